This is an optimization exercise on Yosys and OpenROAD, whose aim is small area, a short achievable clock period and few clock cycles per item, not a production implementation.
Function was checked by simulation only, so behaviour that the tests miss may differ from the original.
The runs stand in the order in which they began. Some may have run side by side, so a run need not build on the results above it, and the first need not be the original design.
The series may have gaps, and a smaller design here may also do less where the tests do not look.

$ cat design/flow/config.mk
export PLATFORM = sky130hd
export DESIGN_NAME = xdrop_aligner
export DESIGN_NICKNAME = xdrop_aligner
export VERILOG_FILES = /design/flow/design.v
export SDC_FILE = /design/flow/constraint.sdc
export NUM_CORES = 4
export LEC_CHECK = 0
export CAP_MARGIN = 20
export CORE_MARGIN = 2
export CORE_UTILIZATION = 40
export SLEW_MARGIN = 20
$ cat design/flow/constraint.sdc
create_clock -name core_clock -period 11.5 [get_ports {clk}]
set_input_delay 2.3000 -clock core_clock [delete_from_list [all_inputs] [get_ports {clk}]]
set_output_delay 2.3000 -clock core_clock [all_outputs]
set_load 0.01 [all_outputs]
$ cat design/flow/design.v
`timescale 1ns/100ps
module align_fsm (
    input  wire clk,
    input  wire rst,
    input  wire start,
    input  wire query_loaded,
    input  wire ref_done,
    input  wire array_empty,
    input  wire xdrop_hit,
    output wire clear,
    output wire load_en,
    output wire stream_en,
    output wire busy,
    output wire done
);
    localparam [2:0] IDLE = 3'd0;
    localparam [2:0] LOAD_QUERY = 3'd1;
    localparam [2:0] STREAM = 3'd2;
    localparam [2:0] DRAIN = 3'd3;
    localparam [2:0] DONE = 3'd4;
    reg [2:0] state;
    always @(posedge clk) begin
        if (rst) begin
            state <= IDLE;
        end else begin
            case (state)
                IDLE: begin
                    if (start) begin
                        state <= LOAD_QUERY;
                    end
                end
                LOAD_QUERY: begin
                    if (query_loaded) begin
                        state <= STREAM;
                    end
                end
                STREAM: begin
                    if (xdrop_hit) begin
                        state <= DONE;
                    end else if (ref_done) begin
                        state <= DRAIN;
                    end
                end
                DRAIN: begin
                    if (array_empty) begin
                        state <= DONE;
                    end
                end
                default: begin
                    state <= IDLE;
                end
            endcase
        end
    end
    assign clear = (state == IDLE) && start;
    assign load_en = (state == LOAD_QUERY);
    assign stream_en = (state == STREAM);
    assign busy = (state != IDLE);
    assign done = (state == DONE);
endmodule
`timescale 1ns/100ps
module stream_counter #(
    parameter integer IDX_W = 8,
    parameter integer PE_IDX_W = 4
) (
    input  wire clk,
    input  wire rst,
    input  wire clear,
    input  wire load_en,
    input  wire stream_en,
    input  wire [IDX_W-1:0] ref_len,
    input  wire [IDX_W-1:0] query_len,
    output reg  [IDX_W-1:0] query_addr,
    output reg  [IDX_W-1:0] ref_addr,
    output reg  [PE_IDX_W-1:0] load_slot,
    output reg  load_write,
    output reg  [IDX_W-1:0] ref_idx,
    output reg  ref_valid,
    output wire query_loaded,
    output wire ref_done
);
    wire q_more;
    wire r_more;
    assign q_more = query_addr < query_len;
    assign r_more = ref_addr < ref_len;
    always @(posedge clk) begin
        if (rst || clear) begin
            query_addr <= {IDX_W{1'b0}};
            ref_addr <= {IDX_W{1'b0}};
            load_write <= 1'b0;
            ref_valid <= 1'b0;
        end else begin
            load_write <= load_en && q_more;
            ref_valid <= stream_en && r_more;
            if (load_en && q_more) begin
                query_addr <= query_addr + 1'b1;
            end
            if (stream_en && r_more) begin
                ref_addr <= ref_addr + 1'b1;
            end
        end
    end
    always @(posedge clk) begin
        load_slot <= query_addr[PE_IDX_W-1:0];
        ref_idx <= ref_addr + 1'b1;
    end
    assign query_loaded = !q_more;
    assign ref_done = !r_more;
endmodule
`timescale 1ns/100ps
module pe #(
    parameter integer ROW = 0,
    parameter integer SCORE_W = 10,
    parameter integer IDX_W = 8
) (
    input  wire clk,
    input  wire rst,
    input  wire clear,
    input  wire signed [SCORE_W-1:0] p_match,
    input  wire signed [SCORE_W-1:0] p_mismatch,
    input  wire signed [SCORE_W-1:0] p_n_score,
    input  wire signed [SCORE_W-1:0] p_gap_open,
    input  wire signed [SCORE_W-1:0] p_gap_extend,
    input  wire q_write,
    input  wire [2:0] q_nt,
    input  wire up_valid,
    input  wire [2:0] up_ref_nt,
    input  wire [IDX_W-1:0] up_ref_idx,
    input  wire signed [SCORE_W-1:0] up_h,
    input  wire signed [SCORE_W-1:0] up_i_gap,
    input  wire signed [SCORE_W-1:0] up_h_diag,
    output wire down_valid,
    output reg  [2:0] down_ref_nt,
    output reg  [IDX_W-1:0] down_ref_idx,
    output wire signed [SCORE_W-1:0] down_h,
    output reg  signed [SCORE_W-1:0] down_i_gap,
    output reg  signed [SCORE_W-1:0] down_h_diag,
    output reg  signed [SCORE_W-1:0] h,
    output reg  valid
);
    localparam [2:0] NT_N = 3'd4;
    localparam signed [SCORE_W-1:0] NEG_INF = -(2 ** (SCORE_W - 2));
    function signed [SCORE_W-1:0] sat_add;
        input signed [SCORE_W-1:0] a;
        input signed [SCORE_W-1:0] b;
        reg signed [SCORE_W:0] sum;
        begin
            sum = a + b;
            if (sum < NEG_INF) begin
                sat_add = NEG_INF;
            end else begin
                sat_add = sum[SCORE_W-1:0];
            end
        end
    endfunction
    function signed [SCORE_W-1:0] max2;
        input signed [SCORE_W-1:0] a;
        input signed [SCORE_W-1:0] b;
        begin
            max2 = (a > b) ? a : b;
        end
    endfunction
    reg [2:0] q_base;
    reg signed [SCORE_W-1:0] i_reg;
    reg signed [SCORE_W-1:0] s;
    wire signed [SCORE_W-1:0] row_sc;
    wire signed [SCORE_W-1:0] row_ext;
    wire signed [SCORE_W-1:0] h_boundary;
    reg signed [SCORE_W-1:0] i_new;
    reg signed [SCORE_W-1:0] d_new;
    reg signed [SCORE_W-1:0] h_new;
    assign row_sc = ROW;
    assign row_ext = row_sc * p_gap_extend;
    assign h_boundary = sat_add(p_gap_open, row_ext);
    always @(*) begin
        if (q_base == NT_N || up_ref_nt == NT_N) begin
            s = p_n_score;
        end else if (q_base == up_ref_nt) begin
            s = p_match;
        end else begin
            s = p_mismatch;
        end
        i_new = max2(sat_add(h, p_gap_open), sat_add(i_reg, p_gap_extend));
        d_new = max2(sat_add(up_h, p_gap_open), sat_add(up_i_gap, p_gap_extend));
        h_new = max2(sat_add(up_h_diag, s), max2(i_new, d_new));
    end
    always @(posedge clk) begin
        if (rst || clear) begin
            valid <= 1'b0;
            h <= h_boundary;
            i_reg <= NEG_INF;
        end else begin
            valid <= up_valid;
            if (up_valid) begin
                h <= h_new;
                i_reg <= i_new;
            end
        end
    end
    always @(posedge clk) begin
        if (up_valid) begin
            down_h_diag <= h;
            down_i_gap <= d_new;
            down_ref_nt <= up_ref_nt;
            down_ref_idx <= up_ref_idx;
        end
    end
    always @(posedge clk) begin
        if (q_write) begin
            q_base <= q_nt;
        end
    end
    assign down_valid = valid;
    assign down_h = h;
endmodule
`timescale 1ns/100ps
module pe_array #(
    parameter integer NUM_PE = 16,
    parameter integer PE_IDX_W = 4,
    parameter integer SCORE_W = 10,
    parameter integer IDX_W = 8
) (
    input  wire clk,
    input  wire rst,
    input  wire clear,
    input  wire signed [SCORE_W-1:0] p_match,
    input  wire signed [SCORE_W-1:0] p_mismatch,
    input  wire signed [SCORE_W-1:0] p_n_score,
    input  wire signed [SCORE_W-1:0] p_gap_open,
    input  wire signed [SCORE_W-1:0] p_gap_extend,
    input  wire complement_ref,
    input  wire complement_query,
    input  wire [7:0] query_data,
    input  wire [PE_IDX_W-1:0] load_slot,
    input  wire load_write,
    input  wire [7:0] ref_data,
    input  wire [IDX_W-1:0] ref_idx,
    input  wire ref_valid,
    input  wire [IDX_W-1:0] query_len,
    output wire [NUM_PE*SCORE_W-1:0] h_col,
    output wire [NUM_PE-1:0] cell_valid,
    output wire [NUM_PE*IDX_W-1:0] ref_idx_col,
    output wire array_empty
);
    localparam signed [SCORE_W-1:0] NEG_INF = -(2 ** (SCORE_W - 2));
    function signed [SCORE_W-1:0] sat_add;
        input signed [SCORE_W-1:0] a;
        input signed [SCORE_W-1:0] b;
        reg signed [SCORE_W:0] sum;
        begin
            sum = a + b;
            if (sum < NEG_INF) begin
                sat_add = NEG_INF;
            end else begin
                sat_add = sum[SCORE_W-1:0];
            end
        end
    endfunction
    function [2:0] ascii_to_nt;
        input [7:0] ch;
        input complement;
        begin
            case (ch)
                8'h41, 8'h61: ascii_to_nt = complement ? 3'd3 : 3'd0;
                8'h43, 8'h63: ascii_to_nt = complement ? 3'd2 : 3'd1;
                8'h47, 8'h67: ascii_to_nt = complement ? 3'd1 : 3'd2;
                8'h54, 8'h74: ascii_to_nt = complement ? 3'd0 : 3'd3;
                default: ascii_to_nt = 3'd4;
            endcase
        end
    endfunction
    wire [2:0] q_nt;
    reg signed [SCORE_W-1:0] row0_prev;
    wire signed [SCORE_W-1:0] row0_h;
    reg row0_first;
    wire [NUM_PE-1:0] pe_valid;
    wire [NUM_PE:0] l_valid;
    wire [3*(NUM_PE+1)-1:0] l_ref_nt;
    wire [IDX_W*(NUM_PE+1)-1:0] l_ref_idx;
    wire [SCORE_W*(NUM_PE+1)-1:0] l_h;
    wire [SCORE_W*(NUM_PE+1)-1:0] l_i_gap;
    wire [SCORE_W*(NUM_PE+1)-1:0] l_h_diag;
    assign q_nt = ascii_to_nt(query_data, complement_query);
    assign row0_h = row0_first ? p_gap_open : sat_add(row0_prev, p_gap_extend);
    always @(posedge clk) begin
        if (rst || clear) begin
            row0_prev <= {SCORE_W{1'b0}};
            row0_first <= 1'b1;
        end else if (ref_valid) begin
            row0_prev <= row0_h;
            row0_first <= 1'b0;
        end
    end
    assign l_valid[0] = ref_valid;
    assign l_ref_nt[2:0] = ascii_to_nt(ref_data, complement_ref);
    assign l_ref_idx[IDX_W-1:0] = ref_idx;
    assign l_h[SCORE_W-1:0] = row0_h;
    assign l_h_diag[SCORE_W-1:0] = row0_prev;
    assign l_i_gap[SCORE_W-1:0] = NEG_INF;
    genvar k;
    generate
        for (k = 0; k < NUM_PE; k = k + 1) begin : g_pe
            wire signed [SCORE_W-1:0] h_k;
            pe #(
                .ROW(k),
                .SCORE_W(SCORE_W),
                .IDX_W(IDX_W)
            ) u_pe (
                .clk(clk),
                .rst(rst),
                .clear(clear),
                .p_match(p_match),
                .p_mismatch(p_mismatch),
                .p_n_score(p_n_score),
                .p_gap_open(p_gap_open),
                .p_gap_extend(p_gap_extend),
                .q_write(load_write && (load_slot == k)),
                .q_nt(q_nt),
                .up_valid(l_valid[k]),
                .up_ref_nt(l_ref_nt[3*k +: 3]),
                .up_ref_idx(l_ref_idx[IDX_W*k +: IDX_W]),
                .up_h(l_h[SCORE_W*k +: SCORE_W]),
                .up_i_gap(l_i_gap[SCORE_W*k +: SCORE_W]),
                .up_h_diag(l_h_diag[SCORE_W*k +: SCORE_W]),
                .down_valid(l_valid[k+1]),
                .down_ref_nt(l_ref_nt[3*(k+1) +: 3]),
                .down_ref_idx(l_ref_idx[IDX_W*(k+1) +: IDX_W]),
                .down_h(l_h[SCORE_W*(k+1) +: SCORE_W]),
                .down_i_gap(l_i_gap[SCORE_W*(k+1) +: SCORE_W]),
                .down_h_diag(l_h_diag[SCORE_W*(k+1) +: SCORE_W]),
                .h(h_k),
                .valid(pe_valid[k])
            );
            assign h_col[SCORE_W*k +: SCORE_W] = h_k;
            assign cell_valid[k] = pe_valid[k] && (k < query_len);
            assign ref_idx_col[IDX_W*k +: IDX_W] = l_ref_idx[IDX_W*(k+1) +: IDX_W];
        end
    endgenerate
    assign array_empty = ~|cell_valid;
endmodule
`timescale 1ns/100ps
module max_tracker #(
    parameter integer NUM_PE = 16,
    parameter integer PE_IDX_W = 4,
    parameter integer SCORE_W = 10,
    parameter integer IDX_W = 8
) (
    input  wire clk,
    input  wire rst,
    input  wire clear,
    input  wire signed [SCORE_W-1:0] xdrop,
    input  wire [NUM_PE*SCORE_W-1:0] h_col,
    input  wire [NUM_PE-1:0] cell_valid,
    input  wire [NUM_PE*IDX_W-1:0] ref_idx_col,
    output reg  xdrop_hit,
    output reg  signed [SCORE_W-1:0] max_score,
    output reg  [IDX_W-1:0] max_ref_idx,
    output reg  [IDX_W-1:0] max_query_idx
);
    reg signed [SCORE_W-1:0] node_score [1:2*NUM_PE-1];
    reg node_valid [1:2*NUM_PE-1];
    reg [PE_IDX_W-1:0] node_pe [1:2*NUM_PE-1];
    reg signed [SCORE_W-1:0] ad_score;
    reg [IDX_W-1:0] ad_ref;
    reg [IDX_W-1:0] ad_query;
    reg ad_valid;
    wire signed [SCORE_W:0] floor_score;
    integer n;
    always @(*) begin
        for (n = 0; n < NUM_PE; n = n + 1) begin
            node_score[NUM_PE+n] = h_col[SCORE_W*n +: SCORE_W];
            node_valid[NUM_PE+n] = cell_valid[n];
            node_pe[NUM_PE+n] = n;
        end
        for (n = NUM_PE - 1; n > 0; n = n - 1) begin
            if (node_valid[2*n+1] &&
                (!node_valid[2*n] || node_score[2*n+1] > node_score[2*n])) begin
                node_score[n] = node_score[2*n+1];
                node_valid[n] = 1'b1;
                node_pe[n] = node_pe[2*n+1];
            end else begin
                node_score[n] = node_score[2*n];
                node_valid[n] = node_valid[2*n];
                node_pe[n] = node_pe[2*n];
            end
        end
    end
    always @(posedge clk) begin
        if (rst || clear) begin
            ad_valid <= 1'b0;
        end else begin
            ad_valid <= node_valid[1];
        end
    end
    always @(posedge clk) begin
        ad_score <= node_score[1];
        ad_ref <= ref_idx_col[IDX_W*node_pe[1] +: IDX_W];
        ad_query <= node_pe[1] + 1'b1;
    end
    assign floor_score = max_score - xdrop;
    always @(posedge clk) begin
        if (rst || clear) begin
            xdrop_hit <= 1'b0;
            max_score <= {SCORE_W{1'b0}};
            max_ref_idx <= {IDX_W{1'b0}};
            max_query_idx <= {IDX_W{1'b0}};
        end else if (ad_valid && !xdrop_hit) begin
            if (ad_score >= max_score) begin
                max_score <= ad_score;
                max_ref_idx <= ad_ref;
                max_query_idx <= ad_query;
            end else if (ad_score < floor_score) begin
                xdrop_hit <= 1'b1;
            end
        end
    end
endmodule
`timescale 1ns/100ps
module xdrop_aligner (
    input  wire clk,
    input  wire rst,
    input  wire start,
    input  wire complement_ref,
    input  wire complement_query,
    input  wire signed [9:0] match,
    input  wire signed [9:0] mismatch,
    input  wire signed [9:0] n_score,
    input  wire signed [9:0] gap_open,
    input  wire signed [9:0] gap_extend,
    input  wire signed [9:0] xdrop,
    input  wire [7:0] ref_len,
    input  wire [7:0] query_len,
    input  wire [7:0] ref_data,
    input  wire [7:0] query_data,
    output wire [7:0] ref_addr,
    output wire [7:0] query_addr,
    output wire busy,
    output wire done,
    output wire xdropped,
    output wire signed [9:0] max_score,
    output wire [7:0] max_ref_idx,
    output wire [7:0] max_query_idx
);
    localparam integer NUM_PE = 16;
    localparam integer PE_IDX_W = 4;
    localparam integer SCORE_W = 10;
    localparam integer IDX_W = 8;
    wire clear;
    wire load_en;
    wire stream_en;
    wire query_loaded;
    wire ref_done;
    wire array_empty;
    wire xdrop_hit;
    wire [PE_IDX_W-1:0] load_slot;
    wire load_write;
    wire [IDX_W-1:0] ref_idx;
    wire ref_valid;
    wire [NUM_PE*SCORE_W-1:0] h_col;
    wire [NUM_PE-1:0] cell_valid;
    wire [NUM_PE*IDX_W-1:0] ref_idx_col;
    assign xdropped = xdrop_hit;
    align_fsm u_fsm (
        .clk(clk), .rst(rst), .start(start),
        .query_loaded(query_loaded), .ref_done(ref_done),
        .array_empty(array_empty), .xdrop_hit(xdrop_hit),
        .clear(clear), .load_en(load_en), .stream_en(stream_en),
        .busy(busy), .done(done)
    );
    stream_counter #(
        .IDX_W(IDX_W), .PE_IDX_W(PE_IDX_W)
    ) u_cnt (
        .clk(clk), .rst(rst), .clear(clear),
        .load_en(load_en), .stream_en(stream_en),
        .ref_len(ref_len), .query_len(query_len),
        .query_addr(query_addr), .ref_addr(ref_addr),
        .load_slot(load_slot), .load_write(load_write),
        .ref_idx(ref_idx), .ref_valid(ref_valid),
        .query_loaded(query_loaded), .ref_done(ref_done)
    );
    pe_array #(
        .NUM_PE(NUM_PE), .PE_IDX_W(PE_IDX_W), .SCORE_W(SCORE_W), .IDX_W(IDX_W)
    ) u_array (
        .clk(clk), .rst(rst), .clear(clear),
        .p_match(match), .p_mismatch(mismatch), .p_n_score(n_score),
        .p_gap_open(gap_open), .p_gap_extend(gap_extend),
        .complement_ref(complement_ref), .complement_query(complement_query),
        .query_data(query_data), .load_slot(load_slot), .load_write(load_write),
        .ref_data(ref_data), .ref_idx(ref_idx), .ref_valid(ref_valid),
        .query_len(query_len), .h_col(h_col), .cell_valid(cell_valid),
        .ref_idx_col(ref_idx_col), .array_empty(array_empty)
    );
    max_tracker #(
        .NUM_PE(NUM_PE), .PE_IDX_W(PE_IDX_W), .SCORE_W(SCORE_W), .IDX_W(IDX_W)
    ) u_max (
        .clk(clk), .rst(rst), .clear(clear), .xdrop(xdrop),
        .h_col(h_col), .cell_valid(cell_valid), .ref_idx_col(ref_idx_col),
        .xdrop_hit(xdrop_hit), .max_score(max_score),
        .max_ref_idx(max_ref_idx), .max_query_idx(max_query_idx)
    );
endmodule
$ cat design/flow/run.sh
#!/bin/bash
# synth_recipe.tcl (not shown) runs the flow's synth.tcl, then flattens the netlist and writes it again
# the make line also repeats each setting of config.mk as NAME=value (left out here)
make -C /OpenROAD-flow-scripts/flow DESIGN_CONFIG=/design/flow/config.mk WORK_HOME=/design/flow/orfs CLKGATE_MAP_FILE= SYNTH_SCRIPT=/design/flow/synth_recipe.tcl finish
==> metrics.md, run 1 <==
| Metric | Value |
|---|---|
| Syn_area_per_cell | `about 8.6 um2` |
| Max Freq | `around 92 MHz` |
| Post-synth EDFFs | `between 600 and 700` |
| CP Max Fanout | `10` |
| Via density | `around 5.9` |
| Placed cell area | `~120000 um2` |
| Critical Path RT | `approximately 12 ns` |
| Crit. End Element | `register` |
| Largest net degree at the start of global routing | `between 50 and 60` |
| Num CTS Buffers | `around 120` |
| M1 wire length | `173 mm` |
| Final Cell Area | `approximately 120000 um2` |
| CP startpoint | `query_len[7]` |
| Final worst setup slack | `~0.64 ns` |
| Status | `complete, no violations` |
| Top Metal Used | `met5` |
| Floorplan row count | `approximately 190` |
| Reg2reg end | `u_max.ad_ref[0]` |
| Tightest Pin Transition | `about 1.2 ns` |
| P&R area growth vs syn | `14.7%` |
| Hold Fails Final Rpt | `0` |
| Hold crit path type | `reg -> reg` |
| Post-Syn Instances | `between 10000 and 15000` |
| Register area share after synthesis | `between 20% and 30%` |
| Hold buffer count at cts | `0` |
| Kind of cell adding the most delay to the critical path | `compound AO/OA/AOI/OAI gates` |
| Io pins | `142` |
| Chip height | `around 520 um` |
| Critical path's most frequent cell | `buf_4` |
| Main synth FF type | `edfxtp_1` |
| Drt total wl | `roughly 410 mm` |
| Hold path depth | `0` |
| RR Startpoint | `u_array.g_pe[12].u_pe.h[7]` |
| RSZ-0062 raised after global routing | `true` |
| Mapped Area | `106000 um2` |
| Yosys reg bits | `between 900 and 1000` |
| Share of cells above drive strength 1 | `10.9%` |
| Post-CTS Setup Bufs | `0` |
| CTS Buffer Depth | `3` |
| Data arrival, critical path | `between 10 and 15 ns` |
| Total number of yosys warnings | `23` |
| Final setup vio count | `0` |
| Max Cap Viol | `0` |
| CP Depth | `39` |
| Post-synth ARST share | `0%` |
| Pre-antenna DRT Iters | `6` |
| Routed wl met2 | `179 mm` |
| Most frequent cells in the layout | `ha_1 (1678), nor2_1 (1102), inv_1 (1036)` |
| Yosys top cell by area | `ha_1` |
| Drt drc | `0` |
| Starting density of the core | `about two fifths` |
| Die W | `519 um` |
| Reg2reg path depth | `36` |
| Most common cell after layout, fill and taps aside | `ha_1` |
| Crit Path Category | `in -> reg` |
| Worst skew pair latency | `~0.85 ns` |
| All-Layer GR Usage | `29.6%` |
| Clock skew | `about 0.093 ns` |
| Wire length on met3 | `34.5 mm` |
| Synth top area cells | `ha_1 (20%), edfxtp_1 (19%), dfxtp_1 (5.1%), mux2i_1 (4.5%), a21oi_1 (4.3%)` |
| Post-synthesis cell type count | `107` |
| Dpl ws | `-0.283 ns` |
| Final hold slack | `roughly 0.4 ns` |
| Clk slew on worst S/H paths | `about 0.060 ns` |
| Routed Antenna Nets | `0` |
| # fillers | `~26000` |
| GP Congestion | `around 1` |
| Relative slew slack | `between 10% and 20%` |
| Final min period | `10.86 ns` |
| Slew Viols, Final | `0` |
| CTS tree | `built` |
| Critical-path top delay cell | `clkdlybuf4s50_1` |
| Final net count | `15000` |
| Via Count | `roughly 99000` |
| Synth top area share | `19.8%` |
| Antenna violations before repair | `37` |
| Vias in the first global route | `a little over 90000` |
| Die area | `270000 um2` |
| Number of I/O port buffers | `about 140` |
| CTS H-tree lvls | `3` |
| CP peak stage delay | `approximately 0.47 ns` |
| Global-route wire length before repair | `about 600 mm` |
| Bufs and invs on worst path | `10` |
| TritonCTS Sinks | `between 900 and 1000` |
| Worst R2R Setup Slack | `1.58 ns` |
| DR WL/cell | `24.8 um` |
| Root Driver | `clkbuf_16` |
| Worst Setup Start Kind | `input pin` |
| GRT Residual Overflow | `0` |
| Crit share post-route | `a little over nine tenths` |
| CORE AREA | `around 260000 um2` |
| DRT iter0 DRCs | `around 9700` |
| Crit path to | `u_max.ad_ref[0]` |
| Hpwl dp | `between 300 and 400 mm` |
==> stage by stage <==
step	instances	utilization, %	TNS [ns]
final	16800	46.0	0
after global routing	16700	46.0	-0.0407
after CTS	16700	46.0	0
after detailed placement	16500	44.4	-2.46
after global placement	16500	44.4	-2.21
after floorplan	12300	-	0
==> per-layer routing <==
metal	up-vias	track usage, %
li1	47400	-
met2	3935	46.1
met5	-	0.196
met1	46600	38.6
met3	907	4.82
met4	8	17.4
==> cell usage after synthesis, types with 50 or more instances <==
master	n
o21a_1	258
o211ai_1	138
o221ai_1	67
ha_1	1678
clkbuf_1	242
nand2b_1	168
or3_1	78
a22oi_1	171
dfxtp_1	268
inv_1	1036
and3_1	77
a22o_1	68
nand3_1	234
o21bai_1	125
a211oi_1	162
nor2_1	1105
a21oi_1	916
xor2_1	161
mux2_2	138
xnor2_1	387
nor3_1	283
edfxtp_1	681
and2_1	166
o22ai_1	50
a21o_1	279
nand4_1	136
o21ai_0	561
nor2b_1	247
nand2_1	754
a31oi_1	84
or2_2	66
mux2i_1	480
fa_1	105
==> worst reg2reg max path, delay by kind of cell, from the launching register on <==
| family | cells | cell delay, ns |
|---|---|---|
| buffers and inverters | 7 | 1.28 |
| muxes | 3 | 0.85 |
| DFF | 1 | 0.47 |
| AOI/OAI and AO/OA | 18 | 5.33 |
| adders and majority gates | 4 | 1.24 |
| and+or+nand+nor | 4 | 0.61 |
==> worst min path at each step <==
stage,endpoint,startpoint,slack (ns)
2_1_floorplan,u_array.g_pe[0].u_pe.down_ref_idx[0],u_cnt.ref_idx[0],0.39
4_1_cts,u_array.g_pe[0].u_pe.down_ref_idx[3],u_cnt.ref_idx[3],0.40
3_3_place_gp,u_array.g_pe[0].u_pe.down_ref_idx[1],u_cnt.ref_idx[1],0.39
5_1_grt,u_array.g_pe[0].u_pe.down_ref_idx[7],u_cnt.ref_idx[7],0.41
6_report,u_array.g_pe[0].u_pe.down_ref_idx[3],u_cnt.ref_idx[3],0.40
3_5_place_dp,u_array.g_pe[0].u_pe.down_ref_idx[3],u_cnt.ref_idx[3],0.39
==> layout make-up <==
class	count	area (um2)	area share, %
antenna	16	40.0	0.0329
clock buffer	147	3190	2.62
clock inverter	81	933	0.767
inverter	1037	3890	3.20
multi-input combinational	10000	75500	62.0
sequential	949	25800	21.2
tap	3533	4420	3.63
timing repair buffer	986	7980	6.56
==> repair_timing <==
| action | CTS | global route |
|---|---|---|
| gates resized for setup | 0 | 12 |
| endpoints found under the setup margin | 0 | 12 |
| endpoints found under the hold margin | 0 | 0 |
==> cells by family (layout without fill, tap and decap cells) <==
| family | Yosys count | after routing | share of synthesized area [%] |
|---|---|---|---|
| compound gates | 3553 | 3553 | 22.7 |
| simple gates | 3490 | 3490 | 15.9 |
| fa+ha+maj | 1783 | 1783 | 21.8 |
| buf+inv | 1339 | 2251 | 4.79 |
| flops | 949 | 949 | 24.3 |
| mux | 625 | 625 | 6.09 |
| xor+xnor | 548 | 548 | 4.52 |
| other cells | 1 | 19 | 0.00353 |
Testbench counts, summed over its fixed seeds: cycles 15,292, alignments 320.
Power of run 1 is not shown: the default activity estimate is doubtful for this run.
==> inputs of run 2 (changes only) <==
==> design/flow/design.v (replaced) <==
`timescale 1ns/100ps
module align_fsm (
    input  wire clk,
    input  wire rst,
    input  wire start,
    input  wire done,
    output wire go,
    output reg  busy
);
    assign go = start & ~busy;
    always @(posedge clk) begin
        if (rst) begin
            busy <= 1'b0;
        end else if (go) begin
            busy <= 1'b1;
        end else if (done) begin
            busy <= 1'b0;
        end
    end
endmodule
`timescale 1ns/100ps
module stream_counter (
    input  wire clk,
    input  wire rst,
    input  wire go,
    input  wire run,
    input  wire complement_ref,
    input  wire complement_query,
    input  wire [7:0] ref_len,
    input  wire [4:0] query_len,
    input  wire [7:0] ref_data,
    input  wire [7:0] query_data,
    output reg  [7:0] ref_addr,
    output reg  [4:0] query_addr,
    output reg  [2:0] tok0,
    output wire [2:0] q_code
);
    function [2:0] ascii_to_nt;
        input [7:0] ch;
        input complement;
        begin
            case (ch)
                8'h41, 8'h61: ascii_to_nt = {1'b0, {2{complement}} ^ 2'd0};
                8'h43, 8'h63: ascii_to_nt = {1'b0, {2{complement}} ^ 2'd1};
                8'h47, 8'h67: ascii_to_nt = {1'b0, {2{complement}} ^ 2'd2};
                8'h54, 8'h74: ascii_to_nt = {1'b0, {2{complement}} ^ 2'd3};
                default: ascii_to_nt = 3'd4;
            endcase
        end
    endfunction
    reg r_valid;
    reg q_valid;
    always @(posedge clk) begin
        if (rst) begin
            ref_addr <= 8'd0;
            query_addr <= 5'd0;
            r_valid <= 1'b0;
            q_valid <= 1'b0;
        end else if (go) begin
            ref_addr <= 8'd1;
            query_addr <= 5'd1;
            r_valid <= 1'b1;
            q_valid <= 1'b1;
        end else if (run) begin
            r_valid <= (ref_addr < ref_len);
            if (ref_addr < ref_len) begin
                ref_addr <= ref_addr + 1'b1;
            end
            q_valid <= (query_addr < query_len);
            if (~query_addr[4]) begin
                query_addr <= query_addr + 1'b1;
            end
        end else begin
            ref_addr <= 8'd0;
            query_addr <= 5'd0;
            r_valid <= 1'b0;
            q_valid <= 1'b0;
        end
    end
    always @(posedge clk) begin
        if (go) begin
            tok0 <= 3'd5;
        end else if (r_valid) begin
            tok0 <= ascii_to_nt(ref_data, complement_ref);
        end else begin
            tok0 <= 3'd7;
        end
    end
    assign q_code = q_valid ? ascii_to_nt(query_data, complement_query) : 3'd5;
endmodule
`timescale 1ns/100ps
module pe #(
    parameter integer ROW = 0
) (
    input  wire clk,
    input  wire flush,
    input  wire signed [5:0] p_match,
    input  wire signed [5:0] p_mismatch,
    input  wire signed [5:0] p_n_score,
    input  wire signed [5:0] p_gap_open,
    input  wire signed [5:0] p_gap_extend,
    input  wire [2:0] q_code,
    input  wire [2:0] up_tok,
    input  wire [9:0] up_h,
    input  wire [9:0] up_hg,
    input  wire [9:0] up_d,
    output reg  [2:0] tok,
    output reg  [9:0] h,
    output wire [9:0] hg,
    output reg  [9:0] d,
    output wire cell_valid,
    output wire next_valid
);
    function [9:0] sat_add;
        input [9:0] a;
        input signed [5:0] b;
        reg [10:0] sum;
        begin
            sum = {1'b0, a} + {{5{b[5]}}, b};
            sat_add = sum[10] ? 10'd0 : sum[9:0];
        end
    endfunction
    reg [2:0] q;
    reg [9:0] i_reg;
    reg [9:0] hd;
    wire up_col0 = (up_tok == 3'd5);
    wire up_real = ~up_tok[2] | (up_tok[1:0] == 2'b00);
    wire q_present = ~(q[2] & q[0]);
    wire is_n = q[2] | up_tok[2];
    wire is_eq = (q[1:0] == up_tok[1:0]);
    wire signed [5:0] s = is_n ? p_n_score : (is_eq ? p_match : p_mismatch);
    assign hg = sat_add(h, p_gap_open);
    wire [9:0] i_ext = sat_add(i_reg, p_gap_extend);
    wire [9:0] d_ext = sat_add(up_d, p_gap_extend);
    wire [9:0] diag = sat_add(hd, s);
    wire [9:0] i_new = (hg >= i_ext) ? hg : i_ext;
    wire d_pick_ext;
    generate
        if (ROW == 0) begin : g_top
            assign d_pick_ext = (d_ext >= up_hg);
        end else begin : g_low
            assign d_pick_ext = up_col0 | (d_ext >= up_hg);
        end
    endgenerate
    wire [9:0] d_new = d_pick_ext ? d_ext : up_hg;
    wire [9:0] id_max = (i_new >= d_new) ? i_new : d_new;
    wire [9:0] h_new = (up_col0 || id_max >= diag) ? (up_col0 ? d_new : id_max) : diag;
    always @(posedge clk) begin
        tok <= {up_tok[2] | flush, up_tok[1] | flush, up_tok[0]};
        h <= h_new;
        i_reg <= up_col0 ? 10'd0 : i_new;
        d <= d_new;
        hd <= up_h;
        if (up_col0) begin
            q <= q_code;
        end
    end
    assign cell_valid = (~tok[2] | (tok[1:0] == 2'b00)) & q_present;
    assign next_valid = up_real & q_present;
endmodule
`timescale 1ns/100ps
module pe_array #(
    parameter integer NUM_PE = 16
) (
    input  wire clk,
    input  wire flush,
    input  wire first,
    input  wire signed [5:0] p_match,
    input  wire signed [5:0] p_mismatch,
    input  wire signed [5:0] p_n_score,
    input  wire signed [5:0] p_gap_open,
    input  wire signed [5:0] p_gap_extend,
    input  wire [2:0] q_code,
    input  wire [2:0] tok0,
    input  wire h0_init,
    output wire [NUM_PE*10-1:0] h_col,
    output wire [NUM_PE-1:0] cell_valid,
    output wire [NUM_PE-1:0] next_valid
);
    function [9:0] sat_add;
        input [9:0] a;
        input signed [5:0] b;
        reg [10:0] sum;
        begin
            sum = {1'b0, a} + {{5{b[5]}}, b};
            sat_add = sum[10] ? 10'd0 : sum[9:0];
        end
    endfunction
    reg [9:0] h0;
    always @(posedge clk) begin
        h0 <= h0_init ? 10'd256 : sat_add(h0, first ? p_gap_open : p_gap_extend);
    end
    wire [3*(NUM_PE+1)-1:0] l_tok;
    wire [10*(NUM_PE+1)-1:0] l_h;
    wire [10*(NUM_PE+1)-1:0] l_hg;
    wire [10*(NUM_PE+1)-1:0] l_d;
    assign l_tok[2:0] = tok0;
    assign l_h[9:0] = h0;
    assign l_hg[9:0] = sat_add(h0, p_gap_open);
    assign l_d[9:0] = 10'd0;
    genvar k;
    generate
        for (k = 0; k < NUM_PE; k = k + 1) begin : g_pe
            pe #(.ROW(k)) u_pe (
                .clk(clk), .flush(flush),
                .p_match(p_match), .p_mismatch(p_mismatch), .p_n_score(p_n_score),
                .p_gap_open(p_gap_open), .p_gap_extend(p_gap_extend),
                .q_code(q_code),
                .up_tok(l_tok[3*k +: 3]),
                .up_h(l_h[10*k +: 10]),
                .up_hg(l_hg[10*k +: 10]),
                .up_d(l_d[10*k +: 10]),
                .tok(l_tok[3*(k+1) +: 3]),
                .h(l_h[10*(k+1) +: 10]),
                .hg(l_hg[10*(k+1) +: 10]),
                .d(l_d[10*(k+1) +: 10]),
                .cell_valid(cell_valid[k]),
                .next_valid(next_valid[k])
            );
            assign h_col[10*k +: 10] = l_h[10*(k+1) +: 10];
        end
    endgenerate
endmodule
`timescale 1ns/100ps
module max_tracker #(
    parameter integer NUM_PE = 16,
    parameter integer PIPE = 1
) (
    input  wire clk,
    input  wire rst,
    input  wire init,
    input  wire busy,
    input  wire [8:0] xdrop,
    input  wire [7:0] diag_cnt,
    input  wire [NUM_PE*10-1:0] h_col,
    input  wire [NUM_PE-1:0] cell_valid,
    input  wire [NUM_PE-1:0] next_valid,
    output reg  done,
    output reg  xdrop_hit,
    output reg  [9:0] best,
    output reg  [7:0] best_ref,
    output reg  [4:0] best_query
);
    wire [9:0] key [0:NUM_PE-1];
    genvar g;
    generate
        for (g = 0; g < NUM_PE; g = g + 1) begin : g_key
            assign key[g] = h_col[10*g +: 10] & {10{cell_valid[g]}};
        end
    endgenerate
    reg [9:0] l1_v [0:7];
    reg [0:0] l1_i [0:7];
    reg [9:0] l2_v [0:3];
    reg [1:0] l2_i [0:3];
    integer n;
    always @(*) begin
        for (n = 0; n < 8; n = n + 1) begin
            if (key[2*n+1] > key[2*n]) begin
                l1_v[n] = key[2*n+1];
                l1_i[n] = 1'b1;
            end else begin
                l1_v[n] = key[2*n];
                l1_i[n] = 1'b0;
            end
        end
        for (n = 0; n < 4; n = n + 1) begin
            if (l1_v[2*n+1] > l1_v[2*n]) begin
                l2_v[n] = l1_v[2*n+1];
                l2_i[n] = {1'b1, l1_i[2*n+1]};
            end else begin
                l2_v[n] = l1_v[2*n];
                l2_i[n] = {1'b0, l1_i[2*n]};
            end
        end
    end
    wire any_now = |cell_valid;
    wire last_now = any_now & ~(|next_valid);
    reg [9:0] s_v [0:3];
    reg [1:0] s_i [0:3];
    reg s_any;
    reg s_last;
    generate
        if (PIPE) begin : g_pipe
            always @(posedge clk) begin
                for (n = 0; n < 4; n = n + 1) begin
                    s_v[n] <= l2_v[n];
                    s_i[n] <= l2_i[n];
                end
                s_any <= any_now & busy;
                s_last <= last_now;
            end
        end else begin : g_comb
            always @(*) begin
                for (n = 0; n < 4; n = n + 1) begin
                    s_v[n] = l2_v[n];
                    s_i[n] = l2_i[n];
                end
                s_any = any_now;
                s_last = last_now;
            end
        end
    endgenerate
    reg [9:0] l3_v [0:1];
    reg [2:0] l3_i [0:1];
    reg [9:0] m;
    reg [3:0] mk;
    always @(*) begin
        for (n = 0; n < 2; n = n + 1) begin
            if (s_v[2*n+1] > s_v[2*n]) begin
                l3_v[n] = s_v[2*n+1];
                l3_i[n] = {1'b1, s_i[2*n+1]};
            end else begin
                l3_v[n] = s_v[2*n];
                l3_i[n] = {1'b0, s_i[2*n]};
            end
        end
        if (l3_v[1] > l3_v[0]) begin
            m = l3_v[1];
            mk = {1'b1, l3_i[1]};
        end else begin
            m = l3_v[0];
            mk = {1'b0, l3_i[0]};
        end
    end
    wire [10:0] floor_score = {1'b0, best} - {2'b00, xdrop};
    wire ge_best = (m >= best);
    wire below = ~floor_score[10] & (m < floor_score[9:0]);
    wire active = busy & ~done & s_any;
    always @(posedge clk) begin
        if (rst) begin
            done <= 1'b0;
        end else begin
            done <= active & ((~ge_best & below) | s_last);
        end
    end
    always @(posedge clk) begin
        if (init) begin
            xdrop_hit <= 1'b0;
            best <= 10'd256;
            best_ref <= 8'd0;
            best_query <= 5'd0;
        end else if (active) begin
            if (ge_best) begin
                best <= m;
                best_ref <= diag_cnt + {4'hf, ~mk};
                best_query <= {1'b0, mk} + 5'd1;
            end else if (below) begin
                xdrop_hit <= 1'b1;
            end
        end
    end
endmodule
`timescale 1ns/100ps
module xdrop_aligner (
    input  wire clk,
    input  wire rst,
    input  wire start,
    input  wire complement_ref,
    input  wire complement_query,
    input  wire signed [9:0] match,
    input  wire signed [9:0] mismatch,
    input  wire signed [9:0] n_score,
    input  wire signed [9:0] gap_open,
    input  wire signed [9:0] gap_extend,
    input  wire signed [9:0] xdrop,
    input  wire [7:0] ref_len,
    input  wire [7:0] query_len,
    input  wire [7:0] ref_data,
    input  wire [7:0] query_data,
    output wire [7:0] ref_addr,
    output wire [7:0] query_addr,
    output wire busy,
    output wire done,
    output wire xdropped,
    output wire signed [9:0] max_score,
    output wire [7:0] max_ref_idx,
    output wire [7:0] max_query_idx
);
    localparam integer NUM_PE = 16;
    localparam integer PIPE = 1;
    reg signed [5:0] p_match;
    reg signed [5:0] p_mismatch;
    reg signed [5:0] p_n_score;
    reg signed [5:0] p_gap_open;
    reg signed [5:0] p_gap_extend;
    reg [8:0] p_xdrop;
    reg [7:0] p_ref_len;
    reg [4:0] p_query_len;
    always @(posedge clk) begin
        p_match <= match[5:0];
        p_mismatch <= mismatch[5:0];
        p_n_score <= n_score[5:0];
        p_gap_open <= gap_open[5:0];
        p_gap_extend <= gap_extend[5:0];
        p_xdrop <= xdrop[8:0];
        p_ref_len <= ref_len;
        p_query_len <= query_len[4:0];
    end
    wire go;
    wire run;
    reg first;
    reg [7:0] diag_cnt;
    wire [2:0] tok0;
    wire [2:0] q_code;
    wire [4:0] qa;
    wire [NUM_PE*10-1:0] h_col;
    wire [NUM_PE-1:0] cell_valid;
    wire [NUM_PE-1:0] next_valid;
    wire [9:0] best;
    wire [4:0] best_query;
    assign run = busy & ~done;
    always @(posedge clk) begin
        first <= go;
        diag_cnt <= go ? (PIPE ? 8'hff : 8'h00) : diag_cnt + 1'b1;
    end
    align_fsm u_fsm (
        .clk(clk), .rst(rst), .start(start), .done(done),
        .go(go), .busy(busy)
    );
    stream_counter u_cnt (
        .clk(clk), .rst(rst), .go(go), .run(run),
        .complement_ref(complement_ref), .complement_query(complement_query),
        .ref_len(p_ref_len), .query_len(p_query_len),
        .ref_data(ref_data), .query_data(query_data),
        .ref_addr(ref_addr), .query_addr(qa),
        .tok0(tok0), .q_code(q_code)
    );
    assign query_addr = {3'b000, qa};
    pe_array #(.NUM_PE(NUM_PE)) u_array (
        .clk(clk), .flush(~busy), .first(first),
        .p_match(p_match), .p_mismatch(p_mismatch), .p_n_score(p_n_score),
        .p_gap_open(p_gap_open), .p_gap_extend(p_gap_extend),
        .q_code(q_code), .tok0(tok0), .h0_init(go),
        .h_col(h_col), .cell_valid(cell_valid), .next_valid(next_valid)
    );
    max_tracker #(.NUM_PE(NUM_PE), .PIPE(PIPE)) u_max (
        .clk(clk), .rst(rst), .init(go), .busy(busy),
        .xdrop(p_xdrop), .diag_cnt(diag_cnt),
        .h_col(h_col), .cell_valid(cell_valid), .next_valid(next_valid),
        .done(done), .xdrop_hit(xdropped),
        .best(best), .best_ref(max_ref_idx), .best_query(best_query)
    );
    assign max_score = {best[9:8] - 2'd1, best[7:0]};
    assign max_query_idx = {3'b000, best_query};
endmodule
==> run 2 against run 1 <==
Compared with the run above:
- clock-buffer cell count down 1
- clock skew down 0.035 ns
- flip-flop and latch count down 58
==> metrics.md, run 2 <==
| Metric | Value |
|---|---|
| # fillers | `20600` |
| Wire length on met3 | `approximately 14 mm` |
| Most frequent cell after synthesis | `ha_1` |
| CTS H-tree lvls | `3` |
| Compound-gate portion of the synthesized area | `18.9%` |
| CORE AREA | `~210000 um2` |
| Data arrival, critical path | `around 11 ns` |
| Floorplan row count | `168` |
| Routed Antenna Nets | `0` |
| Final worst setup slack | `~1.4 ns` |
| Post-synth EDFFs | `48` |
| Post-CTS Setup Bufs | `0` |
| RSZ-0062 raised after global routing | `false` |
| Starting density of the core | `a little over 40%` |
| Most common cell after layout, fill and taps aside | `ha_1` |
| Reg area | `about 18000 um2` |
| Placed cell area | `between 80000 and 90000 um2` |
| Die area | `~210000 um2` |
| Post-synthesis cell type count | `around 110` |
| Yosys reg bits | `approximately 890` |
| Die W | `463 um` |
| Fraction of the mapped netlist area in adder cells | `23.6%` |
| Routed wl met2 | `125 mm` |
| Hold Fails Final Rpt | `0` |
| Crit Path Category | `reg -> reg` |
| Status | `complete, no violations` |
| M1 wire length | `between 100 and 150 mm` |
| Worst skew pair latency | `approximately 0.81 ns` |
| GRT Residual Overflow | `0` |
| Yosys top cell by area | `ha_1` |
| Relative slew slack | `25.3%` |
| Critical-path top delay cell | `dfxtp_4` |
| Mapped Area | `about 84000 um2` |
| Clk slew on worst S/H paths | `0.06 ns` |
| Final net count | `approximately 12000` |
| XOR/XNOR share of the synthesized area | `approximately 5.7%` |
| Crit. End Element | `register` |
| Crit share post-route | `87.7%` |
| Pre-antenna DRT Iters | `6` |
| Global-route wire length before repair | `roughly 420 mm` |
| Synth top area cells | `ha_1 (22%), dfxtp_1 (20%), mux2i_1 (4.8%), nand2_1 (4.6%), xnor2_1 (4.3%)` |
| Top Metal Used | `met4` |
| GP Congestion | `~0.94` |
| TritonCTS Sinks | `between 800 and 900` |
| Mux share of post-synthesis cell area | `under 10%` |
| Most frequent cells in the layout | `ha_1 (1480), nand2_1 (1036), inv_1 (888)` |
| Total number of yosys warnings | `29` |
| Via density | `around 5.6` |
| Hold crit path type | `reg -> reg` |
| Slew Viols, Final | `0` |
| Drt drc | `0` |
| Main synth FF type | `dfxtp_1` |
| DRT iter0 DRCs | `~5400` |
| CTS Buffer Depth | `3` |
| Footprint of the multi-input gates | `about 62000 um2` |
| Hold path depth | `0` |
| CP Max Fanout | `14` |
| Final Cell Area | `about 93000 um2` |
| Synth top area share | `between 20% and 30%` |
| Reg2reg path depth | `34` |
| Final core utilization | `44.3%` |
| Hold buffer count at cts | `0` |
| Hpwl dp | `~210 mm` |
| Chip height | `463 um` |
| Critical Path RT | `12.15 ns` |
| Max Cap Viol | `0` |
| Final setup vio count | `0` |
| DR WL/cell | `approximately 21 um` |
| Dpl ws | `1.50 ns` |
| Max Freq | `a little under 100 MHz` |
| Post-synth ARST share | `0%` |
| Share of cells above drive strength 1 | `6.12%` |
| Io pins | `about 140` |
| Tightest Pin Transition | `1.12 ns` |
| TNS Setup | `0 ns` |
| Syn_area_per_cell | `8.14 um2` |
| Drt total wl | `between 200 and 300 mm` |
| CP peak stage delay | `~0.67 ns` |
| Root Driver | `clkbuf_16` |
| Clock skew | `approximately 0.058 ns` |
| Largest net degree at the start of global routing | `49` |
| Number of I/O port buffers | `~110` |
| Post-synth top cells | `ha_1 (1480), nand2_1 (1036), inv_1 (890)` |
| Final min period | `10.09 ns` |
| CTS tree | `built` |
| P&R area growth vs syn | `10.3%` |
| Post-Syn Instances | `~10000` |
| Antenna violations before repair | `5` |
| Vias in the first global route | `roughly 73000` |
| Num CTS Buffers | `between 100 and 150` |
| Via Count | `74900` |
| Simple-Gate Fraction of Synth Area | `~18%` |
| Register area share after synthesis | `21.7%` |
| Worst Setup Start Kind | `register` |
| Largest family of logic cells by synthesized area | `adder cells` |
| Post_cts resized | `0` |
| All-Layer GR Usage | `between 20 and 25%` |
run 2: cell types whose count changed after synthesis, sizes merged, moves of 135 or more:
cell	previous run	this run
dfxtp	268	843
ha	1678	1480
inv	1036	901
a21oi	917	696
nand2	755	1037
nor2	1106	739
a22oi	171	21
edfxtp	681	48
run 2: final timing paths:
check,startpoint,to,slack (ns)
max,p_gap_extend[1],u_array.g_pe[7].u_pe.h[5],1.41
min,u_array.g_pe[11].u_pe.h[4],u_array.g_pe[12].u_pe.hd[4],0.38
max reg2reg,p_gap_extend[1],u_array.g_pe[7].u_pe.h[5],1.41
min reg2reg,u_array.g_pe[11].u_pe.h[4],u_array.g_pe[12].u_pe.hd[4],0.38
run 2: cells by family (layout without fill, tap and decap cells):
group	after synthesis	in the layout
and+or+nand+nor	3223	3223
AOI/OAI and AO/OA	2436	2436
adders and majority gates	1548	1548
buffers and inverters	1174	1358
DFF	891	891
xor gates and xnor gates	552	552
muxes	524	524
other	1	9
run 2: layout make-up:
class / count / area share (%)
Clock buffer: 146 / 3.34
Clock inverter: 68 / 0.985
Inverter: 904 / 3.66
Antenna cell: 3 / 0.00808
Sequential cell: 891 / 19.7
Tap cell: 2805 / 3.78
Timing Repair Buffer: 240 / 2.29
Multi-Input combinational cell: 8289 / 66.2
run 2: per-layer routing:
layer  global-route usage [%]  vias up
li1                         -    37100
met1                     32.1    35500
met2                     41.2     1871
met3                     2.89      494
met4                     9.70        0
met5                        0        -
run 2: stage by stage:
stage / std cells / hold WS [ns]
global route: 13300 / 0.390
CTS: 13300 / 0.382
detailed placement: 13100 / 0.374
floorplan: 10400 / 0.347
finish: 13300 / 0.382
global placement: 13100 / 0.380
run 2: worst max-delay path, delay by kind of cell (launching register included):
kind                     cells  cell delay (ns)
AO/OA/AOI/OAI               18             3.63
XOR/XNOR                     1             0.61
adder cells (fa/ha/maj)      4             1.45
buffers and inverters        2             0.82
flip-flops                   1             0.67
multiplexers                 2             0.99
AND/OR/NAND/NOR              7             1.67
Testbench counts for the RTL of run 2, summed over its fixed seeds: cycles 11,306, alignments 320.
Power of run 2 is not shown: default switching activity piles up to over one toggle a cycle in this logic, so the estimate is an artifact.
==> inputs of run 3 (changes only) <==
--- a/design/flow/design.v
+++ b/design/flow/design.v
@@ -379,3 +379,3 @@
     localparam integer NUM_PE = 16;
-    localparam integer PIPE = 1;
+    localparam integer PIPE = 0;
     reg signed [5:0] p_match;
==> run 3 against run 2 <==
Compared with the run above:
- still clean
- synthesized area decreased by 1.4%
- register-to-register slack got worse by 0.67 ns
- critical path depth increased by 12
- routed wire length grew 2.6%
- non-clock buffer count increased by 21
- via count about the same
- sequential share of layout area decreased by 0.79 points
- highest routed layer is now met5
==> metrics.md, run 3 <==
| Metric | Value |
|---|---|
| Crit share post-route | `93.6%` |
| Syn_area_per_cell | `8.14 um2` |
| Post-synth ARST share | `0%` |
| Total number of yosys warnings | `29` |
| Slew Viols, Final | `0` |
| Drt drc | `0` |
| Post-synthesis cell type count | `~110` |
| Crit. End Element | `register` |
| CTS H-tree lvls | `3` |
| Synth top area cells | `ha_1 (22%), dfxtp_1 (19%), xnor2_1 (4.9%), nand2_1 (4.9%), mux2i_1 (4.5%)` |
| Final setup vio count | `0` |
| DRT iter0 DRCs | `5754` |
| Worst skew pair latency | `slightly below 0.8 ns` |
| Floorplan row count | `167` |
| Hold Fails Final Rpt | `0` |
| Via Count | `74900` |
| Most common cell after layout, fill and taps aside | `ha_1` |
| Hpwl dp | `around 220 mm` |
| All-Layer GR Usage | `25.8%` |
| Data arrival, critical path | `roughly 11 ns` |
| Yosys reg bits | `roughly 840` |
| Antenna violations before repair | `12` |
| Critical Path RT | `between 10 and 15 ns` |
| Post_cts resized | `0` |
| Number of I/O port buffers | `about 110` |
| CP peak stage delay | `between 0.5 and 0.6 ns` |
| Via density | `~5.7` |
| Hold buffer count at cts | `0` |
| Drt total wl | `about 280 mm` |
| Vias in the first global route | `between 70000 and 80000` |
| TNS Setup | `0 ns` |
| Starting density of the core | `between 40% and 50%` |
| TritonCTS Sinks | `between 800 and 900` |
| Final net count | `12000` |
| CORE AREA | `approximately 210000 um2` |
| Synth top area share | `22.3%` |
| Clock skew | `0.0514 ns` |
| Status | `complete, no violations` |
| Most frequent cell after synthesis | `ha_1` |
| Chip height | `between 400 and 500 um` |
| Largest net degree at the start of global routing | `68` |
| GP Congestion | `~0.95` |
| Share of cells above drive strength 1 | `under 10%` |
| DR WL/cell | `21.4 um` |
| Relative slew slack | `between 20% and 30%` |
| P&R area growth vs syn | `10.2%` |
| Post-synth EDFFs | `48` |
| CTS tree | `built` |
| Max Cap Viol | `0` |
| Die area | `between 200000 and 250000 um2` |
| CP Max Fanout | `24` |
| Mapped Area | `83100 um2` |
| Final min period | `~11 ns` |
| Crit Path Category | `reg -> reg` |
| RSZ-0062 raised after global routing | `false` |
| Clk slew on worst S/H paths | `about 0.06 ns` |
| Yosys top cell by area | `ha_1` |
| Post-Syn Instances | `between 10000 and 15000` |
| Max Freq | `about 93 MHz` |
| GRT Residual Overflow | `0` |
| CTS Buffer Depth | `3` |
| Routed Antenna Nets | `0` |
| Die W | `approximately 460 um` |
| Hold crit path type | `reg -> reg` |
| Worst Setup Start Kind | `register` |
| Main synth FF type | `dfxtp_1` |
| Post-synth top cells | `ha_1 (1482), nand2_1 (1082), inv_1 (828)` |
| Num CTS Buffers | `about 110` |
| Register area share after synthesis | `20.8%` |
| Post-CTS Setup Bufs | `0` |
| Most frequent cells in the layout | `ha_1 (1482), nand2_1 (1082), inv_1 (826)` |
| Critical-path top delay cell | `o21ai_1` |
| Global-route wire length before repair | `423 mm` |
| Pre-antenna DRT Iters | `6` |
| Root Driver | `clkbuf_16` |
| Tightest Pin Transition | `1.11 ns` |
| Io pins | `142` |
==> run 3: layout make-up <==
cell class | instances | area, um2
Antenna cell | 2 | 5.00
Clock buffer | 138 | 2990
Clock inverter | 61 | 704
Fill cell | 20500 | 115000
Inverter | 838 | 3150
Multi-Input combinational cell | 8283 | 61700
Sequential cell | 841 | 17400
Tap cell | 2704 | 3380
Timing Repair Buffer | 261 | 2320
==> run 3: cells by family (layout without fill, tap and decap cells) <==
group | count (synthesis) | after routing | synth area share (%)
muxes | 532 | 532 | 6.66
DFF | 841 | 841 | 20.8
adders and majority gates | 1549 | 1549 | 23.9
other | 1 | 8 | 0.00451
and+or+nand+nor | 3245 | 3245 | 18.5
xor gates and xnor gates | 584 | 584 | 6.16
buffers and inverters | 1091 | 1298 | 5.06
AOI/OAI and AO/OA | 2367 | 2367 | 18.9
==> run 3: metrics by stage <==
| step | util, % | hold WS, ns | worst slack (ns) | instances | instance area, um2 |
|---|---|---|---|---|---|
| after floorplan | - | 0.347 | 0.312 | 10200 | 83100 |
| after global placement | 42.4 | 0.379 | 0.0542 | 12900 | 87800 |
| after detailed placement | 42.4 | 0.377 | 0.106 | 12900 | 87800 |
| after CTS | 44.2 | 0.386 | 0.0155 | 13100 | 91500 |
| after global routing | 44.3 | 0.397 | 0.0174 | 13100 | 91600 |
| final | 44.3 | 0.388 | 0.741 | 13100 | 91600 |
==> run 3: worst max-delay path: cells and delay by family, from the launching register on <==
family	cells	cell delay (ns)
AO/OA/AOI/OAI	20	4.43
flip-flops	1	0.34
adder cells (fa/ha/maj)	5	1.25
multiplexers	2	0.52
AND/OR/NAND/NOR	11	2.60
buffers and inverters	8	1.48
==> run 3: final timing paths <==
path	from	to	slack [ns]	cells past startpoint
setup / recovery	u_array.g_pe[9].u_pe.tok[0]	u_max.best_query[1]	0.74	46
hold / removal	u_array.h0[6]	u_array.g_pe[0].u_pe.hd[6]	0.39	0
setup reg to reg	u_array.g_pe[9].u_pe.tok[0]	u_max.best_query[1]	0.74	46
hold reg to reg	u_array.h0[6]	u_array.g_pe[0].u_pe.hd[6]	0.39	0
==> run 3: metal layers <==
| layer | GRT usage [%] | up-vias | wire length (um) |
|---|---|---|---|
| met5 | 0 | - | 26 |
| met4 | 11.9 | 4 | 14000 |
| met3 | 3.52 | 572 | 15000 |
| met1 | 32.7 | 35400 | 123000 |
| li1 | - | 36900 | - |
| met2 | 43.1 | 2014 | 129000 |
Testbench counts for the RTL of run 3, summed over its fixed seeds: cycles 10,986, alignments 320.
Power of run 3 is left out for the same reason.
==> inputs of run 4 (changes only) <==
--- a/design/flow/design.v
+++ b/design/flow/design.v
@@ -34,4 +34,4 @@
     output reg  [4:0] query_addr,
-    output reg  [2:0] tok0,
-    output wire [2:0] q_code
+    output reg  [2:0] ref_code,
+    output reg  [2:0] q_code
 );
@@ -80,11 +80,5 @@
     always @(posedge clk) begin
-        if (go) begin
-            tok0 <= 3'd5;
-        end else if (r_valid) begin
-            tok0 <= ascii_to_nt(ref_data, complement_ref);
-        end else begin
-            tok0 <= 3'd7;
-        end
+        ref_code <= r_valid ? ascii_to_nt(ref_data, complement_ref) : 3'd7;
+        q_code <= q_valid ? ascii_to_nt(query_data, complement_query) : 3'd5;
     end
-    assign q_code = q_valid ? ascii_to_nt(query_data, complement_query) : 3'd5;
 endmodule
@@ -103,2 +97,3 @@
     input  wire [2:0] up_tok,
+    input  wire [2:0] next_tok,
     input  wire [9:0] up_h,
@@ -124,3 +119,3 @@
     reg [9:0] i_reg;
-    reg [9:0] hd;
+    reg [9:0] dg;
     wire up_col0 = (up_tok == 3'd5);
@@ -128,21 +123,37 @@
     wire q_present = ~(q[2] & q[0]);
-    wire is_n = q[2] | up_tok[2];
-    wire is_eq = (q[1:0] == up_tok[1:0]);
+    wire [2:0] q_eff = up_col0 ? q_code : q;
+    wire is_n = q_eff[2] | next_tok[2];
+    wire is_eq = (q_eff[1:0] == next_tok[1:0]);
     wire signed [5:0] s = is_n ? p_n_score : (is_eq ? p_match : p_mismatch);
-    assign hg = sat_add(h, p_gap_open);
-    wire [9:0] i_ext = sat_add(i_reg, p_gap_extend);
-    wire [9:0] d_ext = sat_add(up_d, p_gap_extend);
-    wire [9:0] diag = sat_add(hd, s);
-    wire [9:0] i_new = (hg >= i_ext) ? hg : i_ext;
-    wire d_pick_ext;
+    wire [9:0] a = sat_add(h, p_gap_open);
+    wire [9:0] b = sat_add(i_reg, p_gap_extend);
+    wire [9:0] c = up_hg;
+    wire [9:0] e = sat_add(up_d, p_gap_extend);
+    assign hg = a;
+    wire ab = (a >= b);
+    wire ce = (c >= e);
+    wire ac = (h >= up_h);
+    wire ae = (a >= e);
+    wire bc = (b >= c);
+    wire be = (i_reg >= up_d);
+    wire ga = (dg >= a);
+    wire gb = (dg >= b);
+    wire gc = (dg >= c);
+    wire ge = (dg >= e);
+    wire [9:0] i_new = ab ? a : b;
+    wire d_pick_c;
     generate
         if (ROW == 0) begin : g_top
-            assign d_pick_ext = (d_ext >= up_hg);
+            assign d_pick_c = ce;
         end else begin : g_low
-            assign d_pick_ext = up_col0 | (d_ext >= up_hg);
+            assign d_pick_c = ce & ~up_col0;
         end
     endgenerate
-    wire [9:0] d_new = d_pick_ext ? d_ext : up_hg;
-    wire [9:0] id_max = (i_new >= d_new) ? i_new : d_new;
-    wire [9:0] h_new = (up_col0 || id_max >= diag) ? (up_col0 ? d_new : id_max) : diag;
+    wire [9:0] d_new = d_pick_c ? c : e;
+    wire i_ge_d = ab ? (ce ? ac : ae) : (ce ? bc : be);
+    wire g_top_pick = ga & gb & gc & ge;
+    wire sel_g = ~up_col0 & g_top_pick;
+    wire sel_i = ~up_col0 & ~g_top_pick & i_ge_d;
+    wire sel_d = up_col0 | (~g_top_pick & ~i_ge_d);
+    wire [9:0] h_new = ({10{sel_g}} & dg) | ({10{sel_i}} & i_new) | ({10{sel_d}} & d_new);
     always @(posedge clk) begin
@@ -152,3 +163,3 @@
         d <= d_new;
-        hd <= up_h;
+        dg <= sat_add(up_h, s);
         if (up_col0) begin
@@ -166,3 +177,4 @@
     input  wire flush,
-    input  wire first,
+    input  wire h0_init,
+    input  wire h0_first,
     input  wire signed [5:0] p_match,
@@ -174,3 +186,3 @@
     input  wire [2:0] tok0,
-    input  wire h0_init,
+    input  wire [2:0] tok0_next,
     output wire [NUM_PE*10-1:0] h_col,
@@ -190,5 +202,5 @@
     always @(posedge clk) begin
-        h0 <= h0_init ? 10'd256 : sat_add(h0, first ? p_gap_open : p_gap_extend);
+        h0 <= h0_init ? 10'd256 : sat_add(h0, h0_first ? p_gap_open : p_gap_extend);
     end
-    wire [3*(NUM_PE+1)-1:0] l_tok;
+    wire [3*(NUM_PE+2)-1:0] l_tok;
     wire [10*(NUM_PE+1)-1:0] l_h;
@@ -196,3 +208,4 @@
     wire [10*(NUM_PE+1)-1:0] l_d;
-    assign l_tok[2:0] = tok0;
+    assign l_tok[2:0] = tok0_next;
+    assign l_tok[5:3] = tok0;
     assign l_h[9:0] = h0;
@@ -208,3 +221,4 @@
                 .q_code(q_code),
-                .up_tok(l_tok[3*k +: 3]),
+                .up_tok(l_tok[3*(k+1) +: 3]),
+                .next_tok(l_tok[3*k +: 3]),
                 .up_h(l_h[10*k +: 10]),
@@ -212,3 +226,3 @@
                 .up_d(l_d[10*k +: 10]),
-                .tok(l_tok[3*(k+1) +: 3]),
+                .tok(l_tok[3*(k+2) +: 3]),
                 .h(l_h[10*(k+1) +: 10]),
@@ -225,4 +239,3 @@
 module max_tracker #(
-    parameter integer NUM_PE = 16,
-    parameter integer PIPE = 1
+    parameter integer NUM_PE = 16
 ) (
@@ -243,2 +256,21 @@
 );
+    function [3:0] pick4;
+        input [9:0] x0;
+        input [9:0] x1;
+        input [9:0] x2;
+        input [9:0] x3;
+        reg c01, c02, c03, c12, c13, c23;
+        begin
+            c01 = x1 > x0;
+            c02 = x2 > x0;
+            c03 = x3 > x0;
+            c12 = x2 > x1;
+            c13 = x3 > x1;
+            c23 = x3 > x2;
+            pick4[0] = ~c01 & ~c02 & ~c03;
+            pick4[1] = c01 & ~c12 & ~c13;
+            pick4[2] = c02 & c12 & ~c23;
+            pick4[3] = c03 & c13 & c23;
+        end
+    endfunction
     wire [9:0] key [0:NUM_PE-1];
@@ -250,79 +282,31 @@
     endgenerate
-    reg [9:0] l1_v [0:7];
-    reg [0:0] l1_i [0:7];
-    reg [9:0] l2_v [0:3];
-    reg [1:0] l2_i [0:3];
-    integer n;
-    always @(*) begin
-        for (n = 0; n < 8; n = n + 1) begin
-            if (key[2*n+1] > key[2*n]) begin
-                l1_v[n] = key[2*n+1];
-                l1_i[n] = 1'b1;
-            end else begin
-                l1_v[n] = key[2*n];
-                l1_i[n] = 1'b0;
-            end
-        end
-        for (n = 0; n < 4; n = n + 1) begin
-            if (l1_v[2*n+1] > l1_v[2*n]) begin
-                l2_v[n] = l1_v[2*n+1];
-                l2_i[n] = {1'b1, l1_i[2*n+1]};
-            end else begin
-                l2_v[n] = l1_v[2*n];
-                l2_i[n] = {1'b0, l1_i[2*n]};
-            end
-        end
-    end
-    wire any_now = |cell_valid;
-    wire last_now = any_now & ~(|next_valid);
-    reg [9:0] s_v [0:3];
-    reg [1:0] s_i [0:3];
+    reg [9:0] grp_v [0:3];
+    reg [1:0] grp_i [0:3];
     reg s_any;
     reg s_last;
-    generate
-        if (PIPE) begin : g_pipe
-            always @(posedge clk) begin
-                for (n = 0; n < 4; n = n + 1) begin
-                    s_v[n] <= l2_v[n];
-                    s_i[n] <= l2_i[n];
-                end
-                s_any <= any_now & busy;
-                s_last <= last_now;
-            end
-        end else begin : g_comb
-            always @(*) begin
-                for (n = 0; n < 4; n = n + 1) begin
-                    s_v[n] = l2_v[n];
-                    s_i[n] = l2_i[n];
-                end
-                s_any = any_now;
-                s_last = last_now;
-            end
-        end
-    endgenerate
-    reg [9:0] l3_v [0:1];
-    reg [2:0] l3_i [0:1];
-    reg [9:0] m;
-    reg [3:0] mk;
-    always @(*) begin
-        for (n = 0; n < 2; n = n + 1) begin
-            if (s_v[2*n+1] > s_v[2*n]) begin
-                l3_v[n] = s_v[2*n+1];
-                l3_i[n] = {1'b1, s_i[2*n+1]};
-            end else begin
-                l3_v[n] = s_v[2*n];
-                l3_i[n] = {1'b0, s_i[2*n]};
-            end
-        end
-        if (l3_v[1] > l3_v[0]) begin
-            m = l3_v[1];
-            mk = {1'b1, l3_i[1]};
-        end else begin
-            m = l3_v[0];
-            mk = {1'b0, l3_i[0]};
+    integer n;
+    reg [3:0] p;
+    always @(posedge clk) begin
+        for (n = 0; n < 4; n = n + 1) begin
+            p = pick4(key[4*n], key[4*n+1], key[4*n+2], key[4*n+3]);
+            grp_v[n] <= ({10{p[0]}} & key[4*n]) | ({10{p[1]}} & key[4*n+1]) |
+                        ({10{p[2]}} & key[4*n+2]) | ({10{p[3]}} & key[4*n+3]);
+            grp_i[n] <= {p[3] | p[2], p[3] | p[1]};
         end
+        s_any <= busy & (|cell_valid);
+        s_last <= ~(|next_valid);
     end
+    wire [3:0] gp = pick4(grp_v[0], grp_v[1], grp_v[2], grp_v[3]);
+    wire [9:0] m = ({10{gp[0]}} & grp_v[0]) | ({10{gp[1]}} & grp_v[1]) |
+                   ({10{gp[2]}} & grp_v[2]) | ({10{gp[3]}} & grp_v[3]);
+    wire [1:0] m_grp = {gp[3] | gp[2], gp[3] | gp[1]};
+    wire [1:0] m_sub = ({2{gp[0]}} & grp_i[0]) | ({2{gp[1]}} & grp_i[1]) |
+                       ({2{gp[2]}} & grp_i[2]) | ({2{gp[3]}} & grp_i[3]);
+    wire [3:0] mk = {m_grp, m_sub};
     wire [10:0] floor_score = {1'b0, best} - {2'b00, xdrop};
-    wire ge_best = (m >= best);
-    wire below = ~floor_score[10] & (m < floor_score[9:0]);
+    wire ge_best = (grp_v[0] >= best) | (grp_v[1] >= best) |
+                   (grp_v[2] >= best) | (grp_v[3] >= best);
+    wire below = ~floor_score[10] &
+                 (grp_v[0] < floor_score[9:0]) & (grp_v[1] < floor_score[9:0]) &
+                 (grp_v[2] < floor_score[9:0]) & (grp_v[3] < floor_score[9:0]);
     wire active = busy & ~done & s_any;
@@ -379,3 +363,2 @@
     localparam integer NUM_PE = 16;
-    localparam integer PIPE = 0;
     reg signed [5:0] p_match;
@@ -400,5 +383,8 @@
     wire run;
-    reg first;
+    reg go1;
+    reg go2;
     reg [7:0] diag_cnt;
-    wire [2:0] tok0;
+    reg [2:0] tok0;
+    wire [2:0] tok0_next;
+    wire [2:0] ref_code;
     wire [2:0] q_code;
@@ -412,4 +398,9 @@
     always @(posedge clk) begin
-        first <= go;
-        diag_cnt <= go ? (PIPE ? 8'hff : 8'h00) : diag_cnt + 1'b1;
+        go1 <= go;
+        go2 <= go1;
+        diag_cnt <= go ? 8'hfe : diag_cnt + 1'b1;
+    end
+    assign tok0_next = go1 ? 3'd5 : ref_code;
+    always @(posedge clk) begin
+        tok0 <= {tok0_next[2] | ~busy, tok0_next[1] | ~busy, tok0_next[0]};
     end
@@ -425,3 +416,3 @@
         .ref_addr(ref_addr), .query_addr(qa),
-        .tok0(tok0), .q_code(q_code)
+        .ref_code(ref_code), .q_code(q_code)
     );
@@ -429,9 +420,9 @@
     pe_array #(.NUM_PE(NUM_PE)) u_array (
-        .clk(clk), .flush(~busy), .first(first),
+        .clk(clk), .flush(~busy), .h0_init(go1), .h0_first(go2),
         .p_match(p_match), .p_mismatch(p_mismatch), .p_n_score(p_n_score),
         .p_gap_open(p_gap_open), .p_gap_extend(p_gap_extend),
-        .q_code(q_code), .tok0(tok0), .h0_init(go),
+        .q_code(q_code), .tok0(tok0), .tok0_next(tok0_next),
         .h_col(h_col), .cell_valid(cell_valid), .next_valid(next_valid)
     );
-    max_tracker #(.NUM_PE(NUM_PE), .PIPE(PIPE)) u_max (
+    max_tracker #(.NUM_PE(NUM_PE)) u_max (
         .clk(clk), .rst(rst), .init(go), .busy(busy),
==> run 4 against run 3 <==
Compared with the run above:
- clock skew grew 0.012 ns
- critical path depth decreased by 26
- final cell count increased by 29%
- die area rose by 29%
- sequential share of layout area decreased by 3.6 points
- design area up 28%
- setup slack better by 3.2 ns
- global-route usage is 1.0 points higher
- synthesized area rose by 29%
- hold slack got worse by 0.00064 ns
- routed wire length increased by 35%
==> metrics.md, run 4 <==
| Metric | Value |
|---|---|
| Synth top area share | `between 30% and 40%` |
| Tightest Pin Transition | `around 1.2 ns` |
| Mapped Area | `between 100000 and 150000 um2` |
| # fillers | `approximately 27000` |
| Global-route wire length before repair | `about 570 mm` |
| Most common cell after layout, fill and taps aside | `ha_1` |
| Crit. End Element | `register` |
| Worst skew pair latency | `~0.84 ns` |
| Post_cts resized | `0` |
| Die area | `273000 um2` |
| Kind of cell adding the most delay to the critical path | `compound AO/OA/AOI/OAI gates` |
| Floorplan row count | `between 150 and 200` |
| Hold crit path type | `reg -> reg` |
| Io pins | `142` |
| TritonCTS Sinks | `898` |
| Data arrival, critical path | `roughly 8.3 ns` |
| Syn_area_per_cell | `approximately 8 um2` |
| Drt total wl | `roughly 380 mm` |
| Global-route met3 utilization | `~3.7%` |
| Post-CTS Setup Bufs | `0` |
| Number of I/O port buffers | `109` |
| RSZ-0062 raised after global routing | `false` |
| Bufs and invs on worst path | `3` |
| Starting density of the core | `about 40%` |
| All-Layer GR Usage | `26.8%` |
| Crit share post-route | `approximately two thirds` |
| Root Driver | `clkbuf_16` |
| GRT Residual Overflow | `0` |
| CORE AREA | `roughly 270000 um2` |
| Via density | `between 5 and 6` |
| P&R area growth vs syn | `8.97%` |
| CTS Buffer Depth | `3` |
| Post-synth EDFFs | `0` |
| Busiest grt layer | `met2` |
| TNS Setup | `0 ns` |
| DR WL/cell | `22.3 um` |
| Drt drc | `0` |
| Most frequent cells in the layout | `ha_1 (2629), inv_1 (1067), nand2_1 (1046)` |
| Post-synth top cells | `ha_1 (2629), inv_1 (1069), nand2_1 (1046)` |
| Clock skew | `approximately 0.064 ns` |
| Post-synth ARST share | `0%` |
| Vias in the first global route | `a little over 90000` |
| Pre-antenna DRT Iters | `8` |
| DRT iter0 DRCs | `between 7000 and 8000` |
| Total number of yosys warnings | `23` |
| CP Cell Sequence | `clkinv_2 > buf_4 > fa_1 > and2b_1 > o2111ai_1 > a31oi_4 > mux2i_1 > a2111o_1 > nor3_1 > inv_1 > ha_1 > a21o_1 > a31oi_1 > o21ai_1 > o22ai_1 > nor2_1 > a211o_1 > and2_1 > and3_1 > a211oi_1` |
| Slew Viols, Final | `0` |
| GP Congestion | `about 1` |
| Post-synthesis cell type count | `around 110` |
| Final setup vio count | `0` |
| Via Count | `around 98000` |
| Post-Syn Instances | `roughly 13000` |
| Yosys top cell by area | `ha_1` |
| Clk slew on worst S/H paths | `about 0.060 ns` |
| Max Cap Viol | `0` |
| Relative slew slack | `around a fifth` |
| Worst Setup Start Kind | `register` |
| CP Max Fanout | `21` |
| Num CTS Buffers | `roughly 120` |
| Critical Path RT | `between 10 and 15 ns` |
| Status | `complete, no violations` |
| Hold buffer count at cts | `0` |
| Synth top area cells | `ha_1 (31%), dfxtp_1 (17%), a21oi_1 (3.9%), inv_1 (3.7%), nand2_1 (3.7%)` |
| Chip height | `between 500 and 600 um` |
| Register area share after synthesis | `approximately 17%` |
| Die W | `roughly 520 um` |
| Max Freq | `around 130 MHz` |
| CP peak stage delay | `0.78 ns` |
| Crit Path Category | `reg -> reg` |
| CTS H-tree lvls | `3` |
| Main synth FF type | `dfxtp_1` |
| Hpwl dp | `between 200 and 300 mm` |
| Critical-path top delay cell | `clkinv_2` |
| CTS tree | `built` |
| Yosys reg bits | `898` |
| Antenna violations before repair | `17` |
| Hold Fails Final Rpt | `0` |
| Routed Antenna Nets | `0` |
| Most frequent cell after synthesis | `ha_1` |
| Met1 Track Usage GR | `between 30% and 40%` |
| Largest net degree at the start of global routing | `a little under 80` |
| Final net count | `16000` |
| Share of cells above drive strength 1 | `between 4 and 5%` |
| Final min period | `~7.6 ns` |
| Grt met2 use | `a little over two fifths` |
==> run 4: changes by cell type in the layout (fill, tap and decap cells not counted), moves of 127 or more <==
cell / change
o21a_1: +127
o21ai_0: +183
nor2_1: +211
nand2b_1: +137
inv_1: +241
mux2i_1: -133
nand3_1: +200
ha_1: +1147
a21oi_1: +264
a21o_1: +174
==> run 4: final timing paths <==
check	start	end	slack [ns]	cells after the start
min	u_array.g_pe[6].u_pe.tok[0]	u_array.g_pe[7].u_pe.tok[0]	0.39	0
max reg2reg	p_gap_extend[1]	u_array.g_pe[13].u_pe.h[2]	3.90	20
max	p_gap_extend[1]	u_array.g_pe[13].u_pe.h[2]	3.90	20
min reg2reg	u_array.g_pe[6].u_pe.tok[0]	u_array.g_pe[7].u_pe.tok[0]	0.39	0
==> run 4: through the flow <==
step	util, %	setup WS, ns	hold slack [ns]	area, um2	cells
finish	43.8	3.90	0.388	117000	16900
global route	43.7	3.49	0.405	117000	16900
CTS	43.7	3.91	0.391	117000	16900
detailed placement	42.2	3.98	0.353	113000	16700
global placement	42.2	3.82	0.356	113000	16700
floorplan	-	3.40	0.341	107000	13200
==> run 4: kinds of logic (layout without fill, tap and decap cells) <==
kind of cell    after synthesis  in the layout  share of synthesized area [%]
simple gates               3879           3879                           17.4
xor+xnor                    551            551                           4.50
compound gates             3462           3462                           21.4
fa+ha+maj                  2696           2696                           31.9
flops                       898            898                           16.7
other cells                   1             36                        0.00349
buf+inv                    1361           1519                           4.87
mux                         334            334                           3.23
==> run 4: routing by layer <==
| layer | up-vias | part of all wire (%) |
|---|---|---|
| met5 | - | 0 |
| met4 | 0 | 4.7 |
| met3 | 802 | 6.7 |
| met2 | 3166 | 44 |
| met1 | 45700 | 44 |
| li1 | 48500 | - |
==> run 4: final cells by class <==
type                            count  area, um2  share of cell area [%]
Antenna cell                       30       75.1                  0.0641
Clock buffer                      144       3140                    2.68
Clock inverter                     69        991                   0.846
Inverter                         1076       4050                    3.46
Multi-Input combinational cell  10900      84400                    72.0
Sequential cell                   898      18000                    15.4
Tap cell                         3552       4440                    3.79
Timing Repair Buffer              230       2020                    1.73
Testbench counts for the RTL of run 4, summed over its fixed seeds: cycles 11,626, alignments 320.
Power of run 4 is not shown: the default activity estimate is doubtful for this run.
==> inputs of run 5 (changes only) <==
--- a/design/flow/design.v
+++ b/design/flow/design.v
@@ -99,3 +99,3 @@
     input  wire [9:0] up_h,
-    input  wire [9:0] up_hg,
+    input  wire signed [10:0] up_ra,
     input  wire [9:0] up_d,
@@ -103,3 +103,3 @@
     output reg  [9:0] h,
-    output wire [9:0] hg,
+    output wire signed [10:0] out_ra,
     output reg  [9:0] d,
@@ -127,17 +127,25 @@
     wire signed [5:0] s = is_n ? p_n_score : (is_eq ? p_match : p_mismatch);
-    wire [9:0] a = sat_add(h, p_gap_open);
-    wire [9:0] b = sat_add(i_reg, p_gap_extend);
-    wire [9:0] c = up_hg;
-    wire [9:0] e = sat_add(up_d, p_gap_extend);
-    assign hg = a;
-    wire ab = (a >= b);
-    wire ce = (c >= e);
+    wire signed [10:0] h_s = {1'b0, h};
+    wire signed [10:0] i_s = {1'b0, i_reg};
+    wire signed [10:0] d_s = {1'b0, up_d};
+    wire signed [10:0] ra = h_s + p_gap_open;
+    wire signed [10:0] rb = i_s + p_gap_extend;
+    wire signed [10:0] re = d_s + p_gap_extend;
+    wire signed [10:0] rc = up_ra;
+    wire signed [10:0] rg = {1'b0, dg};
+    wire [9:0] a = ra[10] ? 10'd0 : ra[9:0];
+    wire [9:0] b = rb[10] ? 10'd0 : rb[9:0];
+    wire [9:0] c = rc[10] ? 10'd0 : rc[9:0];
+    wire [9:0] e = re[10] ? 10'd0 : re[9:0];
+    assign out_ra = ra;
+    wire ab = (ra >= rb);
+    wire ce = (rc >= re);
     wire ac = (h >= up_h);
-    wire ae = (a >= e);
-    wire bc = (b >= c);
+    wire ae = (ra >= re);
+    wire bc = (rb >= rc);
     wire be = (i_reg >= up_d);
-    wire ga = (dg >= a);
-    wire gb = (dg >= b);
-    wire gc = (dg >= c);
-    wire ge = (dg >= e);
+    wire ga = (rg >= ra);
+    wire gb = (rg >= rb);
+    wire gc = (rg >= rc);
+    wire ge = (rg >= re);
     wire [9:0] i_new = ab ? a : b;
@@ -204,5 +212,16 @@
     end
+    localparam integer NUM_GRP = (NUM_PE + 3) / 4;
+    reg [29:0] sc [0:NUM_GRP];
+    integer gi;
+    always @(*) begin
+        sc[0] = {p_match, p_mismatch, p_n_score, p_gap_open, p_gap_extend};
+    end
+    always @(posedge clk) begin
+        for (gi = 0; gi < NUM_GRP; gi = gi + 1) begin
+            sc[gi+1] <= sc[gi];
+        end
+    end
     wire [3*(NUM_PE+2)-1:0] l_tok;
     wire [10*(NUM_PE+1)-1:0] l_h;
-    wire [10*(NUM_PE+1)-1:0] l_hg;
+    wire [11*(NUM_PE+1)-1:0] l_ra;
     wire [10*(NUM_PE+1)-1:0] l_d;
@@ -211,3 +230,4 @@
     assign l_h[9:0] = h0;
-    assign l_hg[9:0] = sat_add(h0, p_gap_open);
+    wire signed [10:0] h0_s = {1'b0, h0};
+    assign l_ra[10:0] = h0_s + p_gap_open;
     assign l_d[9:0] = 10'd0;
@@ -218,4 +238,5 @@
                 .clk(clk), .flush(flush),
-                .p_match(p_match), .p_mismatch(p_mismatch), .p_n_score(p_n_score),
-                .p_gap_open(p_gap_open), .p_gap_extend(p_gap_extend),
+                .p_match(sc[k/4+1][29:24]), .p_mismatch(sc[k/4+1][23:18]),
+                .p_n_score(sc[k/4+1][17:12]),
+                .p_gap_open(sc[k/4+1][11:6]), .p_gap_extend(sc[k/4+1][5:0]),
                 .q_code(q_code),
@@ -224,3 +245,3 @@
                 .up_h(l_h[10*k +: 10]),
-                .up_hg(l_hg[10*k +: 10]),
+                .up_ra(l_ra[11*k +: 11]),
                 .up_d(l_d[10*k +: 10]),
@@ -228,3 +249,3 @@
                 .h(l_h[10*(k+1) +: 10]),
-                .hg(l_hg[10*(k+1) +: 10]),
+                .out_ra(l_ra[11*(k+1) +: 11]),
                 .d(l_d[10*(k+1) +: 10]),
@@ -256,57 +277,67 @@
 );
-    function [3:0] pick4;
-        input [9:0] x0;
-        input [9:0] x1;
-        input [9:0] x2;
-        input [9:0] x3;
-        reg c01, c02, c03, c12, c13, c23;
-        begin
-            c01 = x1 > x0;
-            c02 = x2 > x0;
-            c03 = x3 > x0;
-            c12 = x2 > x1;
-            c13 = x3 > x1;
-            c23 = x3 > x2;
-            pick4[0] = ~c01 & ~c02 & ~c03;
-            pick4[1] = c01 & ~c12 & ~c13;
-            pick4[2] = c02 & c12 & ~c23;
-            pick4[3] = c03 & c13 & c23;
+    reg [9:0] l1_v [0:7];
+    reg l1_i [0:7];
+    reg l1_ok [0:7];
+    reg [9:0] l2_v [0:3];
+    reg [1:0] l2_i [0:3];
+    reg l2_ok [0:3];
+    reg right;
+    reg right_b;
+    integer n2, n3, n4;
+    integer n;
+    always @(*) begin
+        for (n = 0; n < 8; n = n + 1) begin
+            right = cell_valid[2*n+1] &
+                    (~cell_valid[2*n] | (h_col[10*(2*n+1) +: 10] > h_col[10*(2*n) +: 10]));
+            l1_v[n] = right ? h_col[10*(2*n+1) +: 10] : h_col[10*(2*n) +: 10];
+            l1_i[n] = right;
+            l1_ok[n] = cell_valid[2*n] | cell_valid[2*n+1];
         end
-    endfunction
-    wire [9:0] key [0:NUM_PE-1];
-    genvar g;
-    generate
-        for (g = 0; g < NUM_PE; g = g + 1) begin : g_key
-            assign key[g] = h_col[10*g +: 10] & {10{cell_valid[g]}};
+        for (n = 0; n < 4; n = n + 1) begin
+            right = l1_ok[2*n+1] & (~l1_ok[2*n] | (l1_v[2*n+1] > l1_v[2*n]));
+            l2_v[n] = right ? l1_v[2*n+1] : l1_v[2*n];
+            l2_i[n] = right ? {1'b1, l1_i[2*n+1]} : {1'b0, l1_i[2*n]};
+            l2_ok[n] = l1_ok[2*n] | l1_ok[2*n+1];
         end
-    endgenerate
+    end
     reg [9:0] grp_v [0:3];
     reg [1:0] grp_i [0:3];
-    reg s_any;
+    reg grp_ok [0:3];
     reg s_last;
-    integer n;
-    reg [3:0] p;
     always @(posedge clk) begin
-        for (n = 0; n < 4; n = n + 1) begin
-            p = pick4(key[4*n], key[4*n+1], key[4*n+2], key[4*n+3]);
-            grp_v[n] <= ({10{p[0]}} & key[4*n]) | ({10{p[1]}} & key[4*n+1]) |
-                        ({10{p[2]}} & key[4*n+2]) | ({10{p[3]}} & key[4*n+3]);
-            grp_i[n] <= {p[3] | p[2], p[3] | p[1]};
+        for (n4 = 0; n4 < 4; n4 = n4 + 1) begin
+            grp_v[n4] <= l2_v[n4];
+            grp_i[n4] <= l2_i[n4];
+            grp_ok[n4] <= l2_ok[n4] & busy;
         end
-        s_any <= busy & (|cell_valid);
         s_last <= ~(|next_valid);
     end
-    wire [3:0] gp = pick4(grp_v[0], grp_v[1], grp_v[2], grp_v[3]);
-    wire [9:0] m = ({10{gp[0]}} & grp_v[0]) | ({10{gp[1]}} & grp_v[1]) |
-                   ({10{gp[2]}} & grp_v[2]) | ({10{gp[3]}} & grp_v[3]);
-    wire [1:0] m_grp = {gp[3] | gp[2], gp[3] | gp[1]};
-    wire [1:0] m_sub = ({2{gp[0]}} & grp_i[0]) | ({2{gp[1]}} & grp_i[1]) |
-                       ({2{gp[2]}} & grp_i[2]) | ({2{gp[3]}} & grp_i[3]);
-    wire [3:0] mk = {m_grp, m_sub};
+    reg [9:0] l3_v [0:1];
+    reg [2:0] l3_i [0:1];
+    reg l3_ok [0:1];
+    reg [9:0] m;
+    reg [3:0] mk;
+    always @(*) begin
+        for (n2 = 0; n2 < 2; n2 = n2 + 1) begin
+            right_b = grp_ok[2*n2+1] & (~grp_ok[2*n2] | (grp_v[2*n2+1] > grp_v[2*n2]));
+            l3_v[n2] = right_b ? grp_v[2*n2+1] : grp_v[2*n2];
+            l3_i[n2] = right_b ? {1'b1, grp_i[2*n2+1]} : {1'b0, grp_i[2*n2]};
+            l3_ok[n2] = grp_ok[2*n2] | grp_ok[2*n2+1];
+        end
+        right_b = l3_ok[1] & (~l3_ok[0] | (l3_v[1] > l3_v[0]));
+        m = right_b ? l3_v[1] : l3_v[0];
+        mk = right_b ? {1'b1, l3_i[1]} : {1'b0, l3_i[0]};
+    end
     wire [10:0] floor_score = {1'b0, best} - {2'b00, xdrop};
-    wire ge_best = (grp_v[0] >= best) | (grp_v[1] >= best) |
-                   (grp_v[2] >= best) | (grp_v[3] >= best);
-    wire below = ~floor_score[10] &
-                 (grp_v[0] < floor_score[9:0]) & (grp_v[1] < floor_score[9:0]) &
-                 (grp_v[2] < floor_score[9:0]) & (grp_v[3] < floor_score[9:0]);
+    reg ge_best;
+    reg below;
+    always @(*) begin
+        ge_best = 1'b0;
+        below = ~floor_score[10];
+        for (n3 = 0; n3 < 4; n3 = n3 + 1) begin
+            ge_best = ge_best | (grp_ok[n3] & (grp_v[n3] >= best));
+            below = below & (~grp_ok[n3] | (grp_v[n3] < floor_score[9:0]));
+        end
+    end
+    wire s_any = grp_ok[0] | grp_ok[1] | grp_ok[2] | grp_ok[3];
     wire active = busy & ~done & s_any;
==> run 5 against run 4 <==
Compared with the run above:
- critical path type unchanged
- clock skew fell by 0.024 ns
- clock-buffer cell count up 9
- still clean on timing, DRC and antenna
- hold slack worse by 0.062 ns
- critical endpoint is now u_max.best_ref[7]
==> metrics.md, run 5 <==
| Metric | Value |
|---|---|
| Status | `complete, no violations` |
| Share of cells above drive strength 1 | `under 10%` |
| Num CTS Buffers | `about 120` |
| Reg2reg path depth | `21` |
| Post-synthesis cell type count | `about 130` |
| Most frequent cell after synthesis | `ha_1` |
| RR Startpoint | `u_max.grp_v[2][5]` |
| Reg area | `between 20000 and 25000 um2` |
| Yosys reg bits | `around 1000` |
| Final setup vio count | `0` |
| Hpwl dp | `approximately 270 mm` |
| CTS tree | `built` |
| Top Metal Used | `met5` |
| Chip height | `513 um` |
| Final worst setup slack | `~5.4 ns` |
| Pre-antenna DRT Iters | `6` |
| Crit. End Element | `register` |
| Most common cell after layout, fill and taps aside | `ha_1` |
| Tightest Pin Transition | `between 1 and 1.5 ns` |
| Mapped Area | `between 100000 and 150000 um2` |
| Routed Antenna Nets | `0` |
| Clock skew | `roughly 0.040 ns` |
| Synth top area share | `around 30%` |
| Synth top area cells | `ha_1 (30%), dfxtp_1 (20%), a21oi_1 (4.1%), inv_1 (4.1%), nor2_1 (3.3%)` |
| CTS H-tree lvls | `3` |
| Io pins | `around 140` |
| Crit share post-route | `53.3%` |
| Post-synth top cells | `ha_1 (2478), inv_1 (1118), dfxtp_1 (1021)` |
| Max Cap Viol | `0` |
| Starting density of the core | `40.3%` |
| Root Driver | `clkbuf_16` |
| Wire length on met3 | `approximately 21 mm` |
| # fillers | `between 20000 and 30000` |
| P&R area growth vs syn | `9.50%` |
| Final hold slack | `approximately 0.33 ns` |
| Die area | `263000 um2` |
| Relative slew slack | `19.1%` |
| Final net count | `14900` |
| DRT iter0 DRCs | `around 7700` |
| Via Count | `between 90000 and 100k` |
| All-Layer GR Usage | `between 20% and 30%` |
| Main synth FF type | `dfxtp_1` |
| CP Max Fanout | `25` |
| Hold Fails Final Rpt | `0` |
| DR WL/cell | `21.9 um` |
| Global-route wire length before repair | `around 520 mm` |
| Syn_area_per_cell | `approximately 8.5 um2` |
| Critical Path RT | `~12 ns` |
| GP Congestion | `roughly 0.97` |
| Worst Setup Start Kind | `register` |
| Floorplan row count | `186` |
| GRT Residual Overflow | `0` |
| Die W | `roughly 510 um` |
| Hold buffer count at cts | `0` |
| Register area share after synthesis | `around a fifth` |
| Worst R2R Setup Slack | `~5.4 ns` |
| Hold path startpoint | `p_n_score[3]` |
| Max Freq | `roughly 160 MHz` |
| Post_cts resized | `0` |
| TNS Setup | `0 ns` |
| Yosys top cell by area | `ha_1` |
| Slew Viols, Final | `0` |
| Post-CTS Setup Bufs | `0` |
| Post-Syn Instances | `12100` |
| Clk slew on worst S/H paths | `approximately 0.060 ns` |
| Routed wl met2 | `154 mm` |
| Data arrival, critical path | `between 6 and 7 ns` |
| Hold path depth | `0` |
| Final min period | `6.13 ns` |
| Antenna violations before repair | `17` |
| Largest net degree at the start of global routing | `between 50 and 60` |
| Reg2reg end | `u_max.best_ref[7]` |
| Footprint of the multi-input gates | `about 78000 um2` |
| Most frequent cells in the layout | `ha_1 (2478), inv_1 (1118), dfxtp_1 (1016)` |
| RSZ-0062 raised after global routing | `false` |
| TritonCTS Sinks | `~1000` |
| Vias in the first global route | `between 80000 and 90000` |
| CTS Buffer Depth | `3` |
| Drt total wl | `between 300 and 400 mm` |
| Post-synth ARST share | `0%` |
| Number of I/O port buffers | `between 100 and 150` |
| CORE AREA | `257000 um2` |
| Crit Path Category | `reg -> reg` |
| Dpl ws | `approximately 5.4 ns` |
| Total number of yosys warnings | `35` |
| M1 wire length | `156 mm` |
| Hold crit path type | `reg -> reg` |
| Via density | `5.77` |
| Post-synth EDFFs | `0` |
| Hold Crit Endpoint | `u_array.sc[1][15]` |
| Worst skew pair latency | `0.81 ns` |
| Drt drc | `0` |
[run 5: final cells by class]
cell class | instances | share of cell area, %
multi-input combinational | 9805 | 68.9
sequential | 1021 | 18.0
tap | 3384 | 3.73
inverter | 1122 | 3.71
clock buffer | 153 | 2.97
timing repair buffer | 213 | 1.65
clock inverter | 76 | 0.959
antenna | 7 | 0.0154
[run 5: worst max path at each step]
| stage | endpoint | slack, ns | start | cells past startpoint |
|---|---|---|---|---|
| after floorplan | u_max.best_ref[7] | 6.46 | u_max.grp_v[2][8] | 23 |
| after global placement | u_max.best_ref[7] | 5.47 | u_max.grp_v[2][7] | 21 |
| after detailed placement | u_max.best_ref[7] | 5.43 | u_max.grp_v[2][7] | 21 |
| after CTS | u_max.best_ref[7] | 5.39 | u_max.grp_v[2][7] | 21 |
| after global routing | u_max.best_ref[7] | 4.78 | u_max.grp_v[2][5] | 21 |
| final | u_max.best_ref[7] | 5.37 | u_max.grp_v[2][5] | 21 |
[run 5: cell families (layout without fill, tap and decap cells)]
family,after synthesis,in the layout,synth area share [%]
xor gates and xnor gates,571,571,4.84
muxes,244,244,2.45
DFF,1021,1021,19.7
and+or+nand+nor,2989,2989,14.3
buffers and inverters,1304,1564,4.87
other,1,13,0.00362
adders and majority gates,2547,2547,31.2
AOI/OAI and AO/OA,3448,3448,22.5
[run 5: per-stage QoR]
stage               std cells  util [%]  instance area [um2]
floorplan               12100         -               104000
global placement        15500      42.4               109000
detailed placement      15500      42.4               109000
CTS                     15800      44.1               113000
global route            15800      44.1               113000
finish                  15800      44.1               113000
[run 5: worst max-delay path, stage by stage (launching register included)]
cell and delay [ns]:
dfxtp_1 0.42, inv_1 0.09, ha_1 0.32, nand4_1 0.13, o311ai_0 0.34, o311a_1 0.83, o21ai_0 0.32, ha_1 0.38
nand4_1 0.13, or3_1 0.41, o32ai_1 0.42, a41oi_4 0.14, inv_1 0.55, nand2_1 0.09, and2_1 0.22, inv_1 0.07
ha_1 0.23, a21o_1 0.18, maj3_2 0.31, o32ai_1 0.26, nor2_1 0.07, a21oi_1 0.11
[run 5: per-layer routing]
layer,vias up,global-route usage [%]
met5,-,0
met4,2,9.57
met3,666,3.13
met2,2823,41.4
met1,42500,34.1
li1,45000,-
Testbench counts for the RTL of run 5, summed over its fixed seeds: cycles 11,626, alignments 320.
Power of run 5 is not shown: the default activity estimate is doubtful for this run.
==> inputs of run 6 (changes only) <==
--- a/design/flow/config.mk
+++ b/design/flow/config.mk
@@ -10,2 +10,3 @@
 export CORE_UTILIZATION = 40
+export SETUP_SLACK_MARGIN = 5
 export SLEW_MARGIN = 20
==> run 6 against run 5 <==
Compared with the run above:
- core utilization unchanged
- sequential share of layout area did not move
- die area stayed put
- clock skew is 0.0038 ns higher
- non-clock buffer count did not move
- critical path depth fell by 3
- still clean on timing, DRC and antenna
- register-to-register slack gained 0.04 ns
- via count is 0.12% higher
- routed wire length hardly changed
==> metrics.md, run 6 <==
| Metric | Value |
|---|---|
| GRT Residual Overflow | `0` |
| CTS tree | `built` |
| Final core utilization | `between 40 and 50%` |
| GP Congestion | `approximately 0.97` |
| Synth top area share | `29.9%` |
| DRT iter0 DRCs | `~7700` |
| Crit Path Category | `reg -> reg` |
| Worst Setup Start Kind | `register` |
| Drt total wl | `between 300 and 400 mm` |
| Final net count | `about 15000` |
| P&R area growth vs syn | `9.50%` |
| Num CTS Buffers | `roughly 120` |
| Max Cap Viol | `0` |
| Hold Fails Final Rpt | `0` |
| DR WL/cell | `between 20 and 25 um` |
| Routed Antenna Nets | `0` |
| Mapped Area | `104000 um2` |
| Starting density of the core | `between 40 and 50%` |
| CP Max Fanout | `10` |
| Final min period | `between 6 and 7 ns` |
| Largest net degree at the start of global routing | `53` |
| Total number of yosys warnings | `35` |
| Root Driver | `clkbuf_16` |
| Final setup vio count | `0` |
| Relative slew slack | `around 17%` |
| CTS Buffer Depth | `3` |
| Vias in the first global route | `~86000` |
| Status | `complete, no violations` |
| Synth top area cells | `ha_1 (30%), dfxtp_1 (20%), a21oi_1 (4.1%), inv_1 (4.1%), nor2_1 (3.3%)` |
| Antenna violations before repair | `17` |
| Drt drc | `0` |
| Via Count | `between 90000 and 100k` |
| # fillers | `~25000` |
| Post-synthesis cell type count | `~130` |
| Bufs and invs on worst path | `2` |
| Critical-path top delay cell | `dfxtp_1` |
| Crit. End Element | `register` |
| TritonCTS Sinks | `approximately 1000` |
| Critical path's most frequent cell | `ha_1` |
| Dpl ws | `roughly 5.4 ns` |
| Yosys top cell by area | `ha_1` |
| Post-synth ARST share | `0%` |
| CTS H-tree lvls | `3` |
| Floorplan row count | `roughly 190` |
| Chip height | `between 500 and 600 um` |
| Share of cells above drive strength 1 | `roughly 4.4%` |
| Clk slew on worst S/H paths | `0.07 ns` |
| Post-Syn Instances | `between 10000 and 15000` |
| Yosys reg bits | `slightly above 1000` |
| Pre-antenna DRT Iters | `6` |
| Post-synth top cells | `ha_1 (2478), inv_1 (1118), dfxtp_1 (1021)` |
| Tightest Pin Transition | `approximately 1.2 ns` |
| CORE AREA | `roughly 260000 um2` |
| Worst skew pair latency | `0.81 ns` |
| Critical Path RT | `around 12 ns` |
| Max Freq | `approximately 160 MHz` |
| Number of I/O port buffers | `between 100 and 150` |
| Via density | `around 5.8` |
| Most frequent cells in the layout | `ha_1 (2478), inv_1 (1118), dfxtp_1 (1016)` |
| Clock skew | `~0.043 ns` |
| Final worst setup slack | `about 5.4 ns` |
| Kind of cell adding the most delay to the critical path | `compound AO/OA/AOI/OAI gates` |
| All-Layer GR Usage | `25.4%` |
| Most frequent cell after synthesis | `ha_1` |
| Hpwl dp | `approximately 270 mm` |
| Most common cell after layout, fill and taps aside | `ha_1` |
| Die area | `263000 um2` |
| Io pins | `around 140` |
| RSZ-0062 raised after global routing | `false` |
| Syn_area_per_cell | `between 8 and 9 um2` |
| Hold crit path type | `reg -> reg` |
| CP peak stage delay | `approximately 0.9 ns` |
| Register area share after synthesis | `slightly below 20%` |
| Main synth FF type | `dfxtp_1` |
| Post-synth EDFFs | `0` |
| Data arrival, critical path | `between 6 and 7 ns` |
| CP Cell Sequence | `buf_4 > ha_1 > a21o_1 > a22o_1 > o211a_1 > nor2_1 > xnor2_1 > inv_1 > ha_1 > nand2_1 > o41ai_1 > o22ai_1 > a21oi_1 > o31a_1 > a211o_1 > o211ai_1 > and3_1 > a221o_1` |
| Die W | `about 500 um` |
| TNS Setup | `0 ns` |
| Crit share post-route | `a little over half` |
| Final hold slack | `roughly 0.33 ns` |
| Global-route wire length before repair | `around 520 mm` |
| Slew Viols, Final | `0` |
| Hold buffer count at cts | `0` |
==> run 6: final cells by class <==
| cell class | instances | area [um2] | share of cell area, % |
|---|---|---|---|
| Antenna cell | 6 | 15.0 | 0.0132 |
| Clock buffer | 153 | 3370 | 2.97 |
| Clock inverter | 76 | 1090 | 0.959 |
| Inverter | 1122 | 4210 | 3.71 |
| Multi-Input combinational cell | 9805 | 78200 | 68.9 |
| Sequential cell | 1021 | 20400 | 18.0 |
| Tap cell | 3384 | 4230 | 3.73 |
| Timing Repair Buffer | 213 | 1870 | 1.65 |
==> run 6: logic make-up after synthesis <==
family,share of synthesized area (%)
flip-flops,19.7
XOR/XNOR,4.84
AO/OA/AOI/OAI,22.5
other,0.00362
AND/OR/NAND/NOR,14.3
multiplexers,2.45
adder cells (fa/ha/maj),31.2
buffers and inverters,4.87
==> run 6: routing by layer <==
| layer | vias to the layer above | GRT usage, % | share of wire (%) |
|---|---|---|---|
| met3 | 685 | 3.13 | 6.2 |
| li1 | 45100 | - | - |
| met1 | 42500 | 34.1 | 45 |
| met5 | - | 0 | 0.0038 |
| met4 | 2 | 9.57 | 4.2 |
| met2 | 2903 | 41.4 | 44 |
==> run 6: timing repair <==
action | CTS | global route
hold endpoints to repair | 0 | 0
setup endpoints to repair | 0 | 4
gates resized for setup | 0 | 2
setup buffers | 0 | 0
==> run 6: path summary, 6_finish.rpt <==
| path | start | to | slack [ns] | cells after the start |
|---|---|---|---|---|
| worst max register to register | u_array.sc[1][2] | u_array.g_pe[1].u_pe.h[5] | 5.42 | 18 |
| worst max-delay path | u_array.sc[1][2] | u_array.g_pe[1].u_pe.h[5] | 5.42 | 18 |
| worst min register to register | p_n_score[3] | u_array.sc[1][15] | 0.33 | 0 |
| worst min-delay path | p_n_score[3] | u_array.sc[1][15] | 0.33 | 0 |
==> run 6: through the flow <==
step	instance area, um2	instances
after detailed placement	109000	15500
final	113000	15800
after CTS	113000	15800
after floorplan	104000	12100
after global placement	109000	15500
after global routing	113000	15800
==> run 6: worst register-to-register path: stages, from the launching register on <==
cell and delay (ns):
dfxtp_1 0.88, buf_4 0.32, ha_1 0.29, a21o_1 0.19, a22o_1 0.23, o211a_1 0.25
nor2_1 0.12, xnor2_1 0.26, inv_1 0.14, ha_1 0.32, nand2_1 0.07, o41ai_1 0.51
o22ai_1 0.17, a21oi_1 0.74, o31a_1 0.43, a211o_1 0.17, o211ai_1 0.29, and3_1 0.30
a221o_1 0.27
Power of run 6 is not shown: the default activity estimate is doubtful for this run.
==> inputs of run 7 (changes only) <==
--- a/design/flow/design.v
+++ b/design/flow/design.v
@@ -97,10 +97,16 @@
     input  wire [2:0] up_tok,
+    input  wire up_col0,
     input  wire [2:0] next_tok,
     input  wire [9:0] up_h,
-    input  wire signed [10:0] up_ra,
-    input  wire [9:0] up_d,
+    input  wire [9:0] up_a,
+    input  wire [9:0] up_a_go,
+    input  wire [9:0] up_a_ge,
+    input  wire [9:0] up_e,
     output reg  [2:0] tok,
+    output reg  col0,
     output reg  [9:0] h,
-    output wire signed [10:0] out_ra,
-    output reg  [9:0] d,
+    output reg  [9:0] a,
+    output wire [9:0] a_go,
+    output wire [9:0] a_ge,
+    output reg  [9:0] e,
     output wire cell_valid,
@@ -109,7 +115,7 @@
     function [9:0] sat_add;
-        input [9:0] a;
-        input signed [5:0] b;
+        input [9:0] x;
+        input signed [5:0] y;
         reg [10:0] sum;
         begin
-            sum = {1'b0, a} + {{5{b[5]}}, b};
+            sum = {1'b0, x} + {{5{y[5]}}, y};
             sat_add = sum[10] ? 10'd0 : sum[9:0];
@@ -118,5 +124,4 @@
     reg [2:0] q;
-    reg [9:0] i_reg;
-    reg [9:0] dg;
-    wire up_col0 = (up_tok == 3'd5);
+    reg [9:0] b;
+    reg [9:0] g;
     wire up_real = ~up_tok[2] | (up_tok[1:0] == 2'b00);
@@ -127,47 +132,56 @@
     wire signed [5:0] s = is_n ? p_n_score : (is_eq ? p_match : p_mismatch);
-    wire signed [10:0] h_s = {1'b0, h};
-    wire signed [10:0] i_s = {1'b0, i_reg};
-    wire signed [10:0] d_s = {1'b0, up_d};
-    wire signed [10:0] ra = h_s + p_gap_open;
-    wire signed [10:0] rb = i_s + p_gap_extend;
-    wire signed [10:0] re = d_s + p_gap_extend;
-    wire signed [10:0] rc = up_ra;
-    wire signed [10:0] rg = {1'b0, dg};
-    wire [9:0] a = ra[10] ? 10'd0 : ra[9:0];
-    wire [9:0] b = rb[10] ? 10'd0 : rb[9:0];
-    wire [9:0] c = rc[10] ? 10'd0 : rc[9:0];
-    wire [9:0] e = re[10] ? 10'd0 : re[9:0];
-    assign out_ra = ra;
-    wire ab = (ra >= rb);
-    wire ce = (rc >= re);
-    wire ac = (h >= up_h);
-    wire ae = (ra >= re);
-    wire bc = (rb >= rc);
-    wire be = (i_reg >= up_d);
-    wire ga = (rg >= ra);
-    wire gb = (rg >= rb);
-    wire gc = (rg >= rc);
-    wire ge = (rg >= re);
-    wire [9:0] i_new = ab ? a : b;
-    wire d_pick_c;
-    generate
-        if (ROW == 0) begin : g_top
-            assign d_pick_c = ce;
-        end else begin : g_low
-            assign d_pick_c = ce & ~up_col0;
-        end
-    endgenerate
-    wire [9:0] d_new = d_pick_c ? c : e;
-    wire i_ge_d = ab ? (ce ? ac : ae) : (ce ? bc : be);
-    wire g_top_pick = ga & gb & gc & ge;
-    wire sel_g = ~up_col0 & g_top_pick;
-    wire sel_i = ~up_col0 & ~g_top_pick & i_ge_d;
-    wire sel_d = up_col0 | (~g_top_pick & ~i_ge_d);
-    wire [9:0] h_new = ({10{sel_g}} & dg) | ({10{sel_i}} & i_new) | ({10{sel_d}} & d_new);
+    wire [9:0] c = up_a;
+    wire [9:0] e_in = up_e;
+    wire ga = (g >= a);
+    wire gb = (g >= b);
+    wire gc = (g >= c);
+    wire ge = (g >= e_in);
+    wire ab = (a >= b);
+    wire ac = (a >= c);
+    wire ae = (a >= e_in);
+    wire bc = (b >= c);
+    wire be = (b >= e_in);
+    wire ce = (c >= e_in);
+    wire pick_g = ga & gb & gc & ge;
+    wire pick_a = ~ga & ab & ac & ae;
+    wire pick_b = ~gb & ~ab & bc & be;
+    wire pick_c = ~gc & ~ac & ~bc & ce;
+    reg sel_g, sel_a, sel_b, sel_c, sel_e;
+    always @(*) begin
+        if (up_col0) begin
+            sel_g = 1'b0;
+            sel_a = 1'b0;
+            sel_b = 1'b0;
+            sel_c = (ROW == 0) ? ce : 1'b0;
+            sel_e = (ROW == 0) ? ~ce : 1'b1;
+        end else begin
+            sel_g = pick_g;
+            sel_a = pick_a;
+            sel_b = pick_b;
+            sel_c = pick_c;
+            sel_e = ~pick_g & ~pick_a & ~pick_b & ~pick_c;
+        end
+    end
+    assign a_go = sat_add(a, p_gap_open);
+    assign a_ge = sat_add(a, p_gap_extend);
+    wire [9:0] g_go = sat_add(g, p_gap_open);
+    wire [9:0] b_go = sat_add(b, p_gap_open);
+    wire [9:0] b_ge = sat_add(b, p_gap_extend);
+    wire [9:0] e_go = sat_add(e_in, p_gap_open);
+    wire [9:0] e_ge = sat_add(e_in, p_gap_extend);
+    wire [9:0] h_new = ({10{sel_g}} & g) | ({10{sel_a}} & a) | ({10{sel_b}} & b) |
+                       ({10{sel_c}} & c) | ({10{sel_e}} & e_in);
+    wire [9:0] a_new = ({10{sel_g}} & g_go) | ({10{sel_a}} & a_go) | ({10{sel_b}} & b_go) |
+                       ({10{sel_c}} & up_a_go) | ({10{sel_e}} & e_go);
+    wire [9:0] b_new = (up_col0 ? 10'd0 : (ab ? a_ge : b_ge));
+    wire pick_up_c = ce & ~(up_col0 & (ROW != 0));
+    wire [9:0] e_new = pick_up_c ? up_a_ge : e_ge;
     always @(posedge clk) begin
         tok <= {up_tok[2] | flush, up_tok[1] | flush, up_tok[0]};
+        col0 <= up_col0 & ~flush;
         h <= h_new;
-        i_reg <= up_col0 ? 10'd0 : i_new;
-        d <= d_new;
-        dg <= sat_add(up_h, s);
+        a <= a_new;
+        b <= b_new;
+        e <= e_new;
+        g <= sat_add(up_h, s);
         if (up_col0) begin
@@ -194,2 +208,3 @@
     input  wire [2:0] tok0,
+    input  wire col0_0,
     input  wire [2:0] tok0_next,
@@ -209,4 +224,7 @@
     reg [9:0] h0;
+    reg [9:0] a0;
     always @(posedge clk) begin
         h0 <= h0_init ? 10'd256 : sat_add(h0, h0_first ? p_gap_open : p_gap_extend);
+        a0 <= h0_init ? sat_add(10'd256, p_gap_open) :
+              sat_add(a0, h0_first ? p_gap_open : p_gap_extend);
     end
@@ -224,11 +242,16 @@
     wire [3*(NUM_PE+2)-1:0] l_tok;
+    wire [NUM_PE:0] l_col0;
     wire [10*(NUM_PE+1)-1:0] l_h;
-    wire [11*(NUM_PE+1)-1:0] l_ra;
-    wire [10*(NUM_PE+1)-1:0] l_d;
+    wire [10*(NUM_PE+1)-1:0] l_a;
+    wire [10*(NUM_PE+1)-1:0] l_a_go;
+    wire [10*(NUM_PE+1)-1:0] l_a_ge;
+    wire [10*(NUM_PE+1)-1:0] l_e;
     assign l_tok[2:0] = tok0_next;
     assign l_tok[5:3] = tok0;
+    assign l_col0[0] = col0_0;
     assign l_h[9:0] = h0;
-    wire signed [10:0] h0_s = {1'b0, h0};
-    assign l_ra[10:0] = h0_s + p_gap_open;
-    assign l_d[9:0] = 10'd0;
+    assign l_a[9:0] = a0;
+    assign l_a_go[9:0] = sat_add(a0, p_gap_open);
+    assign l_a_ge[9:0] = sat_add(a0, p_gap_extend);
+    assign l_e[9:0] = 10'd0;
     genvar k;
@@ -243,10 +266,16 @@
                 .up_tok(l_tok[3*(k+1) +: 3]),
+                .up_col0(l_col0[k]),
+                .col0(l_col0[k+1]),
                 .next_tok(l_tok[3*k +: 3]),
                 .up_h(l_h[10*k +: 10]),
-                .up_ra(l_ra[11*k +: 11]),
-                .up_d(l_d[10*k +: 10]),
+                .up_a(l_a[10*k +: 10]),
+                .up_a_go(l_a_go[10*k +: 10]),
+                .up_a_ge(l_a_ge[10*k +: 10]),
+                .up_e(l_e[10*k +: 10]),
                 .tok(l_tok[3*(k+2) +: 3]),
                 .h(l_h[10*(k+1) +: 10]),
-                .out_ra(l_ra[11*(k+1) +: 11]),
-                .d(l_d[10*(k+1) +: 10]),
+                .a(l_a[10*(k+1) +: 10]),
+                .a_go(l_a_go[10*(k+1) +: 10]),
+                .a_ge(l_a_ge[10*(k+1) +: 10]),
+                .e(l_e[10*(k+1) +: 10]),
                 .cell_valid(cell_valid[k]),
@@ -277,27 +306,27 @@
 );
-    reg [9:0] l1_v [0:7];
-    reg l1_i [0:7];
-    reg l1_ok [0:7];
-    reg [9:0] l2_v [0:3];
-    reg [1:0] l2_i [0:3];
-    reg l2_ok [0:3];
-    reg right;
-    reg right_b;
-    integer n2, n3, n4;
-    integer n;
-    always @(*) begin
-        for (n = 0; n < 8; n = n + 1) begin
-            right = cell_valid[2*n+1] &
-                    (~cell_valid[2*n] | (h_col[10*(2*n+1) +: 10] > h_col[10*(2*n) +: 10]));
-            l1_v[n] = right ? h_col[10*(2*n+1) +: 10] : h_col[10*(2*n) +: 10];
-            l1_i[n] = right;
-            l1_ok[n] = cell_valid[2*n] | cell_valid[2*n+1];
+    function [3:0] pick4;
+        input [39:0] x;
+        input [3:0] v;
+        reg [5:0] w;
+        begin
+            w[0] = v[1] & (~v[0] | (x[19:10] > x[9:0]));
+            w[1] = v[2] & (~v[0] | (x[29:20] > x[9:0]));
+            w[2] = v[3] & (~v[0] | (x[39:30] > x[9:0]));
+            w[3] = v[2] & (~v[1] | (x[29:20] > x[19:10]));
+            w[4] = v[3] & (~v[1] | (x[39:30] > x[19:10]));
+            w[5] = v[3] & (~v[2] | (x[39:30] > x[29:20]));
+            pick4[0] = ~w[0] & ~w[1] & ~w[2];
+            pick4[1] = w[0] & ~w[3] & ~w[4];
+            pick4[2] = w[1] & w[3] & ~w[5];
+            pick4[3] = w[2] & w[4] & w[5];
         end
-        for (n = 0; n < 4; n = n + 1) begin
-            right = l1_ok[2*n+1] & (~l1_ok[2*n] | (l1_v[2*n+1] > l1_v[2*n]));
-            l2_v[n] = right ? l1_v[2*n+1] : l1_v[2*n];
-            l2_i[n] = right ? {1'b1, l1_i[2*n+1]} : {1'b0, l1_i[2*n]};
-            l2_ok[n] = l1_ok[2*n] | l1_ok[2*n+1];
+    endfunction
+    function [9:0] mux4;
+        input [39:0] x;
+        input [3:0] p;
+        begin
+            mux4 = ({10{p[0]}} & x[9:0]) | ({10{p[1]}} & x[19:10]) |
+                   ({10{p[2]}} & x[29:20]) | ({10{p[3]}} & x[39:30]);
         end
-    end
+    endfunction
     reg [9:0] grp_v [0:3];
@@ -306,7 +335,15 @@
     reg s_last;
+    reg [3:0] p1 [0:3];
+    integer n;
+    always @(*) begin
+        for (n = 0; n < 4; n = n + 1) begin
+            p1[n] = pick4(h_col[40*n +: 40], cell_valid[4*n +: 4]);
+        end
+    end
+    integer n1;
     always @(posedge clk) begin
-        for (n4 = 0; n4 < 4; n4 = n4 + 1) begin
-            grp_v[n4] <= l2_v[n4];
-            grp_i[n4] <= l2_i[n4];
-            grp_ok[n4] <= l2_ok[n4] & busy;
+        for (n1 = 0; n1 < 4; n1 = n1 + 1) begin
+            grp_v[n1] <= mux4(h_col[40*n1 +: 40], p1[n1]);
+            grp_i[n1] <= {p1[n1][3] | p1[n1][2], p1[n1][3] | p1[n1][1]};
+            grp_ok[n1] <= (|cell_valid[4*n1 +: 4]) & busy;
         end
@@ -314,17 +351,20 @@
     end
-    reg [9:0] l3_v [0:1];
-    reg [2:0] l3_i [0:1];
-    reg l3_ok [0:1];
-    reg [9:0] m;
-    reg [3:0] mk;
+    wire [39:0] gv = {grp_v[3], grp_v[2], grp_v[1], grp_v[0]};
+    wire [3:0] gok = {grp_ok[3], grp_ok[2], grp_ok[1], grp_ok[0]};
+    wire [3:0] p2 = pick4(gv, gok);
+    wire [9:0] m = mux4(gv, p2);
+    reg [7:0] ref_c [0:3];
+    reg [4:0] qry_c [0:3];
+    reg [7:0] m_ref;
+    reg [4:0] m_qry;
+    integer n2;
     always @(*) begin
-        for (n2 = 0; n2 < 2; n2 = n2 + 1) begin
-            right_b = grp_ok[2*n2+1] & (~grp_ok[2*n2] | (grp_v[2*n2+1] > grp_v[2*n2]));
-            l3_v[n2] = right_b ? grp_v[2*n2+1] : grp_v[2*n2];
-            l3_i[n2] = right_b ? {1'b1, grp_i[2*n2+1]} : {1'b0, grp_i[2*n2]};
-            l3_ok[n2] = grp_ok[2*n2] | grp_ok[2*n2+1];
-        end
-        right_b = l3_ok[1] & (~l3_ok[0] | (l3_v[1] > l3_v[0]));
-        m = right_b ? l3_v[1] : l3_v[0];
-        mk = right_b ? {1'b1, l3_i[1]} : {1'b0, l3_i[0]};
+        m_ref = 8'd0;
+        m_qry = 5'd0;
+        for (n2 = 0; n2 < 4; n2 = n2 + 1) begin
+            ref_c[n2] = diag_cnt + {4'hf, ~n2[1:0], ~grp_i[n2]};
+            qry_c[n2] = {1'b0, n2[1:0], grp_i[n2]} + 5'd1;
+            m_ref = m_ref | ({8{p2[n2]}} & ref_c[n2]);
+            m_qry = m_qry | ({5{p2[n2]}} & qry_c[n2]);
+        end
     end
@@ -333,2 +373,3 @@
     reg below;
+    integer n3;
     always @(*) begin
@@ -341,3 +382,3 @@
     end
-    wire s_any = grp_ok[0] | grp_ok[1] | grp_ok[2] | grp_ok[3];
+    wire s_any = |gok;
     wire active = busy & ~done & s_any;
@@ -359,4 +400,4 @@
                 best <= m;
-                best_ref <= diag_cnt + {4'hf, ~mk};
-                best_query <= {1'b0, mk} + 5'd1;
+                best_ref <= m_ref;
+                best_query <= m_qry;
             end else if (below) begin
@@ -418,2 +459,3 @@
     reg [2:0] tok0;
+    reg col0_0;
     wire [2:0] tok0_next;
@@ -436,2 +478,3 @@
         tok0 <= {tok0_next[2] | ~busy, tok0_next[1] | ~busy, tok0_next[0]};
+        col0_0 <= go1 & busy;
     end
@@ -454,3 +497,3 @@
         .p_gap_open(p_gap_open), .p_gap_extend(p_gap_extend),
-        .q_code(q_code), .tok0(tok0), .tok0_next(tok0_next),
+        .q_code(q_code), .tok0(tok0), .col0_0(col0_0), .tok0_next(tok0_next),
         .h_col(h_col), .cell_valid(cell_valid), .next_valid(next_valid)
--- a/design/flow/config.mk
+++ b/design/flow/config.mk
@@ -10,3 +10,2 @@
 export CORE_UTILIZATION = 40
-export SETUP_SLACK_MARGIN = 5
 export SLEW_MARGIN = 20
==> run 7 against run 6 <==
Compared with the run above:
- synthesized area grew 31%
- hold slack gained 0.030 ns
- fmax grew 11%
- routed wire length up 44%
- via count rose by 37%
- design area up 30%
- largest cell class unchanged
- final cell count up 31%
- clock-buffer cell count is 43 higher
- first-iteration DRC count rose by 59%
- still clean on timing, DRC and antenna
- clock skew is 0.0078 ns higher
- global-route usage up 2.6 points
- core utilization shrank 0.23 points
==> metrics.md, run 7 <==
| Metric | Value |
|---|---|
| Io pins | `approximately 140` |
| CTS H-tree lvls | `4` |
| Slew Viols, Final | `0` |
| Max Cap Viol | `0` |
| CTS tree | `built` |
| Global-route wire length before repair | `about 740 mm` |
| Post-synth ARST share | `0%` |
| Die W | `~600 um` |
| Most frequent cell after synthesis | `ha_1` |
| Starting density of the core | `about 40%` |
| Synth top area share | `between 30 and 40%` |
| Crit. End Element | `register` |
| CP startpoint | `col0_0` |
| Drt drc | `0` |
| Routed Antenna Nets | `0` |
| Reg2reg end | `u_array.g_pe[0].u_pe.g[5]` |
| Post_cts resized | `0` |
| Post-CTS Setup Bufs | `0` |
| Worst R2R Setup Slack | `6.00 ns` |
| P&R area growth vs syn | `9.04%` |
| Num CTS Buffers | `~160` |
| Register area share after synthesis | `about 18%` |
| TNS Setup | `0 ns` |
| Total number of yosys warnings | `29` |
| Tightest Pin Transition | `~1.1 ns` |
| Yosys reg bits | `roughly 1200` |
| Yosys top cell by area | `ha_1` |
| Post-synth EDFFs | `0` |
| Root Driver | `clkbuf_16` |
| Relative slew slack | `about 25%` |
| Worst skew pair latency | `a little under 0.9 ns` |
| Crit path to | `u_array.g_pe[0].u_pe.g[5]` |
| Post-Syn Instances | `between 15000 and 20000` |
| Post-synth top cells | `ha_1 (3257), dfxtp_1 (1207), a21oi_1 (1191)` |
| Floorplan row count | `213` |
| Final net count | `about 20000` |
| Pre-antenna DRT Iters | `14` |
| CP Max Fanout | `10` |
| CTS Buffer Depth | `4` |
| Status | `complete, no violations` |
| Vias in the first global route | `about 120k` |
| Hpwl dp | `between 300 and 400 mm` |
| DR WL/cell | `24.2 um` |
| GP Congestion | `approximately 1` |
| RR Startpoint | `col0_0` |
| TritonCTS Sinks | `about 1200` |
| Final min period | `roughly 5.5 ns` |
| Critical Path RT | `between 10 and 15 ns` |
| Share of cells above drive strength 1 | `4.27%` |
| GRT Residual Overflow | `0` |
| CORE AREA | `337000 um2` |
| Hold Fails Final Rpt | `0` |
| Post-synthesis cell type count | `approximately 110` |
| Antenna violations before repair | `29` |
| Synth top area cells | `ha_1 (30%), dfxtp_1 (18%), xnor2_1 (4.8%), a21oi_1 (4.4%), a21o_1 (3.5%)` |
| Max Freq | `between 150 and 200 MHz` |
| Via Count | `between 100k and 150k` |
| Die area | `about 340000 um2` |
| Mapped Area | `~140000 um2` |
| All-Layer GR Usage | `approximately 28%` |
| DRT iter0 DRCs | `between 10000 and 15000` |
| Number of I/O port buffers | `about 110` |
| Syn_area_per_cell | `8.59 um2` |
| Clk slew on worst S/H paths | `about 0.07 ns` |
| Drt total wl | `roughly 500 mm` |
| Main synth FF type | `dfxtp_1` |
| Final setup vio count | `0` |
| Hold path startpoint | `u_array.g_pe[14].u_pe.tok[0]` |
| Crit Path Category | `reg -> reg` |
| Crit share post-route | `47.8%` |
| Most frequent cells in the layout | `ha_1 (3257), a21oi_1 (1191), dfxtp_1 (1189)` |
| Clock skew | `about 0.051 ns` |
| RSZ-0062 raised after global routing | `false` |
| Data arrival, critical path | `6.21 ns` |
| Hold buffer count at cts | `0` |
| Reg2reg path depth | `17` |
| Hold crit path type | `reg -> reg` |
| Largest net degree at the start of global routing | `67` |
| Chip height | `about 590 um` |
| Worst Setup Start Kind | `register` |
| Most common cell after layout, fill and taps aside | `ha_1` |
| Via density | `roughly 6` |
[run 7: cell types whose count changed in the layout (fill, tap and decap cells not counted), sizes merged, moves of 102 or more]
cell    previous run  this run
dfxtp           1021      1207
nor3             200       338
a21oi            864      1197
nand3            193       340
a21o             327       640
ha              2478      3257
a222oi             1       184
inv             1135      1033
xnor2            351       745
xor2             220       386
nand2            618      1025
[run 7: cell families (layout without fill, tap and decap cells)]
kind of cell | count (synthesis) | in the layout | share of synthesized area, %
compound gates | 4809 | 4809 | 24.4
xor+xnor | 1131 | 1131 | 7.32
fa+ha+maj | 3392 | 3392 | 32.0
buf+inv | 1303 | 1566 | 3.69
flops | 1207 | 1207 | 17.8
mux | 169 | 169 | 1.30
other cells | 1 | 13 | 0.00276
simple gates | 3792 | 3792 | 13.5
[run 7: worst max-delay path: stages (launching register included)]
cell and delay (ns):
dfxtp_1 0.86, mux2i_2 0.41, mux2i_1 0.24, a221oi_1 0.09, nor2b_1 0.63, mux2i_1 0.24
o21ai_0 0.27, ha_1 0.34, fa_1 0.43, a21o_1 0.20, a21oi_1 0.23, o21bai_1 0.10
a21oi_1 0.22, o21ai_0 0.18, a21o_1 0.21, a21oi_1 0.16, xnor2_1 0.35, nor2_1 0.14
[run 7: metrics by stage]
stage | hold WS, ns | cells | instance area [um2] | utilization, % | worst slack [ns]
finish | 0.355 | 20600 | 148000 | 43.9 | 6.00
global route | 0.368 | 20600 | 148000 | 43.9 | 5.65
CTS | 0.356 | 20600 | 148000 | 43.9 | 6.01
detailed placement | 0.346 | 20300 | 143000 | 42.3 | 6.06
global placement | 0.341 | 20300 | 143000 | 42.3 | 6.14
floorplan | 0.310 | 15800 | 136000 | - | 7.15
[run 7: worst min path at each step]
stage / endpoint / slack, ns / depth (start not counted)
detailed placement: u_array.g_pe[15].u_pe.tok[0] / 0.35 / 0
finish: u_array.g_pe[15].u_pe.tok[0] / 0.36 / 0
global route: u_array.g_pe[15].u_pe.tok[0] / 0.37 / 0
global placement: u_array.g_pe[15].u_pe.tok[0] / 0.34 / 0
CTS: u_array.g_pe[15].u_pe.tok[0] / 0.36 / 0
floorplan: u_array.sc[1][12] / 0.31 / 0
[run 7: area by class of cell]
type / count / area, um2
clock inverters: 82 / 933
clock buffers: 196 / 4340
inverters: 1017 / 3820
flip-flops and latches: 1207 / 24200
repair buffers: 271 / 2310
well taps: 4515 / 5650
multi-input cells: 13300 / 107000
diodes: 7 / 17.5
fillers: 33400 / 189000
[run 7: routing by layer]
| metal | track usage [%] | routed length (um) |
|---|---|---|
| met5 | 0 | 80 |
| met4 | 13.8 | 27400 |
| met2 | 44.5 | 218000 |
| met3 | 4.54 | 41200 |
| met1 | 36.6 | 212000 |
Testbench counts for the RTL of run 7, summed over its fixed seeds: cycles 11,626, alignments 320.
Power of run 7 is not shown: the default activity estimate is doubtful for this run.
==> inputs of run 8 (changes only) <==
--- a/design/flow/design.v
+++ b/design/flow/design.v
@@ -97,16 +97,10 @@
     input  wire [2:0] up_tok,
-    input  wire up_col0,
     input  wire [2:0] next_tok,
     input  wire [9:0] up_h,
-    input  wire [9:0] up_a,
-    input  wire [9:0] up_a_go,
-    input  wire [9:0] up_a_ge,
-    input  wire [9:0] up_e,
+    input  wire signed [10:0] up_ra,
+    input  wire [9:0] up_d,
     output reg  [2:0] tok,
-    output reg  col0,
     output reg  [9:0] h,
-    output reg  [9:0] a,
-    output wire [9:0] a_go,
-    output wire [9:0] a_ge,
-    output reg  [9:0] e,
+    output wire signed [10:0] out_ra,
+    output reg  [9:0] d,
     output wire cell_valid,
@@ -115,7 +109,7 @@
     function [9:0] sat_add;
-        input [9:0] x;
-        input signed [5:0] y;
+        input [9:0] a;
+        input signed [5:0] b;
         reg [10:0] sum;
         begin
-            sum = {1'b0, x} + {{5{y[5]}}, y};
+            sum = {1'b0, a} + {{5{b[5]}}, b};
             sat_add = sum[10] ? 10'd0 : sum[9:0];
@@ -124,4 +118,5 @@
     reg [2:0] q;
-    reg [9:0] b;
-    reg [9:0] g;
+    reg [9:0] i_reg;
+    reg [9:0] dg;
+    wire up_col0 = (up_tok == 3'd5);
     wire up_real = ~up_tok[2] | (up_tok[1:0] == 2'b00);
@@ -132,56 +127,47 @@
     wire signed [5:0] s = is_n ? p_n_score : (is_eq ? p_match : p_mismatch);
-    wire [9:0] c = up_a;
-    wire [9:0] e_in = up_e;
-    wire ga = (g >= a);
-    wire gb = (g >= b);
-    wire gc = (g >= c);
-    wire ge = (g >= e_in);
-    wire ab = (a >= b);
-    wire ac = (a >= c);
-    wire ae = (a >= e_in);
-    wire bc = (b >= c);
-    wire be = (b >= e_in);
-    wire ce = (c >= e_in);
-    wire pick_g = ga & gb & gc & ge;
-    wire pick_a = ~ga & ab & ac & ae;
-    wire pick_b = ~gb & ~ab & bc & be;
-    wire pick_c = ~gc & ~ac & ~bc & ce;
-    reg sel_g, sel_a, sel_b, sel_c, sel_e;
-    always @(*) begin
-        if (up_col0) begin
-            sel_g = 1'b0;
-            sel_a = 1'b0;
-            sel_b = 1'b0;
-            sel_c = (ROW == 0) ? ce : 1'b0;
-            sel_e = (ROW == 0) ? ~ce : 1'b1;
-        end else begin
-            sel_g = pick_g;
-            sel_a = pick_a;
-            sel_b = pick_b;
-            sel_c = pick_c;
-            sel_e = ~pick_g & ~pick_a & ~pick_b & ~pick_c;
-        end
-    end
-    assign a_go = sat_add(a, p_gap_open);
-    assign a_ge = sat_add(a, p_gap_extend);
-    wire [9:0] g_go = sat_add(g, p_gap_open);
-    wire [9:0] b_go = sat_add(b, p_gap_open);
-    wire [9:0] b_ge = sat_add(b, p_gap_extend);
-    wire [9:0] e_go = sat_add(e_in, p_gap_open);
-    wire [9:0] e_ge = sat_add(e_in, p_gap_extend);
-    wire [9:0] h_new = ({10{sel_g}} & g) | ({10{sel_a}} & a) | ({10{sel_b}} & b) |
-                       ({10{sel_c}} & c) | ({10{sel_e}} & e_in);
-    wire [9:0] a_new = ({10{sel_g}} & g_go) | ({10{sel_a}} & a_go) | ({10{sel_b}} & b_go) |
-                       ({10{sel_c}} & up_a_go) | ({10{sel_e}} & e_go);
-    wire [9:0] b_new = (up_col0 ? 10'd0 : (ab ? a_ge : b_ge));
-    wire pick_up_c = ce & ~(up_col0 & (ROW != 0));
-    wire [9:0] e_new = pick_up_c ? up_a_ge : e_ge;
+    wire signed [10:0] h_s = {1'b0, h};
+    wire signed [10:0] i_s = {1'b0, i_reg};
+    wire signed [10:0] d_s = {1'b0, up_d};
+    wire signed [10:0] ra = h_s + p_gap_open;
+    wire signed [10:0] rb = i_s + p_gap_extend;
+    wire signed [10:0] re = d_s + p_gap_extend;
+    wire signed [10:0] rc = up_ra;
+    wire signed [10:0] rg = {1'b0, dg};
+    wire [9:0] a = ra[10] ? 10'd0 : ra[9:0];
+    wire [9:0] b = rb[10] ? 10'd0 : rb[9:0];
+    wire [9:0] c = rc[10] ? 10'd0 : rc[9:0];
+    wire [9:0] e = re[10] ? 10'd0 : re[9:0];
+    assign out_ra = ra;
+    wire ab = (ra >= rb);
+    wire ce = (rc >= re);
+    wire ac = (h >= up_h);
+    wire ae = (ra >= re);
+    wire bc = (rb >= rc);
+    wire be = (i_reg >= up_d);
+    wire ga = (rg >= ra);
+    wire gb = (rg >= rb);
+    wire gc = (rg >= rc);
+    wire ge = (rg >= re);
+    wire [9:0] i_new = ab ? a : b;
+    wire d_pick_c;
+    generate
+        if (ROW == 0) begin : g_top
+            assign d_pick_c = ce;
+        end else begin : g_low
+            assign d_pick_c = ce & ~up_col0;
+        end
+    endgenerate
+    wire [9:0] d_new = d_pick_c ? c : e;
+    wire i_ge_d = ab ? (ce ? ac : ae) : (ce ? bc : be);
+    wire g_top_pick = ga & gb & gc & ge;
+    wire sel_g = ~up_col0 & g_top_pick;
+    wire sel_i = ~up_col0 & ~g_top_pick & i_ge_d;
+    wire sel_d = up_col0 | (~g_top_pick & ~i_ge_d);
+    wire [9:0] h_new = ({10{sel_g}} & dg) | ({10{sel_i}} & i_new) | ({10{sel_d}} & d_new);
     always @(posedge clk) begin
         tok <= {up_tok[2] | flush, up_tok[1] | flush, up_tok[0]};
-        col0 <= up_col0 & ~flush;
         h <= h_new;
-        a <= a_new;
-        b <= b_new;
-        e <= e_new;
-        g <= sat_add(up_h, s);
+        i_reg <= up_col0 ? 10'd0 : i_new;
+        d <= d_new;
+        dg <= sat_add(up_h, s);
         if (up_col0) begin
@@ -208,3 +194,2 @@
     input  wire [2:0] tok0,
-    input  wire col0_0,
     input  wire [2:0] tok0_next,
@@ -224,7 +209,4 @@
     reg [9:0] h0;
-    reg [9:0] a0;
     always @(posedge clk) begin
         h0 <= h0_init ? 10'd256 : sat_add(h0, h0_first ? p_gap_open : p_gap_extend);
-        a0 <= h0_init ? sat_add(10'd256, p_gap_open) :
-              sat_add(a0, h0_first ? p_gap_open : p_gap_extend);
     end
@@ -242,16 +224,11 @@
     wire [3*(NUM_PE+2)-1:0] l_tok;
-    wire [NUM_PE:0] l_col0;
     wire [10*(NUM_PE+1)-1:0] l_h;
-    wire [10*(NUM_PE+1)-1:0] l_a;
-    wire [10*(NUM_PE+1)-1:0] l_a_go;
-    wire [10*(NUM_PE+1)-1:0] l_a_ge;
-    wire [10*(NUM_PE+1)-1:0] l_e;
+    wire [11*(NUM_PE+1)-1:0] l_ra;
+    wire [10*(NUM_PE+1)-1:0] l_d;
     assign l_tok[2:0] = tok0_next;
     assign l_tok[5:3] = tok0;
-    assign l_col0[0] = col0_0;
     assign l_h[9:0] = h0;
-    assign l_a[9:0] = a0;
-    assign l_a_go[9:0] = sat_add(a0, p_gap_open);
-    assign l_a_ge[9:0] = sat_add(a0, p_gap_extend);
-    assign l_e[9:0] = 10'd0;
+    wire signed [10:0] h0_s = {1'b0, h0};
+    assign l_ra[10:0] = h0_s + p_gap_open;
+    assign l_d[9:0] = 10'd0;
     genvar k;
@@ -266,16 +243,10 @@
                 .up_tok(l_tok[3*(k+1) +: 3]),
-                .up_col0(l_col0[k]),
-                .col0(l_col0[k+1]),
                 .next_tok(l_tok[3*k +: 3]),
                 .up_h(l_h[10*k +: 10]),
-                .up_a(l_a[10*k +: 10]),
-                .up_a_go(l_a_go[10*k +: 10]),
-                .up_a_ge(l_a_ge[10*k +: 10]),
-                .up_e(l_e[10*k +: 10]),
+                .up_ra(l_ra[11*k +: 11]),
+                .up_d(l_d[10*k +: 10]),
                 .tok(l_tok[3*(k+2) +: 3]),
                 .h(l_h[10*(k+1) +: 10]),
-                .a(l_a[10*(k+1) +: 10]),
-                .a_go(l_a_go[10*(k+1) +: 10]),
-                .a_ge(l_a_ge[10*(k+1) +: 10]),
-                .e(l_e[10*(k+1) +: 10]),
+                .out_ra(l_ra[11*(k+1) +: 11]),
+                .d(l_d[10*(k+1) +: 10]),
                 .cell_valid(cell_valid[k]),
@@ -459,3 +430,2 @@
     reg [2:0] tok0;
-    reg col0_0;
     wire [2:0] tok0_next;
@@ -478,3 +448,2 @@
         tok0 <= {tok0_next[2] | ~busy, tok0_next[1] | ~busy, tok0_next[0]};
-        col0_0 <= go1 & busy;
     end
@@ -497,3 +466,3 @@
         .p_gap_open(p_gap_open), .p_gap_extend(p_gap_extend),
-        .q_code(q_code), .tok0(tok0), .col0_0(col0_0), .tok0_next(tok0_next),
+        .q_code(q_code), .tok0(tok0), .tok0_next(tok0_next),
         .h_col(h_col), .cell_valid(cell_valid), .next_valid(next_valid)
==> design/flow/flow/run.sh (new file) <==
#!/bin/bash
set -euo pipefail
bash standard.sh SETUP_SLACK_MARGIN=7 finish > standard_flow.log 2>&1
==> design/flow/standard.sh (new file) <==
#!/bin/bash
# synth_recipe.tcl (not shown) runs the flow's synth.tcl, then flattens the netlist and writes it again
# the make line also repeats each setting of config.mk as NAME=value (left out here)
make -C /OpenROAD-flow-scripts/flow DESIGN_CONFIG=/design/flow/config.mk WORK_HOME=/design/flow/orfs CLKGATE_MAP_FILE= SYNTH_SCRIPT=/design/flow/synth_recipe.tcl "${@:-finish}"
removed: design/flow/run.sh
==> run 8 against run 7 <==
Compared with the run above:
- synthesized cell count shrank 18%
- critical endpoint is now u_array.g_pe[4].u_pe.h[7]
- final cell count shrank 14%
- clock skew up 0.014 ns
- non-clock buffer count is 900 higher
- sequential share of layout area down 1.2 points
- via count decreased by 15%
- register-to-register slack improved by 0.30 ns
- largest cell class unchanged
- design area fell by 7.7%
- fmax rose by 5.8%
- still clean
- clock-buffer cell count is 12 lower
- routed wire length is 15% lower
- core utilization is 7.6 points higher
==> metrics.md, run 8 <==
| Metric | Value |
|---|---|
| Final net count | `roughly 16000` |
| Hold crit path type | `reg -> reg` |
| Io pins | `142` |
| Worst skew pair latency | `0.85 ns` |
| Relative slew slack | `between 10% and 20%` |
| Hold Fails Final Rpt | `0` |
| Root Driver | `clkbuf_16` |
| TNS Setup | `0 ns` |
| Post-synth ARST share | `0%` |
| Reg2reg end | `u_array.g_pe[4].u_pe.h[7]` |
| Reg area | `between 20000 and 25000 um2` |
| Worst Setup Start Kind | `register` |
| Antenna violations before repair | `24` |
| Clock skew | `0.0651 ns` |
| GP Congestion | `around 1.0` |
| Reg2reg path depth | `20` |
| Synth top area share | `about a quarter` |
| Die area | `271000 um2` |
| CORE AREA | `265000 um2` |
| Drt total wl | `approximately 420 mm` |
| Die W | `about 520 um` |
| Via density | `5.97` |
| RR Startpoint | `u_array.sc[2][1]` |
| CP Cell Sequence | `clkinvlp_4 > buf_6 > fa_2 > buf_4 > buf_4 > xnor2_1 > inv_1 > ha_1 > nor3_1 > o21ai_1 > a21oi_1 > o221ai_2 > maj3_2 > maj3_2 > o31ai_4 > mux2_4 > mux2i_4 > buf_6 > mux2i_1 > a221o_1` |
| Hold Crit Endpoint | `u_array.sc[1][16]` |
| Post-synth EDFFs | `0` |
| Total number of yosys warnings | `29` |
| Slew Viols, Final | `0` |
| Tightest Pin Transition | `approximately 1.2 ns` |
| Status | `complete, no violations` |
| CTS tree | `built` |
| TritonCTS Sinks | `1021` |
| Final setup vio count | `0` |
| Hpwl dp | `a little over 300 mm` |
| Hold buffer count at cts | `0` |
| GRT Residual Overflow | `0` |
| DR WL/cell | `between 20 and 25 um` |
| Yosys top cell by area | `ha_1` |
| Crit share post-route | `around 45%` |
| Drt drc | `0` |
| Floorplan row count | `approximately 190` |
| Most frequent cell after synthesis | `ha_1` |
| # fillers | `about 24000` |
| Post-synth top cells | `ha_1 (2254), inv_1 (1228), nor2_1 (1031)` |
| Hold path depth | `0` |
| Max Freq | `just under 200 MHz` |
| CTS H-tree lvls | `4` |
| Syn_area_per_cell | `~8 um2` |
| Share of cells above drive strength 1 | `between 20 and 25%` |
| P&R area growth vs syn | `28.1%` |
| Footprint of the multi-input gates | `around 90000 um2` |
| Largest net degree at the start of global routing | `39` |
| Chip height | `520 um` |
| Yosys reg bits | `1021` |
| Post-Syn Instances | `13000` |
| Pre-antenna DRT Iters | `7` |
| RSZ-0062 raised after global routing | `true` |
| Main synth FF type | `dfxtp_1` |
| All-Layer GR Usage | `29.1%` |
| Data arrival, critical path | `~6 ns` |
| Synth top area cells | `ha_1 (26%), dfxtp_1 (19%), inv_1 (4.3%), a21oi_1 (4.2%), nor2_1 (3.6%)` |
| Crit. End Element | `register` |
| Vias in the first global route | `~98000` |
| Post-synthesis cell type count | `114` |
| Mapped Area | `approximately 110000 um2` |
| Routed Antenna Nets | `0` |
| Clk slew on worst S/H paths | `0.07 ns` |
| CTS Buffer Depth | `4` |
| Via Count | `between 100k and 150k` |
| Most common cell after layout, fill and taps aside | `ha_1` |
| Starting density of the core | `between 40% and 50%` |
| Critical Path RT | `12.21 ns` |
| Max Cap Viol | `0` |
| Critical-path top delay cell | `xnor2_1` |
| Register area share after synthesis | `about a fifth` |
| Global-route wire length before repair | `610 mm` |
| DRT iter0 DRCs | `between 9000 and 10000` |
| Most frequent cells in the layout | `ha_1 (2140), inv_1 (1129), nor2_1 (938)` |
| CP peak stage delay | `about 0.52 ns` |
| Crit Path Category | `reg -> reg` |
| Number of I/O port buffers | `roughly 110` |
| Final min period | `a little over 5 ns` |
| Hold path startpoint | `p_n_score[4]` |
| Num CTS Buffers | `139` |
| Worst R2R Setup Slack | `about 6.3 ns` |
| CP Max Fanout | `5` |
run 8: cell types whose count changed in the layout (fill, tap and decap cells not counted), sizes merged, moves of 148 or more:
cell | before | now
inv | 1033 | 1224
xor2 | 386 | 192
a21o | 640 | 412
a222oi | 184 | 36
dfxtp | 1207 | 1021
nand2 | 1025 | 732
a21oi | 1197 | 902
xnor2 | 745 | 432
buf | 162 | 1051
ha | 3257 | 2254
run 8: timing repair:
action / 4_1_cts / 5_1_grt
resized for setup: 1362 / 959
setup buffers: 647 / 282
endpoints found under the setup margin: 630 / 586
pin swaps: 475 / 486
cloned: 34 / 19
run 8: logic make-up (layout without fill, tap and decap cells):
group,count (synthesis),after routing,share of synthesized area [%]
other cells,1,12,0.00352
flops,1021,1021,19.2
mux,273,273,2.63
buf+inv,1504,2656,5.37
simple gates,3495,3511,16.0
fa+ha+maj,2412,2412,28.6
compound gates,3627,3639,23.1
xor+xnor,620,626,5.12
run 8: through the flow:
step                      hold slack, ns  cells  area [um2]  util, %  worst slack [ns]
final                              0.328  17700      137000     51.5              6.30
after global routing               0.346  17700      137000     51.5              6.16
after CTS                          0.332  17400      129000     48.8              6.53
after detailed placement           0.321  16500      113000     42.5              4.99
after global placement             0.312  16500      113000     42.5              5.02
after floorplan                    0.310  13000      107000        -              6.70
run 8: worst max-delay path: cells and delay by family, from the launching register on:
family                   cells  cell delay (ns)
AO/OA/AOI/OAI                5             1.12
buffers and inverters        6             0.92
flip-flops                   1             0.45
AND/OR/NAND/NOR              1             0.18
adder cells (fa/ha/maj)      4             1.20
multiplexers                 3             0.67
XOR/XNOR                     1             0.52
run 8: area by class of cell:
cell class / instances / area share [%]
multi-input combinational: 10500 / 66.6
sequential: 1021 / 15.2
timing repair buffer: 1171 / 8.07
inverter: 1245 / 3.51
tap: 3533 / 3.24
clock buffer: 184 / 2.93
clock inverter: 56 / 0.503
antenna: 6 / 0.0110
run 8: routing by layer:
metal  vias up  global-route usage (%)  share of wire, %
li1      49700                       -                 -
met1     49700                    36.8                41
met2      4751                    47.5                45
met3      1465                    4.50               7.7
met4        14                    15.4               6.6
met5         -                       0             0.018
run 8: how the worst max path moves through the flow:
| stage | startpoint | to | slack, ns | cells after the start |
|---|---|---|---|---|
| finish | u_array.sc[2][1] | u_array.g_pe[4].u_pe.h[7] | 6.30 | 20 |
| global route | u_array.sc[2][1] | u_array.g_pe[4].u_pe.h[7] | 6.16 | 23 |
| CTS | u_array.sc[2][1] | u_array.g_pe[4].u_pe.h[7] | 6.53 | 23 |
| detailed placement | u_array.sc[2][1] | u_array.g_pe[5].u_pe.h[7] | 4.99 | 19 |
| global placement | u_array.sc[2][1] | u_array.g_pe[4].u_pe.h[1] | 5.02 | 22 |
| floorplan | u_array.sc[2][1] | u_array.g_pe[4].u_pe.h[2] | 6.70 | 22 |
Testbench counts for the RTL of run 8, summed over its fixed seeds: cycles 11,626, alignments 320.
Power of run 8 is left out: the tool's default activity adds up to more than one toggle a clock period on the data nets, which glitch-free logic cannot reach.
==> inputs of run 9 (changes only) <==
--- a/design/flow/design.v
+++ b/design/flow/design.v
@@ -97,10 +97,18 @@
     input  wire [2:0] up_tok,
+    input  wire up_col0,
     input  wire [2:0] next_tok,
+    input  wire [2:0] next2_tok,
+    input  wire col0_next,
     input  wire [9:0] up_h,
-    input  wire signed [10:0] up_ra,
-    input  wire [9:0] up_d,
+    input  wire [9:0] up_a,
+    input  wire [9:0] up_a_go,
+    input  wire [9:0] up_a_ge,
+    input  wire [9:0] up_e,
     output reg  [2:0] tok,
+    output reg  col0,
     output reg  [9:0] h,
-    output wire signed [10:0] out_ra,
-    output reg  [9:0] d,
+    output reg  [9:0] a,
+    output wire [9:0] a_go,
+    output wire [9:0] a_ge,
+    output reg  [9:0] e,
     output wire cell_valid,
@@ -109,7 +117,7 @@
     function [9:0] sat_add;
-        input [9:0] a;
-        input signed [5:0] b;
+        input [9:0] x;
+        input signed [5:0] y;
         reg [10:0] sum;
         begin
-            sum = {1'b0, a} + {{5{b[5]}}, b};
+            sum = {1'b0, x} + {{5{y[5]}}, y};
             sat_add = sum[10] ? 10'd0 : sum[9:0];
@@ -118,57 +126,66 @@
     reg [2:0] q;
-    reg [9:0] i_reg;
-    reg [9:0] dg;
-    wire up_col0 = (up_tok == 3'd5);
+    reg [9:0] b;
+    reg [9:0] g;
     wire up_real = ~up_tok[2] | (up_tok[1:0] == 2'b00);
     wire q_present = ~(q[2] & q[0]);
-    wire [2:0] q_eff = up_col0 ? q_code : q;
-    wire is_n = q_eff[2] | next_tok[2];
-    wire is_eq = (q_eff[1:0] == next_tok[1:0]);
-    wire signed [5:0] s = is_n ? p_n_score : (is_eq ? p_match : p_mismatch);
-    wire signed [10:0] h_s = {1'b0, h};
-    wire signed [10:0] i_s = {1'b0, i_reg};
-    wire signed [10:0] d_s = {1'b0, up_d};
-    wire signed [10:0] ra = h_s + p_gap_open;
-    wire signed [10:0] rb = i_s + p_gap_extend;
-    wire signed [10:0] re = d_s + p_gap_extend;
-    wire signed [10:0] rc = up_ra;
-    wire signed [10:0] rg = {1'b0, dg};
-    wire [9:0] a = ra[10] ? 10'd0 : ra[9:0];
-    wire [9:0] b = rb[10] ? 10'd0 : rb[9:0];
-    wire [9:0] c = rc[10] ? 10'd0 : rc[9:0];
-    wire [9:0] e = re[10] ? 10'd0 : re[9:0];
-    assign out_ra = ra;
-    wire ab = (ra >= rb);
-    wire ce = (rc >= re);
-    wire ac = (h >= up_h);
-    wire ae = (ra >= re);
-    wire bc = (rb >= rc);
-    wire be = (i_reg >= up_d);
-    wire ga = (rg >= ra);
-    wire gb = (rg >= rb);
-    wire gc = (rg >= rc);
-    wire ge = (rg >= re);
-    wire [9:0] i_new = ab ? a : b;
-    wire d_pick_c;
-    generate
-        if (ROW == 0) begin : g_top
-            assign d_pick_c = ce;
-        end else begin : g_low
-            assign d_pick_c = ce & ~up_col0;
-        end
-    endgenerate
-    wire [9:0] d_new = d_pick_c ? c : e;
-    wire i_ge_d = ab ? (ce ? ac : ae) : (ce ? bc : be);
-    wire g_top_pick = ga & gb & gc & ge;
-    wire sel_g = ~up_col0 & g_top_pick;
-    wire sel_i = ~up_col0 & ~g_top_pick & i_ge_d;
-    wire sel_d = up_col0 | (~g_top_pick & ~i_ge_d);
-    wire [9:0] h_new = ({10{sel_g}} & dg) | ({10{sel_i}} & i_new) | ({10{sel_d}} & d_new);
+    reg signed [5:0] s;
+    wire [2:0] q_eff = col0_next ? q_code : q;
+    wire is_n = q_eff[2] | next2_tok[2];
+    wire is_eq = (q_eff[1:0] == next2_tok[1:0]);
+    wire [9:0] c = up_a;
+    wire [9:0] e_in = up_e;
+    wire ga = (g >= a);
+    wire gb = (g >= b);
+    wire gc = (g >= c);
+    wire ge = (g >= e_in);
+    wire ab = (a >= b);
+    wire ac = (a >= c);
+    wire ae = (a >= e_in);
+    wire bc = (b >= c);
+    wire be = (b >= e_in);
+    wire ce = (c >= e_in);
+    wire pick_g = ga & gb & gc & ge;
+    wire pick_a = ~ga & ab & ac & ae;
+    wire pick_b = ~gb & ~ab & bc & be;
+    wire pick_c = ~gc & ~ac & ~bc & ce;
+    reg sel_g, sel_a, sel_b, sel_c, sel_e;
+    always @(*) begin
+        if (up_col0) begin
+            sel_g = 1'b0;
+            sel_a = 1'b0;
+            sel_b = 1'b0;
+            sel_c = (ROW == 0) ? ce : 1'b0;
+            sel_e = (ROW == 0) ? ~ce : 1'b1;
+        end else begin
+            sel_g = pick_g;
+            sel_a = pick_a;
+            sel_b = pick_b;
+            sel_c = pick_c;
+            sel_e = ~pick_g & ~pick_a & ~pick_b & ~pick_c;
+        end
+    end
+    assign a_go = sat_add(a, p_gap_open);
+    assign a_ge = sat_add(a, p_gap_extend);
+    wire [9:0] g_go = sat_add(g, p_gap_open);
+    wire [9:0] b_go = sat_add(b, p_gap_open);
+    wire [9:0] b_ge = sat_add(b, p_gap_extend);
+    wire [9:0] e_go = sat_add(e_in, p_gap_open);
+    wire [9:0] e_ge = sat_add(e_in, p_gap_extend);
+    wire [9:0] h_new = ({10{sel_g}} & g) | ({10{sel_a}} & a) | ({10{sel_b}} & b) |
+                       ({10{sel_c}} & c) | ({10{sel_e}} & e_in);
+    wire [9:0] a_new = ({10{sel_g}} & g_go) | ({10{sel_a}} & a_go) | ({10{sel_b}} & b_go) |
+                       ({10{sel_c}} & up_a_go) | ({10{sel_e}} & e_go);
+    wire [9:0] b_new = (up_col0 ? 10'd0 : (ab ? a_ge : b_ge));
+    wire pick_up_c = ce & ~(up_col0 & (ROW != 0));
+    wire [9:0] e_new = pick_up_c ? up_a_ge : e_ge;
     always @(posedge clk) begin
         tok <= {up_tok[2] | flush, up_tok[1] | flush, up_tok[0]};
+        col0 <= up_col0 & ~flush;
         h <= h_new;
-        i_reg <= up_col0 ? 10'd0 : i_new;
-        d <= d_new;
-        dg <= sat_add(up_h, s);
-        if (up_col0) begin
+        a <= a_new;
+        b <= b_new;
+        e <= e_new;
+        s <= is_n ? p_n_score : (is_eq ? p_match : p_mismatch);
+        g <= sat_add(up_h, s);
+        if (col0_next) begin
             q <= q_code;
@@ -194,3 +211,6 @@
     input  wire [2:0] tok0,
+    input  wire col0_0,
     input  wire [2:0] tok0_next,
+    input  wire [2:0] tok0_next2,
+    input  wire col0_pre,
     output wire [NUM_PE*10-1:0] h_col,
@@ -209,4 +229,7 @@
     reg [9:0] h0;
+    reg [9:0] a0;
     always @(posedge clk) begin
         h0 <= h0_init ? 10'd256 : sat_add(h0, h0_first ? p_gap_open : p_gap_extend);
+        a0 <= h0_init ? sat_add(10'd256, p_gap_open) :
+              sat_add(a0, h0_first ? p_gap_open : p_gap_extend);
     end
@@ -223,12 +246,19 @@
     end
-    wire [3*(NUM_PE+2)-1:0] l_tok;
+    wire [3*(NUM_PE+3)-1:0] l_tok;
+    wire [NUM_PE+1:0] l_col0;
     wire [10*(NUM_PE+1)-1:0] l_h;
-    wire [11*(NUM_PE+1)-1:0] l_ra;
-    wire [10*(NUM_PE+1)-1:0] l_d;
-    assign l_tok[2:0] = tok0_next;
-    assign l_tok[5:3] = tok0;
+    wire [10*(NUM_PE+1)-1:0] l_a;
+    wire [10*(NUM_PE+1)-1:0] l_a_go;
+    wire [10*(NUM_PE+1)-1:0] l_a_ge;
+    wire [10*(NUM_PE+1)-1:0] l_e;
+    assign l_tok[2:0] = tok0_next2;
+    assign l_tok[5:3] = tok0_next;
+    assign l_tok[8:6] = tok0;
+    assign l_col0[0] = col0_pre;
+    assign l_col0[1] = col0_0;
     assign l_h[9:0] = h0;
-    wire signed [10:0] h0_s = {1'b0, h0};
-    assign l_ra[10:0] = h0_s + p_gap_open;
-    assign l_d[9:0] = 10'd0;
+    assign l_a[9:0] = a0;
+    assign l_a_go[9:0] = sat_add(a0, p_gap_open);
+    assign l_a_ge[9:0] = sat_add(a0, p_gap_extend);
+    assign l_e[9:0] = 10'd0;
     genvar k;
@@ -242,11 +272,19 @@
                 .q_code(q_code),
-                .up_tok(l_tok[3*(k+1) +: 3]),
-                .next_tok(l_tok[3*k +: 3]),
+                .up_tok(l_tok[3*(k+2) +: 3]),
+                .up_col0(l_col0[k+1]),
+                .col0(l_col0[k+2]),
+                .next_tok(l_tok[3*(k+1) +: 3]),
+                .next2_tok(l_tok[3*k +: 3]),
+                .col0_next(l_col0[k]),
                 .up_h(l_h[10*k +: 10]),
-                .up_ra(l_ra[11*k +: 11]),
-                .up_d(l_d[10*k +: 10]),
-                .tok(l_tok[3*(k+2) +: 3]),
+                .up_a(l_a[10*k +: 10]),
+                .up_a_go(l_a_go[10*k +: 10]),
+                .up_a_ge(l_a_ge[10*k +: 10]),
+                .up_e(l_e[10*k +: 10]),
+                .tok(l_tok[3*(k+3) +: 3]),
                 .h(l_h[10*(k+1) +: 10]),
-                .out_ra(l_ra[11*(k+1) +: 11]),
-                .d(l_d[10*(k+1) +: 10]),
+                .a(l_a[10*(k+1) +: 10]),
+                .a_go(l_a_go[10*(k+1) +: 10]),
+                .a_ge(l_a_ge[10*(k+1) +: 10]),
+                .e(l_e[10*(k+1) +: 10]),
                 .cell_valid(cell_valid[k]),
@@ -265,2 +303,3 @@
     input  wire init,
+    input  wire init_floor,
     input  wire busy,
@@ -341,3 +380,13 @@
     end
-    wire [10:0] floor_score = {1'b0, best} - {2'b00, xdrop};
+    reg [10:0] floor_score;
+    reg [10:0] grp_x [0:3];
+    reg [10:0] m_x;
+    integer n5;
+    always @(*) begin
+        m_x = 11'd0;
+        for (n5 = 0; n5 < 4; n5 = n5 + 1) begin
+            grp_x[n5] = {1'b0, grp_v[n5]} - {2'b00, xdrop};
+            m_x = m_x | ({11{p2[n5]}} & grp_x[n5]);
+        end
+    end
     reg ge_best;
@@ -363,2 +412,5 @@
     always @(posedge clk) begin
+        if (init_floor) begin
+            floor_score <= 11'd256 - {2'b00, xdrop};
+        end
         if (init) begin
@@ -371,2 +423,3 @@
                 best <= m;
+                floor_score <= m_x;
                 best_ref <= m_ref;
@@ -428,4 +481,8 @@
     reg go2;
+    reg go3;
+    reg [2:0] ref_code2;
+    wire [2:0] tok0_next2;
     reg [7:0] diag_cnt;
     reg [2:0] tok0;
+    reg col0_0;
     wire [2:0] tok0_next;
@@ -443,7 +500,11 @@
         go2 <= go1;
-        diag_cnt <= go ? 8'hfe : diag_cnt + 1'b1;
+        go3 <= go2;
+        diag_cnt <= go ? 8'hfd : diag_cnt + 1'b1;
     end
-    assign tok0_next = go1 ? 3'd5 : ref_code;
+    assign tok0_next2 = go1 ? 3'd5 : ref_code;
+    assign tok0_next = go2 ? 3'd5 : ref_code2;
     always @(posedge clk) begin
+        ref_code2 <= {ref_code[2] | ~busy, ref_code[1] | ~busy, ref_code[0]};
         tok0 <= {tok0_next[2] | ~busy, tok0_next[1] | ~busy, tok0_next[0]};
+        col0_0 <= go2 & busy;
     end
@@ -463,6 +524,7 @@
     pe_array #(.NUM_PE(NUM_PE)) u_array (
-        .clk(clk), .flush(~busy), .h0_init(go1), .h0_first(go2),
+        .clk(clk), .flush(~busy), .h0_init(go2), .h0_first(go3),
         .p_match(p_match), .p_mismatch(p_mismatch), .p_n_score(p_n_score),
         .p_gap_open(p_gap_open), .p_gap_extend(p_gap_extend),
-        .q_code(q_code), .tok0(tok0), .tok0_next(tok0_next),
+        .q_code(q_code), .tok0(tok0), .col0_0(col0_0), .tok0_next(tok0_next),
+        .tok0_next2(tok0_next2), .col0_pre(go2 & busy),
         .h_col(h_col), .cell_valid(cell_valid), .next_valid(next_valid)
@@ -470,3 +532,3 @@
     max_tracker #(.NUM_PE(NUM_PE)) u_max (
-        .clk(clk), .rst(rst), .init(go), .busy(busy),
+        .clk(clk), .rst(rst), .init(go), .init_floor(go1), .busy(busy),
         .xdrop(p_xdrop), .diag_cnt(diag_cnt),
==> design/flow/flow/run.sh (replaced) <==
#!/bin/bash
set -euo pipefail
bash standard.sh SETUP_SLACK_MARGIN=7.5 finish > standard_flow.log 2>&1
==> run 9 against run 8 <==
Compared with the run above:
- routed wire length grew 18%
- setup slack gained 1.2 ns
- design area grew 11%
- synthesized area grew 30%
- die area grew 29%
- register-to-register slack gained 1.2 ns
==> metrics.md, run 9 <==
| Metric | Value |
|---|---|
| Reg area | `~27000 um2` |
| All-Layer GR Usage | `between 20% and 30%` |
| Tightest Pin Transition | `between 1 and 1.5 ns` |
| Hpwl dp | `~380 mm` |
| # fillers | `approximately 34000` |
| CTS H-tree lvls | `4` |
| Crit. End Element | `register` |
| GP Congestion | `about 0.95` |
| Critical Path RT | `12.28 ns` |
| Worst skew pair latency | `a little over 0.9 ns` |
| Post-synth ARST share | `0%` |
| Hold Fails Final Rpt | `0` |
| P&R area growth vs syn | `9.87%` |
| Post-synth top cells | `ha_1 (3289), a21oi_1 (1331), dfxtp_1 (1318)` |
| Pre-antenna DRT Iters | `14` |
| Max Cap Viol | `0` |
| Footprint of the multi-input gates | `roughly 110000 um2` |
| RSZ-0062 raised after global routing | `true` |
| Clk slew on worst S/H paths | `around 0.070 ns` |
| Antenna violations before repair | `21` |
| Via Count | `between 100k and 150k` |
| Syn_area_per_cell | `roughly 8.6 um2` |
| Most common cell after layout, fill and taps aside | `ha_1` |
| Chip height | `approximately 590 um` |
| CP Max Fanout | `12` |
| Register area share after synthesis | `between 10% and 20%` |
| CP Cell Sequence | `inv_1 > ha_1 > o21ai_0 > o21ai_0 > o2111ai_1 > a21oi_1 > and4_1 > nor4_4 > buf_4 > and2_2 > a22oi_1 > o211ai_1` |
| DRT iter0 DRCs | `about 12000` |
| Final setup vio count | `0` |
| TritonCTS Sinks | `1318` |
| Worst Setup Start Kind | `register` |
| Crit share post-route | `between 30% and 40%` |
| TNS Setup | `0 ns` |
| CORE AREA | `between 300000 and 400000 um2` |
| Num CTS Buffers | `roughly 170` |
| Floorplan row count | `215` |
| Crit Path Category | `reg -> reg` |
| Yosys top cell by area | `ha_1` |
| XOR/XNOR share of the synthesized area | `~7%` |
| DR WL/cell | `about 24 um` |
| Fin cells | `between 20000 and 25000` |
| CTS tree | `built` |
| Vias in the first global route | `~120k` |
| Max Freq | `253 MHz` |
| Status | `complete, no violations` |
| Final min period | `a little under 4 ns` |
| Post-synth EDFFs | `0` |
| Critical-path top delay cell | `dfxtp_1` |
| Starting density of the core | `40.3%` |
| Simple-Gate Fraction of Synth Area | `13.0%` |
| Global-route wire length before repair | `roughly 740 mm` |
| Post-synthesis cell type count | `107` |
| Main synth FF type | `dfxtp_1` |
| GRT Residual Overflow | `0` |
| Final worst setup slack | `about 7.5 ns` |
| Placed cell count | `between 20000 and 25000` |
| Largest family of logic cells by synthesized area | `adder cells` |
| Most frequent cells in the layout | `ha_1 (3289), a21oi_1 (1330), dfxtp_1 (1241)` |
| Mapped Area | `138000 um2` |
| Mux share of post-synthesis cell area | `roughly 1.4%` |
| Drt total wl | `about 500 mm` |
| Drt drc | `0` |
| Slew Viols, Final | `0` |
| CP peak stage delay | `0.75 ns` |
| Relative slew slack | `14.8%` |
| Largest net degree at the start of global routing | `55` |
| Clock skew | `between 0.09 and 0.1 ns` |
| CTS Buffer Depth | `4` |
| Compound-gate portion of the synthesized area | `23.8%` |
| Via density | `5.95` |
| Data arrival, critical path | `roughly 4.7 ns` |
| Routed Antenna Nets | `0` |
| Yosys reg bits | `1318` |
| Most frequent cell after synthesis | `ha_1` |
| Final net count | `approximately 20000` |
| Synth top area share | `between 20 and 30%` |
| Total number of yosys warnings | `30` |
| Number of I/O port buffers | `between 100 and 150` |
| Synth top area cells | `ha_1 (30%), dfxtp_1 (19%), a21oi_1 (4.8%), xnor2_1 (4.6%), a21o_1 (3.5%)` |
| Die area | `351000 um2` |
| Dpl ws | `between 6 and 7 ns` |
| Hold crit path type | `reg -> reg` |
| Share of cells above drive strength 1 | `4.98%` |
| Io pins | `142` |
| Post-Syn Instances | `about 16000` |
| Fraction of the mapped netlist area in adder cells | `a little under a third` |
| Die W | `about 590 um` |
| Critical path's most frequent cell | `o21ai_0` |
| Root Driver | `clkbuf_16` |
| Hold buffer count at cts | `0` |
run 9: final cells by class:
cell class	instances	share of cell area, %
antenna	7	0.0115
clock buffer	204	3.00
clock inverter	88	0.757
inverter	1131	2.80
multi-input combinational	13400	70.4
sequential	1318	17.4
tap	4557	3.75
timing repair buffer	311	1.79
run 9: metal layers:
metal  track usage, %  routed length [um]  up-vias  share of wire [%]
met5                0                  28        -             0.0056
met4             13.4               28600        6                5.7
met3             3.83               38900     1277                7.8
met2             43.9              218000     4866                 44
met1             36.4              214000    58300                 43
li1                 -                   -    60400                  -
run 9: timing repair:
item	4_1_cts	5_1_grt
setup buffers	14	10
setup endpoints to repair	267	266
gates resized for setup	121	97
pin swaps	5	5
gates cloned	2	0
run 9: cells by family (layout without fill, tap and decap cells):
kind of cell             Yosys count  in the layout
AND/OR/NAND/NOR                 3697           3697
flip-flops                      1318           1318
adder cells (fa/ha/maj)         3426           3426
buffers and inverters           1427           1734
multiplexers                     181            181
AO/OA/AOI/OAI                   4918           4918
XOR/XNOR                        1129           1129
other                              1             13
run 9: worst paths after layout:
| kind | startpoint | to | slack [ns] | cells after the start |
|---|---|---|---|---|
| max | u_array.g_pe[6].u_pe.a[3] | u_array.g_pe[6].u_pe.a[2] | 7.54 | 12 |
| min | p_mismatch[5] | u_array.sc[1][23] | 0.34 | 0 |
| min reg2reg | p_mismatch[5] | u_array.sc[1][23] | 0.34 | 0 |
| max reg2reg | u_array.g_pe[6].u_pe.a[3] | u_array.g_pe[6].u_pe.a[2] | 7.54 | 12 |
run 9: worst max-delay path, delay by kind of cell (launching register included):
family | cells | cell delay (ns)
compound gates | 6 | 1.19
simple gates | 3 | 1.10
flops | 1 | 0.75
buf+inv | 2 | 0.45
fa+ha+maj | 1 | 0.34
run 9: stage by stage:
| stage | hold slack [ns] | util (%) | area, um2 |
|---|---|---|---|
| 2_1_floorplan | 0.310 | - | 138000 |
| 3_3_place_gp | 0.316 | 42.3 | 145000 |
| 3_5_place_dp | 0.325 | 42.3 | 145000 |
| 4_1_cts | 0.338 | 44.1 | 152000 |
| 5_1_grt | 0.349 | 44.2 | 152000 |
| 6_report | 0.335 | 44.2 | 152000 |
Testbench counts for the RTL of run 9, summed over its fixed seeds: cycles 11,946, alignments 320.
Power of run 9 is not shown: the default activity estimate is doubtful for this run.
==> inputs of run 10 (changes only) <==
--- a/design/flow/config.mk
+++ b/design/flow/config.mk
@@ -9,3 +9,3 @@
 export CORE_MARGIN = 2
-export CORE_UTILIZATION = 40
+export CORE_UTILIZATION = 55
 export SLEW_MARGIN = 20
==> run 10 against run 9 <==
Compared with the run above:
- still clean on timing, DRC and antenna
- via count grew 4.2%
- routed wire length rose by 6.3%
- final cell count fell by 5.6%
- non-clock buffer count up 14
- design area decreased by 0.90%
- critical path depth is the same
- sequential share of layout area is 0.16 points higher
- first-iteration DRC count is 6.8% higher
- critical endpoint is now u_array.g_pe[5].u_pe.a[5]
==> metrics.md, run 10 <==
| Metric | Value |
|---|---|
| Status | `complete, no violations` |
| Post-synthesis cell type count | `between 100 and 150` |
| Num CTS Buffers | `163` |
| Final min period | `around 3.9 ns` |
| Yosys top cell by area | `ha_1` |
| Clk slew on worst S/H paths | `roughly 0.06 ns` |
| Hold path startpoint | `u_array.g_pe[14].u_pe.tok[0]` |
| Final core utilization | `roughly three fifths` |
| Via Count | `roughly 130k` |
| Crit Path Category | `reg -> reg` |
| Tightest Pin Transition | `between 1 and 1.5 ns` |
| Placed cell count | `roughly 19000` |
| Largest net degree at the start of global routing | `59` |
| Starting density of the core | `55.2%` |
| Share of cells above drive strength 1 | `under 10%` |
| P&R area growth vs syn | `8.88%` |
| Hold crit path type | `reg -> reg` |
| Synth top area cells | `ha_1 (30%), dfxtp_1 (19%), a21oi_1 (4.8%), xnor2_1 (4.6%), a21o_1 (3.5%)` |
| Max Cap Viol | `0` |
| Synth top area share | `slightly below 30%` |
| Most frequent cells in the layout | `ha_1 (3289), a21oi_1 (1330), dfxtp_1 (1233)` |
| Io pins | `142` |
| Reg2reg end | `u_array.g_pe[5].u_pe.a[5]` |
| Fin cells | `roughly 20000` |
| Max Freq | `254 MHz` |
| Most frequent cell after synthesis | `ha_1` |
| Post-synth ARST share | `0%` |
| Worst Setup Start Kind | `register` |
| Reg2reg path depth | `12` |
| All-Layer GR Usage | `40.0%` |
| CORE AREA | `251000 um2` |
| Most common cell after layout, fill and taps aside | `ha_1` |
| RR Startpoint | `u_array.g_pe[5].u_pe.a[0]` |
| Global-route wire length before repair | `between 700 and 800 mm` |
| CP Max Fanout | `12` |
| Root Driver | `clkbuf_16` |
| Crit. End Element | `register` |
| Floorplan row count | `about 180` |
| Hold Fails Final Rpt | `0` |
| Critical Path RT | `12.31 ns` |
| TNS Setup | `0 ns` |
| Final hold slack | `0.349 ns` |
| Chip height | `506 um` |
| Final net count | `around 20000` |
| CTS Buffer Depth | `3` |
| Post-synth EDFFs | `0` |
| GP Congestion | `approximately 1` |
| Clock skew | `approximately 0.05 ns` |
| Yosys reg bits | `1318` |
| DRT iter0 DRCs | `12700` |
| Hold buffer count at cts | `0` |
| Crit share post-route | `between 30 and 40%` |
| Pre-antenna DRT Iters | `14` |
| Die area | `256000 um2` |
| Final setup vio count | `0` |
| Via density | `approximately 6.6` |
| Number of I/O port buffers | `between 100 and 150` |
| Hold Crit Endpoint | `u_array.g_pe[15].u_pe.tok[0]` |
| # fillers | `~22000` |
| Data arrival, critical path | `4.75 ns` |
| Mapped Area | `between 100000 and 150000 um2` |
| Register area share after synthesis | `19.1%` |
| Die W | `506 um` |
| Post-synth top cells | `ha_1 (3289), a21oi_1 (1331), dfxtp_1 (1318)` |
| Antenna violations before repair | `28` |
| TritonCTS Sinks | `1318` |
| GRT Residual Overflow | `0` |
| Drt total wl | `531 mm` |
| Syn_area_per_cell | `8.59 um2` |
| Vias in the first global route | `roughly 130k` |
| Main synth FF type | `dfxtp_1` |
| RSZ-0062 raised after global routing | `true` |
| Relative slew slack | `about 22%` |
| Hpwl dp | `410 mm` |
| CTS H-tree lvls | `4` |
| Hold path depth | `0` |
| Drt drc | `0` |
| CTS tree | `built` |
| Worst skew pair latency | `about 0.87 ns` |
| Total number of yosys warnings | `30` |
| DR WL/cell | `approximately 27 um` |
| Slew Viols, Final | `0` |
| Worst R2R Setup Slack | `about 7.6 ns` |
| Post-Syn Instances | `16100` |
| Routed Antenna Nets | `0` |
run 10: cell counts after synthesis:
No cell type changed its count.
run 10: worst max-delay path by stage:
stage,startpoint,endpoint,slack (ns)
after floorplan,u_array.sc[3][7],u_array.g_pe[8].u_pe.a[9],7.91
after global placement,u_array.g_pe[9].u_pe.a[0],u_array.g_pe[10].u_pe.a[8],6.80
after detailed placement,u_array.g_pe[9].u_pe.a[0],u_array.g_pe[10].u_pe.a[8],6.81
after CTS,u_array.g_pe[9].u_pe.a[0],u_array.g_pe[10].u_pe.a[8],7.43
after global routing,u_array.g_pe[5].u_pe.a[0],u_array.g_pe[5].u_pe.a[1],7.44
final,u_array.g_pe[5].u_pe.a[0],u_array.g_pe[5].u_pe.a[5],7.56
run 10: final cells by class:
class / instances / area (um2) / share of cell area (%)
Antenna cell: 23 / 57.6 / 0.0382
Clock buffer: 204 / 4510 / 2.99
Clock inverter: 98 / 1370 / 0.911
Inverter: 1131 / 4250 / 2.82
Multi-Input combinational cell: 13400 / 107000 / 71.0
Sequential cell: 1318 / 26500 / 17.6
Tap cell: 3348 / 4190 / 2.78
Timing Repair Buffer: 325 / 2740 / 1.82
run 10: cell families (layout without fill, tap and decap cells):
family | Yosys count | count (layout) | synth area share [%]
AOI/OAI and AO/OA | 4918 | 4918 | 23.8
xor gates and xnor gates | 1129 | 1129 | 7.15
adders and majority gates | 3426 | 3426 | 31.7
buffers and inverters | 1427 | 1758 | 3.95
DFF | 1318 | 1318 | 19.1
muxes | 181 | 181 | 1.36
other | 1 | 29 | 0.00271
and+or+nand+nor | 3697 | 3697 | 13.0
run 10: critical path, cell delays in order, from the launching register on:
cell	delay (ns)
dfxtp_1	0.62
inv_1	0.28
ha_1	0.34
nand2b_1	0.09
a31oi_1	0.09
o21ai_0	0.25
a41oi_1	0.19
nor2_2	0.40
and4bb_2	0.41
nor4_1	0.48
and3_2	0.44
a22oi_1	0.15
nand3_1	0.11
run 10: through the flow:
step / setup WS, ns / cell area [um2]
final: 7.56 / 151000
after detailed placement: 6.81 / 144000
after CTS: 7.43 / 150000
after floorplan: 7.91 / 138000
after global routing: 7.44 / 151000
after global placement: 6.80 / 144000
run 10: repair_timing:
action / in CTS / in global routing
setup endpoints to repair: 259 / 273
gates resized for setup: 124 / 88
setup buffers: 9 / 19
pin swaps: 5 / 4
run 10: routing by layer:
layer | vias to the layer above | global-route usage, % | share of wire, %
met5 | - | 0 | 0.017
met4 | 14 | 28.1 | 8.3
met3 | 2081 | 6.75 | 8.4
met2 | 6239 | 64.1 | 44
met1 | 61400 | 48.6 | 39
li1 | 60400 | - | -
Power of run 10 is not shown: the default activity estimate is doubtful for this run.
==> inputs of run 11 (changes only) <==
--- a/design/flow/design.v
+++ b/design/flow/design.v
@@ -236,6 +236,6 @@
     localparam integer NUM_GRP = (NUM_PE + 3) / 4;
-    reg [29:0] sc [0:NUM_GRP];
+    reg [11:0] sc [0:NUM_GRP];
     integer gi;
     always @(*) begin
-        sc[0] = {p_match, p_mismatch, p_n_score, p_gap_open, p_gap_extend};
+        sc[0] = {p_gap_open, p_gap_extend};
     end
@@ -268,4 +268,3 @@
                 .clk(clk), .flush(flush),
-                .p_match(sc[k/4+1][29:24]), .p_mismatch(sc[k/4+1][23:18]),
-                .p_n_score(sc[k/4+1][17:12]),
+                .p_match(p_match), .p_mismatch(p_mismatch), .p_n_score(p_n_score),
                 .p_gap_open(sc[k/4+1][11:6]), .p_gap_extend(sc[k/4+1][5:0]),
--- a/design/flow/config.mk
+++ b/design/flow/config.mk
@@ -9,3 +9,3 @@
 export CORE_MARGIN = 2
-export CORE_UTILIZATION = 55
+export CORE_UTILIZATION = 40
 export SLEW_MARGIN = 20
==> run 11 against run 10 <==
Compared with the run above:
- routed wire length shrank 2.1%
- first-iteration DRC count decreased by 3.7%
- still clean on timing, DRC and antenna
- global-route usage is 12 points lower
- sequential share of layout area fell by 1.2 points
- critical path type is now reg -> out
- clock-buffer cell count fell by 8
- register-to-register slack got worse by 0.03 ns
- hold slack lost 0.0014 ns
- clock skew is 0.012 ns lower
- flip-flop and latch count decreased by 72
- via count shrank 0.89%
- design area up 1.6%
==> metrics.md, run 11 <==
| Metric | Value |
|---|---|
| Max Freq | `about 250 MHz` |
| Number of I/O port buffers | `between 100 and 150` |
| P&R area growth vs syn | `9.83%` |
| Most frequent cell after synthesis | `ha_1` |
| Post-synth ARST share | `0%` |
| CTS tree | `built` |
| Final setup vio count | `0` |
| Hold Fails Final Rpt | `0` |
| GRT Residual Overflow | `0` |
| Hold crit path type | `reg -> reg` |
| Status | `complete, no violations` |
| Routed Antenna Nets | `0` |
| Clk slew on worst S/H paths | `0.06 ns` |
| Drt total wl | `around 520 mm` |
| Worst R2R Setup Slack | `between 7 and 8 ns` |
| Main synth FF type | `dfxtp_1` |
| Global-route wire length before repair | `approximately 770 mm` |
| Crit. End Element | `primary output` |
| Critical Path RT | `slightly above 9 ns` |
| Final Cell Area | `around 150000 um2` |
| Num CTS Buffers | `between 150 and 200` |
| Reg area | `between 20000 and 30000 um2` |
| Most frequent cells in the layout | `ha_1 (3289), a21oi_1 (1281), nand2_1 (1170), dfxtp_1 (1170), inv_1 (1102)` |
| Slew Viols, Final | `0` |
| Crit Path Category | `reg -> out` |
| Vias in the first global route | `122000` |
| TNS Setup | `0 ns` |
| RSZ-0062 raised after global routing | `true` |
| Synth top area cells | `ha_1 (30%), dfxtp_1 (18%), a21oi_1 (4.6%), xnor2_1 (4.6%), nand2_1 (3.2%)` |
| Post-synth top cells | `ha_1 (3289), a21oi_1 (1283), dfxtp_1 (1246)` |
| Total number of yosys warnings | `30` |
| Root Driver | `clkbuf_16` |
| CORE AREA | `roughly 350000 um2` |
| Crit share post-route | `a little over a third` |
| Final min period | `roughly 4 ns` |
| Synth top area share | `between 20 and 30%` |
| Floorplan row count | `about 220` |
| Io pins | `~140` |
| Post-Syn Instances | `16500` |
| Final net count | `20200` |
| Placed cell area | `147000 um2` |
| Syn_area_per_cell | `8.45 um2` |
| Share of cells above drive strength 1 | `roughly 5.5%` |
| CP Max Fanout | `3` |
| Worst Setup Start Kind | `register` |
| Footprint of the multi-input gates | `about 110000 um2` |
| Yosys reg bits | `~1200` |
| Chip height | `between 500 and 600 um` |
| Relative slew slack | `approximately an eighth` |
| Tightest Pin Transition | `between 1 and 1.5 ns` |
| GP Congestion | `between 0.9 and 1` |
| Register area share after synthesis | `between 15 and 20%` |
| Via Count | `between 100k and 150k` |
| Antenna violations before repair | `24` |
| Drt drc | `0` |
| CTS Buffer Depth | `4` |
| Pre-antenna DRT Iters | `17` |
| TritonCTS Sinks | `about 1200` |
| Die area | `353000 um2` |
| Largest net degree at the start of global routing | `between 50 and 60` |
| Via density | `6.03` |
| Die W | `594 um` |
| Yosys top cell by area | `ha_1` |
| CTS H-tree lvls | `4` |
| Post-synthesis cell type count | `104` |
| Starting density of the core | `roughly two fifths` |
| # fillers | `approximately 34000` |
| Max Cap Viol | `0` |
| Hpwl dp | `394 mm` |
| Clock skew | `between 0.03 and 0.04 ns` |
| Most common cell after layout, fill and taps aside | `ha_1` |
| Mapped Area | `about 140000 um2` |
| Data arrival, critical path | `approximately 1.7 ns` |
| Worst skew pair latency | `slightly below 0.9 ns` |
| DRT iter0 DRCs | `between 10000 and 15000` |
| Post-synth EDFFs | `0` |
| All-Layer GR Usage | `between 20% and 30%` |
| DR WL/cell | `24.3 um` |
## run 11: cell count changes in the layout (fill, tap and decap cells not counted), moves of 49 or more
cell	previous run	this run
o22ai_1	235	94
a22o_1	37	95
a21oi_1	1330	1281
dfxtp_1	1233	1170
a21o_1	644	548
nand3_1	352	506
nand2b_1	265	197
o21bai_1	200	124
o211ai_1	152	218
a31o_2	37	99
nor2_1	847	1006
nor3_1	235	376
## run 11: critical path, cell delays in order, from the launching register on
cell	delay [ns]
dfxtp_2	0.35
xnor2_4	0.37
buf_6	0.16
## run 11: logic make-up (layout without fill, tap and decap cells)
kind of cell / count (synthesis) / count (layout) / share of synthesized area (%)
other cells: 1 / 33 / 0.00269
xor+xnor: 1115 / 1115 / 7.01
flops: 1246 / 1246 / 17.9
fa+ha+maj: 3426 / 3426 / 31.5
simple gates: 4190 / 4190 / 14.5
buf+inv: 1439 / 1727 / 3.94
compound gates: 4899 / 4899 / 23.8
mux: 174 / 174 / 1.29
## run 11: layer usage
layer / global-route usage (%) / vias to the layer above / share of wire [%]
li1: - / 62200 / -
met1: 37.5 / 60500 / 43
met3: 4.11 / 1279 / 7.9
met2: 43.7 / 5020 / 42
met4: 16.0 / 2 / 6.4
met5: 0 / - / 0.0037
## run 11: timing repair
item / CTS / global route
resized for setup: 143 / 117
endpoints found under the setup margin: 232 / 323
hold buffers: 0 / 0
setup buffers: 6 / 9
pin swaps: 4 / 6
## run 11: cell type report
cell class	instances	share of cell area [%]
Multi-Input combinational cell	13800	71.7
Antenna cell	27	0.0441
Clock inverter	93	0.787
Timing Repair Buffer	330	1.83
Sequential cell	1246	16.4
Tap cell	4578	3.74
Clock buffer	196	2.84
Inverter	1108	2.72
## run 11: worst paths after layout
path | cells after the start | endpoint | from
setup / recovery | 2 | max_score[9] | u_max.best[9]
hold / removal | 0 | u_array.g_pe[15].u_pe.tok[0] | u_array.g_pe[14].u_pe.tok[0]
setup reg to reg | 11 | u_array.g_pe[11].u_pe.a[5] | u_array.g_pe[11].u_pe.a[0]
hold reg to reg | 0 | u_array.g_pe[15].u_pe.tok[0] | u_array.g_pe[14].u_pe.tok[0]
## run 11: metrics by stage
stage               std cells  util, %  setup slack, ns  hold WS (ns)
floorplan               16500        -             7.88         0.326
global placement        21100     42.3             7.02         0.333
detailed placement      21100     42.3             6.96         0.332
CTS                     21400     44.0             7.27         0.347
global route            21400     44.2             7.42         0.365
finish                  21400     44.2             7.46         0.348
Testbench counts for the RTL of run 11, summed over its fixed seeds: cycles 11,946, alignments 320.
Power of run 11 is not shown: the default activity estimate is doubtful for this run.

[port drivers added, routing unchanged]
The flow's constraints put no driver on any port. The routed layouts listed below were extracted and timed again, unchanged, in two steps.
Step 1, drivers: a clkbuf_16 drives clk and a buf_2 each remaining input, both assumed.
Step 2, shift: input delay + t, output delay - t, t = (earliest + latest rising clock arrival at the registers) / 2. This alone moves slack from input paths to output paths.
Slacks: ideal ports / drivers / drivers and shift; pairs: ideal ports / drivers.
run	t (ns)	setup WS [ns]	hold WS [ns]	worst setup path at the end	worst data-port slew with drivers (ns)
run 1	0.901	0.636 / 0.706 / -0.196	0.400 / 0.400 / 0.400	input to register	0.27
run 2	0.871	1.411 / 1.411 / 1.411	0.382 / 0.382 / 0.382	register to register	0.08
run 3	0.855	0.741 / 0.741 / 0.741	0.388 / 0.388 / 0.388	register to register	0.05
run 4	0.891	3.900 / 3.900 / 3.900	0.388 / 0.388 / 0.388	register to register	0.15
run 5	0.893	5.372 / 5.372 / 5.372	0.326 / 0.326 / 0.326	register to register	0.11
run 6	0.891	5.415 / 5.415 / 5.415	0.326 / 0.326 / 0.326	register to register	0.11
run 7	0.954	5.997 / 5.997 / 5.997	0.355 / 0.355 / 0.355	register to register	0.09
run 8	0.906	6.301 / 6.301 / 6.301	0.328 / 0.328 / 0.328	register to register	0.09
run 9	0.965	7.542 / 7.486 / 7.288	0.335 / 0.335 / 0.335	input to register	0.10
run 10	0.944	7.558 / 7.489 / 7.279	0.349 / 0.349 / 0.349	input to register	0.08
run 11	0.967	7.458 / 7.353 / 7.455	0.348 / 0.348 / 0.348	input to register	0.07
Met with ideal ports but missed after step 2: setup timing in run 1. For run 1, which loses most, drivers alone change the setup slack by +0.070 ns; drivers and shift together by -0.832 ns.
